This design comes from an exercise in tuning for small area, a short achievable clock period and few clock cycles on the open sky130 flow, not from production work. At most, simulation tests tie the RTL to the original design; equivalence was not proved. Order is by start time. A run may have started before the one above it ended, and the first run may already hold edits. Not every run is shown, and edits may drop behaviour that the tests do not exercise. The RTL of runs 8, 13, 14, 19, 20, 25 and 28 was laid out without a check of its function. Power and IR drop assume default switching activity. No driver is modelled on the clock port, so clocking that relies on it looks cheaper here than on a real chip.

$ cat flow/constraint.sdc
create_clock -name core_clock -period 6.5 [get_ports {clk}]
set_input_delay 1.3000 -clock core_clock [delete_from_list [all_inputs] [get_ports {clk}]]
set_output_delay 1.3000 -clock core_clock [all_outputs]
set_load 0.01 [all_outputs]
$ cat flow/run.sh
#!/bin/bash
# synth_recipe.tcl (not shown) runs the flow's synth.tcl, then flattens the netlist and writes it again
# the make line also repeats each setting of config.mk as NAME=value (left out here)
make -C /OpenROAD-flow-scripts/flow DESIGN_CONFIG=/design/flow/config.mk WORK_HOME=/design/flow/orfs CLKGATE_MAP_FILE= SYNTH_SCRIPT=/design/flow/synth_recipe.tcl finish
$ cat flow/design.v
`timescale 1ns / 1ps
`default_nettype none
package rrd_pkg;
	localparam int VALUE_MAX   = 32;
	localparam int MESSAGE_MAX = 4096;
	localparam int DATA_W    = 8;
	localparam int STATUS_W  = 2;
	localparam int WORD_W    = 32;
	localparam int LENGTH_W  = 6;
	localparam int INDEX_W   = 5;
	localparam int ACC_W     = 64;
	localparam int GROUP_W   = 7;
	localparam int CNT_W     = 4;
	localparam int VARINT_MAX_BYTES = 10;
	localparam int TAG_SHIFT = 3;
	localparam int KW = $clog2(VALUE_MAX + 1);
	localparam int IW = $clog2(VALUE_MAX);
	localparam int AW = $clog2(2 * VALUE_MAX);
	localparam int BW = $clog2(MESSAGE_MAX);
	localparam logic [1:0] FC_OTHER    = 2'd0;
	localparam logic [1:0] FC_ERROR    = 2'd1;
	localparam logic [1:0] FC_THROTTLE = 2'd2;
	localparam logic [1:0] FC_VALUE    = 2'd3;
	localparam logic [2:0] WT_VARINT = 3'd0;
	localparam logic [2:0] WT_LEN    = 3'd2;
	localparam logic [STATUS_W-1:0] ST_FAILED = 2'd3;
	localparam logic [WORD_W-1:0] ERR_LAST_KNOWN = 32'd2;
	typedef enum logic [2:0] {
		PH_TAG,
		PH_VALUE,
		PH_LEN,
		PH_PAYLOAD,
		PH_DRAIN,
		PH_STOPPED
	} phase_t;
	typedef struct packed {
		logic                valid;
		logic [STATUS_W-1:0] status;
		logic [WORD_W-1:0]   throttle;
		logic                present;
		logic [KW-1:0]       len;
		logic                bank;
		logic                too_long;
		logic                stopped;
	} snap_t;
	typedef struct packed {
		logic              en;
		logic              bank;
		logic [AW-1:0]     addr;
		logic [DATA_W-1:0] data;
	} store_wr_t;
	typedef struct packed {
		logic free;
		logic bank;
	} emit_stat_t;
	typedef struct packed {
		logic [STATUS_W-1:0] status_code;
		logic [WORD_W-1:0]   throttle_ms;
		logic                value_present;
		logic [LENGTH_W-1:0] value_length;
		logic [DATA_W-1:0]   value_byte;
		logic [INDEX_W-1:0]  byte_index;
		logic                value_too_long;
		logic                stopped_early;
		logic                last_result;
	} result_t;
endpackage
`default_nettype wire
`timescale 1ns / 1ps
`default_nettype none
module rrd_parser (
	input  wire logic   clk,
	input  wire logic   arst_n,
	input  wire logic              rx_valid,
	output logic                   rx_ready,
	input  wire logic [rrd_pkg::DATA_W-1:0] rx_data_byte,
	input  wire logic              rx_end_of_message,
	input  rrd_pkg::emit_stat_t stat,
	output rrd_pkg::store_wr_t wr,
	output rrd_pkg::snap_t snap
);
	rrd_pkg::phase_t              phase_q, phase_n;
	logic [rrd_pkg::ACC_W-1:0]    accum_q, accum_n, accum_v;
	logic [rrd_pkg::CNT_W-1:0]    cnt_q, cnt_n, cnt_inc;
	logic [1:0]          class_q, class_n;
	logic [rrd_pkg::BW-1:0]       left_q, left_n;
	logic                fits_q, fits_n;
	logic [rrd_pkg::KW-1:0]       len_q, len_n;
	logic                bank_q, bank_n;
	logic [rrd_pkg::KW-1:0]       clen_q, clen_n;
	logic [rrd_pkg::WORD_W-1:0]   err_q, err_n;
	logic [rrd_pkg::WORD_W-1:0]   thr_q, thr_n;
	logic                present_q, present_n;
	logic                long_q, long_n;
	logic                stop_q, stop_n;
	logic                fin_commit, fin_drop;
	logic [rrd_pkg::KW-1:0]       fin_len;
	logic [rrd_pkg::WORD_W-1:0]   fnum;
	logic [2:0]          wtype;
	logic                wr_req;
	logic [rrd_pkg::AW-1:0]       wr_addr;
	logic [rrd_pkg::KW-1:0]       idx;
	logic                accept;
	assign rx_ready = stat.free || !(rx_end_of_message || (wr_req && (!bank_q == stat.bank)));
	assign accept = rx_valid && rx_ready;
	always_comb begin
		accum_v = (cnt_q == '0) ? '0 : accum_q;
		for (int i = 0; i < rrd_pkg::VARINT_MAX_BYTES - 1; i++) begin
			if (cnt_q == rrd_pkg::CNT_W'(i)) begin
				accum_v[rrd_pkg::GROUP_W*i +: rrd_pkg::GROUP_W] = rx_data_byte[rrd_pkg::GROUP_W-1:0];
			end
		end
		if (cnt_q == rrd_pkg::CNT_W'(rrd_pkg::VARINT_MAX_BYTES - 1)) begin
			accum_v[rrd_pkg::ACC_W-1] = rx_data_byte[0];
		end
	end
	assign cnt_inc = cnt_q + rrd_pkg::CNT_W'(1);
	assign fnum    = accum_v[rrd_pkg::TAG_SHIFT +: rrd_pkg::WORD_W];
	assign wtype   = accum_v[2:0];
	assign idx     = len_q - rrd_pkg::KW'(left_q);
	assign wr_addr = rrd_pkg::AW'(idx) + (bank_q ? rrd_pkg::AW'(0) : rrd_pkg::AW'(rrd_pkg::VALUE_MAX));
	assign wr_req  = (phase_q == rrd_pkg::PH_PAYLOAD) && fits_q;
	always_comb begin
		phase_n    = phase_q;
		accum_n    = accum_q;
		cnt_n      = cnt_q;
		class_n    = class_q;
		left_n     = left_q;
		fits_n     = fits_q;
		len_n      = len_q;
		err_n      = err_q;
		thr_n      = thr_q;
		stop_n     = stop_q;
		fin_commit = 1'b0;
		fin_drop   = 1'b0;
		fin_len    = len_q;
		case (phase_q)
			rrd_pkg::PH_TAG, rrd_pkg::PH_VALUE, rrd_pkg::PH_LEN: begin
				accum_n = accum_v;
				if (!rx_data_byte[rrd_pkg::DATA_W-1]) begin
					cnt_n = '0;
					case (phase_q)
						rrd_pkg::PH_TAG: begin
							class_n = (fnum >= 32'd1 && fnum <= 32'd3) ? fnum[1:0] : rrd_pkg::FC_OTHER;
							if (wtype == rrd_pkg::WT_VARINT) begin
								phase_n = rrd_pkg::PH_VALUE;
							end else if (wtype == rrd_pkg::WT_LEN) begin
								phase_n = rrd_pkg::PH_LEN;
							end else begin
								phase_n = rrd_pkg::PH_STOPPED;
								stop_n  = 1'b1;
							end
						end
						rrd_pkg::PH_VALUE: begin
							if (class_q == rrd_pkg::FC_ERROR) begin
								err_n = accum_v[rrd_pkg::WORD_W-1:0];
							end else if (class_q == rrd_pkg::FC_THROTTLE) begin
								thr_n = accum_v[rrd_pkg::WORD_W-1:0];
							end
							phase_n = rrd_pkg::PH_TAG;
						end
						default: begin
							if (accum_v == '0) begin
								fin_commit = (class_q == rrd_pkg::FC_VALUE);
								fin_len    = '0;
								phase_n    = rrd_pkg::PH_TAG;
							end else if (accum_v >= rrd_pkg::ACC_W'(rrd_pkg::MESSAGE_MAX)) begin
								phase_n = rrd_pkg::PH_DRAIN;
							end else begin
								left_n  = accum_v[rrd_pkg::BW-1:0];
								fits_n  = (class_q == rrd_pkg::FC_VALUE) && (accum_v <= rrd_pkg::ACC_W'(rrd_pkg::VALUE_MAX));
								len_n   = accum_v[rrd_pkg::KW-1:0];
								phase_n = rrd_pkg::PH_PAYLOAD;
							end
						end
					endcase
				end else if (cnt_inc >= rrd_pkg::CNT_W'(rrd_pkg::VARINT_MAX_BYTES)) begin
					cnt_n   = '0;
					phase_n = rrd_pkg::PH_STOPPED;
					stop_n  = 1'b1;
				end else begin
					cnt_n = cnt_inc;
				end
			end
			rrd_pkg::PH_PAYLOAD: begin
				left_n = left_q - rrd_pkg::BW'(1);
				if (left_q == rrd_pkg::BW'(1)) begin
					fin_commit = fits_q;
					fin_drop   = (class_q == rrd_pkg::FC_VALUE) && !fits_q;
					phase_n    = rrd_pkg::PH_TAG;
				end
			end
			default: begin
			end
		endcase
	end
	always_comb begin
		bank_n    = bank_q;
		clen_n    = clen_q;
		present_n = present_q;
		long_n    = long_q;
		if (fin_commit) begin
			bank_n    = !bank_q;
			clen_n    = fin_len;
			present_n = 1'b1;
			long_n    = 1'b0;
		end else if (fin_drop) begin
			clen_n    = '0;
			present_n = 1'b0;
			long_n    = 1'b1;
		end
	end
	always_comb begin
		wr.en         = accept && wr_req;
		wr.bank       = !bank_q;
		wr.addr       = wr_addr;
		wr.data       = rx_data_byte;
		snap.valid    = accept && rx_end_of_message;
		snap.status   = (err_n <= rrd_pkg::ERR_LAST_KNOWN) ? err_n[rrd_pkg::STATUS_W-1:0] : rrd_pkg::ST_FAILED;
		snap.throttle = thr_n;
		snap.present  = present_n;
		snap.len      = clen_n;
		snap.bank     = bank_n;
		snap.too_long = long_n;
		snap.stopped  = stop_n;
	end
	always_ff @(posedge clk or negedge arst_n) begin
		if (!arst_n) begin
			phase_q   <= rrd_pkg::PH_TAG;
			accum_q   <= '0;
			cnt_q     <= '0;
			class_q   <= rrd_pkg::FC_OTHER;
			left_q    <= '0;
			fits_q    <= 1'b0;
			len_q     <= '0;
			bank_q    <= 1'b0;
			clen_q    <= '0;
			err_q     <= '0;
			thr_q     <= '0;
			present_q <= 1'b0;
			long_q    <= 1'b0;
			stop_q    <= 1'b0;
		end else if (accept) begin
			bank_q <= bank_n;
			if (rx_end_of_message) begin
				phase_q   <= rrd_pkg::PH_TAG;
				accum_q   <= '0;
				cnt_q     <= '0;
				class_q   <= rrd_pkg::FC_OTHER;
				left_q    <= '0;
				fits_q    <= 1'b0;
				len_q     <= '0;
				clen_q    <= '0;
				err_q     <= '0;
				thr_q     <= '0;
				present_q <= 1'b0;
				long_q    <= 1'b0;
				stop_q    <= 1'b0;
			end else begin
				phase_q   <= phase_n;
				accum_q   <= accum_n;
				cnt_q     <= cnt_n;
				class_q   <= class_n;
				left_q    <= left_n;
				fits_q    <= fits_n;
				len_q     <= len_n;
				clen_q    <= clen_n;
				err_q     <= err_n;
				thr_q     <= thr_n;
				present_q <= present_n;
				long_q    <= long_n;
				stop_q    <= stop_n;
			end
		end
	end
endmodule
`default_nettype wire
`timescale 1ns / 1ps
`default_nettype none
module rrd_emit (
	input  wire logic    clk,
	input  wire logic    arst_n,
	input  rrd_pkg::store_wr_t    wr,
	input  rrd_pkg::snap_t        snap,
	output rrd_pkg::emit_stat_t   stat,
	output logic                tx_valid,
	input  wire logic           tx_ready,
	output logic [rrd_pkg::STATUS_W-1:0] tx_status_code,
	output logic [rrd_pkg::WORD_W-1:0]   tx_throttle_ms,
	output logic                tx_value_present,
	output logic [rrd_pkg::LENGTH_W-1:0] tx_value_length,
	output logic [rrd_pkg::DATA_W-1:0]   tx_value_byte,
	output logic [rrd_pkg::INDEX_W-1:0]  tx_byte_index,
	output logic                tx_value_too_long,
	output logic                tx_stopped_early,
	output logic                tx_last_result
);
	logic [rrd_pkg::DATA_W-1:0] mem [2*rrd_pkg::VALUE_MAX];
	logic                busy_q;
	logic [rrd_pkg::KW-1:0]       k_q;
	logic [rrd_pkg::KW-1:0]       count_q;
	logic                bank_q;
	logic [rrd_pkg::KW-1:0]       len_q;
	logic                present_q;
	logic [rrd_pkg::STATUS_W-1:0] status_q;
	logic [rrd_pkg::WORD_W-1:0]   thr_q;
	logic                long_q;
	logic                stop_q;
	logic                s1_v_q;
	rrd_pkg::result_t             meta_s1;
	logic                zero_s1;
	logic [rrd_pkg::DATA_W-1:0]   rdata_s1;
	logic                out_v_q;
	rrd_pkg::result_t             out_q;
	logic                s1_move, rd_en, last_item;
	logic [rrd_pkg::AW-1:0]       raddr;
	rrd_pkg::result_t             meta_n;
	rrd_pkg::result_t             out_n;
	assign s1_move   = s1_v_q && (!out_v_q || tx_ready);
	assign rd_en     = busy_q && (!s1_v_q || s1_move);
	assign last_item = (rrd_pkg::KW'(k_q + rrd_pkg::KW'(1)) == count_q);
	assign raddr     = rrd_pkg::AW'(k_q) + (bank_q ? rrd_pkg::AW'(rrd_pkg::VALUE_MAX) : rrd_pkg::AW'(0));
	assign stat.free = !busy_q || (rd_en && last_item);
	assign stat.bank = bank_q;
	always_comb begin
		meta_n.status_code    = status_q;
		meta_n.throttle_ms    = thr_q;
		meta_n.value_present  = present_q;
		meta_n.value_length   = present_q ? rrd_pkg::LENGTH_W'(len_q) : '0;
		meta_n.value_byte     = '0;
		meta_n.byte_index     = (present_q && len_q != '0) ? rrd_pkg::INDEX_W'(k_q) : '0;
		meta_n.value_too_long = long_q;
		meta_n.stopped_early  = stop_q;
		meta_n.last_result    = last_item;
	end
	always_ff @(posedge clk) begin
		if (wr.en) begin
			mem[wr.addr] <= wr.data;
		end
		if (rd_en) begin
			rdata_s1 <= mem[raddr];
		end
	end
	always_ff @(posedge clk or negedge arst_n) begin
		if (!arst_n) begin
			busy_q <= 1'b0;
			k_q    <= '0;
		end else if (snap.valid) begin
			busy_q <= 1'b1;
			k_q    <= '0;
		end else if (rd_en) begin
			if (last_item) begin
				busy_q <= 1'b0;
			end
			k_q <= k_q + rrd_pkg::KW'(1);
		end
	end
	always_ff @(posedge clk) begin
		if (snap.valid) begin
			bank_q    <= snap.bank;
			len_q     <= snap.len;
			present_q <= snap.present;
			count_q   <= (snap.present && snap.len != '0) ? snap.len : rrd_pkg::KW'(1);
			status_q  <= snap.status;
			thr_q     <= snap.throttle;
			long_q    <= snap.too_long;
			stop_q    <= snap.stopped;
		end
	end
	always_ff @(posedge clk or negedge arst_n) begin
		if (!arst_n) begin
			s1_v_q  <= 1'b0;
			out_v_q <= 1'b0;
		end else begin
			if (rd_en) begin
				s1_v_q <= 1'b1;
			end else if (s1_move) begin
				s1_v_q <= 1'b0;
			end
			if (s1_move) begin
				out_v_q <= 1'b1;
			end else if (tx_ready) begin
				out_v_q <= 1'b0;
			end
		end
	end
	always_comb begin
		out_n            = meta_s1;
		out_n.value_byte = zero_s1 ? '0 : rdata_s1;
	end
	always_ff @(posedge clk) begin
		if (rd_en) begin
			meta_s1 <= meta_n;
			zero_s1 <= !(present_q && k_q < len_q);
		end
		if (s1_move) begin
			out_q <= out_n;
		end
	end
	assign tx_valid          = out_v_q;
	assign tx_status_code    = out_q.status_code;
	assign tx_throttle_ms    = out_q.throttle_ms;
	assign tx_value_present  = out_q.value_present;
	assign tx_value_length   = out_q.value_length;
	assign tx_value_byte     = out_q.value_byte;
	assign tx_byte_index     = out_q.byte_index;
	assign tx_value_too_long = out_q.value_too_long;
	assign tx_stopped_early  = out_q.stopped_early;
	assign tx_last_result    = out_q.last_result;
endmodule
`default_nettype wire
`timescale 1ns / 1ps
`default_nettype none
module protobuf_read_reply_decoder_top (
	input  wire logic                   clk,
	input  wire logic                   arst_n,
	input  wire logic                   bytes_valid,
	output logic                        bytes_ready,
	input  wire logic [rrd_pkg::DATA_W-1:0]      bytes_data_byte,
	input  wire logic                   bytes_end_of_message,
	output logic                        results_valid,
	input  wire logic                   results_ready,
	output logic [rrd_pkg::STATUS_W-1:0]         results_status_code,
	output logic [rrd_pkg::WORD_W-1:0]           results_throttle_ms,
	output logic                        results_value_present,
	output logic [rrd_pkg::LENGTH_W-1:0]         results_value_length,
	output logic [rrd_pkg::DATA_W-1:0]           results_value_byte,
	output logic [rrd_pkg::INDEX_W-1:0]          results_byte_index,
	output logic                        results_value_too_long,
	output logic                        results_stopped_early,
	output logic                        results_last_result
);
	rrd_pkg::emit_stat_t stat;
	rrd_pkg::store_wr_t  wr;
	rrd_pkg::snap_t      snap;
	rrd_parser u_parser (
		.clk               (clk),
		.arst_n            (arst_n),
		.rx_valid          (bytes_valid),
		.rx_ready          (bytes_ready),
		.rx_data_byte      (bytes_data_byte),
		.rx_end_of_message (bytes_end_of_message),
		.stat              (stat),
		.wr                (wr),
		.snap              (snap)
	);
	rrd_emit u_emit (
		.clk               (clk),
		.arst_n            (arst_n),
		.wr                (wr),
		.snap              (snap),
		.stat              (stat),
		.tx_valid          (results_valid),
		.tx_ready          (results_ready),
		.tx_status_code    (results_status_code),
		.tx_throttle_ms    (results_throttle_ms),
		.tx_value_present  (results_value_present),
		.tx_value_length   (results_value_length),
		.tx_value_byte     (results_value_byte),
		.tx_byte_index     (results_byte_index),
		.tx_value_too_long (results_value_too_long),
		.tx_stopped_early  (results_stopped_early),
		.tx_last_result    (results_last_result)
	);
endmodule
`default_nettype wire
$ cat flow/config.mk
export PLATFORM = sky130hd
export DESIGN_NAME = protobuf_read_reply_decoder_top
export DESIGN_NICKNAME = protobuf_read_reply_decoder_top
export VERILOG_FILES = /design/flow/design.v
export SDC_FILE = /design/flow/constraint.sdc
export NUM_CORES = 4
export LEC_CHECK = 0
export CAP_MARGIN = 20
export CORE_MARGIN = 2
export CORE_UTILIZATION = 40
export SLEW_MARGIN = 20
==> flow_metrics.env, run 1 <==
export IMPL_hold_class="register to register"
export IMPL_worstSkewPairLatency_ns=0.65
export IMPL_synth_avg_cell_area_um2=15.6
export IMPL_syn_instance_count=2259
export IMPL_routabilityCongestion=0.894
export IMPL_n_fill_cell=7483
export IMPL_synthFlopType="edfxtp_1"
export IMPL_min_delay_start="u_emit.meta_s1[4]"
export IMPL_synth_area_top_cells="edfxtp_1, dfrtp_1, mux4_2"
export IMPL_cp_arrival_ns=3.59
export IMPL_drt_iter0_drc=2005
export IMPL_initial_core_util_pct=40.5
export IMPL_die_h_um=301
export IMPL_async_flop_share_pct=20.5
export IMPL_grt_use_total_pct=18.8
export IMPL_maxCapViolCount=0
export IMPL_grt_setup_unrepaired="false"
export IMPL_drive_above_1_share_pct=16.0
export IMPL_io_pins=72
export IMPL_wl_per_cell_um=23.8
export IMPL_cts_path_max_buffers=3
export IMPL_viasPerCell=5.63
export IMPL_setup_slack_ns=1.61
export IMPL_hold_viol=0
export IMPL_numPortBuffers=71
export IMPL_critical_path_class="register to primary output"
export IMPL_holdPathStages=0
export IMPL_ys_warn_count=2
export IMPL_die_area_mm2=0.0904
export IMPL_dpl_worst_slack_ns=1.77
export IMPL_critPathLaunch="u_emit.k_q[1]"
export IMPL_synth_edff_count=677
export IMPL_p_leak_nw=13.6
export IMPL_r2r_worst_path_cells=10
export IMPL_ys_types=80
export IMPL_ant_nets=0
export IMPL_multiInputGateArea_mm2=0.00988
export IMPL_cts_root_buffer="clkbuf_16"
export IMPL_cp_required_ns=5.20
export IMPL_vias=20000
export IMPL_r2r_start="u_parser.cnt_q[0]"
export IMPL_final_nets=2363
export IMPL_yosys_area_top_type="edfxtp_1"
export IMPL_cts_num_sinks=852
export IMPL_vdd_ir_drop_max_v=0.000220
export IMPL_grt_overflow_total=0
export IMPL_num_rows=108
export IMPL_ctsHoldBuffers=0
export IMPL_cp_start_kind="register"
export IMPL_grt_max_degree=98
export IMPL_drv_slew=0
export IMPL_status="finished clean"
export IMPL_whs_ns=0.417
export IMPL_grt_pass1_vias=20200
export IMPL_worst_slew_pin_slew_ns=1.06
export IMPL_ctsResizeCount=0
export IMPL_cts_setup_buffers=0
export IMPL_cts_tree="done"
export IMPL_hpwl_um=53300
export IMPL_syn_area_mm2=0.0352
export IMPL_drc=0
export IMPL_synth_top_area_share_pct=57.7
export IMPL_die_w_um=301
export IMPL_regArea_mm2=0.0247
export IMPL_grt_pass1_wl_um=129000
export IMPL_critical_path_cell_chain="ha_1, nor2b_1, a21bo_2, o31ai_1, o311ai_0, buf_4, clkdlybuf4s50_1"
export IMPL_fin_skew_ns=0.0324
export IMPL_drt_pass1_iterations=6
export IMPL_cp_end_kind="primary output"
export IMPL_htree_levels=3
export IMPL_tns_ns=0
export IMPL_seq_area_frac_synth_pct=70.2
export IMPL_setup_viol=0
export IMPL_coreArea_mm2=0.0870
export IMPL_wl_um=84700
export IMPL_crit_fanout=62
export IMPL_p_per_area_mw_per_mm2=402
export IMPL_path_clk_slew_ns=0.06
export IMPL_slew_headroom_pct=29.1
export IMPL_synthesis_nets=2295
export IMPL_crit_slowest_cell="dfrtp_4"
export IMPL_fmax_mhz=204
export IMPL_area_growth_pct=13.9
export IMPL_slowest_delay_ns=0.97
export IMPL_cts_buffers=86
export IMPL_antenna_found_initial=6
export IMPL_fin_crit_sh_pct=75.3
export IMPL_synth_seq_cells=852
export IMPL_period_needed_ns=4.89
==> logic make-up after synthesis <==
| logic type | after synthesis | synth area share [%] |
|---|---|---|
| AOI/OAI and AO/OA | 398 | 7.08 |
| xor gates and xnor gates | 25 | 0.622 |
| adders and majority gates | 23 | 0.838 |
| buffers and inverters | 169 | 1.90 |
| DFF | 852 | 70.2 |
| muxes | 189 | 11.4 |
| and+or+nand+nor | 603 | 8.05 |
==> area by class of cell <==
type / instances / area share [%]
Sequential cell: 852 / 61.6
Timing Repair Buffer: 113 / 2.53
Clock inverter: 57 / 1.57
Inverter: 36 / 0.337
Clock buffer: 104 / 5.66
Antenna cell: 2 / 0.0125
Tap cell: 1155 / 3.60
Multi-Input combinational cell: 1238 / 24.6
==> layout by cell type (no fill, tap or decap), drive strengths merged, types with 11 or more instances in the layout <==
cell / instances
nand2: 258
edfxtp: 677
a22oi: 33
nor4: 17
nor3: 36
o21ai: 192
buf: 52
mux4: 168
nand4: 12
a221oi: 13
clkinv: 43
and3: 11
xor2: 15
nor2: 134
ha: 22
clkdlybuf4s50: 61
mux2i: 15
dfrtp: 175
nand3: 14
and3b: 14
and2: 28
a21oi: 48
clkbuf: 104
a22o: 27
inv: 36
o31ai: 18
nor2b: 26
==> worst paths after layout <==
path	end	slack, ns
min in group asynchronous	u_parser.thr_q[20]	0.76
max reg2reg	u_parser.clen_q[1]	1.99
max in group asynchronous	u_parser.accum_q[35]	4.35
min	u_emit.out_q[4]	0.42
max	bytes_ready	1.61
min reg2reg	u_emit.out_q[4]	0.42
==> report_power, final <==
part           internal [W]  total [W]  switching (W)
combinational       0.00182    0.00422        0.00239
sequential          0.00645    0.00689       0.000438
clock               0.00288    0.00501        0.00213
total                0.0112     0.0161        0.00496
==> critical path: cells and delay by family (launching register included) <==
kind                     cells  cell delay [ns]
buffers and inverters        2             0.76
flip-flops                   1             0.97
AND/OR/NAND/NOR              1             0.23
adder cells (fa/ha/maj)      1             0.37
AO/OA/AOI/OAI                3             0.62
==> per-layer routing <==
layer,global-route usage [%],vias to the layer above,share of wire (%)
met2,31.2,679,50
met1,25.8,10300,42
li1,-,8866,-
met4,4.81,0,2.0
met5,0,-,0
met3,3.10,139,6.2
==> flip-flops by register name (all words and copies together), names as in the netlist, 8 cells and up <==
signal / count
u_emit.meta_s1: 49
u_emit.mem: 512
u_emit.thr_q: 32
u_parser.accum_q: 64
u_parser.thr_q: 32
u_emit.rdata_s1: 8
u_parser.err_q: 32
u_emit.out_q: 57
u_parser.left_q: 12
==> Yosys cell counts, types with 17 or more instances <==
| cell | count |
|---|---|
| edfxtp_1 | 677 |
| nand2_1 | 258 |
| o21ai_0 | 179 |
| dfrtp_1 | 175 |
| mux4_2 | 168 |
| nor2_1 | 133 |
| clkbuf_1 | 97 |
| a21oi_1 | 48 |
| nor3_1 | 36 |
| inv_1 | 35 |
| a22oi_1 | 33 |
| and2_1 | 28 |
| a22o_1 | 27 |
| buf_1 | 26 |
| nor2b_1 | 26 |
| ha_1 | 22 |
| o31ai_1 | 18 |
| nor4_1 | 17 |
==> metrics by stage <==
stage               instances  util, %  power [W]  instance area [um2]
CTS                      3554     46.0     0.0162                40100
finish                   3557     46.1     0.0161                40100
global placement         3393     42.7     0.0112                37200
global route             3556     46.1     0.0168                40100
floorplan                2259        -    0.00968                35200
detailed placement       3393     42.7     0.0112                37200
Testbench counts, summed over its fixed seeds: cycles 54,338.
==> inputs of run 2 (changes only) <==
==> flow/design.v (replaced) <==
`timescale 1ns / 1ps
`default_nettype none
package rrd_pkg;
	localparam int VALUE_MAX   = 32;
	localparam int MESSAGE_MAX = 4096;
	localparam int DATA_W      = 8;
	localparam int STATUS_W    = 2;
	localparam int WORD_W      = 32;
	localparam int LENGTH_W    = 6;
	localparam int INDEX_W     = 5;
	localparam int PTR_W       = 7;    
	localparam logic [1:0] FC_OTHER    = 2'd0;
	localparam logic [1:0] FC_ERROR    = 2'd1;
	localparam logic [1:0] FC_THROTTLE = 2'd2;
	localparam logic [1:0] FC_VALUE    = 2'd3;
endpackage
`default_nettype wire
`timescale 1ns / 1ps
`default_nettype none
module rrd_parser (
	input  wire logic        clk,
	input  wire logic        arst_n,
	input  wire logic        rx_valid,
	output logic             rx_ready,
	input  wire logic [7:0]  rx_data_byte,
	input  wire logic        rx_end_of_message,
	output logic             wr_en,
	output logic [5:0]       wr_addr,
	output logic [7:0]       wr_data,
	input  wire logic        p_busy,
	output logic             p_load,
	output logic [1:0]       p_status,
	output logic             p_thr_seen,
	output logic             p_present,
	output logic [5:0]       p_len,
	output logic             p_long,
	output logic             p_stop,
	output logic [6:0]       p_base,
	output logic [31:0]      thr,
	input  wire logic        old_v,
	input  wire logic [6:0]  old_ptr
);
	logic       s0_v, s1_v;
	logic [7:0] s0_d, s1_d;
	logic       s0_e, s1_e;
	logic       take, proc, stall;
	assign rx_ready = !s1_v;
	assign take     = rx_valid && !s1_v;
	assign proc     = s0_v && !stall;
	always_ff @(posedge clk or negedge arst_n) begin
		if (!arst_n) begin
			s0_v <= 1'b0;
			s1_v <= 1'b0;
		end else begin
			if (proc) begin
				s0_v <= s1_v || take;
				s1_v <= 1'b0;
			end else if (!s0_v) begin
				s0_v <= take;
			end else if (take) begin
				s1_v <= 1'b1;
			end
		end
	end
	always_ff @(posedge clk) begin
		if (proc && s1_v) begin
			s0_d <= s1_d;
			s0_e <= s1_e;
		end else if (take && (proc || !s0_v)) begin
			s0_d <= rx_data_byte;
			s0_e <= rx_end_of_message;
		end
		if (take && s0_v && !proc) begin
			s1_d <= rx_data_byte;
			s1_e <= rx_end_of_message;
		end
	end
	logic        ph_tag, ph_val, ph_len, ph_pay, ph_ign;
	logic [3:0]  cnt;
	logic [31:0] acc;
	logic        hz;
	logic [1:0]  cls;
	logic        fits;
	logic [5:0]  nlen;
	logic [6:0]  nbase;
	logic [6:0]  wptr;
	logic        room;
	logic [1:0]  st;
	logic        thr_seen;
	logic        present;
	logic [5:0]  clen;
	logic        long_q;
	logic        stop;
	logic [6:0]  m_old;
	wire [7:0] b   = s0_d;
	wire       eom = s0_e;
	wire       b7  = b[7];
	wire c0 = (cnt == 4'd0);
	wire c1 = (cnt == 4'd1);
	wire c2 = (cnt == 4'd2);
	wire c3 = (cnt == 4'd3);
	wire c4 = (cnt == 4'd4);
	wire c9 = (cnt == 4'd9);
	wire c123 = c1 || c2 || c3;
	wire c2to8 = !c0 && !c1 && !c9;
	wire ph_vint = ph_tag || ph_val || ph_len;
	wire cls_err = (cls == rrd_pkg::FC_ERROR);
	wire cls_thr = (cls == rrd_pkg::FC_THROTTLE);
	wire cls_val = (cls == rrd_pkg::FC_VALUE);
	logic [31:0] acc_v;
	always_comb begin
		acc_v = acc;
		if (c0) acc_v[6:0]   = acc[6:0]   | b[6:0];
		if (c1) acc_v[13:7]  = acc[13:7]  | b[6:0];
		if (c2) acc_v[20:14] = acc[20:14] | b[6:0];
		if (c3) acc_v[27:21] = acc[27:21] | b[6:0];
		if (c4) acc_v[31:28] = acc[31:28] | b[3:0];
	end
	wire any7 = |b[6:0];
	wire hib_tag = (c0 && (b[5] || b[6])) || ((c123 || c4) && any7);
	wire hib_err = (c0 && (|b[6:2])) || (c123 && any7) || (c4 && (|b[3:0]));
	wire hib_len = (c1 && (b[5] || b[6])) || (c2to8 && any7) || (c9 && b[0]);
	wire hi_tag  = hz || hib_tag;
	wire hi_err  = hz || hib_err;
	wire hi_len  = hz || hib_len;
	wire hib     = ph_tag ? hib_tag : (ph_val ? hib_err : hib_len);
	wire done    = ph_vint && !b7;            
	wire ovf     = ph_vint && b7 && c9;       
	wire [2:0] wt = acc_v[2:0];
	wire [1:0] cls_new = hi_tag ? rrd_pkg::FC_OTHER : acc_v[4:3];
	wire len_zero = !hi_len && (acc_v[11:0] == 12'd0);
	wire len_fit  = !hi_len && (acc_v[11:5] == 7'd0 || acc_v[11:0] == 12'd32);
	wire pay_last = (acc[11:0] == 12'd1);
	wire wr_req   = ph_pay && fits;
	wire thr_commit_try = ph_val && !b7 && cls_thr;
	assign stall = (p_busy && (eom || thr_commit_try)) || (wr_req && !room);
	wire t_done  = proc && ph_tag && !b7;
	wire v_done  = proc && ph_val && !b7;
	wire l_done  = proc && ph_len && !b7;
	wire p_byte  = proc && ph_pay;
	wire p_done  = p_byte && pay_last;
	wire commit_full  = p_done && fits;
	wire commit_empty = l_done && len_zero && cls_val;
	wire drop         = p_done && !fits && cls_val;
	wire err_commit   = v_done && cls_err;
	wire thr_commit   = v_done && cls_thr;
	assign wr_en   = proc && wr_req;
	assign wr_addr = wptr[5:0];
	assign wr_data = b;
	wire [6:0] wptr_n = wptr + {6'd0, wr_en};
	logic [1:0] st_n;
	logic       thr_seen_n, present_n, long_n, stop_n;
	logic [5:0] clen_n;
	logic [6:0] m_old_n;
	always_comb begin
		st_n       = st;
		thr_seen_n = thr_seen || thr_commit;
		present_n  = present;
		clen_n     = clen;
		long_n     = long_q;
		stop_n     = stop || (proc && (ovf || (ph_tag && !b7 && wt != 3'd0 && wt != 3'd2)));
		m_old_n    = m_old;
		if (err_commit) st_n = hi_err ? 2'd3 : acc_v[1:0];
		if (commit_full) begin
			present_n = 1'b1;
			clen_n    = nlen;
			long_n    = 1'b0;
			m_old_n   = nbase;
		end else if (commit_empty) begin
			present_n = 1'b1;
			clen_n    = 6'd0;
			long_n    = 1'b0;
			m_old_n   = wptr;
		end else if (drop) begin
			present_n = 1'b0;
			clen_n    = 6'd0;
			long_n    = 1'b1;
			m_old_n   = wptr;
		end
	end
	assign p_load     = proc && eom;
	assign p_status   = st_n;
	assign p_thr_seen = thr_seen_n;
	assign p_present  = present_n;
	assign p_len      = clen_n;
	assign p_long     = long_n;
	assign p_stop     = stop_n;
	assign p_base     = m_old_n;
	wire [6:0] used = wptr - (old_v ? old_ptr : m_old);
	always_ff @(posedge clk) begin
		if (thr_commit) thr <= acc_v;
		if (l_done) begin
			nlen  <= acc_v[5:0];
			nbase <= wptr;
		end
	end
	always_ff @(posedge clk or negedge arst_n) begin
		if (!arst_n) begin
			ph_tag   <= 1'b1;
			ph_val   <= 1'b0;
			ph_len   <= 1'b0;
			ph_pay   <= 1'b0;
			ph_ign   <= 1'b0;
			cnt      <= 4'd0;
			acc      <= 32'd0;
			hz       <= 1'b0;
			cls      <= rrd_pkg::FC_OTHER;
			fits     <= 1'b0;
			wptr     <= 7'd0;
			room     <= 1'b1;
			st       <= 2'd0;
			thr_seen <= 1'b0;
			present  <= 1'b0;
			clen     <= 6'd0;
			long_q   <= 1'b0;
			stop     <= 1'b0;
			m_old    <= 7'd0;
		end else begin
			wptr <= wptr_n;
			room <= !used[6] && !(wr_en && used[5:0] == 6'd63);
			if (proc) begin
				if (eom) begin
					ph_tag   <= 1'b1;
					ph_val   <= 1'b0;
					ph_len   <= 1'b0;
					ph_pay   <= 1'b0;
					ph_ign   <= 1'b0;
					cnt      <= 4'd0;
					acc      <= 32'd0;
					hz       <= 1'b0;
					cls      <= rrd_pkg::FC_OTHER;
					fits     <= 1'b0;
					st       <= 2'd0;
					thr_seen <= 1'b0;
					present  <= 1'b0;
					clen     <= 6'd0;
					long_q   <= 1'b0;
					stop     <= 1'b0;
					m_old    <= wptr_n;
				end else begin
					st       <= st_n;
					thr_seen <= thr_seen_n;
					present  <= present_n;
					clen     <= clen_n;
					long_q   <= long_n;
					stop     <= stop_n;
					m_old    <= m_old_n;
					if (ph_vint) begin
						if (!b7) begin
							cnt <= 4'd0;
							hz  <= 1'b0;
						end else begin
							cnt <= c9 ? 4'd0 : cnt + 4'd1;
							hz  <= hz || hib;
						end
					end
					if (ph_pay) begin
						acc[11:0] <= acc[11:0] - 12'd1;
					end else if (ph_vint) begin
						if (b7 || ph_len) acc <= acc_v;
						else acc <= 32'd0;
					end
					if (ph_tag && !b7) begin
						cls <= cls_new;
						ph_tag <= 1'b0;
						if (wt == 3'd0) ph_val <= 1'b1;
						else if (wt == 3'd2) ph_len <= 1'b1;
						else ph_ign <= 1'b1;
					end
					if (ph_val && !b7) begin
						ph_val <= 1'b0;
						ph_tag <= 1'b1;
					end
					if (ph_len && !b7) begin
						ph_len <= 1'b0;
						fits   <= cls_val && len_fit;
						if (len_zero) begin
							ph_tag <= 1'b1;
						end else if (hi_len) begin
							ph_ign <= 1'b1;
						end else begin
							ph_pay <= 1'b1;
						end
					end
					if (ovf) begin
						ph_tag <= 1'b0;
						ph_val <= 1'b0;
						ph_len <= 1'b0;
						ph_ign <= 1'b1;
					end
					if (ph_pay && pay_last) begin
						ph_pay <= 1'b0;
						ph_tag <= 1'b1;
					end
				end
			end
		end
	end
endmodule
`default_nettype wire
`timescale 1ns / 1ps
`default_nettype none
module rrd_emit (
	input  wire logic        clk,
	input  wire logic        arst_n,
	input  wire logic        wr_en,
	input  wire logic [5:0]  wr_addr,
	input  wire logic [7:0]  wr_data,
	output logic             p_busy,
	input  wire logic        p_load,
	input  wire logic [1:0]  p_status,
	input  wire logic        p_thr_seen,
	input  wire logic        p_present,
	input  wire logic [5:0]  p_len,
	input  wire logic        p_long,
	input  wire logic        p_stop,
	input  wire logic [6:0]  p_base,
	input  wire logic [31:0] thr,
	output logic             old_v,
	output logic [6:0]       old_ptr,
	output logic             tx_valid,
	input  wire logic        tx_ready,
	output logic [1:0]       tx_status_code,
	output logic [31:0]      tx_throttle_ms,
	output logic             tx_value_present,
	output logic [5:0]       tx_value_length,
	output logic [7:0]       tx_value_byte,
	output logic [4:0]       tx_byte_index,
	output logic             tx_value_too_long,
	output logic             tx_stopped_early,
	output logic             tx_last_result
);
	logic [7:0] mem [64];
	always_ff @(posedge clk) begin
		if (wr_en) mem[wr_addr] <= wr_data;
	end
	logic       q_v;
	logic [1:0] q_st;
	logic       q_ts, q_pr, q_lg, q_sp;
	logic [5:0] q_len;
	logic [6:0] q_base;
	logic       cv, cnew, czero;
	logic [4:0] ck, cend;
	logic [6:0] rptr;
	logic       o_v, o_last, o_pr, o_lg, o_sp;
	logic [7:0] o_byte;
	logic [4:0] o_idx;
	logic [1:0] o_st;
	logic [31:0] o_thr;
	logic [5:0] o_len;
	wire adv   = cv && (!o_v || tx_ready);
	wire clast = (ck == cend);
	wire cload = q_v && !(cv && cnew) && (!cv || (adv && clast));
	assign p_busy  = q_v;
	assign old_v   = cv || q_v;
	assign old_ptr = cv ? rptr : q_base;
	always_ff @(posedge clk or negedge arst_n) begin
		if (!arst_n) begin
			q_v <= 1'b0;
			cv  <= 1'b0;
			o_v <= 1'b0;
		end else begin
			if (p_load) q_v <= 1'b1;
			else if (adv && cnew) q_v <= 1'b0;
			if (cload) cv <= 1'b1;
			else if (adv && clast) cv <= 1'b0;
			if (adv) o_v <= 1'b1;
			else if (tx_ready) o_v <= 1'b0;
		end
	end
	always_ff @(posedge clk) begin
		if (p_load) begin
			q_st   <= p_status;
			q_ts   <= p_thr_seen;
			q_pr   <= p_present;
			q_len  <= p_len;
			q_lg   <= p_long;
			q_sp   <= p_stop;
			q_base <= p_base;
		end
		if (cload) begin
			cnew  <= 1'b1;
			czero <= (q_len == 6'd0);
			ck    <= 5'd0;
			cend  <= (q_len == 6'd0) ? 5'd0 : 5'(q_len - 6'd1);
			rptr  <= q_base;
		end else if (adv) begin
			cnew <= 1'b0;
			ck   <= ck + 5'd1;
			rptr <= rptr + 7'd1;
		end
		if (adv) begin
			o_byte <= czero ? 8'd0 : mem[rptr[5:0]];
			o_idx  <= ck;
			o_last <= clast;
			if (cnew) begin
				o_st  <= q_st;
				o_thr <= q_ts ? thr : 32'd0;
				o_pr  <= q_pr;
				o_len <= q_len;
				o_lg  <= q_lg;
				o_sp  <= q_sp;
			end
		end
	end
	assign tx_valid          = o_v;
	assign tx_status_code    = o_st;
	assign tx_throttle_ms    = o_thr;
	assign tx_value_present  = o_pr;
	assign tx_value_length   = o_len;
	assign tx_value_byte     = o_byte;
	assign tx_byte_index     = o_idx;
	assign tx_value_too_long = o_lg;
	assign tx_stopped_early  = o_sp;
	assign tx_last_result    = o_last;
endmodule
`default_nettype wire
`timescale 1ns / 1ps
`default_nettype none
module protobuf_read_reply_decoder_top (
	input  wire logic                   clk,
	input  wire logic                   arst_n,
	input  wire logic                   bytes_valid,
	output logic                        bytes_ready,
	input  wire logic [rrd_pkg::DATA_W-1:0]      bytes_data_byte,
	input  wire logic                   bytes_end_of_message,
	output logic                        results_valid,
	input  wire logic                   results_ready,
	output logic [rrd_pkg::STATUS_W-1:0]         results_status_code,
	output logic [rrd_pkg::WORD_W-1:0]           results_throttle_ms,
	output logic                        results_value_present,
	output logic [rrd_pkg::LENGTH_W-1:0]         results_value_length,
	output logic [rrd_pkg::DATA_W-1:0]           results_value_byte,
	output logic [rrd_pkg::INDEX_W-1:0]          results_byte_index,
	output logic                        results_value_too_long,
	output logic                        results_stopped_early,
	output logic                        results_last_result
);
	logic        wr_en;
	logic [5:0]  wr_addr;
	logic [7:0]  wr_data;
	logic        p_busy, p_load, p_thr_seen, p_present, p_long, p_stop;
	logic [1:0]  p_status;
	logic [5:0]  p_len;
	logic [6:0]  p_base;
	logic [31:0] thr;
	logic        old_v;
	logic [6:0]  old_ptr;
	rrd_parser u_parser (
		.clk               (clk),
		.arst_n            (arst_n),
		.rx_valid          (bytes_valid),
		.rx_ready          (bytes_ready),
		.rx_data_byte      (bytes_data_byte),
		.rx_end_of_message (bytes_end_of_message),
		.wr_en             (wr_en),
		.wr_addr           (wr_addr),
		.wr_data           (wr_data),
		.p_busy            (p_busy),
		.p_load            (p_load),
		.p_status          (p_status),
		.p_thr_seen        (p_thr_seen),
		.p_present         (p_present),
		.p_len             (p_len),
		.p_long            (p_long),
		.p_stop            (p_stop),
		.p_base            (p_base),
		.thr               (thr),
		.old_v             (old_v),
		.old_ptr           (old_ptr)
	);
	rrd_emit u_emit (
		.clk               (clk),
		.arst_n            (arst_n),
		.wr_en             (wr_en),
		.wr_addr           (wr_addr),
		.wr_data           (wr_data),
		.p_busy            (p_busy),
		.p_load            (p_load),
		.p_status          (p_status),
		.p_thr_seen        (p_thr_seen),
		.p_present         (p_present),
		.p_len             (p_len),
		.p_long            (p_long),
		.p_stop            (p_stop),
		.p_base            (p_base),
		.thr               (thr),
		.old_v             (old_v),
		.old_ptr           (old_ptr),
		.tx_valid          (results_valid),
		.tx_ready          (results_ready),
		.tx_status_code    (results_status_code),
		.tx_throttle_ms    (results_throttle_ms),
		.tx_value_present  (results_value_present),
		.tx_value_length   (results_value_length),
		.tx_value_byte     (results_value_byte),
		.tx_byte_index     (results_byte_index),
		.tx_value_too_long (results_value_too_long),
		.tx_stopped_early  (results_stopped_early),
		.tx_last_result    (results_last_result)
	);
endmodule
`default_nettype wire
==> flow_metrics.env, run 2 <==
export IMPL_status="finished clean"
export IMPL_grt_setup_unrepaired="false"
export IMPL_area_growth_pct=15.3
export IMPL_grt_pass1_vias=16700
export IMPL_p_per_area_mw_per_mm2=404
export IMPL_initial_core_util_pct=40.5
export IMPL_cp_start_kind="register"
export IMPL_power_w=0.0141
export IMPL_crit_fanout=18
export IMPL_coreArea_mm2=0.0746
export IMPL_hpwl_um=42300
export IMPL_path_clk_slew_ns=0.06
export IMPL_slowest_delay_ns=0.89
export IMPL_period_needed_ns=4.06
export IMPL_instances_no_fill=2916
export IMPL_fin_skew_ns=0.0311
export IMPL_ctsHoldBuffers=0
export IMPL_synthesis_nets=1821
export IMPL_cts_path_max_buffers=3
export IMPL_syn_area_mm2=0.0302
export IMPL_hold_class="register to register"
export IMPL_layout_common_cells="edfxtp_1, mux4_2, nor2_1, nand2_1, a21oi_1"
export IMPL_drive_above_1_share_pct=16.9
export IMPL_cp_required_ns=6.73
export IMPL_drc=0
export IMPL_seq_area_frac_synth_pct=72.7
export IMPL_min_delay_start="u_emit.q_st[1]"
export IMPL_cts_tree="done"
export IMPL_regArea_mm2=0.0220
export IMPL_critical_path_class="register to register"
export IMPL_numPortBuffers=71
export IMPL_p_leak_nw=11.7
export IMPL_largest_register="u_emit.mem"
export IMPL_num_rows=100
export IMPL_fin_crit_sh_pct=62.4
export IMPL_ys_types=73
export IMPL_grt_max_degree=129
export IMPL_cts_setup_buffers=0
export IMPL_cts_buffers=79
export IMPL_synth_seq_cells=746
export IMPL_cts_num_sinks=746
export IMPL_routabilityCongestion=0.846
export IMPL_worst_slew_pin_slew_ns=0.972
export IMPL_synth_common_cells="edfxtp_1, mux4_2, nor2_1"
export IMPL_grt_use_total_pct=18.2
export IMPL_dpl_worst_slack_ns=2.37
export IMPL_synth_avg_cell_area_um2=16.8
export IMPL_final_common_cell="edfxtp_1"
export IMPL_viasPerCell=5.61
export IMPL_wl_met2_um=32800
export IMPL_worstSkewPairLatency_ns=0.63
export IMPL_final_nets=1909
export IMPL_synth_most_common_cell="edfxtp_1"
export IMPL_setup_slack_ns=2.44
export IMPL_antenna_found_initial=0
export IMPL_crit_slowest_cell="nor2_1"
export IMPL_met3_length_um=4610
export IMPL_async_flop_share_pct=10.2
export IMPL_cp_arrival_ns=4.29
export IMPL_r2r_start="u_parser.s0_e"
export IMPL_wl_um=69900
export IMPL_synth_edff_count=664
export IMPL_holdPathStages=0
export IMPL_cp_end_kind="register"
export IMPL_hold_path_endpoint="u_emit.o_st[1]"
export IMPL_grt_pass1_wl_um=106000
export IMPL_multiInputGateArea_mm2=0.00772
export IMPL_n_antenna_cell=0
export IMPL_crit_top_cell="nor2_1"
export IMPL_vias=16300
export IMPL_maxCapViolCount=0
export IMPL_synth_top_area_share_pct=66.0
export IMPL_drt_iter0_drc=1635
export IMPL_hold_viol=0
export IMPL_cp_top_family="simple AND/OR/NAND/NOR gates"
export IMPL_ys_warn_count=2
export IMPL_grt_overflow_total=0
export IMPL_tns_ns=0
export IMPL_drt_pass1_iterations=5
export IMPL_syn_instance_count=1794
export IMPL_cts_root_buffer="clkbuf_16"
export IMPL_ctsResizeCount=0
export IMPL_io_pins=72
export IMPL_largest_reg_flops=512
export IMPL_synth_area_top_cells="edfxtp_1, mux4_2, dfrtp_1"
export IMPL_r2r_slack_ns=2.44
export IMPL_wl_per_cell_um=24.0
export IMPL_die_w_um=279
export IMPL_n_fill_cell=6334
export IMPL_yosys_area_top_type="edfxtp_1"
export IMPL_wirelength_met1_um=30800
export IMPL_drv_slew=0
export IMPL_r2r_end="u_emit.mem[46][3]"
export IMPL_die_h_um=279
export IMPL_critical_path_cell_chain="a21boi_0, o2111ai_1, nor2_1, nand4_1, nor2_1"
export IMPL_topRoutingLayerUsed="met4"
export IMPL_vdd_ir_drop_max_v=0.000216
export IMPL_synthFlopType="edfxtp_1"
export IMPL_slew_headroom_pct=33.5
export IMPL_setup_viol=0
export IMPL_ant_nets=0
export IMPL_htree_levels=3
export IMPL_worst_path_buf_inv=0
export IMPL_dpl_cell_count=2769
export IMPL_die_area_mm2=0.0778
export IMPL_fmax_mhz=246
export IMPL_r2r_worst_path_cells=5
-- run 2: cell types whose count changed after synthesis, sizes merged, moves of 17 or more --
| cell | delta |
|---|---|
| nand2 | -168 |
| o21ai | -129 |
| dfrtp | -101 |
| a21oi | +39 |
| clkbuf | -33 |
| mux4 | -32 |
| a22oi | -30 |
| inv | +17 |
-- run 2: final cells by class --
type | instances | area share (%)
clock inverters | 56 | 2.17
multi-input cells | 904 | 22.2
flip-flops and latches | 746 | 63.0
clock buffers | 90 | 5.94
well taps | 969 | 3.48
inverters | 54 | 0.581
repair buffers | 97 | 2.68
-- run 2: worst reg2reg max path: stages, from the launching register on --
cell and delay [ns]:
edfxtp_1 0.64, a21boi_0 0.50, o2111ai_1 0.35, nor2_1 0.43, nand4_1 0.85, nor2_1 0.90
-- run 2: metal layers --
| layer | vias up | track usage [%] |
|---|---|---|
| met5 | - | 0 |
| met4 | 0 | 5.13 |
| met3 | 121 | 3.98 |
| met2 | 560 | 28.4 |
| met1 | 8420 | 25.8 |
| li1 | 7245 | - |
-- run 2: per-stage QoR --
| stage | utilization (%) | cell area, um2 | hold slack [ns] |
|---|---|---|---|
| floorplan | - | 30200 | 0.400 |
| global placement | 42.9 | 32000 | 0.424 |
| detailed placement | 42.9 | 32000 | 0.421 |
| CTS | 46.7 | 34800 | 0.436 |
| global route | 46.8 | 34900 | 0.435 |
| finish | 46.8 | 34900 | 0.433 |
-- run 2: how the worst max path moves through the flow --
stage,from,end,slack [ns],cells past startpoint
global route,u_emit.q_v,u_emit.mem[45][4],2.17,5
detailed placement,u_emit.q_v,u_emit.mem[7][7],2.37,5
finish,u_parser.s0_e,u_emit.mem[46][3],2.44,5
floorplan,results_ready,u_emit.q_v,2.71,4
global placement,u_parser.s0_e,u_emit.mem[7][2],2.47,5
CTS,u_emit.q_v,u_emit.mem[39][5],2.37,5
-- run 2: kinds of logic after synthesis --
| logic type | after synthesis | synth area share [%] |
|---|---|---|
| AND/OR/NAND/NOR | 400 | 6.50 |
| multiplexers | 177 | 11.5 |
| XOR/XNOR | 29 | 0.840 |
| flip-flops | 746 | 72.7 |
| adder cells (fa/ha/maj) | 14 | 0.604 |
| AO/OA/AOI/OAI | 284 | 6.03 |
| buffers and inverters | 144 | 1.83 |
-- run 2: power by group --
group          switching [W]  total, W  leakage, nW  internal [W]
combinational        0.00198   0.00305         3.19       0.00107
sequential          0.000272   0.00617         7.11       0.00590
clock                0.00192   0.00487         1.36       0.00295
total                0.00417    0.0141         11.7       0.00992
Testbench counts for the RTL of run 2, summed over its fixed seeds: cycles 51,691.
==> inputs of run 3 (changes only) <==
--- a/flow/design.v
+++ b/flow/design.v
@@ -29,4 +29,5 @@
 	output logic [7:0]       wr_data,
 	input  wire logic        p_busy,
+	input  wire logic        p_thr_busy,
 	output logic             p_load,
 	output logic [1:0]       p_status,
@@ -134,5 +135,5 @@
 	wire wr_req   = ph_pay && fits;
 	wire thr_commit_try = ph_val && !b7 && cls_thr;
-	assign stall = (p_busy && (eom || thr_commit_try)) || (wr_req && !room);
+	assign stall = (p_busy && eom) || (p_thr_busy && thr_commit_try) || (wr_req && !room);
 	wire t_done  = proc && ph_tag && !b7;
 	wire v_done  = proc && ph_val && !b7;
@@ -145,8 +146,9 @@
 	wire err_commit   = v_done && cls_err;
 	wire thr_commit   = v_done && cls_thr;
-	assign wr_en   = proc && wr_req;
+	assign wr_en   = s0_v && wr_req && room;
 	assign wr_addr = wptr[5:0];
 	assign wr_data = b;
-	wire [6:0] wptr_n = wptr + {6'd0, wr_en};
+	wire       wr_go  = proc && wr_req;
+	wire [6:0] wptr_n = wptr + {6'd0, wr_go};
 	logic [1:0] st_n;
 	logic       thr_seen_n, present_n, long_n, stop_n;
@@ -218,5 +220,5 @@
 		end else begin
 			wptr <= wptr_n;
-			room <= !used[6] && !(wr_en && used[5:0] == 6'd63);
+			room <= !used[6] && !(wr_go && used[5:0] == 6'd63);
 			if (proc) begin
 				if (eom) begin
@@ -308,4 +310,5 @@
 	input  wire logic [7:0]  wr_data,
 	output logic             p_busy,
+	output logic             p_thr_busy,
 	input  wire logic        p_load,
 	input  wire logic [1:0]  p_status,
@@ -353,4 +356,5 @@
 	wire cload = q_v && !(cv && cnew) && (!cv || (adv && clast));
 	assign p_busy  = q_v;
+	assign p_thr_busy = q_v && q_ts;
 	assign old_v   = cv || q_v;
 	assign old_ptr = cv ? rptr : q_base;
@@ -440,5 +444,5 @@
 	logic [5:0]  wr_addr;
 	logic [7:0]  wr_data;
-	logic        p_busy, p_load, p_thr_seen, p_present, p_long, p_stop;
+	logic        p_busy, p_thr_busy, p_load, p_thr_seen, p_present, p_long, p_stop;
 	logic [1:0]  p_status;
 	logic [5:0]  p_len;
@@ -458,4 +462,5 @@
 		.wr_data           (wr_data),
 		.p_busy            (p_busy),
+		.p_thr_busy        (p_thr_busy),
 		.p_load            (p_load),
 		.p_status          (p_status),
@@ -477,4 +482,5 @@
 		.wr_data           (wr_data),
 		.p_busy            (p_busy),
+		.p_thr_busy        (p_thr_busy),
 		.p_load            (p_load),
 		.p_status          (p_status),
--- a/flow/config.mk
+++ b/flow/config.mk
@@ -9,3 +9,4 @@
 export CORE_MARGIN = 2
 export CORE_UTILIZATION = 40
+export SETUP_SLACK_MARGIN = 3.5
 export SLEW_MARGIN = 20
==> flow_metrics.env, run 3 <==
export IMPL_status="finished clean"
export IMPL_critical_path_class="register to register"
export IMPL_grt_pass1_vias=16000
export IMPL_tns_ns=0
export IMPL_synth_edff_count=664
export IMPL_power_w=0.0134
export IMPL_cp_end_kind="register"
export IMPL_viasPerCell=5.53
export IMPL_fmax_mhz=325
export IMPL_hold_viol=0
export IMPL_hpwl_um=39700
export IMPL_vdd_ir_drop_max_v=0.000333
export IMPL_n_fill_cell=6170
export IMPL_drt_iter0_drc=1502
export IMPL_synthesis_nets=1765
export IMPL_largest_reg_flops=512
export IMPL_die_h_um=278
export IMPL_antenna_found_initial=0
export IMPL_maxCapViolCount=0
export IMPL_io_pins=72
export IMPL_wl_per_cell_um=23.1
export IMPL_seq_area_frac_synth_pct=73.0
export IMPL_wl_um=66300
export IMPL_crit_fanout=22
export IMPL_numPortBuffers=71
export IMPL_fin_crit_sh_pct=47.4
export IMPL_ctsHoldBuffers=0
export IMPL_syn_area_mm2=0.0301
export IMPL_htree_levels=3
export IMPL_drv_slew=0
export IMPL_ant_nets=0
export IMPL_syn_instance_count=1738
export IMPL_drt_pass1_iterations=5
export IMPL_slew_headroom_pct=30.4
export IMPL_cts_path_max_buffers=3
export IMPL_min_delay_start="u_emit.q_sp"
export IMPL_grt_use_total_pct=17.1
export IMPL_ys_warn_count=2
export IMPL_synth_area_top_cells="edfxtp_1, mux4_2, dfrtp_1"
export IMPL_synth_most_common_cell="edfxtp_1"
export IMPL_final_nets=1863
export IMPL_initial_core_util_pct=40.4
export IMPL_ys_types=76
export IMPL_period_needed_ns=3.08
export IMPL_routabilityCongestion=0.831
export IMPL_path_clk_slew_ns=0.06
export IMPL_grt_max_degree=132
export IMPL_coreArea_mm2=0.0744
export IMPL_critPathLaunch="u_parser.ph_pay"
export IMPL_n_antenna_cell=0
export IMPL_cts_tree="done"
export IMPL_cts_buffers=79
export IMPL_synthFlopType="edfxtp_1"
export IMPL_area_growth_pct=15.1
export IMPL_drc=0
export IMPL_p_leak_nw=11.5
export IMPL_hold_class="register to register"
export IMPL_setup_viol=0
export IMPL_layout_common_cells="edfxtp_1, mux4_2, nand2_1"
export IMPL_die_area_mm2=0.0774
export IMPL_grt_overflow_total=0
export IMPL_cts_num_sinks=746
export IMPL_vias=15900
export IMPL_cts_root_buffer="clkbuf_16"
export IMPL_worst_slew_pin_slew_ns=1.04
export IMPL_r2r_start="u_parser.ph_pay"
export IMPL_largest_register="u_emit.mem"
export IMPL_yosys_area_top_type="edfxtp_1"
export IMPL_fin_util_pct=46.5
export IMPL_worstSkewPairLatency_ns=0.62
export IMPL_cp_arrival_ns=3.31
export IMPL_drive_above_1_share_pct=20.7
export IMPL_cp_required_ns=6.73
export IMPL_synth_common_cells="edfxtp_1, mux4_2, nor2_1"
export IMPL_fin_skew_ns=0.0271
export IMPL_grt_pass1_wl_um=100000
export IMPL_num_rows=100
export IMPL_synth_avg_cell_area_um2=17.3
export IMPL_die_w_um=278
export IMPL_synth_top_area_share_pct=66.3
export IMPL_grt_setup_unrepaired="true"
export IMPL_cp_start_kind="register"
export IMPL_final_common_cell="edfxtp_1"
export IMPL_p_per_area_mw_per_mm2=386
export IMPL_async_flop_share_pct=10.2
export IMPL_synth_seq_cells=746
[run 3: cell types whose count changed in the layout (fill, tap and decap cells not counted), moves of 13 or more]
cell / delta
a211oi_1: -13
o21ai_0: -15
o22ai_1: -16
a22oi_1: +18
o21ai_1: +16
nor2_2: +44
bufinv_16: -14
nor3_1: -15
nor2_1: -53
nand2_1: +26
mux4_2: +16
mux2i_1: -16
[run 3: kinds of logic after synthesis]
group | synth area share, %
xor+xnor | 0.815
compound gates | 5.10
buf+inv | 1.80
simple gates | 6.16
mux | 12.5
fa+ha+maj | 0.607
flops | 73.0
[run 3: power by group]
part           leakage (nW)  internal (W)  switching (W)
Sequential             7.10       0.00589       0.000263
Combinational          3.25       0.00111        0.00189
Clock                  1.19       0.00236        0.00184
Total                  11.5       0.00936        0.00399
[run 3: final timing paths]
kind | slack, ns | to | cells after the start
max in group asynchronous | 5.20 | u_emit.q_v | 1
setup / recovery | 3.42 | u_emit.mem[11][5] | 4
hold reg to reg | 0.44 | u_emit.o_sp | 0
setup reg to reg | 3.42 | u_emit.mem[11][5] | 4
hold / removal | 0.44 | u_emit.o_sp | 0
min in group asynchronous | 0.71 | u_parser.acc[24] | 1
[run 3: cell type report]
type                    count  area, um2  share of cell area [%]
clock buffers              95       2070                    5.97
repair buffers            100       1040                    3.01
flip-flops and latches    746      22000                    63.4
repair inverters            1       5.00                  0.0145
inverters                  51        196                   0.567
clock inverters            51        357                    1.03
multi-input cells         857       7790                    22.5
well taps                 969       1210                    3.50
[run 3: stage by stage]
| stage | cell area (um2) | instances | hold slack [ns] | worst slack [ns] |
|---|---|---|---|---|
| 5_1_grt | 34600 | 2870 | 0.447 | 3.35 |
| 6_report | 34600 | 2870 | 0.441 | 3.42 |
| 3_5_place_dp | 31900 | 2714 | 0.436 | 2.82 |
| 4_1_cts | 34500 | 2868 | 0.452 | 3.50 |
| 2_1_floorplan | 30100 | 1738 | 0.400 | 3.28 |
| 3_3_place_gp | 31900 | 2714 | 0.427 | 2.91 |
[run 3: layer usage]
metal / track usage [%] / vias up / share of wire, % / routed length [um]
li1: - / 7027 / - / -
met1: 23.6 / 8222 / 43 / 28500
met2: 27.6 / 485 / 48 / 32000
met3: 3.29 / 128 / 5.5 / 3630
met4: 5.45 / 0 / 3.2 / 2120
met5: 0 / - / 0 / 0
[run 3: what timing repair did]
| item | CTS | global route |
|---|---|---|
| pin swaps | 1 | 0 |
| cloned | 1 | 1 |
| setup buffers | 7 | 0 |
| resized for setup | 32 | 35 |
| endpoints found under the hold margin | 0 | 0 |
| endpoints found under the setup margin | 554 | 372 |
[run 3: worst max-delay path: stages, from the launching register on]
cell and delay [ns]:
dfrtp_2 0.63, nand4_1 0.35, nor2_1 0.34, nand2_1 0.46, nor2_1 0.89
Testbench counts for the RTL of run 3, summed over its fixed seeds: cycles 51,327.
==> inputs of run 4 (changes only) <==
--- a/flow/config.mk
+++ b/flow/config.mk
@@ -9,4 +9,4 @@
 export CORE_MARGIN = 2
 export CORE_UTILIZATION = 40
-export SETUP_SLACK_MARGIN = 3.5
+export SETUP_SLACK_MARGIN = 4.5
 export SLEW_MARGIN = 20
==> flow_metrics.env, run 4 <==
export IMPL_status="finished clean"
export IMPL_r2r_slack_ns=3.84
export IMPL_die_h_um=278
export IMPL_ys_warn_count=2
export IMPL_critPathLaunch="u_emit.rptr[0]"
export IMPL_vdd_ir_drop_max_v=0.000229
export IMPL_synthFlopType="edfxtp_1"
export IMPL_grt_max_degree=77
export IMPL_cp_endpoint="u_emit.o_byte[0]"
export IMPL_grt_pass1_wl_um=119000
export IMPL_io_pins=72
export IMPL_p_per_area_mw_per_mm2=390
export IMPL_yosys_area_top_type="edfxtp_1"
export IMPL_cp_arrival_ns=3.05
export IMPL_multiInputGateArea_mm2=0.00966
export IMPL_critical_path_class="register to register"
export IMPL_tns_ns=0
export IMPL_largest_reg_flops=512
export IMPL_drt_pass1_iterations=5
export IMPL_cts_num_sinks=746
export IMPL_r2r_end="u_emit.o_byte[0]"
export IMPL_cts_tree="done"
export IMPL_hold_class="register to register"
export IMPL_die_area_mm2=0.0774
export IMPL_async_flop_share_pct=10.2
export IMPL_slowest_delay_ns=0.55
export IMPL_htree_levels=3
export IMPL_grt_use_total_pct=21.0
export IMPL_synth_common_cells="edfxtp_1, mux4_2, nor2_1"
export IMPL_period_needed_ns=2.66
export IMPL_maxCapViolCount=0
export IMPL_seq_area_frac_synth_pct=73.0
export IMPL_r2r_worst_path_cells=8
export IMPL_synth_most_common_cell="edfxtp_1"
export IMPL_cp_end_kind="register"
export IMPL_cts_root_buffer="clkbuf_16"
export IMPL_synthesis_nets=1765
export IMPL_synth_edff_count=664
export IMPL_path_clk_slew_ns=0.07
export IMPL_ant_nets=0
export IMPL_fmax_mhz=375
export IMPL_syn_area_mm2=0.0301
export IMPL_viasPerCell=5.80
export IMPL_hold_viol=0
export IMPL_cp_required_ns=6.88
export IMPL_vias=18100
export IMPL_area_growth_pct=33.7
export IMPL_setup_slack_ns=3.84
export IMPL_slew_headroom_pct=32.4
export IMPL_largest_register="u_emit.mem"
export IMPL_critical_path_cell_chain="buf_12, buf_6, buf_8, buf_16, mux4_2, mux4_2, a22oi_2, o21ai_1"
export IMPL_synth_seq_cells=746
export IMPL_worst_path_buf_inv=4
export IMPL_p_leak_nw=13.9
export IMPL_grt_setup_unrepaired="true"
export IMPL_grt_overflow_total=0
export IMPL_crit_top_cell="mux4_2"
export IMPL_cp_start_kind="register"
export IMPL_worstSkewPairLatency_ns=0.65
export IMPL_synth_top_area_share_pct=66.3
export IMPL_synth_area_top_cells="edfxtp_1, mux4_2, dfrtp_1"
export IMPL_numPortBuffers=71
export IMPL_grt_pass1_vias=17800
export IMPL_num_rows=100
export IMPL_drc=0
export IMPL_crit_slowest_cell="mux4_2"
export IMPL_drt_iter0_drc=2095
export IMPL_cts_buffers=78
export IMPL_final_common_cell="edfxtp_1"
export IMPL_cp_depth=8
export IMPL_wl_per_cell_um=27.4
export IMPL_r2r_start="u_emit.rptr[0]"
export IMPL_layout_common_cells="edfxtp_1, mux4_2, buf_4, clkbuf_16, nor2_4"
export IMPL_fin_skew_ns=0.0372
export IMPL_wl_um=85700
export IMPL_final_nets=2122
export IMPL_n_antenna_cell=0
export IMPL_antenna_found_initial=3
export IMPL_n_fill_cell=5587
export IMPL_drv_slew=0
export IMPL_routabilityCongestion=0.853
export IMPL_drive_above_1_share_pct=44.4
export IMPL_worst_slew_pin_slew_ns=1.01
export IMPL_cp_top_family="multiplexers"
export IMPL_dpl_worst_slack_ns=2.79
export IMPL_hpwl_um=40500
export IMPL_setup_viol=0
export IMPL_cts_path_max_buffers=3
export IMPL_regArea_mm2=0.0220
export IMPL_crit_fanout=6
export IMPL_initial_core_util_pct=40.4
export IMPL_fin_crit_sh_pct=41.0
export IMPL_ys_types=76
export IMPL_die_w_um=278
export IMPL_coreArea_mm2=0.0744
export IMPL_syn_instance_count=1738
export IMPL_synth_avg_cell_area_um2=17.3
run 4: final cells by class:
class | instances | share of cell area (%)
clock buffers | 92 | 5.03
clock inverters | 46 | 1.42
inverters | 51 | 0.547
multi-input cells | 861 | 24.0
flip-flops and latches | 746 | 54.7
well taps | 969 | 3.01
repair buffers | 355 | 11.2
repair inverters | 2 | 0.0435
run 4: worst min-delay path by stage:
stage,to,startpoint,depth (start not counted)
floorplan,u_emit.o_lg,u_emit.q_lg,0
global route,u_emit.o_st[1],u_emit.q_st[1],0
global placement,u_emit.o_sp,u_emit.q_sp,0
CTS,u_emit.o_lg,u_emit.q_lg,0
detailed placement,u_emit.o_lg,u_emit.q_lg,0
finish,u_emit.o_lg,u_emit.q_lg,0
run 4: what timing repair did:
action,4_1_cts,5_1_grt
pin swaps,114,84
hold buffers,0,0
hold endpoints to repair,0,0
setup buffers,147,72
endpoints found under the setup margin,849,701
gates resized for setup,567,202
gates cloned,38,13
run 4: cells by family (layout without fill, tap and decap cells):
| kind of cell | Yosys count | count (layout) | synth area share [%] |
|---|---|---|---|
| xor gates and xnor gates | 28 | 28 | 0.815 |
| adders and majority gates | 14 | 14 | 0.607 |
| buffers and inverters | 135 | 546 | 1.80 |
| DFF | 746 | 746 | 73.0 |
| and+or+nand+nor | 384 | 387 | 6.16 |
| AOI/OAI and AO/OA | 247 | 248 | 5.10 |
| muxes | 184 | 184 | 12.5 |
run 4: per-stage QoR:
stage	hold WS, ns	cell area (um2)	cells	total power, W	utilization, %
after floorplan	0.400	30600	1738	0.00822	-
after global placement	0.424	32100	2713	0.00917	43.2
after detailed placement	0.414	32200	2714	0.00925	43.2
after CTS	0.429	38300	3037	0.0150	51.5
after global routing	0.439	40200	3122	0.0162	54.0
final	0.426	40200	3122	0.0157	54.0
run 4: metal layers:
layer	vias to the layer above	wire (um)	GRT usage, %
li1	7600	-	-
met1	9510	34600	28.6
met2	825	41700	33.8
met3	176	6570	4.26
met4	0	2760	7.00
met5	-	0	0
run 4: report_power, final:
group          switching (W)  internal, W  total (W)
clock                0.00189      0.00268    0.00457
combinational        0.00283      0.00218    0.00501
sequential          0.000226      0.00589    0.00611
total                0.00494       0.0107     0.0157
==> inputs of run 5 (changes only) <==
--- a/flow/config.mk
+++ b/flow/config.mk
@@ -9,4 +9,5 @@
 export CORE_MARGIN = 2
 export CORE_UTILIZATION = 40
-export SETUP_SLACK_MARGIN = 4.5
+export CTS_BUF_LIST = sky130_fd_sc_hd__clkbuf_8
+export SETUP_SLACK_MARGIN = 4.0
 export SLEW_MARGIN = 20
==> flow_metrics.env, run 5 <==
export IMPL_status="finished clean"
export IMPL_synth_fa_ha_area_share_pct=0.607
export IMPL_syn_area_mm2=0.0301
export IMPL_regArea_mm2=0.0220
export IMPL_drt_pass1_iterations=7
export IMPL_syn_instance_count=1738
export IMPL_setup_viol=0
export IMPL_grt_pass1_wl_um=107000
export IMPL_worstSkewPairLatency_ns=0.76
export IMPL_synth_area_top_cells="edfxtp_1, mux4_2, dfrtp_1"
export IMPL_whs_ns=0.424
export IMPL_p_per_area_mw_per_mm2=380
export IMPL_maxCapViolCount=0
export IMPL_grt_setup_unrepaired="true"
export IMPL_n_fill_cell=6116
export IMPL_r2r_worst_path_cells=2
export IMPL_area_growth_pct=20.5
export IMPL_cts_tree="done"
export IMPL_wl_per_cell_um=24.1
export IMPL_synth_common_cells="edfxtp_1, mux4_2, nor2_1"
export IMPL_io_pins=72
export IMPL_slew_headroom_pct=28.3
export IMPL_grt_max_degree=77
export IMPL_synth_top_area_share_pct=66.3
export IMPL_tns_ns=0
export IMPL_cts_root_buffer="clkbuf_8"
export IMPL_holdPathStages=0
export IMPL_die_area_mm2=0.0774
export IMPL_r2r_end="u_emit.mem[50][6]"
export IMPL_r2r_start="u_parser.wptr[4]"
export IMPL_largest_register="u_emit.mem"
export IMPL_cp_start_kind="register"
export IMPL_vdd_ir_drop_max_v=0.000185
export IMPL_setup_slack_ns=3.80
export IMPL_synthesis_nets=1765
export IMPL_drt_iter0_drc=1764
export IMPL_drc=0
export IMPL_grt_pass1_vias=17000
export IMPL_yosys_area_top_type="edfxtp_1"
export IMPL_cts_num_sinks=746
export IMPL_antenna_found_initial=2
export IMPL_synth_mux_area_share_pct=12.5
export IMPL_ys_types=76
export IMPL_routabilityCongestion=0.844
export IMPL_worst_path_buf_inv=1
export IMPL_cp_top_family="flip-flops"
export IMPL_synth_edff_count=664
export IMPL_synthFlopType="edfxtp_1"
export IMPL_cts_path_max_buffers=3
export IMPL_drive_above_1_share_pct=32.8
export IMPL_multiInputGateArea_mm2=0.00847
export IMPL_worst_slew_pin_slew_ns=1.07
export IMPL_drv_slew=0
export IMPL_cp_arrival_ns=1.40
export IMPL_seq_area_frac_synth_pct=73.0
export IMPL_hold_path_endpoint="u_emit.o_st[1]"
export IMPL_grt_overflow_total=0
export IMPL_synth_compound_area_share_pct=5.10
export IMPL_synth_seq_cells=746
export IMPL_p_leak_nw=12.4
export IMPL_fin_skew_ns=0.0484
export IMPL_synth_most_common_cell="edfxtp_1"
export IMPL_cp_required_ns=5.20
export IMPL_min_delay_start="u_emit.q_st[1]"
export IMPL_layout_common_cells="edfxtp_1, mux4_2, clkbuf_8, nand2_1, buf_4"
export IMPL_grt_use_total_pct=18.2
export IMPL_synth_simple_area_share_pct=6.16
export IMPL_initial_core_util_pct=40.4
export IMPL_crit_slowest_cell="edfxtp_1"
export IMPL_hpwl_um=41500
export IMPL_path_clk_slew_ns=0.07
export IMPL_fmax_mhz=370
export IMPL_slowest_delay_ns=0.46
export IMPL_period_needed_ns=2.70
export IMPL_coreArea_mm2=0.0744
export IMPL_cp_end_kind="primary output"
export IMPL_ys_warn_count=2
export IMPL_synth_comb_area_leader="multiplexers"
export IMPL_largest_reg_flops=512
export IMPL_viasPerCell=5.52
export IMPL_final_nets=1998
export IMPL_placed_cell_area_mm2=0.0319
export IMPL_crit_fanout=1
export IMPL_hold_viol=0
export IMPL_vias=16800
export IMPL_critical_path_cell_chain="buf_2"
export IMPL_numPortBuffers=71
export IMPL_critical_path_class="register to primary output"
export IMPL_dpl_worst_slack_ns=2.96
export IMPL_ant_nets=0
export IMPL_hold_class="register to register"
export IMPL_cts_buffers=118
export IMPL_die_w_um=278
export IMPL_htree_levels=3
export IMPL_final_common_cell="edfxtp_1"
export IMPL_wl_um=73400
export IMPL_num_rows=100
export IMPL_async_flop_share_pct=10.2
export IMPL_die_h_um=278
export IMPL_fin_crit_sh_pct=41.6
export IMPL_r2r_slack_ns=4.05
export IMPL_final_cell_area_mm2=0.0362
export IMPL_synth_avg_cell_area_um2=17.3
export IMPL_synth_xor_area_share_pct=0.815
run 5: kinds of logic (layout without fill, tap and decap cells):
family	after synthesis	count (layout)
compound gates	247	247
xor+xnor	28	28
fa+ha+maj	14	14
buf+inv	135	471
flops	746	746
mux	184	184
other cells	0	1
simple gates	384	384
run 5: through the flow:
stage | util, % | cells | power (W)
final | 48.7 | 3044 | 0.0138
after floorplan | - | 1738 | 0.00814
after detailed placement | 42.9 | 2715 | 0.00923
after global routing | 48.7 | 3044 | 0.0143
after global placement | 42.9 | 2714 | 0.00914
after CTS | 47.6 | 2977 | 0.0135
run 5: report_power, final:
group          total [W]  switching (W)  internal (W)
clock network    0.00404        0.00190       0.00213
registers        0.00617       0.000282       0.00589
logic            0.00357        0.00213       0.00143
total             0.0138        0.00432       0.00946
run 5: cell type report:
class	instances	share of cell area [%]
flip-flops and latches	746	60.6
inverters	51	0.559
multi-input cells	857	23.4
diodes	1	0.00690
well taps	969	3.35
clock buffers	126	4.79
repair buffers	197	5.41
clock inverters	97	1.87
run 5: how the worst max path moves through the flow:
stage	startpoint	end	slack (ns)	depth (start not counted)
final	u_emit.o_byte[2]	results_value_byte[2]	3.80	1
after global routing	u_emit.o_byte[2]	results_value_byte[2]	3.75	1
after CTS	u_emit.o_byte[2]	results_value_byte[2]	3.75	1
after detailed placement	u_emit.q_ts	u_parser.m_old[0]	2.96	7
after global placement	u_emit.q_ts	u_parser.m_old[6]	3.00	6
after floorplan	u_parser.s0_d[7]	u_parser.thr_seen	3.27	6
run 5: routing by layer:
layer / global-route usage, % / up-vias / routed length [um]
met3: 3.97 / 134 / 4840
li1: - / 7349 / -
met5: 0 / - / 0
met2: 30.2 / 596 / 36300
met1: 24.0 / 8728 / 30500
met4: 6.02 / 0 / 1720
run 5: what timing repair did:
action	4_1_cts	5_1_grt
pin swaps	12	28
endpoints found under the setup margin	730	197
setup buffers	34	57
gates cloned	5	9
gates resized for setup	441	45
hold buffers	0	0
==> inputs of run 6 (changes only) <==
--- a/flow/config.mk
+++ b/flow/config.mk
@@ -9,5 +9,4 @@
 export CORE_MARGIN = 2
 export CORE_UTILIZATION = 40
-export CTS_BUF_LIST = sky130_fd_sc_hd__clkbuf_8
 export SETUP_SLACK_MARGIN = 4.0
 export SLEW_MARGIN = 20
==> flow_metrics.env, run 6 <==
export IMPL_drt_pass1_iterations=5
export IMPL_largest_register="u_emit.mem"
export IMPL_n_fill_cell=6059
export IMPL_multiInputGateArea_mm2=0.00854
export IMPL_cts_tree="done"
export IMPL_initial_core_util_pct=40.4
export IMPL_area_growth_pct=21.0
export IMPL_grt_max_degree=77
export IMPL_synth_edff_count=664
export IMPL_cp_top_family="flip-flops"
export IMPL_seq_area_frac_synth_pct=73.0
export IMPL_min_delay_start="u_emit.q_st[1]"
export IMPL_grt_use_total_pct=18.2
export IMPL_fin_util_pct=48.9
export IMPL_vias=16600
export IMPL_cts_root_buffer="clkbuf_16"
export IMPL_async_flop_share_pct=10.2
export IMPL_cts_buffers=77
export IMPL_final_common_cell="edfxtp_1"
export IMPL_drt_iter0_drc=1675
export IMPL_worst_path_buf_inv=1
export IMPL_hold_viol=0
export IMPL_yosys_area_top_type="edfxtp_1"
export IMPL_critical_path_cell_chain="buf_2"
export IMPL_layout_common_cells="edfxtp_1, mux4_2, nand2_1, clkbuf_16"
export IMPL_synth_avg_cell_area_um2=17.3
export IMPL_power_w=0.0141
export IMPL_largest_reg_flops=512
export IMPL_dpl_worst_slack_ns=2.96
export IMPL_synthesis_nets=1765
export IMPL_routabilityCongestion=0.844
export IMPL_io_pins=72
export IMPL_hpwl_um=41500
export IMPL_setup_viol=0
export IMPL_antenna_found_initial=0
export IMPL_grt_pass1_vias=16700
export IMPL_die_h_um=278
export IMPL_cp_arrival_ns=1.28
export IMPL_synth_most_common_cell="edfxtp_1"
export IMPL_n_antenna_cell=0
export IMPL_critPathLaunch="u_emit.o_byte[2]"
export IMPL_numPortBuffers=71
export IMPL_hold_class="register to register"
export IMPL_cp_required_ns=5.20
export IMPL_drive_above_1_share_pct=31.7
export IMPL_synthFlopType="edfxtp_1"
export IMPL_critical_path_class="register to primary output"
export IMPL_r2r_start="u_emit.rptr[0]"
export IMPL_syn_instance_count=1738
export IMPL_drv_slew=0
export IMPL_tns_ns=0
export IMPL_ys_types=76
export IMPL_die_area_mm2=0.0774
export IMPL_wl_um=72600
export IMPL_cp_end_kind="primary output"
export IMPL_grt_setup_unrepaired="true"
export IMPL_viasPerCell=5.61
export IMPL_synth_area_top_cells="edfxtp_1, mux4_2, dfrtp_1"
export IMPL_slew_headroom_pct=27.2
export IMPL_worst_slew_pin_slew_ns=1.08
export IMPL_drc=0
export IMPL_ant_nets=0
export IMPL_setup_slack_ns=3.92
export IMPL_htree_levels=3
export IMPL_final_nets=1952
export IMPL_num_rows=100
export IMPL_grt_overflow_total=0
export IMPL_p_leak_nw=12.3
export IMPL_die_w_um=278
export IMPL_maxCapViolCount=0
export IMPL_vdd_ir_drop_max_v=0.000198
export IMPL_cts_num_sinks=746
export IMPL_coreArea_mm2=0.0744
export IMPL_crit_fanout=1
export IMPL_syn_area_mm2=0.0301
export IMPL_synth_seq_cells=746
export IMPL_p_per_area_mw_per_mm2=387
export IMPL_grt_pass1_wl_um=107000
export IMPL_fin_crit_sh_pct=39.8
export IMPL_wl_per_cell_um=24.5
export IMPL_crit_slowest_cell="edfxtp_1"
export IMPL_cp_start_kind="register"
export IMPL_regArea_mm2=0.0220
export IMPL_fin_skew_ns=0.0292
export IMPL_path_clk_slew_ns=0.06
export IMPL_cts_path_max_buffers=3
export IMPL_synth_common_cells="edfxtp_1, mux4_2, nor2_1"
export IMPL_fmax_mhz=387
export IMPL_ys_warn_count=2
export IMPL_period_needed_ns=2.58
export IMPL_status="finished clean"
export IMPL_worstSkewPairLatency_ns=0.63
export IMPL_synth_top_area_share_pct=66.3
export IMPL_slowest_delay_ns=0.47
==> run 6: layout make-up <==
type	instances	share of cell area, %
well taps	969	3.33
clock inverters	46	1.24
clock buffers	98	5.73
repair inverters	1	0.0206
inverters	51	0.557
multi-input cells	857	23.5
repair buffers	191	5.26
flip-flops and latches	746	60.4
==> run 6: kinds of logic after synthesis <==
kind of cell / count (synthesis) / synth area share [%]
AOI/OAI and AO/OA: 247 / 5.10
buffers and inverters: 135 / 1.80
adders and majority gates: 14 / 0.607
muxes: 184 / 12.5
DFF: 746 / 73.0
and+or+nand+nor: 384 / 6.16
xor gates and xnor gates: 28 / 0.815
==> run 6: power by group <==
part / internal [W] / switching, W / total, W / leakage [nW]
clock: 0.00254 / 0.00187 / 0.00441 / 1.24
combinational: 0.00139 / 0.00211 / 0.00351 / 4.01
sequential: 0.00589 / 0.000285 / 0.00617 / 7.08
==> run 6: repair_timing <==
item,CTS,global route
setup buffers,36,50
hold buffers,0,0
pin swaps,18,27
endpoints found under the hold margin,0,0
gates resized for setup,447,54
gates cloned,4,10
endpoints found under the setup margin,746,244
==> run 6: final timing paths <==
path,end,slack [ns],depth (start not counted)
worst max-delay path,results_value_byte[2],3.92,1
worst min-delay path,u_emit.o_st[1],0.42,0
worst max register to register,u_parser.room,4.01,13
worst min register to register,u_emit.o_st[1],0.42,0
max in group asynchronous,u_parser.ph_pay,5.20,1
min in group asynchronous,u_parser.acc[20],0.73,1
==> run 6: metal layers <==
metal / wire, um / GRT usage (%) / vias to the layer above
met2: 36500 / 30.8 / 590
met1: 30400 / 24.5 / 8676
met5: 0 / 0 / -
li1: - / - / 7231
met3: 4090 / 2.95 / 111
met4: 1620 / 4.70 / 0
==> run 6: stage by stage <==
step | area (um2) | hold WS [ns] | std cells
6_report | 36400 | 0.423 | 2959
5_1_grt | 36400 | 0.438 | 2959
4_1_cts | 35500 | 0.425 | 2899
3_5_place_dp | 31900 | 0.411 | 2715
3_3_place_gp | 31900 | 0.414 | 2714
2_1_floorplan | 30200 | 0.400 | 1738
==> inputs of run 7 (changes only) <==
==> flow/flow/run.sh (new file) <==
#!/bin/bash
set -euo pipefail
export CTS_ARGS="-sink_clustering_enable -repair_clock_nets -dont_use_dummy_load"
bash standard.sh > standard_flow.log 2>&1
==> flow/standard.sh (new file) <==
#!/bin/bash
# synth_recipe.tcl (not shown) runs the flow's synth.tcl, then flattens the netlist and writes it again
# the make line also repeats each setting of config.mk as NAME=value (left out here)
make -C /OpenROAD-flow-scripts/flow DESIGN_CONFIG=/design/flow/config.mk WORK_HOME=/design/flow/orfs CLKGATE_MAP_FILE= SYNTH_SCRIPT=/design/flow/synth_recipe.tcl "${@:-finish}"
removed: flow/run.sh
==> flow_metrics.env, run 7 <==
export IMPL_worstSkewPairLatency_ns=0.63
export IMPL_n_antenna_cell=0
export IMPL_cp_top_family="flip-flops"
export IMPL_drt_iter0_drc=1610
export IMPL_die_area_mm2=0.0774
export IMPL_grt_pass1_vias=16600
export IMPL_slowest_delay_ns=0.47
export IMPL_cts_root_buffer="clkbuf_16"
export IMPL_ant_nets=0
export IMPL_yosys_area_top_type="edfxtp_1"
export IMPL_period_needed_ns=2.56
export IMPL_grt_use_total_pct=18.0
export IMPL_io_pins=72
export IMPL_seq_area_frac_synth_pct=73.0
export IMPL_path_clk_slew_ns=0.06
export IMPL_setup_viol=0
export IMPL_routabilityCongestion=0.844
export IMPL_cts_num_sinks=746
export IMPL_layout_common_cells="edfxtp_1, mux4_2, nand2_1, clkbuf_16, a21oi_1"
export IMPL_synth_seq_cells=746
export IMPL_vdd_ir_drop_max_v=0.000188
export IMPL_critical_path_cell_chain="buf_2"
export IMPL_ys_warn_count=2
export IMPL_tns_ns=0
export IMPL_synth_avg_cell_area_um2=17.3
export IMPL_wl_um=71200
export IMPL_status="finished clean"
export IMPL_numPortBuffers=71
export IMPL_synth_top_area_share_pct=66.3
export IMPL_cp_end_kind="primary output"
export IMPL_maxCapViolCount=0
export IMPL_crit_fanout=1
export IMPL_drv_slew=0
export IMPL_drive_above_1_share_pct=29.9
export IMPL_drt_pass1_iterations=5
export IMPL_fin_skew_ns=0.0784
export IMPL_grt_setup_unrepaired="true"
export IMPL_fin_util_pct=47.8
export IMPL_largest_reg_flops=512
export IMPL_hold_class="register to register"
export IMPL_placed_cell_area_mm2=0.0319
export IMPL_cts_buffers=77
export IMPL_async_flop_share_pct=10.2
export IMPL_synthFlopType="edfxtp_1"
export IMPL_cp_arrival_ns=1.26
export IMPL_synth_edff_count=664
export IMPL_num_rows=100
export IMPL_p_leak_nw=11.9
export IMPL_final_nets=1945
export IMPL_largest_register="u_emit.mem"
export IMPL_drc=0
export IMPL_area_growth_pct=18.2
export IMPL_hold_viol=0
export IMPL_cp_start_kind="register"
export IMPL_hpwl_um=41500
export IMPL_die_h_um=278
export IMPL_die_w_um=278
export IMPL_coreArea_mm2=0.0744
export IMPL_final_common_cell="edfxtp_1"
export IMPL_antenna_found_initial=1
export IMPL_syn_instance_count=1738
export IMPL_cts_tree="done"
export IMPL_grt_pass1_wl_um=105000
export IMPL_grt_max_degree=77
export IMPL_syn_area_mm2=0.0301
export IMPL_critical_path_class="register to primary output"
export IMPL_ctsHoldBuffers=0
export IMPL_synth_common_cells="edfxtp_1, mux4_2, nor2_1"
export IMPL_final_cell_area_mm2=0.0356
export IMPL_fmax_mhz=390
export IMPL_vias=16300
export IMPL_initial_core_util_pct=40.4
export IMPL_n_fill_cell=6119
export IMPL_worst_path_buf_inv=1
export IMPL_cts_path_max_buffers=3
export IMPL_synth_area_top_cells="edfxtp_1, mux4_2, dfrtp_1"
export IMPL_worst_slew_pin_slew_ns=1.13
export IMPL_ys_types=76
export IMPL_viasPerCell=5.65
export IMPL_synthesis_nets=1765
export IMPL_wl_per_cell_um=24.7
export IMPL_crit_slowest_cell="edfxtp_1"
export IMPL_p_per_area_mw_per_mm2=375
export IMPL_slew_headroom_pct=24.7
export IMPL_htree_levels=3
export IMPL_synth_most_common_cell="edfxtp_1"
export IMPL_grt_overflow_total=0
export IMPL_cp_required_ns=5.20
export IMPL_fin_crit_sh_pct=39.4
## run 7: worst paths after layout
path,from,to,slack (ns),depth (start not counted)
min in group asynchronous,arst_n,u_parser.acc[20],0.75,1
setup / recovery,u_emit.o_byte[2],results_value_byte[2],3.94,1
setup reg to reg,u_emit.rptr[2],u_emit.o_byte[1],3.99,4
hold / removal,u_emit.q_st[1],u_emit.o_st[1],0.42,0
max in group asynchronous,arst_n,u_parser.cnt[2],5.15,1
hold reg to reg,u_emit.q_st[1],u_emit.o_st[1],0.42,0
## run 7: kinds of logic after synthesis
logic type | after synthesis | share of synthesized area, %
xor+xnor | 28 | 0.815
buf+inv | 135 | 1.80
compound gates | 247 | 5.10
fa+ha+maj | 14 | 0.607
mux | 184 | 12.5
simple gates | 384 | 6.16
flops | 746 | 73.0
## run 7: what timing repair did
| item | CTS | global route |
|---|---|---|
| pin swaps | 10 | 26 |
| setup buffers | 23 | 59 |
| endpoints found under the setup margin | 756 | 325 |
| cloned | 4 | 7 |
| gates resized for setup | 439 | 46 |
## run 7: cell type report
cell class / count / area (um2) / share of cell area (%)
well taps: 969 / 1210 / 3.41
repair buffers: 184 / 1770 / 4.97
clock buffers: 77 / 1930 / 5.42
inverters: 51 / 200 / 0.563
repair inverters: 1 / 7.51 / 0.0211
multi-input cells: 857 / 8460 / 23.8
flip-flops and latches: 746 / 22000 / 61.8
## run 7: metal layers
layer  vias up  GRT usage [%]  share of wire, %
met2       514           30.5                50
met4         0           4.32               1.9
li1       7135              -                 -
met5         -              0                 0
met1      8579           24.4                42
met3        86           2.85               5.7
## run 7: power breakdown
group | internal [W] | total, W | switching [W]
registers | 0.00589 | 0.00618 | 0.000283
logic | 0.00137 | 0.00344 | 0.00207
clock network | 0.00207 | 0.00371 | 0.00163
total | 0.00934 | 0.0133 | 0.00399
## run 7: stage by stage
stage	cells	hold slack [ns]	total power [W]	setup WS, ns
6_report	2885	0.422	0.0133	3.94
5_1_grt	2885	0.437	0.0139	3.91
4_1_cts	2819	0.424	0.0131	3.87
3_5_place_dp	2715	0.411	0.00923	2.96
3_3_place_gp	2714	0.414	0.00914	3.00
2_1_floorplan	1738	0.400	0.00814	3.27
==> inputs of run 8 (changes only) <==
--- a/flow/design.v
+++ b/flow/design.v
@@ -394,17 +394,18 @@
 			rptr <= rptr + 7'd1;
 		end
-		if (adv) begin
-			o_byte <= czero ? 8'd0 : mem[rptr[5:0]];
-			o_idx  <= ck;
-			o_last <= clast;
-			if (cnew) begin
-				o_st  <= q_st;
-				o_thr <= q_ts ? thr : 32'd0;
-				o_pr  <= q_pr;
-				o_len <= q_len;
-				o_lg  <= q_lg;
-				o_sp  <= q_sp;
-			end
-		end
+	end
+	wire       ld_r = adv;
+	wire       ld_m = adv && cnew;
+	wire [7:0] rd_b = mem[rptr[5:0]];
+	always_ff @(posedge clk) begin
+		o_byte <= (rd_b & {8{ld_r && !czero}}) | (o_byte & {8{!ld_r}});
+		o_idx  <= (ck & {5{ld_r}}) | (o_idx & {5{!ld_r}});
+		o_last <= (clast && ld_r) | (o_last && !ld_r);
+		o_st   <= (q_st & {2{ld_m}}) | (o_st & {2{!ld_m}});
+		o_thr  <= (thr & {32{ld_m && q_ts}}) | (o_thr & {32{!ld_m}});
+		o_pr   <= (q_pr && ld_m) | (o_pr && !ld_m);
+		o_len  <= (q_len & {6{ld_m}}) | (o_len & {6{!ld_m}});
+		o_lg   <= (q_lg && ld_m) | (o_lg && !ld_m);
+		o_sp   <= (q_sp && ld_m) | (o_sp && !ld_m);
 	end
 	assign tx_valid          = o_v;
==> flow_metrics.env, run 8 <==
export IMPL_htree_levels=3
export IMPL_die_h_um=280
export IMPL_synthesis_nets=1975
export IMPL_viasPerCell=5.72
export IMPL_synth_mux_area_share_pct=11.2
export IMPL_fin_util_pct=47.5
export IMPL_cp_required_ns=6.87
export IMPL_async_flop_share_pct=10.1
export IMPL_synth_simple_area_share_pct=7.83
export IMPL_fin_crit_sh_pct=40.1
export IMPL_drive_above_1_share_pct=28.0
export IMPL_die_area_mm2=0.0784
export IMPL_crit_fanout=6
export IMPL_grt_pass1_wl_um=112000
export IMPL_synth_seq_cells=752
export IMPL_status="finished clean"
export IMPL_critical_path_class="register to register"
export IMPL_drt_pass1_iterations=5
export IMPL_coreArea_mm2=0.0757
export IMPL_ant_nets=0
export IMPL_setup_slack_ns=3.89
export IMPL_syn_instance_count=1947
export IMPL_synth_common_cells="edfxtp_1, nand2_1, nor2_1"
export IMPL_ys_warn_count=2
export IMPL_num_rows=101
export IMPL_grt_use_total_pct=19.0
export IMPL_n_fill_cell=6319
export IMPL_die_w_um=280
export IMPL_grt_busiest_layer="met2"
export IMPL_area_growth_pct=18.1
export IMPL_period_needed_ns=2.61
export IMPL_wl_um=74900
export IMPL_r2r_worst_path_cells=7
export IMPL_dpl_worst_slack_ns=1.88
export IMPL_whs_ns=0.404
export IMPL_r2r_slack_ns=3.89
export IMPL_synthFlopType="edfxtp_1"
export IMPL_slew_headroom_pct=33.3
export IMPL_syn_area_mm2=0.0305
export IMPL_cts_tree="done"
export IMPL_layout_common_cells="edfxtp_1, nand2_1, mux4_2, nor2_1, buf_4"
export IMPL_synth_edff_count=624
export IMPL_hpwl_um=44100
export IMPL_hold_class="register to register"
export IMPL_worstSkewPairLatency_ns=0.63
export IMPL_grt_setup_unrepaired="true"
export IMPL_hold_viol=0
export IMPL_grt_pass1_vias=18000
export IMPL_synth_most_common_cell="edfxtp_1"
export IMPL_initial_core_util_pct=40.2
export IMPL_ctsHoldBuffers=0
export IMPL_synth_fa_ha_area_share_pct=0.641
export IMPL_wl_per_cell_um=24.2
export IMPL_globalRouteMet3Util_pct=2.89
export IMPL_routabilityCongestion=0.863
export IMPL_synth_area_top_cells="edfxtp_1, mux4_2, dfrtp_1"
export IMPL_synth_comb_area_leader="multiplexers"
export IMPL_met1_usage_pct=26.0
export IMPL_cp_arrival_ns=2.98
export IMPL_numPortBuffers=71
export IMPL_p_per_area_mw_per_mm2=409
export IMPL_fmax_mhz=383
export IMPL_ys_types=69
export IMPL_synth_top_area_share_pct=61.5
export IMPL_worst_slew_pin_slew_ns=1.00
export IMPL_largest_register="u_emit.mem"
export IMPL_cts_path_max_buffers=3
export IMPL_cts_buffers=79
export IMPL_drv_slew=0
export IMPL_synth_compound_area_share_pct=6.41
export IMPL_cp_start_kind="register"
export IMPL_fin_skew_ns=0.0700
export IMPL_drc=0
export IMPL_synth_avg_cell_area_um2=15.6
export IMPL_holdPathStages=0
export IMPL_io_pins=72
export IMPL_r2r_start="u_parser.acc[6]"
export IMPL_grt_max_degree=73
export IMPL_tns_ns=0
export IMPL_cp_end_kind="register"
export IMPL_p_leak_nw=12.2
export IMPL_seq_area_frac_synth_pct=71.2
export IMPL_cts_root_buffer="clkbuf_16"
export IMPL_n_antenna_cell=0
export IMPL_final_common_cell="edfxtp_1"
export IMPL_synth_xor_area_share_pct=0.949
export IMPL_final_nets=2147
export IMPL_path_clk_slew_ns=0.06
export IMPL_drt_iter0_drc=1760
export IMPL_maxCapViolCount=0
export IMPL_vias=17700
export IMPL_setup_viol=0
export IMPL_grt_overflow_total=0
export IMPL_vdd_ir_drop_max_v=0.000236
export IMPL_cts_num_sinks=752
export IMPL_yosys_area_top_type="edfxtp_1"
export IMPL_grt_use_met2_pct=31.1
export IMPL_antenna_found_initial=1
export IMPL_r2r_end="u_emit.q_len[1]"
export IMPL_min_delay_start="u_emit.q_sp"
export IMPL_largest_reg_flops=512
run 8: cell types whose count changed after synthesis, sizes merged, moves of 19 or more:
cell | before | now
a21oi | 80 | 54
and2 | 36 | 5
clkbuf | 41 | 71
dfxtp | 6 | 52
edfxtp | 664 | 624
mux4 | 152 | 128
nand2 | 116 | 220
nor2 | 127 | 162
nor3 | 15 | 34
o21ai | 65 | 87
o22ai | 5 | 27
run 8: worst max-delay path, cell delays in order, from the launching register on:
cell	delay (ns)
dfrtp_2	0.40
or3_4	0.40
a211o_1	0.29
a2111o_1	0.49
buf_4	0.18
nor4_4	0.26
a311oi_4	0.10
a22o_1	0.24
run 8: how the worst max path moves through the flow:
| stage | start | endpoint | slack [ns] |
|---|---|---|---|
| global placement | results_ready | register | 2.01 |
| detailed placement | results_ready | register | 1.88 |
| floorplan | u_parser.s0_d[7] | u_parser.m_old[6] | 3.38 |
| CTS | u_parser.acc[6] | u_emit.q_base[3] | 3.89 |
| global route | u_parser.acc[6] | u_emit.q_len[3] | 3.82 |
| finish | u_parser.acc[6] | u_emit.q_len[1] | 3.89 |
run 8: power by group:
part           switching (W)  internal [W]  total [W]
sequential          0.000441       0.00606    0.00651
combinational        0.00269       0.00173    0.00442
clock                0.00166       0.00213    0.00379
total                0.00479       0.00992     0.0147
run 8: kinds of logic after synthesis:
| family | after synthesis |
|---|---|
| compound gates | 300 |
| xor+xnor | 33 |
| fa+ha+maj | 15 |
| buf+inv | 134 |
| flops | 752 |
| mux | 177 |
| simple gates | 536 |
run 8: cell type report:
type	count	area, um2	area share [%]
Tap cell	978	1220	3.40
Multi-Input combinational cell	1065	9290	25.8
Timing Repair inverter	2	16.3	0.0452
Timing Repair Buffer	187	1580	4.40
Sequential cell	752	21700	60.4
Inverter	32	146	0.407
Clock buffer	79	1980	5.50
run 8: repair_timing:
action	4_1_cts	5_1_grt
hold endpoints to repair	0	0
pin swaps	18	13
endpoints found under the setup margin	773	238
setup buffers	48	38
resized for setup	466	34
gates cloned	7	2
run 8: routing by layer:
metal | up-vias | part of all wire (%)
li1 | 7830 | -
met1 | 9120 | 42
met2 | 631 | 48
met3 | 134 | 6.2
met4 | 0 | 3.2
met5 | - | 0
run 8: through the flow:
step,power [W],cells,instance area [um2]
after global routing,0.0154,3095,36000
final,0.0147,3095,36000
after CTS,0.0146,3055,35500
after floorplan,0.00908,1947,30700
after detailed placement,0.0106,2921,32300
after global placement,0.0105,2921,32300
==> inputs of run 9 (changes only) <==
--- a/flow/design.v
+++ b/flow/design.v
@@ -394,18 +394,17 @@
 			rptr <= rptr + 7'd1;
 		end
-	end
-	wire       ld_r = adv;
-	wire       ld_m = adv && cnew;
-	wire [7:0] rd_b = mem[rptr[5:0]];
-	always_ff @(posedge clk) begin
-		o_byte <= (rd_b & {8{ld_r && !czero}}) | (o_byte & {8{!ld_r}});
-		o_idx  <= (ck & {5{ld_r}}) | (o_idx & {5{!ld_r}});
-		o_last <= (clast && ld_r) | (o_last && !ld_r);
-		o_st   <= (q_st & {2{ld_m}}) | (o_st & {2{!ld_m}});
-		o_thr  <= (thr & {32{ld_m && q_ts}}) | (o_thr & {32{!ld_m}});
-		o_pr   <= (q_pr && ld_m) | (o_pr && !ld_m);
-		o_len  <= (q_len & {6{ld_m}}) | (o_len & {6{!ld_m}});
-		o_lg   <= (q_lg && ld_m) | (o_lg && !ld_m);
-		o_sp   <= (q_sp && ld_m) | (o_sp && !ld_m);
+		if (adv) begin
+			o_byte <= czero ? 8'd0 : mem[rptr[5:0]];
+			o_idx  <= ck;
+			o_last <= clast;
+			if (cnew) begin
+				o_st  <= q_st;
+				o_thr <= q_ts ? thr : 32'd0;
+				o_pr  <= q_pr;
+				o_len <= q_len;
+				o_lg  <= q_lg;
+				o_sp  <= q_sp;
+			end
+		end
 	end
 	assign tx_valid          = o_v;
--- a/flow/config.mk
+++ b/flow/config.mk
@@ -8,5 +8,5 @@
 export CAP_MARGIN = 20
 export CORE_MARGIN = 2
-export CORE_UTILIZATION = 40
+export CORE_UTILIZATION = 60
 export SETUP_SLACK_MARGIN = 4.0
 export SLEW_MARGIN = 20
==> flow_metrics.env, run 9 <==
export IMPL_cts_path_max_buffers=3
export IMPL_globalRouteMet3Util_pct=5.85
export IMPL_final_cell_area_mm2=0.0356
export IMPL_grt_pass1_wl_um=105000
export IMPL_period_needed_ns=2.73
export IMPL_drc=0
export IMPL_layout_common_cells="edfxtp_1, mux4_2, nand2_1, a21oi_1, clkbuf_16"
export IMPL_synth_avg_cell_area_um2=17.3
export IMPL_grt_use_met2_pct=43.0
export IMPL_cp_end_kind="register"
export IMPL_worst_slew_pin_slew_ns=1.09
export IMPL_p_per_area_mw_per_mm2=372
export IMPL_wl_per_cell_um=27.1
export IMPL_cp_required_ns=6.83
export IMPL_viasPerCell=6.39
export IMPL_synth_edff_count=664
export IMPL_initial_core_util_pct=60.3
export IMPL_cts_root_buffer="clkbuf_16"
export IMPL_slew_headroom_pct=26.7
export IMPL_syn_area_mm2=0.0301
export IMPL_numPortBuffers=71
export IMPL_synth_seq_cells=746
export IMPL_drt_iter0_drc=1641
export IMPL_n_fill_cell=3163
export IMPL_path_clk_slew_ns=0.06
export IMPL_die_area_mm2=0.0519
export IMPL_holdPathStages=0
export IMPL_final_nets=1956
export IMPL_hold_viol=0
export IMPL_drv_slew=0
export IMPL_hpwl_um=38700
export IMPL_seq_area_frac_synth_pct=73.0
export IMPL_die_h_um=228
export IMPL_grt_pass1_vias=16600
export IMPL_p_leak_nw=12.1
export IMPL_placed_cell_area_mm2=0.0316
export IMPL_ant_nets=0
export IMPL_largest_reg_flops=512
export IMPL_final_common_cell="edfxtp_1"
export IMPL_fin_crit_sh_pct=41.9
export IMPL_synth_most_common_cell="edfxtp_1"
export IMPL_htree_levels=3
export IMPL_wl_um=70300
export IMPL_setup_viol=0
export IMPL_vdd_ir_drop_max_v=0.000291
export IMPL_r2r_start="u_emit.rptr[0]"
export IMPL_r2r_worst_path_cells=9
export IMPL_grt_use_total_pct=27.2
export IMPL_syn_instance_count=1738
export IMPL_synth_top_area_share_pct=66.3
export IMPL_largest_register="u_emit.mem"
export IMPL_synth_area_top_cells="edfxtp_1, mux4_2, dfrtp_1"
export IMPL_hold_path_endpoint="u_emit.o_pr"
export IMPL_status="finished clean"
export IMPL_routabilityCongestion=0.874
export IMPL_ys_warn_count=2
export IMPL_ctsHoldBuffers=0
export IMPL_maxCapViolCount=0
export IMPL_cts_tree="done"
export IMPL_ys_types=76
export IMPL_fin_util_pct=71.4
export IMPL_grt_setup_unrepaired="true"
export IMPL_cp_arrival_ns=3.05
export IMPL_synthFlopType="edfxtp_1"
export IMPL_worstSkewPairLatency_ns=0.61
export IMPL_fmax_mhz=367
export IMPL_cts_num_sinks=746
export IMPL_synthesis_nets=1765
export IMPL_grt_overflow_total=0
export IMPL_synth_common_cells="edfxtp_1, mux4_2, nor2_1"
export IMPL_grt_busiest_layer="met2"
export IMPL_num_rows=82
export IMPL_io_pins=72
export IMPL_hold_class="register to register"
export IMPL_die_w_um=228
export IMPL_async_flop_share_pct=10.2
export IMPL_min_delay_start="u_emit.q_pr"
export IMPL_drt_pass1_iterations=6
export IMPL_r2r_slack_ns=3.77
export IMPL_fin_skew_ns=0.0420
export IMPL_coreArea_mm2=0.0499
export IMPL_cp_start_kind="register"
export IMPL_tns_ns=0
export IMPL_vias=16600
export IMPL_met1_usage_pct=39.3
export IMPL_n_antenna_cell=0
export IMPL_drive_above_1_share_pct=30.9
export IMPL_critical_path_class="register to register"
export IMPL_cts_buffers=74
export IMPL_crit_fanout=7
export IMPL_antenna_found_initial=1
export IMPL_yosys_area_top_type="edfxtp_1"
export IMPL_grt_max_degree=76
export IMPL_area_growth_pct=18.3
export IMPL_r2r_end="u_emit.o_byte[1]"
run 9: cell types whose count changed in the layout (fill, tap and decap cells not counted), moves of 29 or more:
cell	previous run	this run
edfxtp_1	624	664
dfxtp_1	35	6
nand2_1	207	107
and2_1	4	36
o21ai_0	80	45
a21oi_1	45	77
nor2_1	97	50
run 9: layout make-up:
class | count | area [um2] | share of cell area, %
tap | 672 | 841 | 2.36
inverter | 51 | 203 | 0.569
timing repair inverter | 2 | 12.5 | 0.0352
timing repair buffer | 197 | 2210 | 6.22
sequential | 746 | 22000 | 61.7
clock buffer | 74 | 1850 | 5.20
multi-input combinational | 857 | 8500 | 23.9
run 9: cell families after synthesis:
family / Yosys count / share of synthesized area [%]
adder cells (fa/ha/maj): 14 / 0.607
AND/OR/NAND/NOR: 384 / 6.16
XOR/XNOR: 28 / 0.815
buffers and inverters: 135 / 1.80
AO/OA/AOI/OAI: 247 / 5.10
flip-flops: 746 / 73.0
multiplexers: 184 / 12.5
run 9: metrics by stage:
step                      instances  power, W  hold WS [ns]  worst slack, ns
after floorplan                1738   0.00814         0.400             3.27
after global placement         2418   0.00906         0.408             2.88
after detailed placement       2419   0.00912         0.417             2.75
after CTS                      2548    0.0131         0.433             3.85
after global routing           2599    0.0138         0.436             3.73
final                          2599    0.0132         0.428             3.77
run 9: critical path, cell delays in order, from the launching register on:
cell and delay, ns:
edfxtp_1 0.42, buf_12 0.18, buf_6 0.12, buf_6 0.11, buf_12 0.12, buf_16 0.14, mux4_2 0.41, mux4_2 0.55
a22oi_2 0.27, o21ai_1 0.11
run 9: what timing repair did:
item                                    CTS  global route
resized for setup                       438            54
setup buffers                            39            45
pin swaps                                23            42
endpoints found under the setup margin  742           599
cloned                                   16             5
run 9: metal layers:
metal  routed length, um  vias up
li1                    -     7183
met1               28900     8709
met2               34400      603
met3                5430      120
met4                1610        0
met5                   0        -
run 9: how the worst max path moves through the flow:
stage               cells after the start           endpoint  slack (ns)        startpoint
global route                            8   u_emit.o_byte[7]        3.73    u_emit.rptr[0]
detailed placement                      7  u_parser.m_old[0]        2.75       u_emit.q_ts
CTS                                     4  u_emit.mem[59][4]        3.85  u_parser.wptr[5]
global placement                        7  u_parser.m_old[1]        2.88       u_emit.q_ts
floorplan                               6  u_parser.thr_seen        3.27  u_parser.s0_d[7]
finish                                  9   u_emit.o_byte[1]        3.77    u_emit.rptr[0]
run 9: power by group:
part	internal (W)	switching, W
Clock	0.00200	0.00157
Combinational	0.00145	0.00206
Sequential	0.00589	0.000260
Testbench counts for the RTL of run 9, summed over its fixed seeds: cycles 51,327.
==> inputs of run 10 (changes only) <==
==> flow/flow/run.sh (replaced) <==
#!/bin/bash
set -euo pipefail
export CTS_ARGS="-sink_clustering_enable -repair_clock_nets -dont_use_dummy_load -sink_clustering_size 30 -sink_clustering_max_diameter 200"
bash standard.sh > standard_flow.log 2>&1
--- a/flow/config.mk
+++ b/flow/config.mk
@@ -8,5 +8,5 @@
 export CAP_MARGIN = 20
 export CORE_MARGIN = 2
-export CORE_UTILIZATION = 60
+export CORE_UTILIZATION = 40
 export SETUP_SLACK_MARGIN = 4.0
 export SLEW_MARGIN = 20
==> flow_metrics.env, run 10 <==
export IMPL_grt_max_degree=77
export IMPL_cp_endpoint="results_value_byte[2]"
export IMPL_grt_use_total_pct=17.7
export IMPL_drt_iter0_drc=1846
export IMPL_cts_buffers=28
export IMPL_synth_edff_count=664
export IMPL_drive_above_1_share_pct=29.4
export IMPL_coreArea_mm2=0.0744
export IMPL_critical_path_class="register to primary output"
export IMPL_worstSkewPairLatency_ns=0.64
export IMPL_synthesis_nets=1765
export IMPL_synth_seq_cells=746
export IMPL_hold_class="register to register"
export IMPL_layout_common_cells="edfxtp_1, mux4_2, nand2_1, buf_4, a21oi_1"
export IMPL_die_area_mm2=0.0774
export IMPL_worst_path_buf_inv=1
export IMPL_grt_setup_unrepaired="true"
export IMPL_synth_mux_area_share_pct=12.5
export IMPL_critPathLaunch="u_emit.o_byte[2]"
export IMPL_initial_core_util_pct=40.4
export IMPL_largest_register="u_emit.mem"
export IMPL_maxCapViolCount=0
export IMPL_cts_tree="done"
export IMPL_die_w_um=278
export IMPL_io_pins=72
export IMPL_ys_warn_count=2
export IMPL_worst_slew_pin_slew_ns=1.09
export IMPL_cts_path_max_buffers=3
export IMPL_cts_num_sinks=746
export IMPL_instances_no_fill=2855
export IMPL_slowest_delay_ns=0.48
export IMPL_num_rows=100
export IMPL_synth_top_area_share_pct=66.3
export IMPL_cp_top_family="flip-flops"
export IMPL_grt_pass1_wl_um=104000
export IMPL_tns_ns=0
export IMPL_synth_area_top_cells="edfxtp_1, mux4_2, dfrtp_1"
export IMPL_path_clk_slew_ns=0.12
export IMPL_r2r_slack_ns=3.99
export IMPL_drt_pass1_iterations=6
export IMPL_routabilityCongestion=0.844
export IMPL_n_antenna_cell=0
export IMPL_synthFlopType="edfxtp_1"
export IMPL_synth_common_cells="edfxtp_1, mux4_2, nor2_1"
export IMPL_largest_reg_flops=512
export IMPL_numPortBuffers=71
export IMPL_cp_start_kind="register"
export IMPL_viasPerCell=5.70
export IMPL_dpl_cell_count=2715
export IMPL_final_nets=1915
export IMPL_cp_depth=1
export IMPL_hold_viol=0
export IMPL_final_common_cell="edfxtp_1"
export IMPL_crit_slowest_cell="edfxtp_1"
export IMPL_fin_skew_ns=0.0528
export IMPL_p_leak_nw=11.5
export IMPL_setup_viol=0
export IMPL_fin_util_pct=46.6
export IMPL_synth_simple_area_share_pct=6.16
export IMPL_fmax_mhz=383
export IMPL_vdd_ir_drop_max_v=0.000229
export IMPL_r2r_worst_path_cells=10
export IMPL_slew_headroom_pct=27.3
export IMPL_yosys_area_top_type="edfxtp_1"
export IMPL_period_needed_ns=2.61
export IMPL_r2r_end="u_parser.m_old[4]"
export IMPL_area_growth_pct=15.3
export IMPL_status="finished clean"
export IMPL_seq_area_frac_synth_pct=73.0
export IMPL_crit_fanout=1
export IMPL_drv_slew=0
export IMPL_cp_end_kind="primary output"
export IMPL_synth_avg_cell_area_um2=17.3
export IMPL_antenna_found_initial=1
export IMPL_async_flop_share_pct=10.2
export IMPL_wl_per_cell_um=25.4
export IMPL_critical_path_cell_chain="buf_2"
export IMPL_wl_um=72500
export IMPL_setup_slack_ns=3.89
export IMPL_n_fill_cell=6176
export IMPL_syn_area_mm2=0.0301
export IMPL_holdPathStages=0
export IMPL_ctsHoldBuffers=0
export IMPL_cts_root_buffer="clkbuf_16"
export IMPL_grt_pass1_vias=16400
export IMPL_drc=0
export IMPL_synth_comb_area_leader="multiplexers"
export IMPL_p_per_area_mw_per_mm2=344
export IMPL_synth_compound_area_share_pct=5.10
export IMPL_die_h_um=278
export IMPL_ys_types=76
export IMPL_cp_arrival_ns=1.31
export IMPL_ant_nets=0
export IMPL_htree_levels=1
export IMPL_vias=16300
export IMPL_hpwl_um=41500
export IMPL_r2r_start="u_parser.s0_d[4]"
export IMPL_synth_most_common_cell="edfxtp_1"
export IMPL_cp_required_ns=5.20
export IMPL_synth_xor_area_share_pct=0.815
export IMPL_grt_overflow_total=0
export IMPL_syn_instance_count=1738
export IMPL_fin_crit_sh_pct=40.1
export IMPL_synth_fa_ha_area_share_pct=0.607
export IMPL_dpl_worst_slack_ns=2.96
## run 10: cell types whose count changed in the layout (fill, tap and decap cells not counted), moves of 4 or more
cell,delta
buf_12,-11
buf_4,+19
clkbuf_16,-41
nor2_1,+5
o21ai_0,-4
buf_16,-7
## run 10: cell type report
| type | count | area (um2) | area share (%) |
|---|---|---|---|
| clock buffer | 28 | 701 | 2.02 |
| inverter | 51 | 200 | 0.577 |
| multi-input combinational | 858 | 8550 | 24.6 |
| sequential | 746 | 22000 | 63.4 |
| tap | 969 | 1210 | 3.50 |
| timing repair buffer | 202 | 2030 | 5.84 |
| timing repair inverter | 1 | 7.51 | 0.0217 |
## run 10: how the worst min path moves through the flow
stage	from	to	slack [ns]
finish	u_emit.q_st[1]	u_emit.o_st[1]	0.43
global placement	u_emit.q_st[1]	u_emit.o_st[1]	0.41
detailed placement	u_emit.q_st[1]	u_emit.o_st[1]	0.41
CTS	u_emit.q_st[1]	u_emit.o_st[1]	0.44
floorplan	u_emit.q_lg	u_emit.o_lg	0.40
global route	u_emit.q_lg	u_emit.o_lg	0.45
## run 10: through the flow
stage | total power (W) | area, um2 | hold slack (ns)
3_3_place_gp | 0.00914 | 31900 | 0.414
6_report | 0.0119 | 34700 | 0.434
4_1_cts | 0.0116 | 33700 | 0.436
2_1_floorplan | 0.00814 | 30200 | 0.400
3_5_place_dp | 0.00923 | 31900 | 0.411
5_1_grt | 0.0124 | 34700 | 0.450
## run 10: timing repair
action	4_1_cts	5_1_grt
setup endpoints to repair	745	157
setup buffers	31	64
pin swaps	10	37
gates resized for setup	458	50
cloned	7	10
## run 10: logic make-up after synthesis
logic type,Yosys count
compound gates,247
buf+inv,135
flops,746
simple gates,384
fa+ha+maj,14
mux,184
xor+xnor,28
## run 10: per-layer routing
metal / GRT usage (%) / wire length [um] / vias up
met5: 0 / 0 / -
met1: 24.3 / 30900 / 8648
li1: - / - / 7071
met2: 30.2 / 36300 / 484
met3: 2.44 / 3720 / 84
met4: 3.92 / 1500 / 0
## run 10: power breakdown
part           internal (W)  switching [W]
sequential          0.00588       0.000281
clock              0.000777        0.00135
combinational       0.00147        0.00217
total               0.00812        0.00381
==> inputs of run 11 (changes only) <==
==> flow/flow/run.sh (replaced) <==
#!/bin/bash
set -euo pipefail
export CTS_ARGS="-sink_clustering_enable -repair_clock_nets -dont_use_dummy_load -sink_clustering_size 24 -sink_clustering_max_diameter 200"
bash standard.sh > standard_flow.log 2>&1
==> flow_metrics.env, run 11 <==
export IMPL_cts_num_sinks=746
export IMPL_vias=16200
export IMPL_setup_viol=0
export IMPL_synthFlopType="edfxtp_1"
export IMPL_synthesis_nets=1765
export IMPL_status="finished clean"
export IMPL_synth_most_common_cell="edfxtp_1"
export IMPL_io_pins=72
export IMPL_grt_use_total_pct=17.9
export IMPL_grt_pass1_vias=16300
export IMPL_path_clk_slew_ns=0.09
export IMPL_grt_setup_unrepaired="true"
export IMPL_p_leak_nw=11.5
export IMPL_n_antenna_cell=0
export IMPL_worst_slew_pin_slew_ns=1.07
export IMPL_cp_top_family="flip-flops"
export IMPL_synth_edff_count=664
export IMPL_period_needed_ns=2.55
export IMPL_hold_class="register to register"
export IMPL_routabilityCongestion=0.844
export IMPL_die_h_um=278
export IMPL_synth_avg_cell_area_um2=17.3
export IMPL_cp_required_ns=5.20
export IMPL_layout_common_cells="edfxtp_1, mux4_2, nand2_1, buf_4, a21oi_1"
export IMPL_vdd_ir_drop_max_v=0.000204
export IMPL_drc=0
export IMPL_drt_iter0_drc=1607
export IMPL_area_growth_pct=15.2
export IMPL_seq_area_frac_synth_pct=73.0
export IMPL_maxCapViolCount=0
export IMPL_whs_ns=0.433
export IMPL_ant_nets=0
export IMPL_slowest_delay_ns=0.47
export IMPL_syn_area_mm2=0.0301
export IMPL_r2r_slack_ns=4.00
export IMPL_hpwl_um=41500
export IMPL_cp_end_kind="primary output"
export IMPL_viasPerCell=5.70
export IMPL_worstSkewPairLatency_ns=0.60
export IMPL_fin_crit_sh_pct=39.2
export IMPL_hold_viol=0
export IMPL_synth_top_area_share_pct=66.3
export IMPL_largest_reg_flops=512
export IMPL_cts_root_buffer="clkbuf_16"
export IMPL_cts_tree="done"
export IMPL_synth_area_top_cells="edfxtp_1, mux4_2, dfrtp_1"
export IMPL_crit_slowest_cell="edfxtp_1"
export IMPL_die_w_um=278
export IMPL_fin_util_pct=46.5
export IMPL_p_per_area_mw_per_mm2=349
export IMPL_final_nets=1909
export IMPL_worst_path_buf_inv=1
export IMPL_ys_types=76
export IMPL_crit_fanout=1
export IMPL_drt_pass1_iterations=5
export IMPL_wl_per_cell_um=24.9
export IMPL_ctsHoldBuffers=0
export IMPL_multiInputGateArea_mm2=0.00850
export IMPL_grt_pass1_wl_um=105000
export IMPL_yosys_area_top_type="edfxtp_1"
export IMPL_drv_slew=0
export IMPL_power_w=0.0121
export IMPL_coreArea_mm2=0.0744
export IMPL_placed_cell_area_mm2=0.0319
export IMPL_wl_um=70900
export IMPL_regArea_mm2=0.0220
export IMPL_num_rows=100
export IMPL_drive_above_1_share_pct=28.9
export IMPL_ys_warn_count=2
export IMPL_slew_headroom_pct=28.4
export IMPL_synth_seq_cells=746
export IMPL_htree_levels=2
export IMPL_fmax_mhz=393
export IMPL_cts_buffers=37
export IMPL_initial_core_util_pct=40.4
export IMPL_grt_max_degree=77
export IMPL_final_common_cell="edfxtp_1"
export IMPL_async_flop_share_pct=10.2
export IMPL_n_fill_cell=6191
export IMPL_antenna_found_initial=0
export IMPL_numPortBuffers=71
export IMPL_die_area_mm2=0.0774
export IMPL_cts_path_max_buffers=3
export IMPL_cp_arrival_ns=1.25
export IMPL_fin_skew_ns=0.109
export IMPL_synth_common_cells="edfxtp_1, mux4_2, nor2_1"
export IMPL_syn_instance_count=1738
export IMPL_tns_ns=0
export IMPL_grt_overflow_total=0
export IMPL_largest_register="u_emit.mem"
export IMPL_critical_path_cell_chain="buf_2"
export IMPL_final_cell_area_mm2=0.0347
export IMPL_critical_path_class="register to primary output"
export IMPL_cp_start_kind="register"
-- run 11: cell counts after synthesis --
No cell type changed its count.
-- run 11: path summary, 6_finish.rpt --
| kind | start | to | cells past startpoint |
|---|---|---|---|
| setup / recovery | u_emit.o_byte[2] | results_value_byte[2] | 1 |
| hold / removal | u_emit.q_st[1] | u_emit.o_st[1] | 0 |
| setup reg to reg | u_parser.acc[6] | u_emit.q_base[3] | 7 |
| hold reg to reg | u_emit.q_st[1] | u_emit.o_st[1] | 0 |
| max in group asynchronous | arst_n | u_parser.cnt[2] | 1 |
| min in group asynchronous | arst_n | u_parser.ph_pay | 1 |
-- run 11: final cells by class --
type                    instances  share of cell area [%]
well taps                     969                    3.50
clock buffers                  37                    2.67
repair buffers                187                    5.26
multi-input cells             858                    24.5
inverters                      51                   0.578
repair inverters                1                  0.0217
flip-flops and latches        746                    63.4
-- run 11: power by group --
group	leakage [nW]	internal, W	switching [W]
registers	7.08	0.00588	0.000277
clock network	0.456	0.00102	0.00143
logic	3.94	0.00139	0.00208
-- run 11: metal layers --
layer	wire length, um	global-route usage (%)	vias to the layer above
met3	4140	2.65	75
met2	36000	30.5	529
met5	0	0	-
li1	-	-	7059
met4	1110	3.44	0
met1	29700	24.6	8582
-- run 11: timing repair --
action,CTS,global route
resized for setup,446,43
setup endpoints to repair,749,176
gates cloned,6,5
setup buffers,35,51
pin swaps,12,24
-- run 11: metrics by stage --
stage / instances / setup slack [ns]
2_1_floorplan: 1738 / 3.27
3_3_place_gp: 2714 / 3.00
3_5_place_dp: 2715 / 2.96
4_1_cts: 2793 / 3.92
5_1_grt: 2849 / 3.89
6_report: 2849 / 3.95
-- run 11: logic make-up after synthesis --
logic type	after synthesis	synth area share, %
flops	746	73.0
simple gates	384	6.16
compound gates	247	5.10
mux	184	12.5
buf+inv	135	1.80
xor+xnor	28	0.815
fa+ha+maj	14	0.607
==> inputs of run 12 (changes only) <==
==> flow/flow/run.sh (replaced) <==
#!/bin/bash
set -euo pipefail
export CTS_ARGS="-sink_clustering_enable -repair_clock_nets -dont_use_dummy_load -sink_clustering_size 20 -sink_clustering_max_diameter 200"
bash standard.sh > standard_flow.log 2>&1
==> flow_metrics.env, run 12 <==
export IMPL_vdd_ir_drop_max_v=0.000220
export IMPL_routabilityCongestion=0.844
export IMPL_numPortBuffers=71
export IMPL_final_common_cell="edfxtp_1"
export IMPL_antenna_found_initial=0
export IMPL_htree_levels=2
export IMPL_synth_area_top_cells="edfxtp_1, mux4_2, dfrtp_1"
export IMPL_cts_tree="done"
export IMPL_num_rows=100
export IMPL_yosys_area_top_type="edfxtp_1"
export IMPL_coreArea_mm2=0.0744
export IMPL_cp_arrival_ns=1.26
export IMPL_topRoutingLayerUsed="met4"
export IMPL_initial_core_util_pct=40.4
export IMPL_regArea_mm2=0.0220
export IMPL_drt_pass1_iterations=6
export IMPL_path_clk_slew_ns=0.08
export IMPL_p_int_w=0.00841
export IMPL_n_antenna_cell=0
export IMPL_r2r_worst_path_cells=7
export IMPL_synth_top_area_share_pct=66.3
export IMPL_vias=16000
export IMPL_largest_reg_flops=512
export IMPL_cts_num_sinks=746
export IMPL_synthesis_nets=1765
export IMPL_cp_end_kind="primary output"
export IMPL_ys_warn_count=2
export IMPL_slew_headroom_pct=30.1
export IMPL_power_w=0.0122
export IMPL_ys_types=76
export IMPL_cp_depth=1
export IMPL_synth_avg_cell_area_um2=17.3
export IMPL_p_per_area_mw_per_mm2=353
export IMPL_p_sw_share_pct=31.1
export IMPL_power_frac_comb_pct=27.9
export IMPL_cts_path_max_buffers=3
export IMPL_grt_overflow_total=0
export IMPL_status="finished clean"
export IMPL_final_cell_area_mm2=0.0346
export IMPL_hold_viol=0
export IMPL_grt_use_total_pct=17.8
export IMPL_synth_seq_cells=746
export IMPL_whs_ns=0.427
export IMPL_fin_skew_ns=0.0945
export IMPL_placed_cell_area_mm2=0.0319
export IMPL_cts_root_buffer="clkbuf_16"
export IMPL_viasPerCell=5.64
export IMPL_wl_met2_um=35500
export IMPL_p_sw_w=0.00380
export IMPL_worst_path_buf_inv=1
export IMPL_drt_iter0_drc=1722
export IMPL_largest_register="u_emit.mem"
export IMPL_cp_start_kind="register"
export IMPL_area_growth_pct=15.0
export IMPL_fmax_mhz=390
export IMPL_multiInputGateArea_mm2=0.00847
export IMPL_holdPathStages=0
export IMPL_p_leak_nw=11.4
export IMPL_dpl_cell_count=2715
export IMPL_drv_slew=0
export IMPL_synth_common_cells="edfxtp_1, mux4_2, nor2_1"
export IMPL_cp_required_ns=5.20
export IMPL_critical_path_class="register to primary output"
export IMPL_ant_nets=0
export IMPL_slowest_delay_ns=0.47
export IMPL_hpwl_um=41500
export IMPL_syn_instance_count=1738
export IMPL_p_seq_share_pct=50.5
export IMPL_period_needed_ns=2.56
export IMPL_drc=0
export IMPL_synth_edff_count=664
export IMPL_wl_um=70200
export IMPL_synthFlopType="edfxtp_1"
export IMPL_async_flop_share_pct=10.2
export IMPL_setup_viol=0
export IMPL_crit_slowest_cell="edfxtp_1"
export IMPL_die_w_um=278
export IMPL_die_area_mm2=0.0774
export IMPL_drive_above_1_share_pct=28.1
export IMPL_grt_pass1_vias=16400
export IMPL_cp_top_family="flip-flops"
export IMPL_tns_ns=0
export IMPL_critical_path_cell_chain="buf_2"
export IMPL_grt_pass1_wl_um=105000
export IMPL_final_nets=1893
export IMPL_maxCapViolCount=0
export IMPL_n_fill_cell=6193
export IMPL_grt_max_degree=77
export IMPL_worstSkewPairLatency_ns=0.62
export IMPL_synth_most_common_cell="edfxtp_1"
export IMPL_seq_area_frac_synth_pct=73.0
export IMPL_grt_setup_unrepaired="true"
export IMPL_io_pins=72
export IMPL_instances_no_fill=2833
export IMPL_wirelength_met1_um=29500
export IMPL_syn_area_mm2=0.0301
export IMPL_cts_buffers=43
export IMPL_met3_length_um=4140
export IMPL_crit_fanout=1
export IMPL_worst_slew_pin_slew_ns=1.05
export IMPL_die_h_um=278
export IMPL_hold_class="register to register"
export IMPL_fin_crit_sh_pct=39.4
export IMPL_clkPwrFrac_pct=21.6
export IMPL_layout_common_cells="edfxtp_1, mux4_2, nand2_1, a21oi_1"
export IMPL_wl_per_cell_um=24.8
[run 12: per-layer routing]
| layer | GRT usage, % | up-vias |
|---|---|---|
| li1 | - | 7032 |
| met1 | 24.4 | 8401 |
| met2 | 30.3 | 470 |
| met3 | 2.90 | 84 |
| met4 | 3.48 | 0 |
| met5 | 0 | - |
[run 12: power groups by stage]
stage | logic [W] | registers [W] | clock network, W
after global routing | 0.00366 | 0.00618 | 0.00286
after floorplan | 0.00181 | 0.00633 | 0
after global placement | 0.00283 | 0.00631 | 0
final | 0.00341 | 0.00616 | 0.00264
after CTS | 0.00323 | 0.00616 | 0.00269
after detailed placement | 0.00290 | 0.00632 | 0
[run 12: cells by family (layout without fill, tap and decap cells)]
family                     after synthesis  after routing  share of synthesized area (%)
muxes                                  184            184                           12.5
and+or+nand+nor                        384            384                           6.16
adders and majority gates               14             14                          0.607
DFF                                    746            746                           73.0
buffers and inverters                  135            261                           1.80
AOI/OAI and AO/OA                      247            247                           5.10
xor gates and xnor gates                28             28                          0.815
[run 12: what timing repair did]
| action | in CTS | in global routing |
|---|---|---|
| setup endpoints to repair | 751 | 205 |
| resized for setup | 439 | 45 |
| cloned | 6 | 5 |
| pin swaps | 12 | 33 |
| setup buffers | 33 | 31 |
| hold buffers | 0 | 0 |
[run 12: final cells by class]
class	instances	area share, %
repair buffers	166	4.77
multi-input cells	857	24.5
well taps	969	3.50
repair inverters	1	0.0217
inverters	51	0.579
clock buffers	43	3.11
flip-flops and latches	746	63.5
[run 12: path summary, 6_finish.rpt]
check	startpoint	slack (ns)	endpoint
max in group asynchronous	arst_n	5.18	u_parser.cnt[2]
min in group asynchronous	arst_n	0.74	u_parser.st[0]
setup / recovery	u_emit.o_byte[2]	3.94	results_value_byte[2]
hold / removal	u_emit.q_st[1]	0.43	u_emit.o_st[1]
setup reg to reg	u_parser.acc[8]	4.00	u_emit.q_base[2]
hold reg to reg	u_emit.q_st[1]	0.43	u_emit.o_st[1]
[run 12: metrics by stage]
step	util (%)	setup WS (ns)
finish	46.5	3.94
global route	46.5	3.91
CTS	45.7	3.91
detailed placement	42.9	2.96
global placement	42.9	3.00
floorplan	-	3.27
==> inputs of run 13 (changes only) <==
--- a/flow/design.v
+++ b/flow/design.v
@@ -343,6 +343,6 @@
 	logic [5:0] q_len;
 	logic [6:0] q_base;
-	logic       cv, cnew, czero;
-	logic [4:0] ck, cend;
+	logic       cv, cnew;
+	logic [4:0] ck;
 	logic [6:0] rptr;
 	logic       o_v, o_last, o_pr, o_lg, o_sp;
@@ -353,5 +353,7 @@
 	logic [5:0] o_len;
 	wire adv   = cv && (!o_v || tx_ready);
-	wire clast = (ck == cend);
+	wire [5:0] ck_inc = {1'b0, ck} + 6'd1;
+	wire clast = cnew ? (q_len[5:1] == 5'd0) : (ck_inc == o_len);
+	wire czero = cnew && (q_len == 6'd0);
 	wire cload = q_v && !(cv && cnew) && (!cv || (adv && clast));
 	assign p_busy  = q_v;
@@ -385,11 +387,9 @@
 		if (cload) begin
 			cnew  <= 1'b1;
-			czero <= (q_len == 6'd0);
 			ck    <= 5'd0;
-			cend  <= (q_len == 6'd0) ? 5'd0 : 5'(q_len - 6'd1);
 			rptr  <= q_base;
 		end else if (adv) begin
 			cnew <= 1'b0;
-			ck   <= ck + 5'd1;
+			ck   <= ck_inc[4:0];
 			rptr <= rptr + 7'd1;
 		end
--- a/flow/config.mk
+++ b/flow/config.mk
@@ -9,4 +9,4 @@
 export CORE_MARGIN = 2
 export CORE_UTILIZATION = 40
-export SETUP_SLACK_MARGIN = 4.0
+export SETUP_SLACK_MARGIN = 3.9
 export SLEW_MARGIN = 20
==> flow_metrics.env, run 13 <==
export IMPL_status="finished clean"
export IMPL_synth_fa_ha_area_share_pct=0.563
export IMPL_maxCapViolCount=0
export IMPL_yosys_area_top_type="edfxtp_1"
export IMPL_period_needed_ns=2.63
export IMPL_grt_pass1_vias=17200
export IMPL_ant_nets=0
export IMPL_cts_buffers=42
export IMPL_p_per_area_mw_per_mm2=346
export IMPL_synth_mux_area_share_pct=10.1
export IMPL_synth_simple_area_share_pct=6.20
export IMPL_cts_path_max_buffers=3
export IMPL_hold_class="register to register"
export IMPL_cts_root_buffer="clkbuf_16"
export IMPL_p_seq_share_pct=50.4
export IMPL_io_pins=72
export IMPL_initial_core_util_pct=40.5
export IMPL_final_cell_area_mm2=0.0348
export IMPL_clkPwrFrac_pct=21.5
export IMPL_ys_types=75
export IMPL_critical_path_class="register to register"
export IMPL_wl_per_cell_um=25.5
export IMPL_grt_overflow_total=0
export IMPL_routabilityCongestion=0.862
export IMPL_fin_crit_sh_pct=40.4
export IMPL_synth_most_common_cell="edfxtp_1"
export IMPL_die_w_um=279
export IMPL_htree_levels=2
export IMPL_cp_start_kind="register"
export IMPL_tns_ns=0
export IMPL_numPortBuffers=71
export IMPL_setup_viol=0
export IMPL_setup_slack_ns=3.87
export IMPL_p_sw_w=0.00385
export IMPL_drt_iter0_drc=2086
export IMPL_die_area_mm2=0.0777
export IMPL_fmax_mhz=380
export IMPL_vias=17500
export IMPL_viasPerCell=5.85
export IMPL_syn_area_mm2=0.0302
export IMPL_cp_end_kind="register"
export IMPL_synthesis_nets=1932
export IMPL_grt_max_degree=79
export IMPL_cts_tree="done"
export IMPL_power_frac_comb_pct=28.1
export IMPL_synthFlopType="edfxtp_1"
export IMPL_crit_fanout=6
export IMPL_drt_pass1_iterations=6
export IMPL_cp_required_ns=6.85
export IMPL_fin_skew_ns=0.0581
export IMPL_coreArea_mm2=0.0746
export IMPL_p_leak_nw=11.9
export IMPL_hpwl_um=43400
export IMPL_multiInputGateArea_mm2=0.00869
export IMPL_grt_pass1_wl_um=112000
export IMPL_synth_compound_area_share_pct=8.33
export IMPL_largest_reg_flops=512
export IMPL_drc=0
export IMPL_final_common_cell="edfxtp_1"
export IMPL_drive_above_1_share_pct=19.4
export IMPL_grt_setup_unrepaired="true"
export IMPL_drv_slew=0
export IMPL_ys_warn_count=2
export IMPL_cts_num_sinks=740
export IMPL_p_int_w=0.00818
export IMPL_fin_util_pct=46.7
export IMPL_synth_xor_area_share_pct=0.812
export IMPL_vdd_ir_drop_max_v=0.000207
export IMPL_grt_use_total_pct=19.1
export IMPL_die_h_um=279
export IMPL_path_clk_slew_ns=0.08
export IMPL_worst_slew_pin_slew_ns=1.04
export IMPL_slew_headroom_pct=30.2
export IMPL_synth_area_top_cells="edfxtp_1, dfrtp_1, mux4_2"
export IMPL_hold_viol=0
export IMPL_synth_avg_cell_area_um2=15.8
export IMPL_worstSkewPairLatency_ns=0.61
export IMPL_synth_edff_count=658
export IMPL_async_flop_share_pct=10.3
export IMPL_n_antenna_cell=0
export IMPL_syn_instance_count=1906
export IMPL_antenna_found_initial=1
export IMPL_regArea_mm2=0.0218
export IMPL_layout_common_cells="edfxtp_1, mux2i_1, nand2_1, buf_4, a21oi_1"
export IMPL_synth_common_cells="edfxtp_1, mux2i_1, nor2_1"
export IMPL_synth_comb_area_leader="multiplexers"
export IMPL_synth_top_area_share_pct=65.4
export IMPL_num_rows=100
export IMPL_wl_um=76300
export IMPL_final_nets=2057
export IMPL_placed_cell_area_mm2=0.0321
export IMPL_p_sw_share_pct=32.0
export IMPL_synth_seq_cells=740
export IMPL_largest_register="u_emit.mem"
export IMPL_dpl_worst_slack_ns=2.95
export IMPL_area_growth_pct=15.2
export IMPL_n_fill_cell=6321
export IMPL_cp_arrival_ns=2.98
export IMPL_seq_area_frac_synth_pct=72.1
-- run 13: cell type report --
type                    instances  share of cell area [%]
flip-flops and latches        740                    62.7
inverters                      37                   0.421
well taps                     969                    3.48
repair buffers                183                    5.45
clock buffers                  42                    3.02
multi-input cells            1027                    25.0
-- run 13: layer usage --
| metal | GRT usage [%] | up-vias | wire length [um] |
|---|---|---|---|
| li1 | - | 7700 | - |
| met1 | 27.5 | 9045 | 33200 |
| met2 | 30.6 | 681 | 36300 |
| met3 | 2.54 | 119 | 4890 |
| met4 | 5.46 | 0 | 1960 |
| met5 | 0 | - | 0 |
-- run 13: kinds of logic after synthesis --
group	Yosys count
AOI/OAI and AO/OA	361
xor gates and xnor gates	28
adders and majority gates	13
buffers and inverters	141
DFF	740
muxes	223
and+or+nand+nor	400
-- run 13: critical path: stages, from the launching register on --
cell and delay, ns:
edfxtp_1 0.43, buf_12 0.15, or4_4 0.58, buf_6 0.15, o32ai_4 0.11, nand3_2 0.17
o41ai_4 0.35, buf_4 0.19, nor2_4 0.05, a22o_1 0.20
-- run 13: power by group through the flow --
stage / clock (W) / combinational (W) / sequential (W)
2_1_floorplan: 0 / 0.00172 / 0.00621
3_3_place_gp: 0 / 0.00270 / 0.00618
3_5_place_dp: 0 / 0.00276 / 0.00619
4_1_cts: 0.00266 / 0.00318 / 0.00604
5_1_grt: 0.00283 / 0.00360 / 0.00609
6_report: 0.00259 / 0.00338 / 0.00606
-- run 13: worst paths after layout --
path / startpoint / end / slack [ns] / cells after the start
worst max-delay path: u_parser.s0_d[2] / u_emit.q_len[2] / 3.87 / 9
worst min-delay path: u_emit.q_lg / u_emit.o_lg / 0.44 / 0
worst max register to register: u_parser.s0_d[2] / u_emit.q_len[2] / 3.87 / 9
worst min register to register: u_emit.q_lg / u_emit.o_lg / 0.44 / 0
max in group asynchronous: arst_n / u_emit.cv / 5.15 / 1
min in group asynchronous: arst_n / u_parser.s0_v / 0.72 / 1
-- run 13: what timing repair did --
action                     in CTS  in global routing
hold buffers                    0                  0
pin swaps                      18                 14
gates resized for setup       308                 55
setup endpoints to repair     776                104
cloned                         10                  5
setup buffers                  55                 16
-- run 13: stage by stage --
step,hold slack [ns],instances,total power [W]
after floorplan,0.400,1906,0.00794
after global placement,0.421,2870,0.00888
after detailed placement,0.409,2870,0.00895
after CTS,0.441,2977,0.0119
after global routing,0.449,2998,0.0125
final,0.442,2998,0.0120
==> inputs of run 14 (changes only) <==
--- a/flow/config.mk
+++ b/flow/config.mk
@@ -9,4 +9,4 @@
 export CORE_MARGIN = 2
 export CORE_UTILIZATION = 40
-export SETUP_SLACK_MARGIN = 3.9
+export SETUP_SLACK_MARGIN = 4.0
 export SLEW_MARGIN = 20
==> flow_metrics.env, run 14 <==
export IMPL_grt_use_total_pct=19.1
export IMPL_p_leak_nw=12.0
export IMPL_met1_usage_pct=26.7
export IMPL_n_antenna_cell=0
export IMPL_ant_nets=0
export IMPL_cp_required_ns=6.83
export IMPL_cp_arrival_ns=2.92
export IMPL_largest_reg_flops=512
export IMPL_grt_pass1_wl_um=112000
export IMPL_n_fill_cell=6355
export IMPL_numPortBuffers=71
export IMPL_largest_register="u_emit.mem"
export IMPL_multiInputGateArea_mm2=0.00887
export IMPL_cts_num_sinks=740
export IMPL_setup_viol=0
export IMPL_fin_skew_ns=0.0684
export IMPL_viasPerCell=5.81
export IMPL_grt_use_met2_pct=32.0
export IMPL_antenna_found_initial=1
export IMPL_synth_avg_cell_area_um2=15.8
export IMPL_yosys_area_top_type="edfxtp_1"
export IMPL_synth_common_cells="edfxtp_1, mux2i_1, nor2_1"
export IMPL_cts_root_buffer="clkbuf_16"
export IMPL_final_cell_area_mm2=0.0349
export IMPL_final_common_cell="edfxtp_1"
export IMPL_coreArea_mm2=0.0746
export IMPL_drv_slew=0
export IMPL_maxCapViolCount=0
export IMPL_seq_area_frac_synth_pct=72.1
export IMPL_worst_slew_pin_slew_ns=0.981
export IMPL_ys_warn_count=2
export IMPL_p_per_area_mw_per_mm2=348
export IMPL_cp_end_kind="register"
export IMPL_slew_headroom_pct=34.4
export IMPL_p_int_w=0.00824
export IMPL_synth_seq_cells=740
export IMPL_cp_start_kind="register"
export IMPL_grt_pass1_vias=17400
export IMPL_synth_most_common_cell="edfxtp_1"
export IMPL_synth_top_area_share_pct=65.4
export IMPL_synthesis_nets=1932
export IMPL_status="finished clean"
export IMPL_area_growth_pct=15.6
export IMPL_p_seq_share_pct=49.9
export IMPL_hold_class="register to register"
export IMPL_critical_path_class="register to register"
export IMPL_path_clk_slew_ns=0.08
export IMPL_drt_iter0_drc=1797
export IMPL_cts_buffers=42
export IMPL_period_needed_ns=2.59
export IMPL_drive_above_1_share_pct=23.2
export IMPL_worstSkewPairLatency_ns=0.62
export IMPL_p_sw_share_pct=32.2
export IMPL_layout_common_cells="edfxtp_1, mux2i_1, nand2_1, buf_4, a21oi_1"
export IMPL_grt_overflow_total=0
export IMPL_grt_max_degree=77
export IMPL_die_h_um=279
export IMPL_final_nets=2057
export IMPL_synthFlopType="edfxtp_1"
export IMPL_drt_pass1_iterations=7
export IMPL_regArea_mm2=0.0218
export IMPL_hold_viol=0
export IMPL_ys_types=75
export IMPL_power_w=0.0122
export IMPL_cts_path_max_buffers=3
export IMPL_placed_cell_area_mm2=0.0321
export IMPL_fmax_mhz=386
export IMPL_die_w_um=279
export IMPL_clkPwrFrac_pct=21.2
export IMPL_power_frac_comb_pct=28.9
export IMPL_initial_core_util_pct=40.5
export IMPL_cts_tree="done"
export IMPL_async_flop_share_pct=10.3
export IMPL_fin_crit_sh_pct=39.9
export IMPL_hpwl_um=42300
export IMPL_ctsHoldBuffers=0
export IMPL_routabilityCongestion=0.852
export IMPL_io_pins=72
export IMPL_syn_instance_count=1906
export IMPL_wl_um=75700
export IMPL_p_sw_w=0.00392
export IMPL_whs_ns=0.429
export IMPL_htree_levels=2
export IMPL_grt_busiest_layer="met2"
export IMPL_drc=0
export IMPL_grt_setup_unrepaired="true"
export IMPL_synth_edff_count=658
export IMPL_crit_fanout=17
export IMPL_vdd_ir_drop_max_v=0.000242
export IMPL_globalRouteMet3Util_pct=2.11
export IMPL_die_area_mm2=0.0777
export IMPL_num_rows=100
export IMPL_synth_area_top_cells="edfxtp_1, dfrtp_1, mux4_2"
export IMPL_syn_area_mm2=0.0302
export IMPL_vias=17400
export IMPL_tns_ns=0
export IMPL_wl_per_cell_um=25.3
## run 14: cell types whose count changed in the layout (fill, tap and decap cells not counted), moves of 5 or more
cell / delta
buf_12: +5
clkdlybuf4s15_1: -30
o21ai_2: +9
dfrtp_2: +5
nor2_2: +10
dlygate4sd2_1: -11
mux2_2: -5
buf_4: -7
o21ai_1: -8
buf_2: +42
a21oi_2: +8
nor2_1: -7
a21oi_1: -8
## run 14: path summary, 6_finish.rpt
check / endpoint / cells after the start / slack (ns) / startpoint
setup reg to reg: u_emit.q_len[3] / 8 / 3.91 / u_parser.cnt[2]
setup / recovery: u_emit.q_len[3] / 8 / 3.91 / u_parser.cnt[2]
hold reg to reg: u_emit.o_sp / 0 / 0.43 / u_emit.q_sp
min in group asynchronous: u_parser.s0_v / 1 / 0.76 / arst_n
hold / removal: u_emit.o_sp / 0 / 0.43 / u_emit.q_sp
max in group asynchronous: u_emit.cv / 1 / 5.15 / arst_n
## run 14: power by group through the flow
stage / Sequential [W] / Combinational (W) / Clock (W)
6_report: 0.00607 / 0.00352 / 0.00258
5_1_grt: 0.00610 / 0.00374 / 0.00280
4_1_cts: 0.00606 / 0.00339 / 0.00264
3_5_place_dp: 0.00618 / 0.00282 / 0
3_3_place_gp: 0.00617 / 0.00278 / 0
2_1_floorplan: 0.00621 / 0.00173 / 0
## run 14: stage by stage
stage	setup slack, ns	util (%)	instances
after CTS	3.85	46.4	2983
after global placement	3.17	43.0	2866
final	3.91	46.8	2998
after detailed placement	3.09	43.0	2866
after floorplan	3.42	-	1906
after global routing	3.81	46.8	2998
## run 14: area by class of cell
cell class | instances | share of cell area (%)
multi-input cells | 1029 | 25.4
repair buffers | 181 | 5.24
clock buffers | 42 | 3.01
well taps | 969 | 3.47
flip-flops and latches | 740 | 62.4
inverters | 37 | 0.430
## run 14: kinds of logic (layout without fill, tap and decap cells)
| kind of cell | Yosys count | after routing | synth area share [%] |
|---|---|---|---|
| AOI/OAI and AO/OA | 361 | 361 | 8.33 |
| xor gates and xnor gates | 28 | 28 | 0.812 |
| adders and majority gates | 13 | 13 | 0.563 |
| buffers and inverters | 141 | 260 | 1.85 |
| DFF | 740 | 740 | 72.1 |
| muxes | 223 | 223 | 10.1 |
| and+or+nand+nor | 400 | 404 | 6.20 |
## run 14: per-layer routing
| metal | up-vias | part of all wire (%) |
|---|---|---|
| li1 | 7713 | - |
| met1 | 8946 | 43 |
| met2 | 637 | 49 |
| met3 | 112 | 5.9 |
| met4 | 0 | 2.6 |
| met5 | - | 0 |
## run 14: timing repair
item,in CTS,in global routing
endpoints found under the hold margin,0,0
setup buffers,59,12
endpoints found under the setup margin,742,172
pin swaps,29,15
resized for setup,454,47
gates cloned,16,3
## run 14: worst max-delay path: stages (launching register included)
cell and delay, ns:
dfrtp_2 0.61, nor4_2 0.07, buf_4 0.20, a2111oi_4 0.44
nand4_1 0.22, o41ai_4 0.34, buf_6 0.17, nor2_4 0.05
a22o_1 0.23
==> inputs of run 15 (changes only) <==
--- a/flow/design.v
+++ b/flow/design.v
@@ -45,4 +45,5 @@
 	logic [7:0] s0_d, s1_d;
 	logic       s0_e, s1_e;
+	logic       s0_z, s1_z;      
 	logic       take, proc, stall;
 	assign rx_ready = !s1_v;
@@ -68,11 +69,14 @@
 			s0_d <= s1_d;
 			s0_e <= s1_e;
+			s0_z <= s1_z;
 		end else if (take && (proc || !s0_v)) begin
 			s0_d <= rx_data_byte;
 			s0_e <= rx_end_of_message;
+			s0_z <= (rx_data_byte[6:0] == 7'd0);
 		end
 		if (take && s0_v && !proc) begin
 			s1_d <= rx_data_byte;
 			s1_e <= rx_end_of_message;
+			s1_z <= (rx_data_byte[6:0] == 7'd0);
 		end
 	end
@@ -81,4 +85,6 @@
 	logic [31:0] acc;
 	logic        hz;
+	logic        nz;      
+	logic        pl;      
 	logic [1:0]  cls;
 	logic        fits;
@@ -130,15 +136,12 @@
 	wire [2:0] wt = acc_v[2:0];
 	wire [1:0] cls_new = hi_tag ? rrd_pkg::FC_OTHER : acc_v[4:3];
-	wire len_zero = !hi_len && (acc_v[11:0] == 12'd0);
+	wire len_zero = !nz && (c9 ? !b[0] : s0_z);
 	wire len_fit  = !hi_len && (acc_v[11:5] == 7'd0 || acc_v[11:0] == 12'd32);
-	wire pay_last = (acc[11:0] == 12'd1);
 	wire wr_req   = ph_pay && fits;
 	wire thr_commit_try = ph_val && !b7 && cls_thr;
 	assign stall = (p_busy && eom) || (p_thr_busy && thr_commit_try) || (wr_req && !room);
-	wire t_done  = proc && ph_tag && !b7;
-	wire v_done  = proc && ph_val && !b7;
-	wire l_done  = proc && ph_len && !b7;
-	wire p_byte  = proc && ph_pay;
-	wire p_done  = p_byte && pay_last;
+	wire v_done  = ph_val && !b7;
+	wire l_done  = ph_len && !b7;
+	wire p_done  = ph_pay && pl;
 	wire commit_full  = p_done && fits;
 	wire commit_empty = l_done && len_zero && cls_val;
@@ -149,6 +152,5 @@
 	assign wr_addr = wptr[5:0];
 	assign wr_data = b;
-	wire       wr_go  = proc && wr_req;
-	wire [6:0] wptr_n = wptr + {6'd0, wr_go};
+	wire [6:0] wptr_n = wptr + {6'd0, wr_req};
 	logic [1:0] st_n;
 	logic       thr_seen_n, present_n, long_n, stop_n;
@@ -161,5 +163,5 @@
 		clen_n     = clen;
 		long_n     = long_q;
-		stop_n     = stop || (proc && (ovf || (ph_tag && !b7 && wt != 3'd0 && wt != 3'd2)));
+		stop_n     = stop || ovf || (ph_tag && !b7 && wt != 3'd0 && wt != 3'd2);
 		m_old_n    = m_old;
 		if (err_commit) st_n = hi_err ? 2'd3 : acc_v[1:0];
@@ -191,6 +193,6 @@
 	wire [6:0] used = wptr - (old_v ? old_ptr : m_old);
 	always_ff @(posedge clk) begin
-		if (thr_commit) thr <= acc_v;
-		if (l_done) begin
+		if (proc && thr_commit) thr <= acc_v;
+		if (proc && l_done) begin
 			nlen  <= acc_v[5:0];
 			nbase <= wptr;
@@ -207,4 +209,6 @@
 			acc      <= 32'd0;
 			hz       <= 1'b0;
+			nz       <= 1'b0;
+			pl       <= 1'b0;
 			cls      <= rrd_pkg::FC_OTHER;
 			fits     <= 1'b0;
@@ -219,6 +223,6 @@
 			m_old    <= 7'd0;
 		end else begin
-			wptr <= wptr_n;
-			room <= !used[6] && !(wr_go && used[5:0] == 6'd63);
+			if (proc && wr_req) wptr <= wptr + 7'd1;
+			room <= !used[6] && !(s0_v && wr_req && room && used[5:0] == 6'd63);
 			if (proc) begin
 				if (eom) begin
@@ -231,4 +235,5 @@
 					acc      <= 32'd0;
 					hz       <= 1'b0;
+					nz       <= 1'b0;
 					cls      <= rrd_pkg::FC_OTHER;
 					fits     <= 1'b0;
@@ -252,9 +257,12 @@
 							cnt <= 4'd0;
 							hz  <= 1'b0;
+							nz  <= 1'b0;
 						end else begin
 							cnt <= c9 ? 4'd0 : cnt + 4'd1;
 							hz  <= hz || hib;
+							nz  <= nz || !s0_z;
 						end
 					end
+					pl <= ph_pay ? (acc[11:0] == 12'd2) : (acc_v[11:0] == 12'd1);
 					if (ph_pay) begin
 						acc[11:0] <= acc[11:0] - 12'd1;
@@ -291,5 +299,5 @@
 						ph_ign <= 1'b1;
 					end
-					if (ph_pay && pay_last) begin
+					if (ph_pay && pl) begin
 						ph_pay <= 1'b0;
 						ph_tag <= 1'b1;
@@ -343,6 +351,6 @@
 	logic [5:0] q_len;
 	logic [6:0] q_base;
-	logic       cv, cnew;
-	logic [4:0] ck;
+	logic       cv, cnew, czero;
+	logic [4:0] ck, cend;
 	logic [6:0] rptr;
 	logic       o_v, o_last, o_pr, o_lg, o_sp;
@@ -353,7 +361,5 @@
 	logic [5:0] o_len;
 	wire adv   = cv && (!o_v || tx_ready);
-	wire [5:0] ck_inc = {1'b0, ck} + 6'd1;
-	wire clast = cnew ? (q_len[5:1] == 5'd0) : (ck_inc == o_len);
-	wire czero = cnew && (q_len == 6'd0);
+	wire clast = (ck == cend);
 	wire cload = q_v && !(cv && cnew) && (!cv || (adv && clast));
 	assign p_busy  = q_v;
@@ -387,9 +393,11 @@
 		if (cload) begin
 			cnew  <= 1'b1;
+			czero <= (q_len == 6'd0);
 			ck    <= 5'd0;
+			cend  <= (q_len == 6'd0) ? 5'd0 : 5'(q_len - 6'd1);
 			rptr  <= q_base;
 		end else if (adv) begin
 			cnew <= 1'b0;
-			ck   <= ck_inc[4:0];
+			ck   <= ck + 5'd1;
 			rptr <= rptr + 7'd1;
 		end
--- a/flow/config.mk
+++ b/flow/config.mk
@@ -6,4 +6,5 @@
 export NUM_CORES = 4
 export LEC_CHECK = 0
+export ABC_AREA = 1
 export CAP_MARGIN = 20
 export CORE_MARGIN = 2
==> flow_metrics.env, run 15 <==
export IMPL_status="finished clean"
export IMPL_cp_arrival_ns=2.86
export IMPL_num_rows=104
export IMPL_critPathLaunch="u_parser.wptr[3]"
export IMPL_synth_common_cells="nand2_1, edfxtp_1, nor2_1"
export IMPL_async_flop_share_pct=10.4
export IMPL_die_h_um=289
export IMPL_syn_instance_count=3154
export IMPL_period_needed_ns=2.60
export IMPL_grt_max_degree=81
export IMPL_area_growth_pct=11.1
export IMPL_viasPerCell=5.14
export IMPL_fin_util_pct=44.8
export IMPL_hpwl_um=46300
export IMPL_r2r_worst_path_cells=3
export IMPL_worstSkewPairLatency_ns=0.61
export IMPL_tns_ns=0
export IMPL_cts_tree="done"
export IMPL_ys_types=44
export IMPL_vdd_ir_drop_max_v=0.000245
export IMPL_largest_reg_flops=512
export IMPL_path_clk_slew_ns=0.09
export IMPL_drt_iter0_drc=2024
export IMPL_initial_core_util_pct=40.4
export IMPL_n_antenna_cell=0
export IMPL_wl_per_cell_um=19.7
export IMPL_fin_crit_sh_pct=40.0
export IMPL_synth_seq_cells=750
export IMPL_seq_area_frac_synth_pct=68.0
export IMPL_cp_start_kind="register"
export IMPL_wl_um=84100
export IMPL_coreArea_mm2=0.0804
export IMPL_ant_nets=0
export IMPL_cp_endpoint="u_emit.mem[0][0]"
export IMPL_critical_path_class="register to register"
export IMPL_drive_above_1_share_pct=9.75
export IMPL_instances_no_fill=4270
export IMPL_synth_avg_cell_area_um2=10.3
export IMPL_synth_most_common_cell="nand2_1"
export IMPL_cts_root_buffer="clkbuf_16"
export IMPL_drt_pass1_iterations=6
export IMPL_power_w=0.0147
export IMPL_grt_overflow_total=0
export IMPL_cts_num_sinks=750
export IMPL_synthesis_nets=3183
export IMPL_fin_skew_ns=0.0776
export IMPL_fmax_mhz=384
export IMPL_crit_fanout=11
export IMPL_hold_viol=0
export IMPL_die_w_um=289
export IMPL_p_leak_nw=14.2
export IMPL_hold_class="register to register"
export IMPL_drc=0
export IMPL_layout_common_cells="nand2_1, edfxtp_1, inv_1, nand3_1, nor2_1"
export IMPL_r2r_slack_ns=3.90
export IMPL_maxCapViolCount=0
export IMPL_ctsHoldBuffers=0
export IMPL_worst_slew_pin_slew_ns=0.927
export IMPL_dpl_cell_count=4178
export IMPL_die_area_mm2=0.0835
export IMPL_routabilityCongestion=0.856
export IMPL_final_common_cell="nand2_1"
export IMPL_numPortBuffers=71
export IMPL_antenna_found_initial=0
export IMPL_synth_edff_count=666
export IMPL_io_pins=72
export IMPL_cp_required_ns=6.75
export IMPL_grt_pass1_wl_um=125000
export IMPL_synth_area_top_cells="edfxtp_1, nand2_1, dfrtp_1"
export IMPL_p_per_area_mw_per_mm2=409
export IMPL_grt_pass1_vias=20800
export IMPL_grt_use_total_pct=19.7
export IMPL_ys_warn_count=2
export IMPL_htree_levels=2
export IMPL_drv_slew=0
export IMPL_cts_buffers=43
export IMPL_setup_viol=0
export IMPL_synthFlopType="edfxtp_1"
export IMPL_cp_end_kind="register"
export IMPL_final_nets=3241
export IMPL_largest_register="u_emit.mem"
export IMPL_r2r_end="u_emit.mem[0][0]"
export IMPL_vias=21900
export IMPL_r2r_start="u_parser.wptr[3]"
export IMPL_synth_top_area_share_pct=61.6
export IMPL_slew_headroom_pct=38.2
export IMPL_yosys_area_top_type="edfxtp_1"
export IMPL_grt_setup_unrepaired="true"
export IMPL_syn_area_mm2=0.0325
export IMPL_cts_path_max_buffers=3
run 15: cell count changes after synthesis, sizes merged, moves of 132 or more:
cell and change:
o21ai +132, nand2 +847, inv +283, nand3 +274
nor2 +183, mux2i -139
run 15: area by class of cell:
type / count / area (um2)
multi-input cells: 1949 / 9030
clock buffers: 43 / 1080
repair buffers: 142 / 1240
inverters: 323 / 1280
repair inverters: 3 / 21.3
flip-flops and latches: 750 / 22100
fillers: 7569 / 44400
well taps: 1060 / 1330
run 15: timing repair:
| action | CTS | global route |
|---|---|---|
| pin swaps | 1 | 3 |
| setup buffers | 27 | 10 |
| cloned | 8 | 4 |
| endpoints found under the setup margin | 794 | 438 |
| gates resized for setup | 324 | 73 |
run 15: critical path, stage by stage (launching register included):
cell     delay (ns)
dfrtp_1        0.55
inv_1          0.29
nand3_1        0.60
nor2_1         0.79
run 15: how the worst min path moves through the flow:
| stage | from | endpoint | slack, ns | cells after the start |
|---|---|---|---|---|
| 2_1_floorplan | u_emit.q_lg | u_emit.o_lg | 0.40 | 0 |
| 3_3_place_gp | u_emit.q_st[0] | u_emit.o_st[0] | 0.40 | 0 |
| 3_5_place_dp | u_emit.q_st[0] | u_emit.o_st[0] | 0.41 | 0 |
| 4_1_cts | u_emit.q_st[0] | u_emit.o_st[0] | 0.43 | 0 |
| 5_1_grt | u_emit.q_sp | u_emit.o_sp | 0.44 | 0 |
| 6_report | u_emit.q_st[0] | u_emit.o_st[0] | 0.42 | 0 |
run 15: through the flow:
| step | worst slack [ns] | hold slack (ns) | instance area, um2 |
|---|---|---|---|
| 6_report | 3.90 | 0.425 | 36100 |
| 5_1_grt | 3.79 | 0.439 | 36100 |
| 4_1_cts | 3.88 | 0.426 | 35600 |
| 3_5_place_dp | 2.77 | 0.406 | 34200 |
| 3_3_place_gp | 2.76 | 0.404 | 34200 |
| 2_1_floorplan | 3.91 | 0.400 | 32600 |
run 15: kinds of logic after synthesis:
family | share of synthesized area [%]
compound gates | 4.32
buf+inv | 5.72
flops | 68.0
simple gates | 20.7
xor+xnor | 0.674
fa+ha+maj | 0.640
run 15: metal layers:
layer	routed length (um)	GRT usage, %	up-vias
li1	-	-	10500
met1	36500	27.2	10700
met2	40200	32.8	632
met3	5270	2.75	111
met4	2080	5.31	0
met5	0	0	-
run 15: report_power, final:
group	switching (W)	leakage, nW	internal (W)
logic	0.00416	6.59	0.00166
clock network	0.00150	0.530	0.00118
registers	0.000250	7.13	0.00598
Testbench counts for the RTL of run 15, summed over its fixed seeds: cycles 51,327.
==> inputs of run 16 (changes only) <==
--- a/flow/config.mk
+++ b/flow/config.mk
@@ -6,5 +6,4 @@
 export NUM_CORES = 4
 export LEC_CHECK = 0
-export ABC_AREA = 1
 export CAP_MARGIN = 20
 export CORE_MARGIN = 2
==> flow_metrics.env, run 16 <==
export IMPL_path_clk_slew_ns=0.09
export IMPL_antenna_found_initial=0
export IMPL_syn_area_mm2=0.0304
export IMPL_synth_most_common_cell="edfxtp_1"
export IMPL_p_per_area_mw_per_mm2=358
export IMPL_die_w_um=280
export IMPL_critical_path_cell_chain="buf_6"
export IMPL_area_growth_pct=14.7
export IMPL_final_common_cell="edfxtp_1"
export IMPL_routabilityCongestion=0.841
export IMPL_crit_slowest_cell="edfxtp_1"
export IMPL_async_flop_share_pct=10.4
export IMPL_fin_crit_sh_pct=39.5
export IMPL_crit_fanout=1
export IMPL_r2r_worst_path_cells=9
export IMPL_hold_viol=0
export IMPL_maxCapViolCount=0
export IMPL_period_needed_ns=2.57
export IMPL_ys_types=70
export IMPL_drt_iter0_drc=1660
export IMPL_synthFlopType="edfxtp_1"
export IMPL_drive_above_1_share_pct=24.6
export IMPL_layout_common_cells="edfxtp_1, nand2_1, mux4_2, a21oi_1, dfrtp_1"
export IMPL_synth_avg_cell_area_um2=16.5
export IMPL_worst_slew_pin_slew_ns=0.901
export IMPL_synth_common_cells="edfxtp_1, nor2_1, nand2_1"
export IMPL_cts_buffers=43
export IMPL_hold_class="register to register"
export IMPL_cp_required_ns=5.20
export IMPL_r2r_end="u_emit.o_byte[1]"
export IMPL_numPortBuffers=71
export IMPL_synthesis_nets=1872
export IMPL_critPathLaunch="u_emit.o_byte[5]"
export IMPL_setup_viol=0
export IMPL_slowest_delay_ns=0.48
export IMPL_fin_skew_ns=0.0716
export IMPL_num_rows=101
export IMPL_grt_pass1_vias=17000
export IMPL_worstSkewPairLatency_ns=0.62
export IMPL_cts_path_max_buffers=3
export IMPL_ant_nets=0
export IMPL_cts_root_buffer="clkbuf_16"
export IMPL_fin_util_pct=46.1
export IMPL_vias=16900
export IMPL_synth_area_top_cells="edfxtp_1, mux4_2, dfrtp_1"
export IMPL_wl_per_cell_um=25.3
export IMPL_status="finished clean"
export IMPL_synth_top_area_share_pct=65.8
export IMPL_cp_depth=1
export IMPL_drt_pass1_iterations=5
export IMPL_tns_ns=0
export IMPL_n_antenna_cell=0
export IMPL_coreArea_mm2=0.0756
export IMPL_synth_seq_cells=750
export IMPL_ys_warn_count=2
export IMPL_cp_end_kind="primary output"
export IMPL_critical_path_class="register to primary output"
export IMPL_htree_levels=2
export IMPL_grt_setup_unrepaired="true"
export IMPL_cp_start_kind="register"
export IMPL_largest_register="u_emit.mem"
export IMPL_grt_overflow_total=0
export IMPL_largest_reg_flops=512
export IMPL_io_pins=72
export IMPL_cts_tree="done"
export IMPL_drc=0
export IMPL_initial_core_util_pct=40.2
export IMPL_yosys_area_top_type="edfxtp_1"
export IMPL_cp_arrival_ns=1.27
export IMPL_synth_edff_count=666
export IMPL_die_h_um=280
export IMPL_p_leak_nw=11.8
export IMPL_die_area_mm2=0.0781
export IMPL_cts_num_sinks=750
export IMPL_grt_max_degree=79
export IMPL_syn_instance_count=1843
export IMPL_cp_top_family="flip-flops"
export IMPL_final_nets=1991
export IMPL_viasPerCell=5.76
export IMPL_hpwl_um=42000
export IMPL_vdd_ir_drop_max_v=0.000206
export IMPL_r2r_start="u_emit.rptr[0]"
export IMPL_ctsHoldBuffers=0
export IMPL_worst_path_buf_inv=1
export IMPL_cp_endpoint="results_value_byte[5]"
export IMPL_wl_um=74200
export IMPL_grt_pass1_wl_um=108000
export IMPL_fmax_mhz=389
export IMPL_r2r_slack_ns=4.01
export IMPL_grt_use_total_pct=18.6
export IMPL_slew_headroom_pct=39.9
export IMPL_seq_area_frac_synth_pct=72.7
export IMPL_drv_slew=0
run 16: area by class of cell:
class | count | area (um2)
tap | 978 | 1220
sequential | 750 | 22100
multi-input combinational | 967 | 8700
inverter | 36 | 144
timing repair inverter | 1 | 7.51
timing repair buffer | 163 | 1600
clock buffer | 43 | 1080
fill | 6395 | 40700
run 16: worst min-delay path by stage:
stage / cells after the start / start / to
floorplan: 0 / u_emit.q_lg / u_emit.o_lg
global placement: 0 / u_emit.q_st[1] / u_emit.o_st[1]
detailed placement: 0 / u_emit.q_sp / u_emit.o_sp
CTS: 0 / u_emit.q_st[1] / u_emit.o_st[1]
global route: 0 / u_emit.q_st[1] / u_emit.o_st[1]
finish: 0 / u_emit.q_st[1] / u_emit.o_st[1]
run 16: routing by layer:
| metal | routed length (um) | global-route usage (%) | vias up |
|---|---|---|---|
| li1 | - | - | 7427 |
| met1 | 31200 | 25.3 | 8805 |
| met2 | 36500 | 30.7 | 589 |
| met3 | 4370 | 2.83 | 112 |
| met4 | 2130 | 6.14 | 0 |
| met5 | 0 | 0 | - |
run 16: stage by stage:
stage               cells  area, um2  hold WS, ns  power (W)  setup WS [ns]
CTS                  2908      34400        0.429     0.0123           3.90
floorplan            1843      30500        0.400    0.00827           3.77
detailed placement   2825      32200        0.405    0.00938           2.87
global placement     2825      32200        0.403    0.00930           2.75
finish               2938      34800        0.425     0.0125           3.93
global route         2938      34800        0.450     0.0130           3.90
run 16: cells by family after synthesis:
kind of cell	Yosys count	synth area share, %
simple gates	411	6.36
flops	750	72.7
mux	173	10.2
compound gates	331	7.30
buf+inv	129	1.78
xor+xnor	33	0.952
fa+ha+maj	16	0.684
run 16: what timing repair did:
| action | in CTS | in global routing |
|---|---|---|
| pin swaps | 10 | 15 |
| setup endpoints to repair | 770 | 331 |
| cloned | 11 | 7 |
| resized for setup | 441 | 44 |
| setup buffers | 29 | 23 |
run 16: where the power goes:
part           internal [W]  switching, W
registers           0.00589      0.000260
logic               0.00136       0.00234
clock network       0.00118       0.00145
==> inputs of run 17 (changes only) <==
--- a/flow/config.mk
+++ b/flow/config.mk
@@ -11,2 +11,3 @@
 export SETUP_SLACK_MARGIN = 4.0
 export SLEW_MARGIN = 20
+export TNS_END_PERCENT = 30
==> flow_metrics.env, run 17 <==
export IMPL_ys_types=70
export IMPL_final_nets=2025
export IMPL_coreArea_mm2=0.0756
export IMPL_vias=17300
export IMPL_vdd_ir_drop_max_v=0.000259
export IMPL_worst_slew_pin_slew_ns=0.987
export IMPL_min_delay_start="u_emit.q_pr"
export IMPL_synthFlopType="edfxtp_1"
export IMPL_cp_arrival_ns=1.40
export IMPL_grt_pass1_wl_um=105000
export IMPL_hpwl_um=42900
export IMPL_cts_num_sinks=750
export IMPL_p_sw_w=0.00412
export IMPL_numPortBuffers=71
export IMPL_r2r_start="u_emit.rptr[0]"
export IMPL_syn_instance_count=1843
export IMPL_instances_no_fill=2973
export IMPL_grt_use_total_pct=17.8
export IMPL_die_area_mm2=0.0781
export IMPL_drt_iter0_drc=1716
export IMPL_placed_cell_area_mm2=0.0322
export IMPL_dpl_cell_count=2823
export IMPL_cts_tree="done"
export IMPL_p_seq_share_pct=48.6
export IMPL_cts_buffers=43
export IMPL_die_w_um=280
export IMPL_synth_avg_cell_area_um2=16.5
export IMPL_ys_warn_count=2
export IMPL_ant_nets=0
export IMPL_async_flop_share_pct=10.4
export IMPL_ctsHoldBuffers=0
export IMPL_num_rows=101
export IMPL_syn_area_mm2=0.0304
export IMPL_grt_setup_unrepaired="true"
export IMPL_synth_area_top_cells="edfxtp_1, mux4_2, dfrtp_1"
export IMPL_path_clk_slew_ns=0.09
export IMPL_seq_area_frac_synth_pct=72.7
export IMPL_grt_max_degree=93
export IMPL_synth_most_common_cell="edfxtp_1"
export IMPL_final_cell_area_mm2=0.0352
export IMPL_maxCapViolCount=0
export IMPL_synth_seq_cells=750
export IMPL_layout_common_cells="edfxtp_1, nand2_1, mux4_2, buf_4, a21oi_1"
export IMPL_hold_path_endpoint="u_emit.o_pr"
export IMPL_viasPerCell=5.80
export IMPL_cp_required_ns=5.20
export IMPL_setup_viol=0
export IMPL_p_int_w=0.00851
export IMPL_r2r_worst_path_cells=6
export IMPL_cp_top_family="flip-flops"
export IMPL_tns_ns=0
export IMPL_drt_pass1_iterations=5
export IMPL_critical_path_class="register to primary output"
export IMPL_routabilityCongestion=0.837
export IMPL_status="finished clean"
export IMPL_initial_core_util_pct=40.2
export IMPL_worst_path_buf_inv=1
export IMPL_final_common_cell="edfxtp_1"
export IMPL_wl_um=78300
export IMPL_largest_reg_flops=512
export IMPL_r2r_end="u_emit.o_byte[1]"
export IMPL_synth_edff_count=666
export IMPL_area_growth_pct=16.0
export IMPL_period_needed_ns=2.70
export IMPL_io_pins=72
export IMPL_cts_path_max_buffers=3
export IMPL_synthesis_nets=1872
export IMPL_p_leak_nw=12.2
export IMPL_cts_root_buffer="clkbuf_16"
export IMPL_r2r_slack_ns=3.90
export IMPL_holdPathStages=0
export IMPL_synth_top_area_share_pct=65.8
export IMPL_critical_path_cell_chain="dlygate4sd2_1"
export IMPL_worstSkewPairLatency_ns=0.61
export IMPL_die_h_um=280
export IMPL_p_per_area_mw_per_mm2=359
export IMPL_hold_class="register to register"
export IMPL_clkPwrFrac_pct=20.8
export IMPL_yosys_area_top_type="edfxtp_1"
export IMPL_synth_common_cells="edfxtp_1, nor2_1, nand2_1"
export IMPL_cp_start_kind="register"
export IMPL_drv_slew=0
export IMPL_grt_overflow_total=0
export IMPL_cp_end_kind="primary output"
export IMPL_crit_fanout=1
export IMPL_largest_register="u_emit.mem"
export IMPL_crit_slowest_cell="edfxtp_1"
export IMPL_htree_levels=2
export IMPL_critPathLaunch="u_emit.o_byte[2]"
export IMPL_fin_crit_sh_pct=41.6
export IMPL_hold_viol=0
export IMPL_fmax_mhz=370
export IMPL_power_frac_comb_pct=30.6
export IMPL_antenna_found_initial=0
export IMPL_slowest_delay_ns=0.47
export IMPL_fin_skew_ns=0.0593
export IMPL_slew_headroom_pct=34.2
export IMPL_drive_above_1_share_pct=24.4
export IMPL_grt_pass1_vias=16400
export IMPL_drc=0
export IMPL_wl_per_cell_um=26.3
export IMPL_p_sw_share_pct=32.6
run 17: worst max path at each step:
stage,end,slack (ns),depth (start not counted)
after CTS,u_parser.cnt[3],3.67,7
final,results_value_byte[2],3.80,1
after floorplan,u_parser.fits,3.77,7
after global routing,results_value_byte[2],3.76,1
after detailed placement,u_emit.mem[62][3],2.95,4
after global placement,u_emit.mem[62][1],3.06,4
run 17: power by group through the flow:
stage	clock network, W	logic [W]	registers [W]
2_1_floorplan	0	0.00192	0.00632
3_3_place_gp	0	0.00308	0.00625
3_5_place_dp	0	0.00313	0.00626
4_1_cts	0.00269	0.00315	0.00615
5_1_grt	0.00285	0.00411	0.00617
6_report	0.00263	0.00387	0.00614
run 17: routing by layer:
metal | global-route usage [%] | vias to the layer above | wire, um
li1 | - | 7473 | -
met1 | 24.9 | 9001 | 32200
met2 | 29.1 | 671 | 38700
met3 | 2.77 | 107 | 5550
met4 | 4.88 | 0 | 1800
met5 | 0 | - | 0
run 17: area by class of cell:
type | count | area [um2]
fillers | 6364 | 40300
flip-flops and latches | 750 | 22100
multi-input cells | 965 | 8520
repair buffers | 200 | 2170
well taps | 978 | 1220
clock buffers | 43 | 1080
inverters | 36 | 154
diodes | 1 | 2.50
run 17: kinds of logic after synthesis:
kind of cell | Yosys count | synth area share (%)
xor gates and xnor gates | 33 | 0.952
buffers and inverters | 129 | 1.78
and+or+nand+nor | 411 | 6.36
adders and majority gates | 16 | 0.684
muxes | 173 | 10.2
DFF | 750 | 72.7
AOI/OAI and AO/OA | 331 | 7.30
run 17: timing repair:
| action | in CTS | in global routing |
|---|---|---|
| setup endpoints to repair | 779 | 715 |
| gates cloned | 1 | 29 |
| pin swaps | 0 | 21 |
| gates resized for setup | 116 | 217 |
| setup buffers | 2 | 73 |
run 17: metrics by stage:
| step | utilization (%) | total power, W | hold slack (ns) | worst slack, ns |
|---|---|---|---|---|
| final | 46.6 | 0.0126 | 0.435 | 3.80 |
| after global routing | 46.6 | 0.0131 | 0.448 | 3.76 |
| after CTS | 44.5 | 0.0120 | 0.436 | 3.67 |
| after detailed placement | 42.6 | 0.00938 | 0.415 | 2.95 |
| after global placement | 42.6 | 0.00933 | 0.420 | 3.06 |
| after floorplan | - | 0.00823 | 0.400 | 3.77 |
==> inputs of run 18 (changes only) <==
--- a/flow/design.v
+++ b/flow/design.v
@@ -30,7 +30,10 @@
 	input  wire logic        p_busy,
 	input  wire logic        p_thr_busy,
+	input  wire logic        out_idle,
+	output logic             thr_backup,
 	output logic             p_load,
 	output logic [1:0]       p_status,
 	output logic             p_thr_seen,
+	output logic             p_thr_kept,
 	output logic             p_present,
 	output logic [5:0]       p_len,
@@ -83,5 +86,5 @@
 	logic        ph_tag, ph_val, ph_len, ph_pay, ph_ign;
 	logic [3:0]  cnt;
-	logic [31:0] acc;
+	logic [11:0] acc;
 	logic        hz;
 	logic        nz;      
@@ -95,4 +98,5 @@
 	logic [1:0]  st;
 	logic        thr_seen;
+	logic        thr_kept;    
 	logic        present;
 	logic [5:0]  clen;
@@ -115,12 +119,9 @@
 	wire cls_thr = (cls == rrd_pkg::FC_THROTTLE);
 	wire cls_val = (cls == rrd_pkg::FC_VALUE);
-	logic [31:0] acc_v;
+	logic [11:0] acc_v;
 	always_comb begin
 		acc_v = acc;
 		if (c0) acc_v[6:0]   = acc[6:0]   | b[6:0];
-		if (c1) acc_v[13:7]  = acc[13:7]  | b[6:0];
-		if (c2) acc_v[20:14] = acc[20:14] | b[6:0];
-		if (c3) acc_v[27:21] = acc[27:21] | b[6:0];
-		if (c4) acc_v[31:28] = acc[31:28] | b[3:0];
+		if (c1) acc_v[11:7]  = acc[11:7]  | b[4:0];
 	end
 	wire any7 = |b[6:0];
@@ -139,6 +140,8 @@
 	wire len_fit  = !hi_len && (acc_v[11:5] == 7'd0 || acc_v[11:0] == 12'd32);
 	wire wr_req   = ph_pay && fits;
-	wire thr_commit_try = ph_val && !b7 && cls_thr;
-	assign stall = (p_busy && eom) || (p_thr_busy && thr_commit_try) || (wr_req && !room);
+	wire thr_start = ph_val && cls_thr && c0;
+	assign stall = (p_busy && eom) || (thr_start && (p_thr_busy || (thr_seen && !out_idle)))
+	            || (wr_req && !room);
+	assign thr_backup = proc && thr_start && thr_seen;
 	wire v_done  = ph_val && !b7;
 	wire l_done  = ph_len && !b7;
@@ -154,5 +157,5 @@
 	wire [6:0] wptr_n = wptr + {6'd0, wr_req};
 	logic [1:0] st_n;
-	logic       thr_seen_n, present_n, long_n, stop_n;
+	logic       thr_seen_n, thr_kept_n, present_n, long_n, stop_n;
 	logic [5:0] clen_n;
 	logic [6:0] m_old_n;
@@ -160,4 +163,5 @@
 		st_n       = st;
 		thr_seen_n = thr_seen || thr_commit;
+		thr_kept_n = !thr_commit && (thr_kept || (thr_start && thr_seen));
 		present_n  = present;
 		clen_n     = clen;
@@ -186,4 +190,5 @@
 	assign p_status   = st_n;
 	assign p_thr_seen = thr_seen_n;
+	assign p_thr_kept = thr_kept_n;
 	assign p_present  = present_n;
 	assign p_len      = clen_n;
@@ -193,5 +198,11 @@
 	wire [6:0] used = wptr - (old_v ? old_ptr : m_old);
 	always_ff @(posedge clk) begin
-		if (proc && thr_commit) thr <= acc_v;
+		if (proc && ph_val && cls_thr) begin
+			if (c0)       thr[6:0]   <= b[6:0];
+			if (c0 || c1) thr[13:7]  <= {7{c1}} & b[6:0];
+			if (c0 || c2) thr[20:14] <= {7{c2}} & b[6:0];
+			if (c0 || c3) thr[27:21] <= {7{c3}} & b[6:0];
+			if (c0 || c4) thr[31:28] <= {4{c4}} & b[3:0];
+		end
 		if (proc && l_done) begin
 			nlen  <= acc_v[5:0];
@@ -207,5 +218,5 @@
 			ph_ign   <= 1'b0;
 			cnt      <= 4'd0;
-			acc      <= 32'd0;
+			acc      <= 12'd0;
 			hz       <= 1'b0;
 			nz       <= 1'b0;
@@ -217,4 +228,5 @@
 			st       <= 2'd0;
 			thr_seen <= 1'b0;
+			thr_kept <= 1'b0;
 			present  <= 1'b0;
 			clen     <= 6'd0;
@@ -233,5 +245,5 @@
 					ph_ign   <= 1'b0;
 					cnt      <= 4'd0;
-					acc      <= 32'd0;
+					acc      <= 12'd0;
 					hz       <= 1'b0;
 					nz       <= 1'b0;
@@ -240,4 +252,5 @@
 					st       <= 2'd0;
 					thr_seen <= 1'b0;
+					thr_kept <= 1'b0;
 					present  <= 1'b0;
 					clen     <= 6'd0;
@@ -248,4 +261,5 @@
 					st       <= st_n;
 					thr_seen <= thr_seen_n;
+					thr_kept <= thr_kept_n;
 					present  <= present_n;
 					clen     <= clen_n;
@@ -269,5 +283,5 @@
 					end else if (ph_vint) begin
 						if (b7 || ph_len) acc <= acc_v;
-						else acc <= 32'd0;
+						else acc <= 12'd0;
 					end
 					if (ph_tag && !b7) begin
@@ -319,7 +333,10 @@
 	output logic             p_busy,
 	output logic             p_thr_busy,
+	output logic             out_idle,
+	input  wire logic        thr_backup,
 	input  wire logic        p_load,
 	input  wire logic [1:0]  p_status,
 	input  wire logic        p_thr_seen,
+	input  wire logic        p_thr_kept,
 	input  wire logic        p_present,
 	input  wire logic [5:0]  p_len,
@@ -348,5 +365,5 @@
 	logic       q_v;
 	logic [1:0] q_st;
-	logic       q_ts, q_pr, q_lg, q_sp;
+	logic       q_ts, q_tk, q_pr, q_lg, q_sp;
 	logic [5:0] q_len;
 	logic [6:0] q_base;
@@ -364,5 +381,6 @@
 	wire cload = q_v && !(cv && cnew) && (!cv || (adv && clast));
 	assign p_busy  = q_v;
-	assign p_thr_busy = q_v && q_ts;
+	assign p_thr_busy = q_v && q_ts && !q_tk;
+	assign out_idle   = !o_v && !cv && !q_v;
 	assign old_v   = cv || q_v;
 	assign old_ptr = cv ? rptr : q_base;
@@ -385,4 +403,5 @@
 			q_st   <= p_status;
 			q_ts   <= p_thr_seen;
+			q_tk   <= p_thr_kept;
 			q_pr   <= p_present;
 			q_len  <= p_len;
@@ -402,4 +421,7 @@
 			rptr <= rptr + 7'd1;
 		end
+		if ((adv && cnew && !q_tk) || thr_backup) begin
+			o_thr <= thr & {32{q_ts || thr_backup}};
+		end
 		if (adv) begin
 			o_byte <= czero ? 8'd0 : mem[rptr[5:0]];
@@ -408,5 +430,4 @@
 			if (cnew) begin
 				o_st  <= q_st;
-				o_thr <= q_ts ? thr : 32'd0;
 				o_pr  <= q_pr;
 				o_len <= q_len;
@@ -452,5 +473,5 @@
 	logic [5:0]  wr_addr;
 	logic [7:0]  wr_data;
-	logic        p_busy, p_thr_busy, p_load, p_thr_seen, p_present, p_long, p_stop;
+	logic        p_busy, p_thr_busy, out_idle, thr_backup, p_load, p_thr_seen, p_thr_kept, p_present, p_long, p_stop;
 	logic [1:0]  p_status;
 	logic [5:0]  p_len;
@@ -471,7 +492,10 @@
 		.p_busy            (p_busy),
 		.p_thr_busy        (p_thr_busy),
+		.out_idle          (out_idle),
+		.thr_backup        (thr_backup),
 		.p_load            (p_load),
 		.p_status          (p_status),
 		.p_thr_seen        (p_thr_seen),
+		.p_thr_kept        (p_thr_kept),
 		.p_present         (p_present),
 		.p_len             (p_len),
@@ -491,7 +515,10 @@
 		.p_busy            (p_busy),
 		.p_thr_busy        (p_thr_busy),
+		.out_idle          (out_idle),
+		.thr_backup        (thr_backup),
 		.p_load            (p_load),
 		.p_status          (p_status),
 		.p_thr_seen        (p_thr_seen),
+		.p_thr_kept        (p_thr_kept),
 		.p_present         (p_present),
 		.p_len             (p_len),
--- a/flow/config.mk
+++ b/flow/config.mk
@@ -11,3 +11,2 @@
 export SETUP_SLACK_MARGIN = 4.0
 export SLEW_MARGIN = 20
-export TNS_END_PERCENT = 30
==> flow_metrics.env, run 18 <==
export IMPL_crit_slowest_cell="edfxtp_1"
export IMPL_setup_slack_ns=3.91
export IMPL_routabilityCongestion=0.875
export IMPL_htree_levels=2
export IMPL_ys_types=84
export IMPL_cts_buffers=42
export IMPL_cp_top_family="flip-flops"
export IMPL_synth_mux_area_share_pct=10.3
export IMPL_initial_core_util_pct=40.3
export IMPL_tns_ns=0
export IMPL_drt_iter0_drc=1435
export IMPL_cp_required_ns=5.20
export IMPL_fmax_mhz=385
export IMPL_p_leak_nw=11.3
export IMPL_grt_use_total_pct=19.2
export IMPL_antenna_found_initial=0
export IMPL_cts_path_max_buffers=3
export IMPL_p_per_area_mw_per_mm2=361
export IMPL_synth_avg_cell_area_um2=16.7
export IMPL_io_pins=72
export IMPL_synth_comb_area_leader="multiplexers"
export IMPL_path_clk_slew_ns=0.08
export IMPL_ant_nets=0
export IMPL_synth_fa_ha_area_share_pct=0.653
export IMPL_cp_start_kind="register"
export IMPL_hold_viol=0
export IMPL_slew_headroom_pct=39.7
export IMPL_vias=16700
export IMPL_worstSkewPairLatency_ns=0.62
export IMPL_largestRegisters="u_emit.mem (512), u_emit.o_thr (32), u_parser.thr (32)"
export IMPL_worst_path_buf_inv=1
export IMPL_grt_pass1_vias=16700
export IMPL_hpwl_um=44500
export IMPL_synthesis_nets=1822
export IMPL_synth_seq_cells=732
export IMPL_synth_common_cells="edfxtp_1, nor2_1, mux4_2"
export IMPL_yosys_area_top_type="edfxtp_1"
export IMPL_maxCapViolCount=0
export IMPL_cts_root_buffer="clkbuf_16"
export IMPL_drive_above_1_share_pct=25.6
export IMPL_drv_slew=0
export IMPL_drt_pass1_iterations=5
export IMPL_ctsHoldBuffers=0
export IMPL_status="finished clean"
export IMPL_syn_area_mm2=0.0299
export IMPL_grt_overflow_total=0
export IMPL_final_common_cell="edfxtp_1"
export IMPL_n_antenna_cell=0
export IMPL_area_growth_pct=14.6
export IMPL_dpl_worst_slack_ns=2.85
export IMPL_synth_area_top_cells="edfxtp_1, mux4_2, dfrtp_1"
export IMPL_largest_register="u_emit.mem"
export IMPL_synth_compound_area_share_pct=6.43
export IMPL_grt_setup_unrepaired="true"
export IMPL_critical_path_class="register to primary output"
export IMPL_numPortBuffers=71
export IMPL_wl_per_cell_um=26.2
export IMPL_ys_warn_count=2
export IMPL_grt_pass1_wl_um=110000
export IMPL_cts_tree="done"
export IMPL_syn_instance_count=1794
export IMPL_synth_xor_area_share_pct=0.967
export IMPL_critical_path_cell_chain="buf_6"
export IMPL_largest_reg_flops=512
export IMPL_final_nets=1955
export IMPL_worst_slew_pin_slew_ns=0.905
export IMPL_whs_ns=0.430
export IMPL_synth_edff_count=667
export IMPL_layout_common_cells="edfxtp_1, mux4_2, nand2_1, buf_4, nor2_1"
export IMPL_synthFlopType="edfxtp_1"
export IMPL_period_needed_ns=2.59
export IMPL_slowest_delay_ns=0.50
export IMPL_cp_end_kind="primary output"
export IMPL_grt_max_degree=72
export IMPL_die_h_um=277
export IMPL_die_area_mm2=0.0769
export IMPL_drc=0
export IMPL_cts_num_sinks=732
export IMPL_wl_um=75700
export IMPL_seq_area_frac_synth_pct=72.4
export IMPL_die_w_um=277
export IMPL_synth_simple_area_share_pct=7.39
export IMPL_fin_skew_ns=0.0636
export IMPL_setup_viol=0
export IMPL_viasPerCell=5.79
export IMPL_hold_class="register to register"
export IMPL_crit_fanout=1
export IMPL_num_rows=100
export IMPL_fin_crit_sh_pct=39.9
export IMPL_cp_arrival_ns=1.29
export IMPL_coreArea_mm2=0.0742
export IMPL_async_flop_share_pct=8.06
export IMPL_synth_most_common_cell="edfxtp_1"
export IMPL_synth_top_area_share_pct=67.0
export IMPL_fin_util_pct=46.2
export IMPL_vdd_ir_drop_max_v=0.000233
==> run 18: stage by stage <==
stage | cell area [um2] | total power (W) | cells
final | 34300 | 0.0124 | 2894
after global routing | 34300 | 0.0128 | 2894
after CTS | 33700 | 0.0122 | 2862
after detailed placement | 31600 | 0.00932 | 2772
after global placement | 31600 | 0.00928 | 2772
after floorplan | 30000 | 0.00812 | 1794
==> run 18: power breakdown <==
| group | internal, W | switching (W) | total, W |
|---|---|---|---|
| registers | 0.00580 | 0.000270 | 0.00607 |
| clock network | 0.00115 | 0.00143 | 0.00258 |
| logic | 0.00134 | 0.00236 | 0.00370 |
| total | 0.00829 | 0.00407 | 0.0124 |
==> run 18: timing repair <==
item,CTS,global route
endpoints found under the setup margin,838,572
setup buffers,38,26
pin swaps,9,17
gates resized for setup,396,69
cloned,10,6
==> run 18: cell families (layout without fill, tap and decap cells) <==
kind of cell,count (synthesis),after routing
buffers and inverters,120,247
DFF,732,732
AOI/OAI and AO/OA,280,284
muxes,176,176
and+or+nand+nor,438,438
adders and majority gates,15,15
xor gates and xnor gates,33,33
==> run 18: layout make-up <==
cell class	count	area (um2)
Tap cell	969	1210
Sequential cell	732	21700
Clock buffer	42	1050
Timing Repair Buffer	178	1710
Inverter	27	103
Multi-Input combinational cell	946	8530
Fill cell	6315	39900
==> run 18: metal layers <==
metal,vias to the layer above,GRT usage (%),wire (um)
met1,8675,25.9,31000
met2,638,32.3,38000
li1,7315,-,-
met3,114,2.34,4490
met5,-,0,0
met4,0,6.35,2270
==> run 18: final timing paths <==
kind | start | to | slack [ns] | cells after the start
worst min register to register | u_emit.q_pr | u_emit.o_pr | 0.43 | 0
worst max register to register | u_emit.rptr[0] | u_emit.o_byte[1] | 3.99 | 8
max in group asynchronous | arst_n | u_parser.cnt[1] | 5.01 | 2
min in group asynchronous | arst_n | u_parser.clen[3] | 0.87 | 2
worst max-delay path | u_emit.o_byte[3] | results_value_byte[3] | 3.91 | 1
worst min-delay path | u_emit.q_pr | u_emit.o_pr | 0.43 | 0
Testbench counts for the RTL of run 18, summed over its fixed seeds: cycles 51,353.
==> inputs of run 19 (changes only) <==
--- a/flow/design.v
+++ b/flow/design.v
@@ -363,5 +363,5 @@
 		if (wr_en) mem[wr_addr] <= wr_data;
 	end
-	logic       q_v;
+	logic       q_v, q_go;
 	logic [1:0] q_st;
 	logic       q_ts, q_tk, q_pr, q_lg, q_sp;
@@ -371,4 +371,7 @@
 	logic [4:0] ck, cend;
 	logic [6:0] rptr;
+	logic       r_v, r_last, r_first;
+	logic [7:0] r_byte;
+	logic [4:0] r_idx;
 	logic       o_v, o_last, o_pr, o_lg, o_sp;
 	logic [7:0] o_byte;
@@ -377,23 +380,31 @@
 	logic [31:0] o_thr;
 	logic [5:0] o_len;
-	wire adv   = cv && (!o_v || tx_ready);
+	wire mv_o  = r_v && (!o_v || tx_ready);
+	wire mv_r  = cv && (!r_v || mv_o);
 	wire clast = (ck == cend);
-	wire cload = q_v && !(cv && cnew) && (!cv || (adv && clast));
-	assign p_busy  = q_v;
+	wire cload = q_v && !q_go && (!cv || (mv_r && clast));
+	wire q_out = mv_o && r_first;
+	assign p_busy     = q_v;
 	assign p_thr_busy = q_v && q_ts && !q_tk;
-	assign out_idle   = !o_v && !cv && !q_v;
-	assign old_v   = cv || q_v;
-	assign old_ptr = cv ? rptr : q_base;
+	assign out_idle   = !o_v && !r_v && !cv && !q_v;
+	assign old_v      = cv || q_v;
+	assign old_ptr    = cv ? rptr : q_base;
 	always_ff @(posedge clk or negedge arst_n) begin
 		if (!arst_n) begin
 			q_v <= 1'b0;
+			q_go <= 1'b0;
 			cv  <= 1'b0;
+			r_v <= 1'b0;
 			o_v <= 1'b0;
 		end else begin
 			if (p_load) q_v <= 1'b1;
-			else if (adv && cnew) q_v <= 1'b0;
+			else if (q_out) q_v <= 1'b0;
+			if (p_load) q_go <= 1'b0;
+			else if (cload) q_go <= 1'b1;
 			if (cload) cv <= 1'b1;
-			else if (adv && clast) cv <= 1'b0;
-			if (adv) o_v <= 1'b1;
+			else if (mv_r && clast) cv <= 1'b0;
+			if (mv_r) r_v <= 1'b1;
+			else if (mv_o) r_v <= 1'b0;
+			if (mv_o) o_v <= 1'b1;
 			else if (tx_ready) o_v <= 1'b0;
 		end
@@ -416,17 +427,23 @@
 			cend  <= (q_len == 6'd0) ? 5'd0 : 5'(q_len - 6'd1);
 			rptr  <= q_base;
-		end else if (adv) begin
+		end else if (mv_r) begin
 			cnew <= 1'b0;
 			ck   <= ck + 5'd1;
 			rptr <= rptr + 7'd1;
 		end
-		if ((adv && cnew && !q_tk) || thr_backup) begin
+		if (mv_r) begin
+			r_byte  <= czero ? 8'd0 : mem[rptr[5:0]];
+			r_idx   <= ck;
+			r_last  <= clast;
+			r_first <= cnew;
+		end
+		if ((q_out && !q_tk) || thr_backup) begin
 			o_thr <= thr & {32{q_ts || thr_backup}};
 		end
-		if (adv) begin
-			o_byte <= czero ? 8'd0 : mem[rptr[5:0]];
-			o_idx  <= ck;
-			o_last <= clast;
-			if (cnew) begin
+		if (mv_o) begin
+			o_byte <= r_byte;
+			o_idx  <= r_idx;
+			o_last <= r_last;
+			if (r_first) begin
 				o_st  <= q_st;
 				o_pr  <= q_pr;
==> flow_metrics.env, run 19 <==
export IMPL_coreArea_mm2=0.0747
export IMPL_p_per_area_mw_per_mm2=378
export IMPL_cp_arrival_ns=2.90
export IMPL_ys_warn_count=2
export IMPL_wl_um=73000
export IMPL_area_growth_pct=13.5
export IMPL_largestRegisters="u_emit.mem (512), u_emit.o_thr (32), u_parser.thr (32)"
export IMPL_slew_headroom_pct=34.0
export IMPL_worst_slew_pin_slew_ns=0.982
export IMPL_layout_common_cells="edfxtp_1, mux4_2, nand2_1, nor2_1, a21oi_1"
export IMPL_async_flop_share_pct=8.14
export IMPL_synthFlopType="edfxtp_1"
export IMPL_cp_start_kind="register"
export IMPL_cp_end_kind="register"
export IMPL_grt_setup_unrepaired="true"
export IMPL_grt_pass1_vias=16600
export IMPL_drc=0
export IMPL_cts_buffers=43
export IMPL_io_pins=72
export IMPL_numPortBuffers=71
export IMPL_die_area_mm2=0.0780
export IMPL_grt_use_total_pct=18.5
export IMPL_r2r_end="u_emit.r_byte[6]"
export IMPL_synth_edff_count=682
export IMPL_antenna_found_initial=1
export IMPL_hold_viol=0
export IMPL_synth_area_top_cells="edfxtp_1, mux4_2, dfrtp_1"
export IMPL_syn_instance_count=1772
export IMPL_n_fill_cell=6265
export IMPL_hold_path_endpoint="u_emit.o_last"
export IMPL_seq_area_frac_synth_pct=73.0
export IMPL_crit_fanout=33
export IMPL_path_clk_slew_ns=0.09
export IMPL_fmax_mhz=389
export IMPL_synth_common_cells="edfxtp_1, nor2_1, mux4_2"
export IMPL_cts_path_max_buffers=3
export IMPL_synth_seq_cells=749
export IMPL_largest_reg_flops=512
export IMPL_holdPathStages=0
export IMPL_htree_levels=2
export IMPL_drt_pass1_iterations=5
export IMPL_grt_max_degree=70
export IMPL_setup_viol=0
export IMPL_status="finished clean"
export IMPL_final_common_cell="edfxtp_1"
export IMPL_fin_crit_sh_pct=39.5
export IMPL_whs_ns=0.422
export IMPL_p_leak_nw=11.3
export IMPL_ys_types=77
export IMPL_n_antenna_cell=0
export IMPL_synth_most_common_cell="edfxtp_1"
export IMPL_cts_num_sinks=749
export IMPL_min_delay_start="u_emit.r_last"
export IMPL_final_nets=1912
export IMPL_synth_avg_cell_area_um2=17.1
export IMPL_vdd_ir_drop_max_v=0.000232
export IMPL_vias=16400
export IMPL_worstSkewPairLatency_ns=0.62
export IMPL_r2r_worst_path_cells=5
export IMPL_num_rows=100
export IMPL_ant_nets=0
export IMPL_cp_required_ns=6.83
export IMPL_routabilityCongestion=0.829
export IMPL_grt_pass1_wl_um=108000
export IMPL_hold_class="register to register"
export IMPL_fin_skew_ns=0.0677
export IMPL_period_needed_ns=2.57
export IMPL_r2r_slack_ns=3.93
export IMPL_r2r_start="u_emit.rptr[1]"
export IMPL_drive_above_1_share_pct=25.3
export IMPL_critical_path_class="register to register"
export IMPL_synthesis_nets=1800
export IMPL_cts_tree="done"
export IMPL_grt_overflow_total=0
export IMPL_synth_top_area_share_pct=67.6
export IMPL_syn_area_mm2=0.0303
export IMPL_largest_register="u_emit.mem"
export IMPL_yosys_area_top_type="edfxtp_1"
export IMPL_initial_core_util_pct=40.6
export IMPL_drt_iter0_drc=1599
export IMPL_cts_root_buffer="clkbuf_16"
export IMPL_hpwl_um=43500
export IMPL_wl_per_cell_um=25.6
export IMPL_maxCapViolCount=0
export IMPL_die_h_um=279
export IMPL_viasPerCell=5.75
export IMPL_tns_ns=0
export IMPL_die_w_um=279
export IMPL_drv_slew=0
run 19: report_power, final:
| part | switching [W] | leakage (nW) | total, W | internal (W) |
|---|---|---|---|---|
| combinational | 0.00252 | 3.73 | 0.00408 | 0.00156 |
| clock | 0.00145 | 0.530 | 0.00263 | 0.00118 |
| sequential | 0.000304 | 7.01 | 0.00631 | 0.00600 |
run 19: worst max path at each step:
| stage | from | to | slack [ns] | depth (start not counted) |
|---|---|---|---|---|
| after global placement | results_ready | u_emit.rptr[1] | 2.69 | 7 |
| after floorplan | results_ready | u_emit.o_thr[0] | 3.78 | 4 |
| after detailed placement | results_ready | u_emit.rptr[1] | 2.68 | 7 |
| after CTS | u_emit.o_byte[0] | results_value_byte[0] | 3.90 | 1 |
| final | u_emit.rptr[1] | u_emit.r_byte[6] | 3.93 | 5 |
| after global routing | u_emit.o_byte[0] | results_value_byte[0] | 3.88 | 1 |
run 19: critical path, cell delays in order (launching register included):
cell       delay [ns]
edfxtp_1         0.72
clkbuf_16        0.38
mux4_2           0.34
a22o_1           0.27
a221oi_1         0.37
a221oi_1         0.16
run 19: cell families after synthesis:
group           share of synthesized area (%)
flops                                    73.0
fa+ha+maj                               0.644
buf+inv                                  1.73
xor+xnor                                0.982
compound gates                           5.66
simple gates                             7.22
mux                                      10.8
run 19: metrics by stage:
| stage | cells | setup WS [ns] | total power [W] | instance area [um2] | utilization [%] |
|---|---|---|---|---|---|
| 6_report | 2851 | 3.93 | 0.0130 | 34400 | 46.1 |
| 3_3_place_gp | 2749 | 2.69 | 0.0100 | 32100 | 43.0 |
| 4_1_cts | 2824 | 3.90 | 0.0129 | 34000 | 45.6 |
| 2_1_floorplan | 1772 | 3.78 | 0.00874 | 30400 | - |
| 5_1_grt | 2851 | 3.88 | 0.0136 | 34400 | 46.1 |
| 3_5_place_dp | 2749 | 2.68 | 0.0101 | 32100 | 43.0 |
run 19: layout make-up:
cell class	count	area, um2	share of cell area, %
Clock buffer	43	1080	3.13
Inverter	26	105	0.306
Sequential cell	749	22100	64.4
Multi-Input combinational cell	905	8410	24.4
Timing Repair Buffer	159	1450	4.22
Tap cell	969	1210	3.52
run 19: routing by layer:
| metal | GRT usage, % | wire (um) |
|---|---|---|
| met2 | 31.2 | 36200 |
| met1 | 25.5 | 31100 |
| met4 | 5.25 | 2080 |
| met3 | 2.19 | 3630 |
| met5 | 0 | 0 |
run 19: repair_timing:
| action | CTS | global route |
|---|---|---|
| endpoints found under the setup margin | 827 | 493 |
| hold buffers | 0 | 0 |
| pin swaps | 9 | 12 |
| resized for setup | 422 | 34 |
| setup buffers | 25 | 23 |
| cloned | 7 | 4 |
==> inputs of run 20 (changes only) <==
--- a/flow/design.v
+++ b/flow/design.v
@@ -387,5 +387,6 @@
 	assign p_busy     = q_v;
 	assign p_thr_busy = q_v && q_ts && !q_tk;
-	assign out_idle   = !o_v && !r_v && !cv && !q_v;
+	logic idle_q;
+	assign out_idle   = idle_q;
 	assign old_v      = cv || q_v;
 	assign old_ptr    = cv ? rptr : q_base;
@@ -393,4 +394,7 @@
 		if (!arst_n) begin
 			q_v <= 1'b0;
+			idle_q <= 1'b1;
+			rptr <= 7'd0;
+			o_byte <= 8'd0;
 			q_go <= 1'b0;
 			cv  <= 1'b0;
@@ -398,4 +402,8 @@
 			o_v <= 1'b0;
 		end else begin
+			if (cload) rptr <= q_base;
+			else if (mv_r) rptr <= rptr + 7'd1;
+			if (mv_o) o_byte <= r_byte;
+			idle_q <= !o_v && !r_v && !cv && !q_v;
 			if (p_load) q_v <= 1'b1;
 			else if (q_out) q_v <= 1'b0;
@@ -426,9 +434,7 @@
 			ck    <= 5'd0;
 			cend  <= (q_len == 6'd0) ? 5'd0 : 5'(q_len - 6'd1);
-			rptr  <= q_base;
 		end else if (mv_r) begin
 			cnew <= 1'b0;
 			ck   <= ck + 5'd1;
-			rptr <= rptr + 7'd1;
 		end
 		if (mv_r) begin
@@ -442,5 +448,4 @@
 		end
 		if (mv_o) begin
-			o_byte <= r_byte;
 			o_idx  <= r_idx;
 			o_last <= r_last;
==> flow_metrics.env, run 20 <==
export IMPL_area_growth_pct=18.2
export IMPL_seq_area_frac_synth_pct=72.2
export IMPL_synth_seq_cells=750
export IMPL_numPortBuffers=71
export IMPL_routabilityCongestion=0.830
export IMPL_cts_root_buffer="clkbuf_16"
export IMPL_io_pins=72
export IMPL_die_area_mm2=0.0787
export IMPL_vias=17400
export IMPL_hpwl_um=42800
export IMPL_syn_area_mm2=0.0306
export IMPL_synth_avg_cell_area_um2=16.6
export IMPL_crit_fanout=7
export IMPL_synth_common_cells="edfxtp_1, nor2_1, mux4_2"
export IMPL_tns_ns=0
export IMPL_synth_edff_count=667
export IMPL_period_needed_ns=2.52
export IMPL_largest_register="u_emit.mem"
export IMPL_cts_num_sinks=750
export IMPL_fin_crit_sh_pct=38.8
export IMPL_worst_slew_pin_slew_ns=0.986
export IMPL_drive_above_1_share_pct=29.4
export IMPL_yosys_area_top_type="edfxtp_1"
export IMPL_final_cell_area_mm2=0.0361
export IMPL_cts_path_max_buffers=3
export IMPL_n_antenna_cell=0
export IMPL_critical_path_cell_chain="or4_4, buf_4, o311ai_4, nand2b_4, buf_6, nor2_4, mux2_4"
export IMPL_p_per_area_mw_per_mm2=399
export IMPL_path_clk_slew_ns=0.09
export IMPL_hold_viol=0
export IMPL_slew_headroom_pct=34.3
export IMPL_wl_um=77600
export IMPL_vdd_ir_drop_max_v=0.000221
export IMPL_regArea_mm2=0.0221
export IMPL_antenna_found_initial=0
export IMPL_drv_slew=0
export IMPL_initial_core_util_pct=40.3
export IMPL_cp_required_ns=6.78
export IMPL_syn_instance_count=1843
export IMPL_synthFlopType="edfxtp_1"
export IMPL_critical_path_class="register to register"
export IMPL_fin_skew_ns=0.0793
export IMPL_crit_slowest_cell="or4_4"
export IMPL_ys_warn_count=2
export IMPL_largest_reg_flops=512
export IMPL_drt_iter0_drc=1683
export IMPL_drc=0
export IMPL_grt_setup_unrepaired="true"
export IMPL_cp_arrival_ns=2.80
export IMPL_multiInputGateArea_mm2=0.00908
export IMPL_synth_top_area_share_pct=65.5
export IMPL_viasPerCell=5.82
export IMPL_coreArea_mm2=0.0758
export IMPL_hold_class="register to register"
export IMPL_n_fill_cell=6264
export IMPL_p_leak_nw=12.2
export IMPL_ant_nets=0
export IMPL_htree_levels=2
export IMPL_grt_overflow_total=0
export IMPL_cts_buffers=43
export IMPL_async_flop_share_pct=10.3
export IMPL_setup_viol=0
export IMPL_largestRegisters="u_emit.mem (512), u_emit.o_thr (32), u_parser.thr (32)"
export IMPL_final_nets=2045
export IMPL_fmax_mhz=397
export IMPL_synthesis_nets=1871
export IMPL_status="finished clean"
export IMPL_power_w=0.0144
export IMPL_cts_tree="done"
export IMPL_slowest_delay_ns=0.57
export IMPL_synth_most_common_cell="edfxtp_1"
export IMPL_cp_end_kind="register"
export IMPL_cp_start_kind="register"
export IMPL_worstSkewPairLatency_ns=0.61
export IMPL_maxCapViolCount=0
export IMPL_ys_types=79
export IMPL_die_w_um=280
export IMPL_grt_use_total_pct=18.7
export IMPL_placed_cell_area_mm2=0.0323
export IMPL_grt_pass1_wl_um=110000
export IMPL_die_h_um=280
export IMPL_wl_per_cell_um=25.9
export IMPL_final_common_cell="edfxtp_1"
export IMPL_num_rows=101
export IMPL_grt_max_degree=76
export IMPL_synth_area_top_cells="edfxtp_1, mux4_2, dfrtp_1"
export IMPL_drt_pass1_iterations=7
export IMPL_layout_common_cells="edfxtp_1, mux4_2, nand2_1, buf_4, nor2_1"
export IMPL_whs_ns=0.424
export IMPL_grt_pass1_vias=16900
==> run 20: layer usage <==
layer	global-route usage (%)	vias to the layer above	share of wire, %
met5	0	-	0
met4	4.20	0	2.3
met3	2.71	105	6.1
met2	30.3	592	48
met1	26.7	9145	43
li1	-	7570	-
==> run 20: metrics by stage <==
step	utilization [%]	cells	setup slack [ns]
final	47.7	2993	3.98
after global routing	47.7	2993	3.92
after CTS	45.5	2902	3.89
after detailed placement	42.6	2814	2.58
after global placement	42.6	2814	2.61
after floorplan	-	1843	3.80
==> run 20: kinds of logic (layout without fill, tap and decap cells) <==
family | Yosys count | after routing | share of synthesized area, %
adders and majority gates | 15 | 15 | 0.638
muxes | 192 | 192 | 10.9
buffers and inverters | 132 | 299 | 1.88
AOI/OAI and AO/OA | 264 | 265 | 6.00
xor gates and xnor gates | 34 | 34 | 0.974
and+or+nand+nor | 456 | 460 | 7.37
DFF | 750 | 750 | 72.2
==> run 20: critical path, delay by kind of cell (launching register included) <==
family,cells,cell delay [ns]
AOI/OAI and AO/OA,1,0.23
muxes,1,0.30
and+or+nand+nor,3,0.86
buffers and inverters,2,0.32
DFF,1,0.53
==> run 20: path summary, 6_finish.rpt <==
kind	depth (start not counted)	end	from	slack (ns)
worst max-delay path	7	u_parser.s0_d[1]	u_parser.cnt[2]	3.98
worst min-delay path	0	u_emit.o_idx[2]	u_emit.r_idx[2]	0.42
worst max register to register	7	u_parser.s0_d[1]	u_parser.cnt[2]	3.98
worst min register to register	0	u_emit.o_idx[2]	u_emit.r_idx[2]	0.42
max in group asynchronous	2	u_emit.rptr[0]	arst_n	4.66
min in group asynchronous	1	u_parser.cnt[2]	arst_n	0.54
==> run 20: what timing repair did <==
action | 4_1_cts | 5_1_grt
gates cloned | 7 | 17
hold buffers | 0 | 0
pin swaps | 11 | 56
resized for setup | 450 | 114
setup buffers | 38 | 74
setup endpoints to repair | 830 | 634
==> run 20: cell type report <==
class                           instances  area share (%)
Timing Repair Buffer                  231            7.05
Inverter                               25           0.267
Tap cell                              978            3.39
Multi-Input combinational cell        966            25.1
Clock buffer                           43            2.98
Sequential cell                       750            61.2
==> run 20: power breakdown <==
| part | internal, W | switching [W] |
|---|---|---|
| clock network | 0.00118 | 0.00146 |
| registers | 0.00601 | 0.000310 |
| logic | 0.00227 | 0.00318 |
| total | 0.00946 | 0.00495 |
==> inputs of run 21 (changes only) <==
--- a/flow/design.v
+++ b/flow/design.v
@@ -363,5 +363,5 @@
 		if (wr_en) mem[wr_addr] <= wr_data;
 	end
-	logic       q_v, q_go;
+	logic       q_v;
 	logic [1:0] q_st;
 	logic       q_ts, q_tk, q_pr, q_lg, q_sp;
@@ -371,7 +371,4 @@
 	logic [4:0] ck, cend;
 	logic [6:0] rptr;
-	logic       r_v, r_last, r_first;
-	logic [7:0] r_byte;
-	logic [4:0] r_idx;
 	logic       o_v, o_last, o_pr, o_lg, o_sp;
 	logic [7:0] o_byte;
@@ -380,15 +377,13 @@
 	logic [31:0] o_thr;
 	logic [5:0] o_len;
-	wire mv_o  = r_v && (!o_v || tx_ready);
-	wire mv_r  = cv && (!r_v || mv_o);
+	wire adv   = cv && (!o_v || tx_ready);
 	wire clast = (ck == cend);
-	wire cload = q_v && !q_go && (!cv || (mv_r && clast));
-	wire q_out = mv_o && r_first;
-	assign p_busy     = q_v;
+	wire cload = q_v && !(cv && cnew) && (!cv || (adv && clast));
+	assign p_busy  = q_v;
 	assign p_thr_busy = q_v && q_ts && !q_tk;
 	logic idle_q;
 	assign out_idle   = idle_q;
-	assign old_v      = cv || q_v;
-	assign old_ptr    = cv ? rptr : q_base;
+	assign old_v   = cv || q_v;
+	assign old_ptr = cv ? rptr : q_base;
 	always_ff @(posedge clk or negedge arst_n) begin
 		if (!arst_n) begin
@@ -397,22 +392,16 @@
 			rptr <= 7'd0;
 			o_byte <= 8'd0;
-			q_go <= 1'b0;
 			cv  <= 1'b0;
-			r_v <= 1'b0;
 			o_v <= 1'b0;
 		end else begin
 			if (cload) rptr <= q_base;
-			else if (mv_r) rptr <= rptr + 7'd1;
-			if (mv_o) o_byte <= r_byte;
-			idle_q <= !o_v && !r_v && !cv && !q_v;
+			else if (adv) rptr <= rptr + 7'd1;
+			if (adv) o_byte <= czero ? 8'd0 : mem[rptr[5:0]];
+			idle_q <= !o_v && !cv && !q_v;
 			if (p_load) q_v <= 1'b1;
-			else if (q_out) q_v <= 1'b0;
-			if (p_load) q_go <= 1'b0;
-			else if (cload) q_go <= 1'b1;
+			else if (adv && cnew) q_v <= 1'b0;
 			if (cload) cv <= 1'b1;
-			else if (mv_r && clast) cv <= 1'b0;
-			if (mv_r) r_v <= 1'b1;
-			else if (mv_o) r_v <= 1'b0;
-			if (mv_o) o_v <= 1'b1;
+			else if (adv && clast) cv <= 1'b0;
+			if (adv) o_v <= 1'b1;
 			else if (tx_ready) o_v <= 1'b0;
 		end
@@ -434,21 +423,15 @@
 			ck    <= 5'd0;
 			cend  <= (q_len == 6'd0) ? 5'd0 : 5'(q_len - 6'd1);
-		end else if (mv_r) begin
+		end else if (adv) begin
 			cnew <= 1'b0;
 			ck   <= ck + 5'd1;
 		end
-		if (mv_r) begin
-			r_byte  <= czero ? 8'd0 : mem[rptr[5:0]];
-			r_idx   <= ck;
-			r_last  <= clast;
-			r_first <= cnew;
-		end
-		if ((q_out && !q_tk) || thr_backup) begin
+		if ((adv && cnew && !q_tk) || thr_backup) begin
 			o_thr <= thr & {32{q_ts || thr_backup}};
 		end
-		if (mv_o) begin
-			o_idx  <= r_idx;
-			o_last <= r_last;
-			if (r_first) begin
+		if (adv) begin
+			o_idx  <= ck;
+			o_last <= clast;
+			if (cnew) begin
 				o_st  <= q_st;
 				o_pr  <= q_pr;
--- a/flow/config.mk
+++ b/flow/config.mk
@@ -9,4 +9,4 @@
 export CORE_MARGIN = 2
 export CORE_UTILIZATION = 40
-export SETUP_SLACK_MARGIN = 4.0
+export SETUP_SLACK_MARGIN = 4.2
 export SLEW_MARGIN = 20
==> flow_metrics.env, run 21 <==
export IMPL_cp_required_ns=6.84
export IMPL_hpwl_um=44200
export IMPL_regArea_mm2=0.0216
export IMPL_io_pins=72
export IMPL_synth_common_cells="edfxtp_1, nor2_1, mux4_2"
export IMPL_critical_path_cell_chain="and3b_2, buf_4, buf_6, o211a_4, nor3_4, buf_6, buf_12, nand2_8, mux2_4"
export IMPL_cts_root_buffer="clkbuf_16"
export IMPL_vdd_ir_drop_max_v=0.000279
export IMPL_grt_use_met2_pct=31.9
export IMPL_antenna_found_initial=0
export IMPL_synth_simple_area_share_pct=7.44
export IMPL_synth_mux_area_share_pct=11.5
export IMPL_synth_fa_ha_area_share_pct=0.650
export IMPL_grt_setup_unrepaired="true"
export IMPL_fin_crit_sh_pct=39.0
export IMPL_cp_top_family="simple AND/OR/NAND/NOR gates"
export IMPL_cts_path_max_buffers=3
export IMPL_ctsHoldBuffers=0
export IMPL_worst_slew_pin_slew_ns=0.949
export IMPL_largest_register="u_emit.mem"
export IMPL_grt_max_degree=74
export IMPL_num_rows=100
export IMPL_syn_area_mm2=0.0300
export IMPL_slew_headroom_pct=36.8
export IMPL_path_clk_slew_ns=0.08
export IMPL_crit_slowest_cell="dfrtp_4"
export IMPL_cts_tree="done"
export IMPL_crit_top_cell="buf_6"
export IMPL_slowest_delay_ns=0.54
export IMPL_synthFlopType="edfxtp_1"
export IMPL_synth_top_area_share_pct=65.2
export IMPL_grt_overflow_total=0
export IMPL_initial_core_util_pct=40.4
export IMPL_ys_types=76
export IMPL_synth_area_top_cells="edfxtp_1, mux4_2, dfrtp_1"
export IMPL_routabilityCongestion=0.864
export IMPL_maxCapViolCount=0
export IMPL_wl_per_cell_um=26.6
export IMPL_drt_pass1_iterations=7
export IMPL_cp_depth=9
export IMPL_area_growth_pct=20.3
export IMPL_numPortBuffers=71
export IMPL_cp_arrival_ns=2.87
export IMPL_cts_num_sinks=733
export IMPL_layout_common_cells="edfxtp_1, mux4_2, buf_4, nand2_1, nor2_4"
export IMPL_ys_warn_count=2
export IMPL_holdPathStages=0
export IMPL_tns_ns=0
export IMPL_synth_xor_area_share_pct=0.934
export IMPL_synth_comb_area_leader="multiplexers"
export IMPL_worst_path_buf_inv=4
export IMPL_setup_viol=0
export IMPL_crit_fanout=6
export IMPL_viasPerCell=5.85
export IMPL_grt_pass1_vias=17000
export IMPL_grt_pass1_wl_um=115000
export IMPL_drc=0
export IMPL_hold_class="register to register"
export IMPL_fin_skew_ns=0.0421
export IMPL_largest_reg_flops=512
export IMPL_synth_seq_cells=733
export IMPL_dpl_cell_count=2759
export IMPL_met1_usage_pct=28.8
export IMPL_p_per_area_mw_per_mm2=395
export IMPL_drv_slew=0
export IMPL_cp_end_kind="register"
export IMPL_die_area_mm2=0.0772
export IMPL_grt_busiest_layer="met2"
export IMPL_instances_no_fill=2960
export IMPL_die_w_um=278
export IMPL_final_common_cell="edfxtp_1"
export IMPL_synth_compound_area_share_pct=5.73
export IMPL_synth_most_common_cell="edfxtp_1"
export IMPL_r2r_worst_path_cells=9
export IMPL_synth_edff_count=652
export IMPL_grt_use_total_pct=20.0
export IMPL_p_leak_nw=12.0
export IMPL_status="finished clean"
export IMPL_cts_buffers=42
export IMPL_htree_levels=2
export IMPL_synthesis_nets=1820
export IMPL_worstSkewPairLatency_ns=0.60
export IMPL_ant_nets=0
export IMPL_period_needed_ns=2.53
export IMPL_multiInputGateArea_mm2=0.00935
export IMPL_power_w=0.0143
export IMPL_largestRegisters="u_emit.mem (512), u_emit.o_thr (32), u_parser.thr (32)"
export IMPL_critical_path_class="register to register"
export IMPL_wl_um=78700
export IMPL_cp_start_kind="register"
export IMPL_seq_area_frac_synth_pct=71.9
export IMPL_n_fill_cell=6157
export IMPL_drt_iter0_drc=1809
export IMPL_final_nets=2019
export IMPL_yosys_area_top_type="edfxtp_1"
export IMPL_syn_instance_count=1792
export IMPL_coreArea_mm2=0.0743
export IMPL_hold_viol=0
export IMPL_die_h_um=278
export IMPL_async_flop_share_pct=10.2
export IMPL_vias=17300
export IMPL_globalRouteMet3Util_pct=2.75
export IMPL_synth_avg_cell_area_um2=16.7
export IMPL_drive_above_1_share_pct=33.8
export IMPL_fmax_mhz=395
-- run 21: cell count changes after synthesis, sizes merged, moves of 9 or more --
cell	change
clkbuf	-15
a221oi	+10
mux2i	-11
mux4	+17
nand3	+10
a22oi	-17
o221ai	-13
and3	-9
nor2b	+37
edfxtp	-15
nor2	-19
and2	-29
mux2	-9
o21ai	+25
-- run 21: worst reg2reg max path, cell delays in order (launching register included) --
cell and delay [ns]:
dfrtp_4 0.54, and3b_2 0.24, buf_4 0.14, buf_6 0.11
o211a_4 0.25, nor3_4 0.36, buf_6 0.17, buf_12 0.14
nand2_8 0.08, mux2_4 0.30
-- run 21: path summary, 6_finish.rpt --
path,slack (ns),endpoint,from
setup / recovery,3.97,u_parser.s0_d[1],u_emit.q_v
hold / removal,0.43,u_emit.o_lg,u_emit.q_lg
setup reg to reg,3.97,u_parser.s0_d[1],u_emit.q_v
hold reg to reg,0.43,u_emit.o_lg,u_emit.q_lg
max in group asynchronous,4.62,u_emit.q_v,arst_n
min in group asynchronous,0.55,u_emit.o_byte[0],arst_n
-- run 21: what timing repair did --
item	4_1_cts	5_1_grt
endpoints found under the setup margin	827	424
setup buffers	91	47
gates resized for setup	528	117
pin swaps	20	24
cloned	13	6
-- run 21: cell families after synthesis --
group,count (synthesis)
compound gates,253
xor+xnor,32
fa+ha+maj,15
buf+inv,125
flops,733
mux,189
simple gates,445
-- run 21: cell type report --
class                           instances  share of cell area, %
Tap cell                              969                   3.36
Multi-Input combinational cell        938                   25.9
Sequential cell                       733                   59.9
Timing Repair Buffer                  246                   7.52
Inverter                               30                  0.360
Antenna cell                            2                 0.0139
Clock buffer                           42                   2.91
-- run 21: where the power goes --
part           internal (W)  switching [W]
Clock               0.00115        0.00144
Sequential          0.00582       0.000316
Combinational       0.00238        0.00316
Total               0.00935        0.00492
-- run 21: layer usage --
metal  wire length, um  share of wire [%]  vias up
li1                  -                  -     7449
met1             33900                 43     9104
met2             37900                 48      650
met3              4740                6.0      119
met4              2200                2.8        0
met5                 0                  0        -
-- run 21: through the flow --
| step | setup WS (ns) | hold slack [ns] | utilization (%) | area, um2 |
|---|---|---|---|---|
| floorplan | 3.75 | 0.400 | - | 30300 |
| global placement | 2.67 | 0.414 | 42.9 | 31900 |
| detailed placement | 2.62 | 0.415 | 42.9 | 31900 |
| CTS | 3.96 | 0.432 | 47.2 | 35100 |
| global route | 3.94 | 0.448 | 48.6 | 36100 |
| finish | 3.97 | 0.427 | 48.6 | 36100 |
Testbench counts for the RTL of run 21, summed over its fixed seeds: cycles 51,353.
==> inputs of run 22 (changes only) <==
==> flow/flow/run.sh (replaced) <==
#!/bin/bash
set -euo pipefail
export CTS_ARGS="-sink_clustering_enable -repair_clock_nets -dont_use_dummy_load -sink_clustering_size 24 -sink_clustering_max_diameter 200"
bash standard.sh > standard_flow.log 2>&1
--- a/flow/config.mk
+++ b/flow/config.mk
@@ -9,4 +9,4 @@
 export CORE_MARGIN = 2
 export CORE_UTILIZATION = 40
-export SETUP_SLACK_MARGIN = 4.2
+export SETUP_SLACK_MARGIN = 4.0
 export SLEW_MARGIN = 20
==> flow_metrics.env, run 22 <==
export IMPL_period_needed_ns=2.52
export IMPL_vias=16600
export IMPL_hpwl_um=42900
export IMPL_grt_setup_unrepaired="true"
export IMPL_drv_slew=0
export IMPL_syn_instance_count=1792
export IMPL_worst_path_buf_inv=1
export IMPL_worstSkewPairLatency_ns=0.59
export IMPL_viasPerCell=5.73
export IMPL_synthFlopType="edfxtp_1"
export IMPL_die_h_um=278
export IMPL_grt_max_degree=74
export IMPL_num_rows=100
export IMPL_synth_common_cells="edfxtp_1, nor2_1, mux4_2"
export IMPL_maxCapViolCount=0
export IMPL_wl_um=72600
export IMPL_synth_avg_cell_area_um2=16.7
export IMPL_power_w=0.0132
export IMPL_worst_slew_pin_slew_ns=0.952
export IMPL_critical_path_class="register to primary output"
export IMPL_ys_types=76
export IMPL_die_area_mm2=0.0772
export IMPL_tns_ns=0
export IMPL_ys_warn_count=2
export IMPL_drt_iter0_drc=1851
export IMPL_synth_top_area_share_pct=65.2
export IMPL_synth_xor_area_share_pct=0.934
export IMPL_cts_root_buffer="clkbuf_16"
export IMPL_status="finished clean"
export IMPL_cts_tree="done"
export IMPL_area_growth_pct=14.4
export IMPL_grt_pass1_wl_um=109000
export IMPL_synth_simple_area_share_pct=7.44
export IMPL_grt_pass1_vias=16700
export IMPL_largest_reg_flops=512
export IMPL_synthesis_nets=1820
export IMPL_routabilityCongestion=0.832
export IMPL_grt_overflow_total=0
export IMPL_cts_buffers=36
export IMPL_synth_area_top_cells="edfxtp_1, mux4_2, dfrtp_1"
export IMPL_numPortBuffers=71
export IMPL_synth_most_common_cell="edfxtp_1"
export IMPL_final_common_cell="edfxtp_1"
export IMPL_initial_core_util_pct=40.4
export IMPL_largestRegisters="u_emit.mem (512), u_emit.o_thr (32), u_parser.thr (32)"
export IMPL_synth_fa_ha_area_share_pct=0.650
export IMPL_cp_top_family="flip-flops"
export IMPL_largest_register="u_emit.mem"
export IMPL_final_nets=1948
export IMPL_vdd_ir_drop_max_v=0.000247
export IMPL_crit_fanout=2
export IMPL_antenna_found_initial=0
export IMPL_yosys_area_top_type="edfxtp_1"
export IMPL_grt_use_total_pct=18.7
export IMPL_n_fill_cell=6367
export IMPL_setup_viol=0
export IMPL_fin_skew_ns=0.0384
export IMPL_critical_path_cell_chain="buf_2"
export IMPL_synth_edff_count=652
export IMPL_cts_num_sinks=733
export IMPL_hold_class="register to register"
export IMPL_fin_crit_sh_pct=38.8
export IMPL_cp_arrival_ns=1.22
export IMPL_synth_seq_cells=733
export IMPL_p_leak_nw=11.2
export IMPL_crit_slowest_cell="dfrtp_1"
export IMPL_path_clk_slew_ns=0.10
export IMPL_cp_required_ns=5.20
export IMPL_wl_per_cell_um=25.1
export IMPL_syn_area_mm2=0.0300
export IMPL_async_flop_share_pct=10.2
export IMPL_layout_common_cells="edfxtp_1, mux4_2, nand2_1, buf_4, o21ai_0"
export IMPL_slowest_delay_ns=0.46
export IMPL_fmax_mhz=396
export IMPL_n_antenna_cell=0
export IMPL_htree_levels=2
export IMPL_slew_headroom_pct=36.5
export IMPL_die_w_um=278
export IMPL_hold_viol=0
export IMPL_seq_area_frac_synth_pct=71.9
export IMPL_ant_nets=0
export IMPL_drt_pass1_iterations=5
export IMPL_synth_mux_area_share_pct=11.5
export IMPL_coreArea_mm2=0.0743
export IMPL_cts_path_max_buffers=3
export IMPL_drive_above_1_share_pct=27.5
export IMPL_synth_compound_area_share_pct=5.73
export IMPL_cp_start_kind="register"
export IMPL_cp_end_kind="primary output"
export IMPL_p_per_area_mw_per_mm2=385
export IMPL_drc=0
export IMPL_synth_comb_area_leader="multiplexers"
export IMPL_io_pins=72
==> run 22: cells by family (layout without fill, tap and decap cells) <==
logic type / count (synthesis) / count (layout)
flip-flops: 733 / 733
AND/OR/NAND/NOR: 445 / 445
AO/OA/AOI/OAI: 253 / 255
multiplexers: 189 / 189
buffers and inverters: 125 / 249
XOR/XNOR: 32 / 32
adder cells (fa/ha/maj): 15 / 15
==> run 22: power breakdown <==
part,switching (W),internal [W]
sequential,0.000302,0.00582
combinational,0.00274,0.00197
clock,0.00138,0.000997
total,0.00442,0.00879
==> run 22: layout make-up <==
type                    count  area [um2]  share of cell area (%)
multi-input cells         936        8740                    25.5
inverters                  30         125                   0.364
clock buffers              36         901                    2.62
well taps                 969        1210                    3.53
repair buffers            183        1730                    5.03
flip-flops and latches    733       21600                    63.0
==> run 22: path summary, 6_finish.rpt <==
| path | cells after the start | slack [ns] | end | startpoint |
|---|---|---|---|---|
| min | 0 | 0.43 | u_emit.o_lg | u_emit.q_lg |
| max | 1 | 3.98 | results_value_byte[4] | u_emit.o_byte[4] |
| max reg2reg | 6 | 4.03 | u_emit.o_byte[0] | u_emit.rptr[0] |
| max in group asynchronous | 2 | 4.71 | u_emit.rptr[0] | arst_n |
| min reg2reg | 0 | 0.43 | u_emit.o_lg | u_emit.q_lg |
| min in group asynchronous | 1 | 0.64 | u_parser.acc[7] | arst_n |
==> run 22: routing by layer <==
| layer | vias up | global-route usage [%] | wire [um] |
|---|---|---|---|
| met2 | 535 | 30.8 | 35600 |
| li1 | 7288 | - | - |
| met5 | - | 0 | 0 |
| met1 | 8621 | 26.1 | 31100 |
| met4 | 0 | 4.82 | 1820 |
| met3 | 107 | 2.80 | 4030 |
==> run 22: what timing repair did <==
action | CTS | global route
pin swaps | 11 | 6
setup buffers | 46 | 38
setup endpoints to repair | 812 | 379
gates resized for setup | 422 | 61
gates cloned | 5 | 2
hold buffers | 0 | 0
==> run 22: stage by stage <==
stage / std cells / util (%) / cell area (um2) / hold slack (ns) / worst slack [ns]
after floorplan: 1792 / - / 30200 / 0.400 / 3.75
after global placement: 2759 / 42.7 / 31800 / 0.412 / 2.68
after detailed placement: 2760 / 42.7 / 31800 / 0.407 / 2.61
after CTS: 2847 / 45.3 / 33700 / 0.429 / 3.82
after global routing: 2887 / 46.2 / 34300 / 0.437 / 3.91
final: 2887 / 46.2 / 34300 / 0.429 / 3.98
==> inputs of run 23 (changes only) <==
==> flow/flow/run.sh (replaced) <==
#!/bin/bash
set -euo pipefail
export CTS_ARGS="-sink_clustering_enable -repair_clock_nets -dont_use_dummy_load -sink_clustering_size 20 -sink_clustering_max_diameter 200"
bash standard.sh > standard_flow.log 2>&1
==> flow_metrics.env, run 23 <==
export IMPL_slew_headroom_pct=32.1
export IMPL_grt_overflow_total=0
export IMPL_hold_viol=0
export IMPL_synth_common_cells="edfxtp_1, nor2_1, mux4_2"
export IMPL_cts_buffers=42
export IMPL_coreArea_mm2=0.0743
export IMPL_synthesis_nets=1820
export IMPL_dpl_worst_slack_ns=2.61
export IMPL_hold_class="register to register"
export IMPL_syn_area_mm2=0.0300
export IMPL_cts_root_buffer="clkbuf_16"
export IMPL_final_nets=1957
export IMPL_cts_path_max_buffers=3
export IMPL_numPortBuffers=71
export IMPL_vdd_ir_drop_max_v=0.000248
export IMPL_slowest_delay_ns=0.46
export IMPL_antenna_found_initial=0
export IMPL_synth_edff_count=652
export IMPL_setup_slack_ns=3.96
export IMPL_ctsHoldBuffers=0
export IMPL_holdPathStages=0
export IMPL_critical_path_cell_chain="buf_2"
export IMPL_r2r_end="u_parser.thr[26]"
export IMPL_seq_area_frac_synth_pct=71.9
export IMPL_grt_pass1_wl_um=109000
export IMPL_p_leak_nw=11.3
export IMPL_synth_most_common_cell="edfxtp_1"
export IMPL_async_flop_share_pct=10.2
export IMPL_cp_required_ns=5.20
export IMPL_synth_seq_cells=733
export IMPL_cp_top_family="flip-flops"
export IMPL_min_delay_start="u_emit.q_lg"
export IMPL_drt_iter0_drc=1868
export IMPL_r2r_slack_ns=4.04
export IMPL_drv_slew=0
export IMPL_vias=16800
export IMPL_worstSkewPairLatency_ns=0.61
export IMPL_largestRegisters="u_emit.mem (512), u_emit.o_thr (32), u_parser.thr (32)"
export IMPL_syn_instance_count=1792
export IMPL_worst_slew_pin_slew_ns=1.02
export IMPL_largest_reg_flops=512
export IMPL_die_w_um=278
export IMPL_initial_core_util_pct=40.4
export IMPL_ys_types=76
export IMPL_synth_top_area_share_pct=65.2
export IMPL_crit_fanout=2
export IMPL_p_per_area_mw_per_mm2=389
export IMPL_crit_slowest_cell="dfrtp_1"
export IMPL_drt_pass1_iterations=6
export IMPL_num_rows=100
export IMPL_synthFlopType="edfxtp_1"
export IMPL_path_clk_slew_ns=0.08
export IMPL_drc=0
export IMPL_period_needed_ns=2.54
export IMPL_io_pins=72
export IMPL_synth_avg_cell_area_um2=16.7
export IMPL_synth_area_top_cells="edfxtp_1, mux4_2, dfrtp_1"
export IMPL_tns_ns=0
export IMPL_ant_nets=0
export IMPL_viasPerCell=5.79
export IMPL_grt_setup_unrepaired="true"
export IMPL_cts_num_sinks=733
export IMPL_worst_path_buf_inv=1
export IMPL_cp_arrival_ns=1.24
export IMPL_wl_per_cell_um=25.2
export IMPL_cp_end_kind="primary output"
export IMPL_grt_pass1_vias=16800
export IMPL_die_area_mm2=0.0772
export IMPL_r2r_worst_path_cells=8
export IMPL_drive_above_1_share_pct=28.0
export IMPL_power_w=0.0134
export IMPL_setup_viol=0
export IMPL_status="finished clean"
export IMPL_fin_skew_ns=0.0449
export IMPL_cp_start_kind="register"
export IMPL_critical_path_class="register to primary output"
export IMPL_cts_tree="done"
export IMPL_area_growth_pct=14.8
export IMPL_hold_path_endpoint="u_emit.o_lg"
export IMPL_maxCapViolCount=0
export IMPL_fmax_mhz=394
export IMPL_yosys_area_top_type="edfxtp_1"
export IMPL_layout_common_cells="edfxtp_1, mux4_2, buf_4, nand2_1, o21ai_0"
export IMPL_ys_warn_count=2
export IMPL_htree_levels=2
export IMPL_hpwl_um=42900
export IMPL_grt_use_total_pct=18.7
export IMPL_wl_um=72900
export IMPL_final_common_cell="edfxtp_1"
export IMPL_largest_register="u_emit.mem"
export IMPL_grt_max_degree=74
export IMPL_routabilityCongestion=0.832
export IMPL_fin_crit_sh_pct=39.0
export IMPL_n_antenna_cell=0
export IMPL_r2r_start="u_emit.q_v"
export IMPL_die_h_um=278
## run 23: cell counts after synthesis
No cell type changed its count.
## run 23: cells by family after synthesis
kind of cell / count (synthesis) / share of synthesized area [%]
buffers and inverters: 125 / 1.79
XOR/XNOR: 32 / 0.934
AND/OR/NAND/NOR: 445 / 7.44
adder cells (fa/ha/maj): 15 / 0.650
flip-flops: 733 / 71.9
multiplexers: 189 / 11.5
AO/OA/AOI/OAI: 253 / 5.73
## run 23: final cells by class
class                      count  area [um2]
clock buffer                  42        1050
tap                          969        1210
timing repair buffer         186        1700
multi-input combinational    936        8740
inverter                      30         126
sequential                   733       21600
fill                        6335       39900
## run 23: how the worst max path moves through the flow
stage,start,to,slack (ns),cells after the start
3_3_place_gp,results_ready,u_emit.o_thr[11],2.68,6
4_1_cts,u_parser.s0_v,u_emit.mem[43][6],3.81,4
3_5_place_dp,results_ready,u_emit.o_thr[11],2.61,6
2_1_floorplan,results_ready,u_emit.o_thr[0],3.75,6
6_report,u_emit.o_byte[4],results_value_byte[4],3.96,1
5_1_grt,u_emit.o_byte[4],results_value_byte[4],3.94,1
## run 23: through the flow
stage | instance area (um2) | cells | hold slack, ns | util [%]
final | 34400 | 2896 | 0.427 | 46.3
after global routing | 34400 | 2896 | 0.433 | 46.3
after CTS | 33800 | 2852 | 0.427 | 45.4
after detailed placement | 31800 | 2760 | 0.407 | 42.7
after global placement | 31800 | 2759 | 0.412 | 42.7
after floorplan | 30200 | 1792 | 0.400 | -
## run 23: power by group
part | switching, W | leakage [nW] | internal (W)
sequential | 0.000293 | 6.86 | 0.00582
combinational | 0.00275 | 3.94 | 0.00195
clock | 0.00143 | 0.518 | 0.00115
## run 23: what timing repair did
action                     CTS  global route
gates cloned                 4             2
pin swaps                   11            13
setup buffers               46            42
setup endpoints to repair  811           395
resized for setup          422            59
## run 23: routing by layer
layer | wire, um | vias up | GRT usage [%]
li1 | - | 7311 | -
met3 | 4240 | 103 | 2.60
met4 | 1920 | 0 | 4.81
met5 | 0 | - | 0
met2 | 35300 | 590 | 30.8
met1 | 31500 | 8758 | 26.4
==> inputs of run 24 (changes only) <==
--- a/flow/config.mk
+++ b/flow/config.mk
@@ -9,4 +9,5 @@
 export CORE_MARGIN = 2
 export CORE_UTILIZATION = 40
+export PLACE_DENSITY = 0.75
 export SETUP_SLACK_MARGIN = 4.0
 export SLEW_MARGIN = 20
==> flow_metrics.env, run 24 <==
export IMPL_instances_no_fill=2878
export IMPL_slowest_delay_ns=0.45
export IMPL_die_area_mm2=0.0772
export IMPL_antenna_found_initial=1
export IMPL_largestRegisters="u_emit.mem (512), u_emit.o_thr (32), u_parser.thr (32)"
export IMPL_vias=17000
export IMPL_grt_setup_unrepaired="true"
export IMPL_viasPerCell=5.91
export IMPL_fin_crit_sh_pct=39.1
export IMPL_crit_slowest_cell="dfrtp_1"
export IMPL_dpl_worst_slack_ns=2.66
export IMPL_yosys_area_top_type="edfxtp_1"
export IMPL_grt_overflow_total=0
export IMPL_drv_slew=0
export IMPL_die_h_um=278
export IMPL_cts_path_max_buffers=3
export IMPL_p_leak_nw=11.2
export IMPL_final_common_cell="edfxtp_1"
export IMPL_synth_area_top_cells="edfxtp_1, mux4_2, dfrtp_1"
export IMPL_drc=0
export IMPL_ctsHoldBuffers=0
export IMPL_routabilityCongestion=0.904
export IMPL_ant_nets=0
export IMPL_seq_area_frac_synth_pct=71.9
export IMPL_cp_end_kind="primary output"
export IMPL_num_rows=100
export IMPL_layout_common_cells="edfxtp_1, mux4_2, nand2_1, o21ai_0, nor2_4"
export IMPL_ys_types=76
export IMPL_worst_path_buf_inv=1
export IMPL_synth_top_area_share_pct=65.2
export IMPL_p_seq_share_pct=46.4
export IMPL_vdd_ir_drop_max_v=0.000231
export IMPL_cp_arrival_ns=1.24
export IMPL_wl_per_cell_um=24.6
export IMPL_largest_reg_flops=512
export IMPL_p_sw_w=0.00442
export IMPL_cts_root_buffer="clkbuf_16"
export IMPL_synth_common_cells="edfxtp_1, nor2_1, mux4_2"
export IMPL_grt_max_degree=76
export IMPL_wl_um=70800
export IMPL_setup_viol=0
export IMPL_critical_path_cell_chain="buf_2"
export IMPL_fin_skew_ns=0.0738
export IMPL_io_pins=72
export IMPL_period_needed_ns=2.54
export IMPL_hold_class="register to register"
export IMPL_n_antenna_cell=0
export IMPL_slew_headroom_pct=35.9
export IMPL_numPortBuffers=71
export IMPL_initial_core_util_pct=40.4
export IMPL_grt_pass1_vias=16600
export IMPL_synthesis_nets=1820
export IMPL_maxCapViolCount=0
export IMPL_p_per_area_mw_per_mm2=385
export IMPL_hpwl_um=41600
export IMPL_whs_ns=0.439
export IMPL_synth_avg_cell_area_um2=16.7
export IMPL_cp_top_family="flip-flops"
export IMPL_cts_tree="done"
export IMPL_crit_fanout=2
export IMPL_clkPwrFrac_pct=19.2
export IMPL_status="finished clean"
export IMPL_dpl_cell_count=2759
export IMPL_fin_util_pct=46.2
export IMPL_setup_slack_ns=3.96
export IMPL_coreArea_mm2=0.0743
export IMPL_cts_num_sinks=733
export IMPL_synth_most_common_cell="edfxtp_1"
export IMPL_final_nets=1939
export IMPL_cts_buffers=42
export IMPL_ys_warn_count=2
export IMPL_tns_ns=0
export IMPL_synth_edff_count=652
export IMPL_synthFlopType="edfxtp_1"
export IMPL_fmax_mhz=393
export IMPL_p_sw_share_pct=33.4
export IMPL_largest_register="u_emit.mem"
export IMPL_async_flop_share_pct=10.2
export IMPL_grt_use_total_pct=17.9
export IMPL_cp_required_ns=5.20
export IMPL_drt_pass1_iterations=6
export IMPL_die_w_um=278
export IMPL_path_clk_slew_ns=0.09
export IMPL_hold_viol=0
export IMPL_synth_seq_cells=733
export IMPL_critical_path_class="register to primary output"
export IMPL_worstSkewPairLatency_ns=0.63
export IMPL_drive_above_1_share_pct=27.0
export IMPL_worst_slew_pin_slew_ns=0.948
export IMPL_syn_instance_count=1792
export IMPL_syn_area_mm2=0.0300
export IMPL_area_growth_pct=14.5
export IMPL_power_frac_comb_pct=34.4
export IMPL_htree_levels=2
export IMPL_p_int_w=0.00881
export IMPL_cp_start_kind="register"
export IMPL_grt_pass1_wl_um=105000
export IMPL_drt_iter0_drc=1917
## run 24: final timing paths
kind / startpoint / end / slack (ns) / cells after the start
max: u_emit.o_byte[6] / results_value_byte[6] / 3.96 / 1
min: u_emit.q_st[0] / u_emit.o_st[0] / 0.44 / 0
max reg2reg: u_emit.rptr[2] / u_emit.o_byte[7] / 3.99 / 7
min reg2reg: u_emit.q_st[0] / u_emit.o_st[0] / 0.44 / 0
max in group asynchronous: arst_n / u_emit.rptr[0] / 5.14 / 1
min in group asynchronous: arst_n / u_emit.o_byte[6] / 0.75 / 1
## run 24: area by class of cell
type                       instances  area (um2)
clock buffer                      42        1050
fill                            6095       40000
inverter                          30         125
multi-input combinational        938        8760
sequential                       733       21600
tap                              969        1210
timing repair buffer             166        1590
## run 24: power by group through the flow
stage,clock network (W),logic (W),registers (W)
floorplan,0,0.00264,0.00628
global placement,0,0.00367,0.00640
detailed placement,0,0.00376,0.00642
CTS,0.00259,0.00430,0.00614
global route,0.00275,0.00483,0.00616
finish,0.00254,0.00455,0.00614
## run 24: routing by layer
layer / routed length [um] / vias up / GRT usage, %
li1: - / 7264 / -
met1: 27900 / 8765 / 24.7
met2: 34700 / 860 / 29.5
met3: 5950 / 129 / 2.91
met4: 2200 / 2 / 5.41
met5: 12 / - / 0
## run 24: repair_timing
item | 4_1_cts | 5_1_grt
pin swaps | 7 | 18
setup buffers | 33 | 36
gates resized for setup | 401 | 69
cloned | 4 | 3
setup endpoints to repair | 812 | 617
## run 24: logic make-up (layout without fill, tap and decap cells)
kind of cell / count (synthesis) / in the layout / share of synthesized area [%]
and+or+nand+nor: 445 / 445 / 7.44
muxes: 189 / 189 / 11.5
adders and majority gates: 15 / 15 / 0.650
AOI/OAI and AO/OA: 253 / 257 / 5.73
buffers and inverters: 125 / 238 / 1.79
DFF: 733 / 733 / 71.9
xor gates and xnor gates: 32 / 32 / 0.934
## run 24: stage by stage
stage | instance area [um2] | total power (W)
global route | 34400 | 0.0137
detailed placement | 31800 | 0.0102
global placement | 31700 | 0.0101
CTS | 33700 | 0.0130
floorplan | 30200 | 0.00892
finish | 34400 | 0.0132
==> inputs of run 25 (changes only) <==
--- a/flow/design.v
+++ b/flow/design.v
@@ -368,6 +368,6 @@
 	logic [5:0] q_len;
 	logic [6:0] q_base;
-	logic       cv, cnew, czero;
-	logic [4:0] ck, cend;
+	logic       cv, cnew;
+	logic [4:0] ck;
 	logic [6:0] rptr;
 	logic       o_v, o_last, o_pr, o_lg, o_sp;
@@ -378,5 +378,7 @@
 	logic [5:0] o_len;
 	wire adv   = cv && (!o_v || tx_ready);
-	wire clast = (ck == cend);
+	wire [5:0] ck_inc = {1'b0, ck} + 6'd1;
+	wire clast = cnew ? (q_len[5:1] == 5'd0) : (ck_inc == o_len);
+	wire czero = cnew && (q_len == 6'd0);
 	wire cload = q_v && !(cv && cnew) && (!cv || (adv && clast));
 	assign p_busy  = q_v;
@@ -420,10 +422,8 @@
 		if (cload) begin
 			cnew  <= 1'b1;
-			czero <= (q_len == 6'd0);
 			ck    <= 5'd0;
-			cend  <= (q_len == 6'd0) ? 5'd0 : 5'(q_len - 6'd1);
 		end else if (adv) begin
 			cnew <= 1'b0;
-			ck   <= ck + 5'd1;
+			ck   <= ck_inc[4:0];
 		end
 		if ((adv && cnew && !q_tk) || thr_backup) begin
--- a/flow/config.mk
+++ b/flow/config.mk
@@ -9,5 +9,4 @@
 export CORE_MARGIN = 2
 export CORE_UTILIZATION = 40
-export PLACE_DENSITY = 0.75
 export SETUP_SLACK_MARGIN = 4.0
 export SLEW_MARGIN = 20
==> flow_metrics.env, run 25 <==
export IMPL_r2r_slack_ns=3.92
export IMPL_num_rows=100
export IMPL_final_common_cell="edfxtp_1"
export IMPL_grt_busiest_layer="met2"
export IMPL_hold_viol=0
export IMPL_synth_most_common_cell="edfxtp_1"
export IMPL_cts_path_max_buffers=3
export IMPL_grt_max_degree=77
export IMPL_synth_top_area_share_pct=64.6
export IMPL_crit_slowest_cell="dfrtp_4"
export IMPL_fmax_mhz=388
export IMPL_ys_warn_count=2
export IMPL_cp_arrival_ns=2.82
export IMPL_n_fill_cell=6235
export IMPL_cp_required_ns=6.74
export IMPL_initial_core_util_pct=40.3
export IMPL_regArea_mm2=0.0214
export IMPL_seq_area_frac_synth_pct=71.2
export IMPL_synth_seq_cells=727
export IMPL_synth_common_cells="edfxtp_1, nor2_1, mux4_2"
export IMPL_met1_usage_pct=27.3
export IMPL_p_per_area_mw_per_mm2=394
export IMPL_worst_path_buf_inv=0
export IMPL_maxCapViolCount=0
export IMPL_power_frac_comb_pct=35.8
export IMPL_cp_end_kind="register"
export IMPL_vdd_ir_drop_max_v=0.000231
export IMPL_setup_viol=0
export IMPL_worst_slew_pin_slew_ns=0.914
export IMPL_grt_pass1_vias=16900
export IMPL_grt_overflow_total=0
export IMPL_largest_register="u_emit.mem"
export IMPL_fin_skew_ns=0.0588
export IMPL_final_cell_area_mm2=0.0346
export IMPL_cts_buffers=42
export IMPL_clkPwrFrac_pct=18.8
export IMPL_cts_root_buffer="clkbuf_16"
export IMPL_io_pins=72
export IMPL_die_w_um=278
export IMPL_p_leak_nw=11.4
export IMPL_drv_slew=0
export IMPL_routabilityCongestion=0.856
export IMPL_cp_start_kind="register"
export IMPL_yosys_area_top_type="edfxtp_1"
export IMPL_p_sw_share_pct=34.0
export IMPL_drt_iter0_drc=1844
export IMPL_grt_pass1_wl_um=112000
export IMPL_slowest_delay_ns=0.61
export IMPL_largest_reg_flops=512
export IMPL_synth_avg_cell_area_um2=16.8
export IMPL_multiInputGateArea_mm2=0.00887
export IMPL_die_h_um=278
export IMPL_ys_types=84
export IMPL_hold_path_endpoint="u_emit.o_st[0]"
export IMPL_crit_fanout=25
export IMPL_instances_no_fill=2899
export IMPL_async_flop_share_pct=10.3
export IMPL_synth_area_top_cells="edfxtp_1, mux4_2, dfrtp_1"
export IMPL_hold_class="register to register"
export IMPL_cts_tree="done"
export IMPL_syn_instance_count=1783
export IMPL_wl_um=75500
export IMPL_cts_num_sinks=727
export IMPL_dpl_cell_count=2746
export IMPL_layout_common_cells="edfxtp_1, mux4_2, buf_4, nand2_1, nor2_1"
export IMPL_vias=16800
export IMPL_antenna_found_initial=0
export IMPL_fin_crit_sh_pct=39.7
export IMPL_drc=0
export IMPL_synthFlopType="edfxtp_1"
export IMPL_numPortBuffers=71
export IMPL_syn_area_mm2=0.0300
export IMPL_min_delay_start="u_emit.q_st[0]"
export IMPL_largestRegisters="u_emit.mem (512), u_emit.o_thr (32), u_parser.thr (32)"
export IMPL_hpwl_um=43000
export IMPL_worstSkewPairLatency_ns=0.60
export IMPL_drive_above_1_share_pct=28.4
export IMPL_area_growth_pct=15.4
export IMPL_r2r_start="u_parser.ph_pay"
export IMPL_die_area_mm2=0.0773
export IMPL_ant_nets=0
export IMPL_grt_use_total_pct=19.3
export IMPL_p_int_w=0.00901
export IMPL_grt_setup_unrepaired="true"
export IMPL_drt_pass1_iterations=6
export IMPL_holdPathStages=0
export IMPL_placed_cell_area_mm2=0.0317
export IMPL_p_seq_share_pct=45.4
export IMPL_wl_per_cell_um=26.0
export IMPL_status="finished clean"
export IMPL_htree_levels=2
export IMPL_p_sw_w=0.00464
export IMPL_globalRouteMet3Util_pct=2.38
export IMPL_grt_use_met2_pct=31.6
export IMPL_path_clk_slew_ns=0.09
export IMPL_cp_top_family="simple AND/OR/NAND/NOR gates"
export IMPL_r2r_worst_path_cells=4
export IMPL_r2r_end="u_emit.mem[23][2]"
export IMPL_coreArea_mm2=0.0744
export IMPL_period_needed_ns=2.58
export IMPL_critical_path_cell_chain="and2_1, nand3_1, or2_2, nor2_2"
export IMPL_viasPerCell=5.81
export IMPL_slew_headroom_pct=39.1
export IMPL_synth_edff_count=646
export IMPL_synthesis_nets=1810
export IMPL_tns_ns=0
export IMPL_critical_path_class="register to register"
export IMPL_final_nets=1958
==> run 25: cell types whose count changed after synthesis, sizes merged, moves of 6 or more <==
| cell | delta |
|---|---|
| a221oi | -8 |
| a22o | -8 |
| and2 | +8 |
| buf | +15 |
| clkbuf | -12 |
| edfxtp | -6 |
| mux2i | +9 |
| nand3 | -13 |
| nor4 | -6 |
| o21ai | -12 |
| o221ai | +7 |
==> run 25: cell families after synthesis <==
family                     count (synthesis)  synth area share [%]
muxes                                    203                  12.0
buffers and inverters                    122                  2.02
xor gates and xnor gates                  32                 0.933
DFF                                      727                  71.2
AOI/OAI and AO/OA                        247                  5.81
adders and majority gates                 14                 0.608
and+or+nand+nor                          438                  7.35
==> run 25: metal layers <==
metal	part of all wire (%)	up-vias
met5	0	-
met4	2.5	0
met3	5.4	102
met2	49	588
met1	43	8880
li1	-	7279
==> run 25: how the worst max path moves through the flow <==
| stage | startpoint | to | slack [ns] | cells after the start |
|---|---|---|---|---|
| after floorplan | u_parser.ph_val | u_parser.thr[10] | 3.89 | 7 |
| after global placement | u_parser.cnt[0] | u_emit.o_thr[1] | 2.64 | 6 |
| after detailed placement | u_parser.cnt[3] | u_emit.o_thr[24] | 2.83 | 6 |
| after CTS | u_parser.ph_pay | u_emit.mem[63][2] | 3.89 | 4 |
| after global routing | u_parser.ph_pay | u_emit.mem[23][0] | 3.88 | 4 |
| final | u_parser.ph_pay | u_emit.mem[23][2] | 3.92 | 4 |
==> run 25: cell type report <==
type,instances,share of cell area (%)
multi-input combinational,938,25.6
tap,969,3.50
inverter,24,0.282
clock buffer,42,3.03
timing repair buffer,198,5.71
sequential,727,61.9
antenna,1,0.00722
==> run 25: power by group through the flow <==
stage | clock network, W | registers [W] | logic, W
after floorplan | 0 | 0.00628 | 0.00276
after global placement | 0 | 0.00637 | 0.00394
after detailed placement | 0 | 0.00638 | 0.00401
after CTS | 0.00264 | 0.00619 | 0.00461
after global routing | 0.00278 | 0.00623 | 0.00520
final | 0.00257 | 0.00620 | 0.00488
==> run 25: repair_timing <==
| action | 4_1_cts | 5_1_grt |
|---|---|---|
| endpoints found under the setup margin | 791 | 594 |
| hold buffers | 0 | 0 |
| cloned | 8 | 4 |
| setup buffers | 64 | 34 |
| resized for setup | 421 | 52 |
| pin swaps | 24 | 19 |
==> run 25: through the flow <==
step           util (%)  hold slack (ns)  total power (W)  worst slack [ns]
4_1_cts            45.7            0.422           0.0134              3.89
3_3_place_gp       42.6            0.411           0.0103              2.64
2_1_floorplan         -            0.400          0.00904              3.89
5_1_grt            46.5            0.434           0.0142              3.88
6_report           46.5            0.428           0.0137              3.92
3_5_place_dp       42.6            0.406           0.0104              2.83
==> inputs of run 26 (changes only) <==
--- a/flow/design.v
+++ b/flow/design.v
@@ -368,6 +368,6 @@
 	logic [5:0] q_len;
 	logic [6:0] q_base;
-	logic       cv, cnew;
-	logic [4:0] ck;
+	logic       cv, cnew, czero;
+	logic [4:0] ck, cend;
 	logic [6:0] rptr;
 	logic       o_v, o_last, o_pr, o_lg, o_sp;
@@ -378,7 +378,5 @@
 	logic [5:0] o_len;
 	wire adv   = cv && (!o_v || tx_ready);
-	wire [5:0] ck_inc = {1'b0, ck} + 6'd1;
-	wire clast = cnew ? (q_len[5:1] == 5'd0) : (ck_inc == o_len);
-	wire czero = cnew && (q_len == 6'd0);
+	wire clast = (ck == cend);
 	wire cload = q_v && !(cv && cnew) && (!cv || (adv && clast));
 	assign p_busy  = q_v;
@@ -422,8 +420,10 @@
 		if (cload) begin
 			cnew  <= 1'b1;
+			czero <= (q_len == 6'd0);
 			ck    <= 5'd0;
+			cend  <= (q_len == 6'd0) ? 5'd0 : 5'(q_len - 6'd1);
 		end else if (adv) begin
 			cnew <= 1'b0;
-			ck   <= ck_inc[4:0];
+			ck   <= ck + 5'd1;
 		end
 		if ((adv && cnew && !q_tk) || thr_backup) begin
--- a/flow/config.mk
+++ b/flow/config.mk
@@ -9,4 +9,4 @@
 export CORE_MARGIN = 2
 export CORE_UTILIZATION = 40
-export SETUP_SLACK_MARGIN = 4.0
+export SETUP_SLACK_MARGIN = 3.95
 export SLEW_MARGIN = 20
==> flow_metrics.env, run 26 <==
export IMPL_grt_setup_unrepaired="true"
export IMPL_r2r_worst_path_cells=7
export IMPL_cp_required_ns=6.99
export IMPL_ys_types=76
export IMPL_tns_ns=0
export IMPL_hold_class="register to register"
export IMPL_coreArea_mm2=0.0743
export IMPL_io_pins=72
export IMPL_yosys_area_top_type="edfxtp_1"
export IMPL_drv_slew=0
export IMPL_synth_seq_cells=733
export IMPL_placed_cell_area_mm2=0.0318
export IMPL_ant_nets=0
export IMPL_ys_warn_count=2
export IMPL_dpl_worst_slack_ns=2.65
export IMPL_syn_instance_count=1792
export IMPL_synth_common_cells="edfxtp_1, nor2_1, mux4_2"
export IMPL_worstSkewPairLatency_ns=0.61
export IMPL_final_nets=1924
export IMPL_wl_per_cell_um=25.3
export IMPL_ctsHoldBuffers=0
export IMPL_die_w_um=278
export IMPL_largest_reg_flops=512
export IMPL_syn_area_mm2=0.0300
export IMPL_power_w=0.0132
export IMPL_holdPathStages=0
export IMPL_cts_num_sinks=733
export IMPL_largestRegisters="u_emit.mem (512), u_emit.o_thr (32), u_parser.thr (32)"
export IMPL_period_needed_ns=2.55
export IMPL_n_antenna_cell=0
export IMPL_cts_buffers=42
export IMPL_initial_core_util_pct=40.4
export IMPL_layout_common_cells="edfxtp_1, mux4_2, nand2_1, o21ai_0, nor2_1"
export IMPL_worst_slew_pin_slew_ns=0.985
export IMPL_synth_most_common_cell="edfxtp_1"
export IMPL_hpwl_um=43300
export IMPL_path_clk_slew_ns=0.09
export IMPL_slowest_delay_ns=0.59
export IMPL_grt_max_degree=74
export IMPL_fin_skew_ns=0.0681
export IMPL_r2r_start="u_emit.rptr[0]"
export IMPL_slew_headroom_pct=34.3
export IMPL_vdd_ir_drop_max_v=0.000223
export IMPL_final_cell_area_mm2=0.0341
export IMPL_maxCapViolCount=0
export IMPL_synthFlopType="edfxtp_1"
export IMPL_setup_slack_ns=3.95
export IMPL_grt_use_total_pct=18.7
export IMPL_critical_path_cell_chain="buf_12, mux4_2, nor2b_1, a211oi_1, o21ai_0, o311ai_0, nand2_1"
export IMPL_r2r_slack_ns=3.95
export IMPL_cp_start_kind="register"
export IMPL_grt_pass1_vias=16600
export IMPL_final_common_cell="edfxtp_1"
export IMPL_crit_fanout=22
export IMPL_p_per_area_mw_per_mm2=387
export IMPL_grt_pass1_wl_um=108000
export IMPL_viasPerCell=5.73
export IMPL_num_rows=100
export IMPL_fin_crit_sh_pct=39.3
export IMPL_numPortBuffers=71
export IMPL_area_growth_pct=13.5
export IMPL_die_area_mm2=0.0772
export IMPL_synthesis_nets=1820
export IMPL_fmax_mhz=392
export IMPL_cts_path_max_buffers=3
export IMPL_synth_avg_cell_area_um2=16.7
export IMPL_p_leak_nw=11.1
export IMPL_whs_ns=0.426
export IMPL_grt_overflow_total=0
export IMPL_r2r_end="u_emit.o_byte[5]"
export IMPL_synth_edff_count=652
export IMPL_routabilityCongestion=0.879
export IMPL_htree_levels=2
export IMPL_drive_above_1_share_pct=24.4
export IMPL_min_delay_start="u_emit.q_lg"
export IMPL_cts_root_buffer="clkbuf_16"
export IMPL_hold_viol=0
export IMPL_synth_top_area_share_pct=65.2
export IMPL_synth_area_top_cells="edfxtp_1, mux4_2, dfrtp_1"
export IMPL_drt_pass1_iterations=6
export IMPL_cp_arrival_ns=3.04
export IMPL_crit_slowest_cell="dfrtp_4"
export IMPL_n_fill_cell=6318
export IMPL_vias=16400
export IMPL_antenna_found_initial=0
export IMPL_seq_area_frac_synth_pct=71.9
export IMPL_wl_um=72400
export IMPL_cp_end_kind="register"
export IMPL_async_flop_share_pct=10.2
export IMPL_cts_tree="done"
export IMPL_drt_iter0_drc=1906
export IMPL_largest_register="u_emit.mem"
export IMPL_critical_path_class="register to register"
export IMPL_die_h_um=278
export IMPL_hold_path_endpoint="u_emit.o_lg"
export IMPL_setup_viol=0
export IMPL_status="finished clean"
export IMPL_drc=0
run 26: critical path, delay by kind of cell, from the launching register on:
family / cells / cell delay, ns
AOI/OAI and AO/OA: 3 / 0.82
buffers and inverters: 1 / 0.26
DFF: 1 / 0.59
muxes: 1 / 0.55
and+or+nand+nor: 2 / 0.26
run 26: cell families (layout without fill, tap and decap cells):
| family | count (synthesis) | after routing | synth area share [%] |
|---|---|---|---|
| muxes | 189 | 189 | 11.5 |
| and+or+nand+nor | 445 | 445 | 7.44 |
| buffers and inverters | 125 | 224 | 1.79 |
| DFF | 733 | 733 | 71.9 |
| xor gates and xnor gates | 32 | 32 | 0.934 |
| adders and majority gates | 15 | 15 | 0.650 |
| AOI/OAI and AO/OA | 253 | 256 | 5.73 |
run 26: worst max-delay path by stage:
| stage | from | to | depth (start not counted) |
|---|---|---|---|
| finish | u_emit.rptr[0] | u_emit.o_byte[5] | 7 |
| detailed placement | results_ready | u_emit.o_thr[9] | 6 |
| CTS | u_parser.fits | u_emit.mem[62][3] | 6 |
| floorplan | results_ready | u_emit.o_thr[0] | 6 |
| global placement | results_ready | u_emit.o_thr[10] | 6 |
| global route | u_emit.q_v | u_parser.thr[25] | 7 |
run 26: report_power, final:
part | internal [W] | switching, W
sequential | 0.00583 | 0.000349
combinational | 0.00176 | 0.00267
clock | 0.00115 | 0.00142
total | 0.00873 | 0.00444
run 26: per-layer routing:
| layer | track usage [%] | vias to the layer above | part of all wire (%) |
|---|---|---|---|
| met5 | 0 | - | 0 |
| met4 | 3.66 | 0 | 1.6 |
| met3 | 2.86 | 72 | 5.9 |
| met2 | 30.9 | 523 | 49 |
| met1 | 26.3 | 8579 | 43 |
| li1 | - | 7231 | - |
run 26: what timing repair did:
item / in CTS / in global routing
resized for setup: 331 / 49
endpoints found under the setup margin: 802 / 503
hold endpoints to repair: 0 / 0
pin swaps: 5 / 2
setup buffers: 37 / 15
cloned: 4 / 3
run 26: area by class of cell:
cell class / count / area, um2 / share of cell area (%)
flip-flops and latches: 733 / 21600 / 63.5
inverters: 30 / 121 / 0.356
repair buffers: 152 / 1450 / 4.27
well taps: 969 / 1210 / 3.56
clock buffers: 42 / 1050 / 3.09
multi-input cells: 937 / 8600 / 25.3
run 26: through the flow:
| step | utilization [%] | instances |
|---|---|---|
| after CTS | 45.4 | 2845 |
| after global placement | 42.8 | 2762 |
| after floorplan | - | 1792 |
| final | 45.8 | 2863 |
| after global routing | 45.8 | 2863 |
| after detailed placement | 42.8 | 2762 |
Testbench counts for the RTL of run 26, summed over its fixed seeds: cycles 51,353.
==> inputs of run 27 (changes only) <==
--- a/flow/config.mk
+++ b/flow/config.mk
@@ -9,4 +9,4 @@
 export CORE_MARGIN = 2
 export CORE_UTILIZATION = 40
-export SETUP_SLACK_MARGIN = 3.95
+export SETUP_SLACK_MARGIN = 4.1
 export SLEW_MARGIN = 20
==> flow_metrics.env, run 27 <==
export IMPL_p_seq_share_pct=45.4
export IMPL_async_flop_share_pct=10.2
export IMPL_synthesis_nets=1820
export IMPL_viasPerCell=5.78
export IMPL_drt_iter0_drc=1692
export IMPL_routabilityCongestion=0.869
export IMPL_worst_path_buf_inv=1
export IMPL_grt_pass1_vias=16800
export IMPL_synth_area_top_cells="edfxtp_1, mux4_2, dfrtp_1"
export IMPL_setup_slack_ns=3.97
export IMPL_placed_cell_area_mm2=0.0318
export IMPL_numPortBuffers=71
export IMPL_cts_root_buffer="clkbuf_16"
export IMPL_wirelength_met1_um=32000
export IMPL_p_leak_nw=11.4
export IMPL_ys_warn_count=2
export IMPL_area_growth_pct=16.0
export IMPL_hold_viol=0
export IMPL_syn_instance_count=1792
export IMPL_final_common_cell="edfxtp_1"
export IMPL_cts_tree="done"
export IMPL_layout_common_cells="edfxtp_1, mux4_2, nand2_1, buf_4, nor2_4"
export IMPL_critical_path_cell_chain="buf_2"
export IMPL_p_per_area_mw_per_mm2=388
export IMPL_final_cell_area_mm2=0.0348
export IMPL_status="finished clean"
export IMPL_seq_area_frac_synth_pct=71.9
export IMPL_io_pins=72
export IMPL_grt_overflow_total=0
export IMPL_n_antenna_cell=0
export IMPL_drt_pass1_iterations=5
export IMPL_met3_length_um=4150
export IMPL_die_w_um=278
export IMPL_fmax_mhz=395
export IMPL_synthFlopType="edfxtp_1"
export IMPL_r2r_end="u_emit.o_byte[1]"
export IMPL_wl_um=73900
export IMPL_crit_slowest_cell="dfrtp_1"
export IMPL_cp_end_kind="primary output"
export IMPL_synth_edff_count=652
export IMPL_n_fill_cell=6359
export IMPL_synth_common_cells="edfxtp_1, nor2_1, mux4_2"
export IMPL_cp_start_kind="register"
export IMPL_slowest_delay_ns=0.45
export IMPL_fin_crit_sh_pct=38.9
export IMPL_final_nets=1965
export IMPL_tns_ns=0
export IMPL_p_sw_share_pct=33.8
export IMPL_coreArea_mm2=0.0743
export IMPL_vdd_ir_drop_max_v=0.000353
export IMPL_synth_seq_cells=733
export IMPL_largest_reg_flops=512
export IMPL_power_frac_comb_pct=35.5
export IMPL_grt_max_degree=74
export IMPL_ant_nets=0
export IMPL_worst_slew_pin_slew_ns=0.928
export IMPL_crit_fanout=2
export IMPL_slew_headroom_pct=38.0
export IMPL_yosys_area_top_type="edfxtp_1"
export IMPL_clkPwrFrac_pct=19.1
export IMPL_grt_setup_unrepaired="true"
export IMPL_wl_per_cell_um=25.4
export IMPL_synth_avg_cell_area_um2=16.7
export IMPL_grt_use_total_pct=18.9
export IMPL_cts_path_max_buffers=3
export IMPL_topRoutingLayerUsed="met4"
export IMPL_critical_path_class="register to primary output"
export IMPL_htree_levels=2
export IMPL_hpwl_um=43600
export IMPL_cts_buffers=42
export IMPL_worstSkewPairLatency_ns=0.61
export IMPL_setup_viol=0
export IMPL_synth_top_area_share_pct=65.2
export IMPL_antenna_found_initial=1
export IMPL_r2r_start="u_emit.rptr[0]"
export IMPL_dpl_worst_slack_ns=2.62
export IMPL_holdPathStages=0
export IMPL_cts_num_sinks=733
export IMPL_syn_area_mm2=0.0300
export IMPL_path_clk_slew_ns=0.09
export IMPL_cp_arrival_ns=1.23
export IMPL_period_needed_ns=2.53
export IMPL_hold_class="register to register"
export IMPL_die_area_mm2=0.0772
export IMPL_hold_path_endpoint="u_emit.o_st[1]"
export IMPL_whs_ns=0.432
export IMPL_min_delay_start="u_emit.q_st[1]"
export IMPL_vias=16800
export IMPL_synth_most_common_cell="edfxtp_1"
export IMPL_ys_types=76
export IMPL_maxCapViolCount=0
export IMPL_drc=0
export IMPL_cp_required_ns=5.20
export IMPL_num_rows=100
export IMPL_fin_skew_ns=0.0727
export IMPL_r2r_slack_ns=4.04
export IMPL_drv_slew=0
export IMPL_initial_core_util_pct=40.4
export IMPL_wl_met2_um=36300
export IMPL_grt_pass1_wl_um=110000
export IMPL_r2r_worst_path_cells=8
export IMPL_die_h_um=278
export IMPL_p_int_w=0.00893
export IMPL_largestRegisters="u_emit.mem (512), u_emit.o_thr (32), u_parser.thr (32)"
export IMPL_largest_register="u_emit.mem"
export IMPL_p_sw_w=0.00456
export IMPL_cp_top_family="flip-flops"
export IMPL_drive_above_1_share_pct=29.0
## run 27: cell counts after synthesis
Identical to the previous run, type by type.
## run 27: worst max path at each step
stage | from | end | cells past startpoint
after detailed placement | results_ready | u_emit.o_thr[12] | 6
after global routing | u_emit.o_byte[7] | results_value_byte[7] | 1
after global placement | results_ready | u_emit.o_thr[12] | 6
after CTS | u_emit.o_byte[0] | results_value_byte[0] | 1
after floorplan | results_ready | u_emit.o_thr[0] | 6
final | u_emit.o_byte[7] | results_value_byte[7] | 1
## run 27: power by group through the flow
stage / Clock (W) / Sequential, W / Combinational (W)
after global routing: 0.00279 / 0.00615 / 0.00510
after detailed placement: 0 / 0.00639 / 0.00389
final: 0.00258 / 0.00613 / 0.00479
after global placement: 0 / 0.00637 / 0.00383
after CTS: 0.00263 / 0.00611 / 0.00455
after floorplan: 0 / 0.00628 / 0.00265
## run 27: cell type report
cell class / instances / area [um2] / share of cell area, %
Sequential cell: 733 / 21600 / 62.1
Multi-Input combinational cell: 937 / 8940 / 25.7
Timing Repair Buffer: 193 / 1870 / 5.37
Tap cell: 969 / 1210 / 3.48
Clock buffer: 42 / 1050 / 3.02
Inverter: 30 / 125 / 0.359
## run 27: logic make-up after synthesis
family / Yosys count / synth area share, %
buf+inv: 125 / 1.79
fa+ha+maj: 15 / 0.650
compound gates: 253 / 5.73
mux: 189 / 11.5
simple gates: 445 / 7.44
xor+xnor: 32 / 0.934
flops: 733 / 71.9
## run 27: through the flow
stage,cells,util [%],power (W)
4_1_cts,2868,46.0,0.0133
3_3_place_gp,2760,42.8,0.0102
6_report,2904,46.9,0.0135
3_5_place_dp,2760,42.8,0.0103
2_1_floorplan,1792,-,0.00893
5_1_grt,2904,46.9,0.0140
## run 27: timing repair
action / 4_1_cts / 5_1_grt
setup endpoints to repair: 825 / 549
hold buffers: 0 / 0
setup buffers: 61 / 33
gates resized for setup: 470 / 53
pin swaps: 17 / 20
cloned: 5 / 3
## run 27: layer usage
metal	GRT usage, %	up-vias
met2	31.7	574
met5	0	-
li1	-	7332
met1	26.6	8803
met4	4.24	0
met3	2.33	81
==> inputs of run 28 (changes only) <==
--- a/flow/design.v
+++ b/flow/design.v
@@ -46,23 +46,25 @@
 );
 	logic       s0_v, s1_v;
+	logic       s1_free;         
 	logic [7:0] s0_d, s1_d;
 	logic       s0_e, s1_e;
 	logic       s0_z, s1_z;      
 	logic       take, proc, stall;
-	assign rx_ready = !s1_v;
-	assign take     = rx_valid && !s1_v;
+	assign s1_v     = !s1_free;
+	assign rx_ready = s1_free;
+	assign take     = rx_valid && s1_free;
 	assign proc     = s0_v && !stall;
 	always_ff @(posedge clk or negedge arst_n) begin
 		if (!arst_n) begin
-			s0_v <= 1'b0;
-			s1_v <= 1'b0;
+			s0_v    <= 1'b0;
+			s1_free <= 1'b1;
 		end else begin
 			if (proc) begin
-				s0_v <= s1_v || take;
-				s1_v <= 1'b0;
+				s0_v    <= s1_v || take;
+				s1_free <= 1'b1;
 			end else if (!s0_v) begin
-				s0_v <= take;
+				s0_v    <= take;
 			end else if (take) begin
-				s1_v <= 1'b1;
+				s1_free <= 1'b0;
 			end
 		end
--- a/flow/config.mk
+++ b/flow/config.mk
@@ -9,4 +9,4 @@
 export CORE_MARGIN = 2
 export CORE_UTILIZATION = 40
-export SETUP_SLACK_MARGIN = 4.1
+export SETUP_SLACK_MARGIN = 4.0
 export SLEW_MARGIN = 20
==> flow_metrics.env, run 28 <==
export IMPL_status="finished clean"
export IMPL_initial_core_util_pct=40.4
export IMPL_dpl_worst_slack_ns=2.72
export IMPL_cts_root_buffer="clkbuf_16"
export IMPL_hold_class="register to register"
export IMPL_min_delay_start="u_emit.q_pr"
export IMPL_r2r_slack_ns=4.02
export IMPL_hold_viol=0
export IMPL_drv_slew=0
export IMPL_setup_viol=0
export IMPL_layout_common_cells="edfxtp_1, mux4_2, nand2_1, nor2_1, nor2_4"
export IMPL_ys_types=81
export IMPL_seq_area_frac_synth_pct=71.7
export IMPL_async_flop_share_pct=10.2
export IMPL_ys_warn_count=2
export IMPL_r2r_end="u_emit.o_byte[2]"
export IMPL_p_per_area_mw_per_mm2=385
export IMPL_r2r_start="u_emit.rptr[0]"
export IMPL_largest_reg_flops=512
export IMPL_cp_top_family="flip-flops"
export IMPL_antenna_found_initial=1
export IMPL_synthFlopType="edfxtp_1"
export IMPL_fin_crit_sh_pct=39.4
export IMPL_syn_instance_count=1767
export IMPL_setup_slack_ns=3.94
export IMPL_cts_tree="done"
export IMPL_grt_pass1_vias=16300
export IMPL_tns_ns=0
export IMPL_viasPerCell=5.78
export IMPL_die_area_mm2=0.0775
export IMPL_fin_skew_ns=0.0379
export IMPL_grt_setup_unrepaired="true"
export IMPL_crit_slowest_cell="dfstp_2"
export IMPL_grt_overflow_total=0
export IMPL_drive_above_1_share_pct=28.5
export IMPL_slew_headroom_pct=38.5
export IMPL_wl_um=72900
export IMPL_io_pins=72
export IMPL_worstSkewPairLatency_ns=0.60
export IMPL_final_common_cell="edfxtp_1"
export IMPL_die_h_um=278
export IMPL_synth_edff_count=652
export IMPL_synthesis_nets=1795
export IMPL_worst_path_buf_inv=1
export IMPL_final_nets=1902
export IMPL_vdd_ir_drop_max_v=0.000272
export IMPL_maxCapViolCount=0
export IMPL_wl_per_cell_um=25.6
export IMPL_largest_register="u_emit.mem"
export IMPL_grt_pass1_wl_um=108000
export IMPL_critPathLaunch="u_parser.s1_free"
export IMPL_area_growth_pct=14.0
export IMPL_worst_slew_pin_slew_ns=0.922
export IMPL_cts_num_sinks=733
export IMPL_hpwl_um=42400
export IMPL_hold_path_endpoint="u_emit.o_pr"
export IMPL_ctsHoldBuffers=0
export IMPL_routabilityCongestion=0.845
export IMPL_cts_buffers=42
export IMPL_cp_end_kind="primary output"
export IMPL_synth_avg_cell_area_um2=17.0
export IMPL_num_rows=100
export IMPL_grt_max_degree=76
export IMPL_holdPathStages=0
export IMPL_cp_required_ns=5.20
export IMPL_slowest_delay_ns=0.56
export IMPL_path_clk_slew_ns=0.09
export IMPL_grt_use_total_pct=18.6
export IMPL_critical_path_cell_chain="buf_6"
export IMPL_numPortBuffers=71
export IMPL_drt_iter0_drc=1768
export IMPL_n_antenna_cell=0
export IMPL_largestRegisters="u_emit.mem (512), u_emit.o_thr (32), u_parser.thr (32)"
export IMPL_p_leak_nw=11.2
export IMPL_synth_common_cells="edfxtp_1, nor2_1, mux4_2"
export IMPL_drt_pass1_iterations=7
export IMPL_cts_path_max_buffers=3
export IMPL_synth_top_area_share_pct=65.0
export IMPL_yosys_area_top_type="edfxtp_1"
export IMPL_fin_util_pct=46.1
export IMPL_cp_arrival_ns=1.26
export IMPL_synth_seq_cells=733
export IMPL_die_w_um=278
export IMPL_fmax_mhz=390
export IMPL_period_needed_ns=2.56
export IMPL_power_w=0.0132
export IMPL_synth_most_common_cell="edfxtp_1"
export IMPL_drc=0
export IMPL_cp_start_kind="register"
export IMPL_r2r_worst_path_cells=8
export IMPL_crit_fanout=2
export IMPL_critical_path_class="register to primary output"
export IMPL_htree_levels=2
export IMPL_coreArea_mm2=0.0744
export IMPL_synth_area_top_cells="edfxtp_1, mux4_2, dfrtp_1"
export IMPL_vias=16400
export IMPL_ant_nets=0
export IMPL_syn_area_mm2=0.0301
[run 28: cell count changes after synthesis, sizes merged, moves of 9 or more]
cell,previous run,this run
buf,40,49
nand3,45,28
o21ai,71,60
nor2,127,137
[run 28: final cells by class]
cell class	instances	area, um2
fill	6240	40100
multi-input combinational	913	8710
sequential	733	21600
tap	969	1210
timing repair buffer	156	1610
inverter	28	114
clock buffer	42	1050
[run 28: what timing repair did]
item / 4_1_cts / 5_1_grt
setup buffers: 51 / 7
pin swaps: 13 / 3
gates cloned: 5 / 4
resized for setup: 434 / 43
endpoints found under the setup margin: 831 / 165
[run 28: worst register-to-register path, stage by stage (launching register included)]
cell and delay (ns):
dfrtp_4 0.55, buf_4 0.18, buf_8 0.20, or3b_2 0.62, o221ai_2 0.33, a21oi_1 0.06
o21ai_0 0.16, o311ai_0 0.22, nand2_1 0.12
[run 28: how the worst max path moves through the flow]
stage	endpoint	slack, ns	cells past startpoint
3_5_place_dp	u_emit.o_thr[7]	2.72	6
4_1_cts	bytes_ready	3.90	1
2_1_floorplan	u_emit.o_thr[0]	3.75	6
3_3_place_gp	u_emit.o_thr[7]	2.80	6
5_1_grt	bytes_ready	3.88	1
6_report	bytes_ready	3.94	1
[run 28: cell families after synthesis]
family | share of synthesized area [%]
AOI/OAI and AO/OA | 5.35
xor gates and xnor gates | 0.989
adders and majority gates | 0.648
buffers and inverters | 1.88
DFF | 71.7
muxes | 12.2
and+or+nand+nor | 7.24
[run 28: routing by layer]
| metal | vias to the layer above | global-route usage, % | part of all wire [%] |
|---|---|---|---|
| li1 | 7156 | - | - |
| met1 | 8569 | 26.6 | 43 |
| met2 | 599 | 30.2 | 48 |
| met3 | 103 | 2.33 | 6.0 |
| met4 | 0 | 5.50 | 2.8 |
| met5 | - | 0 | 0 |
[run 28: power breakdown]
| group | internal, W | switching [W] | total (W) |
|---|---|---|---|
| clock | 0.00115 | 0.00142 | 0.00257 |
| combinational | 0.00187 | 0.00273 | 0.00460 |
| sequential | 0.00580 | 0.000257 | 0.00606 |
| total | 0.00882 | 0.00441 | 0.0132 |
[run 28: metrics by stage]
stage	hold WS (ns)	area, um2	cells
6_report	0.432	34300	2841
5_1_grt	0.446	34300	2841
4_1_cts	0.435	34100	2830
3_5_place_dp	0.415	31800	2732
3_3_place_gp	0.413	31800	2731
2_1_floorplan	0.400	30200	1767
==> inputs of run 29 (changes only) <==
--- a/flow/design.v
+++ b/flow/design.v
@@ -46,25 +46,23 @@
 );
 	logic       s0_v, s1_v;
-	logic       s1_free;         
 	logic [7:0] s0_d, s1_d;
 	logic       s0_e, s1_e;
 	logic       s0_z, s1_z;      
 	logic       take, proc, stall;
-	assign s1_v     = !s1_free;
-	assign rx_ready = s1_free;
-	assign take     = rx_valid && s1_free;
+	assign rx_ready = !s1_v;
+	assign take     = rx_valid && !s1_v;
 	assign proc     = s0_v && !stall;
 	always_ff @(posedge clk or negedge arst_n) begin
 		if (!arst_n) begin
-			s0_v    <= 1'b0;
-			s1_free <= 1'b1;
+			s0_v <= 1'b0;
+			s1_v <= 1'b0;
 		end else begin
 			if (proc) begin
-				s0_v    <= s1_v || take;
-				s1_free <= 1'b1;
+				s0_v <= s1_v || take;
+				s1_v <= 1'b0;
 			end else if (!s0_v) begin
-				s0_v    <= take;
+				s0_v <= take;
 			end else if (take) begin
-				s1_free <= 1'b0;
+				s1_v <= 1'b1;
 			end
 		end
==> flow/flow/run.sh (replaced) <==
#!/bin/bash
set -euo pipefail
export CTS_ARGS="-sink_clustering_enable -repair_clock_nets -dont_use_dummy_load -sink_clustering_size 20 -sink_clustering_max_diameter 80"
bash standard.sh > standard_flow.log 2>&1
==> flow_metrics.env, run 29 <==
export IMPL_status="finished clean"
export IMPL_holdPathStages=0
export IMPL_maxCapViolCount=0
export IMPL_r2r_worst_path_cells=9
export IMPL_slowest_delay_ns=0.45
export IMPL_n_antenna_cell=0
export IMPL_die_w_um=278
export IMPL_grt_pass1_wl_um=108000
export IMPL_die_h_um=278
export IMPL_drc=0
export IMPL_synth_most_common_cell="edfxtp_1"
export IMPL_largest_reg_flops=512
export IMPL_seq_area_frac_synth_pct=71.9
export IMPL_coreArea_mm2=0.0743
export IMPL_synth_edff_count=652
export IMPL_cp_arrival_ns=1.25
export IMPL_synth_top_area_share_pct=65.2
export IMPL_cts_root_buffer="clkbuf_16"
export IMPL_syn_area_mm2=0.0300
export IMPL_synthesis_nets=1820
export IMPL_fin_crit_sh_pct=39.2
export IMPL_grt_setup_unrepaired="true"
export IMPL_synth_common_cells="edfxtp_1, nor2_1, mux4_2"
export IMPL_crit_slowest_cell="dfrtp_1"
export IMPL_die_area_mm2=0.0772
export IMPL_initial_core_util_pct=40.4
export IMPL_yosys_area_top_type="edfxtp_1"
export IMPL_cp_required_ns=5.20
export IMPL_cp_end_kind="primary output"
export IMPL_worst_slew_pin_slew_ns=0.971
export IMPL_cts_num_sinks=733
export IMPL_layout_common_cells="edfxtp_1, mux4_2, nand2_1, buf_4, o21ai_0"
export IMPL_hold_viol=0
export IMPL_p_per_area_mw_per_mm2=388
export IMPL_tns_ns=0
export IMPL_ys_types=76
export IMPL_slew_headroom_pct=35.3
export IMPL_largest_register="u_emit.mem"
export IMPL_synthFlopType="edfxtp_1"
export IMPL_cts_path_max_buffers=3
export IMPL_critical_path_cell_chain="buf_2"
export IMPL_ctsHoldBuffers=0
export IMPL_hpwl_um=42900
export IMPL_wl_per_cell_um=25.1
export IMPL_final_common_cell="edfxtp_1"
export IMPL_critical_path_class="register to primary output"
export IMPL_synth_seq_cells=733
export IMPL_cts_tree="done"
export IMPL_grt_max_degree=74
export IMPL_cts_buffers=44
export IMPL_final_nets=1949
export IMPL_syn_instance_count=1792
export IMPL_numPortBuffers=71
export IMPL_drt_pass1_iterations=7
export IMPL_area_growth_pct=14.3
export IMPL_num_rows=100
export IMPL_setup_viol=0
export IMPL_vias=16500
export IMPL_async_flop_share_pct=10.2
export IMPL_ys_warn_count=2
export IMPL_viasPerCell=5.73
export IMPL_p_leak_nw=11.3
export IMPL_synth_area_top_cells="edfxtp_1, mux4_2, dfrtp_1"
export IMPL_antenna_found_initial=0
export IMPL_fin_util_pct=46.2
export IMPL_largestRegisters="u_emit.mem (512), u_emit.o_thr (32), u_parser.thr (32)"
export IMPL_cp_start_kind="register"
export IMPL_crit_fanout=2
export IMPL_synth_avg_cell_area_um2=16.7
export IMPL_grt_overflow_total=0
export IMPL_hold_class="register to register"
export IMPL_io_pins=72
export IMPL_instances_no_fill=2888
export IMPL_vdd_ir_drop_max_v=0.000228
export IMPL_power_w=0.0133
export IMPL_worstSkewPairLatency_ns=0.63
export IMPL_grt_pass1_vias=16700
export IMPL_fmax_mhz=392
export IMPL_routabilityCongestion=0.832
export IMPL_cp_top_family="flip-flops"
export IMPL_ant_nets=0
export IMPL_path_clk_slew_ns=0.08
export IMPL_grt_use_total_pct=18.6
export IMPL_drive_above_1_share_pct=27.3
export IMPL_n_fill_cell=6358
export IMPL_dpl_cell_count=2760
export IMPL_whs_ns=0.426
export IMPL_wl_um=72500
export IMPL_worst_path_buf_inv=1
export IMPL_drv_slew=0
export IMPL_period_needed_ns=2.55
export IMPL_cp_depth=1
export IMPL_fin_skew_ns=0.0910
export IMPL_drt_iter0_drc=1866
export IMPL_htree_levels=2
## run 29: cell count changes in the layout (fill, tap and decap cells not counted), moves of 8 or more
cell / delta
o21a_1: -8
o22ai_1: -8
nor2b_2: -30
o21ai_0: +18
nor2_1: -11
buf_4: +35
nand3_1: +18
nor2b_1: +34
buf_12: -8
buf_6: -9
## run 29: final timing paths
check                                  from                    end  slack, ns
setup reg to reg                 u_emit.q_v       u_parser.thr[25]       4.02
min in group asynchronous            arst_n        u_parser.acc[9]       0.65
hold / removal                  u_emit.q_sp            u_emit.o_sp       0.43
max in group asynchronous            arst_n         u_emit.rptr[2]       4.70
setup / recovery           u_emit.o_byte[4]  results_value_byte[4]       3.95
hold reg to reg                 u_emit.q_sp            u_emit.o_sp       0.43
## run 29: layout make-up
class	instances	area (um2)	area share, %
sequential	733	21600	63.0
inverter	30	121	0.354
clock buffer	44	1100	3.21
timing repair buffer	176	1550	4.50
multi-input combinational	936	8710	25.4
tap	969	1210	3.53
## run 29: per-stage QoR
stage | setup slack (ns) | cell area [um2]
5_1_grt | 3.92 | 34300
3_5_place_dp | 2.61 | 31800
3_3_place_gp | 2.68 | 31800
4_1_cts | 3.84 | 33800
6_report | 3.95 | 34300
2_1_floorplan | 3.75 | 30200
## run 29: timing repair
action,in CTS,in global routing
gates resized for setup,410,60
setup buffers,43,36
endpoints found under the setup margin,812,605
pin swaps,10,8
cloned,3,2
## run 29: logic make-up (layout without fill, tap and decap cells)
| logic type | Yosys count | after routing | synth area share, % |
|---|---|---|---|
| flops | 733 | 733 | 71.9 |
| simple gates | 445 | 445 | 7.44 |
| compound gates | 253 | 255 | 5.73 |
| mux | 189 | 189 | 11.5 |
| buf+inv | 125 | 250 | 1.79 |
| xor+xnor | 32 | 32 | 0.934 |
| fa+ha+maj | 15 | 15 | 0.650 |
## run 29: power breakdown
part	internal [W]	total, W	switching, W	leakage, nW
logic	0.00185	0.00453	0.00269	3.85
registers	0.00582	0.00615	0.000326	6.86
clock network	0.00120	0.00264	0.00143	0.542
## run 29: per-layer routing
metal	GRT usage, %	routed length, um	up-vias
li1	-	-	7303
met1	25.6	30700	8637
met2	30.7	35700	505
met3	3.23	4420	98
met4	4.63	1690	0
met5	0	0	-
Testbench counts for the RTL of run 29, summed over its fixed seeds: cycles 51,353.
==> inputs of run 30 (changes only) <==
==> flow/flow/run.sh (replaced) <==
#!/bin/bash
set -euo pipefail
export CTS_ARGS="-sink_clustering_enable -repair_clock_nets -dont_use_dummy_load -sink_clustering_size 20 -sink_clustering_max_diameter 200"
bash standard.sh > standard_flow.log 2>&1
--- a/flow/config.mk
+++ b/flow/config.mk
@@ -6,7 +6,7 @@
 export NUM_CORES = 4
 export LEC_CHECK = 0
-export CAP_MARGIN = 20
+export CAP_MARGIN = 5
 export CORE_MARGIN = 2
 export CORE_UTILIZATION = 40
 export SETUP_SLACK_MARGIN = 4.0
-export SLEW_MARGIN = 20
+export SLEW_MARGIN = 5
==> flow_metrics.env, run 30 <==
export IMPL_cts_buffers=42
export IMPL_syn_area_mm2=0.0300
export IMPL_hold_class="register to register"
export IMPL_slew_headroom_pct=36.9
export IMPL_p_sw_w=0.00446
export IMPL_cp_arrival_ns=1.22
export IMPL_io_pins=72
export IMPL_period_needed_ns=2.52
export IMPL_largestRegisters="u_emit.mem (512), u_emit.o_thr (32), u_parser.thr (32)"
export IMPL_p_sw_share_pct=33.5
export IMPL_hpwl_um=42900
export IMPL_crit_fanout=2
export IMPL_final_cell_area_mm2=0.0343
export IMPL_placed_cell_area_mm2=0.0318
export IMPL_ys_warn_count=2
export IMPL_tns_ns=0
export IMPL_worst_slew_pin_slew_ns=0.946
export IMPL_p_per_area_mw_per_mm2=388
export IMPL_drt_pass1_iterations=5
export IMPL_coreArea_mm2=0.0743
export IMPL_cp_end_kind="primary output"
export IMPL_fmax_mhz=397
export IMPL_crit_slowest_cell="dfrtp_1"
export IMPL_largest_register="u_emit.mem"
export IMPL_p_seq_share_pct=46.0
export IMPL_routabilityCongestion=0.832
export IMPL_cp_start_kind="register"
export IMPL_num_rows=100
export IMPL_drive_above_1_share_pct=27.3
export IMPL_grt_overflow_total=0
export IMPL_die_w_um=278
export IMPL_vias=16600
export IMPL_setup_viol=0
export IMPL_final_nets=1942
export IMPL_synth_most_common_cell="edfxtp_1"
export IMPL_fin_crit_sh_pct=38.8
export IMPL_critPathLaunch="u_emit.o_byte[0]"
export IMPL_wl_per_cell_um=25.3
export IMPL_drv_slew=0
export IMPL_power_frac_comb_pct=34.6
export IMPL_critical_path_cell_chain="buf_2"
export IMPL_worst_path_buf_inv=1
export IMPL_ys_types=76
export IMPL_synth_area_top_cells="edfxtp_1, mux4_2, dfrtp_1"
export IMPL_synthesis_nets=1820
export IMPL_dpl_worst_slack_ns=2.62
export IMPL_die_area_mm2=0.0772
export IMPL_synth_common_cells="edfxtp_1, nor2_1, mux4_2"
export IMPL_yosys_area_top_type="edfxtp_1"
export IMPL_synth_edff_count=652
export IMPL_cts_root_buffer="clkbuf_16"
export IMPL_worstSkewPairLatency_ns=0.60
export IMPL_grt_use_total_pct=18.7
export IMPL_numPortBuffers=71
export IMPL_critical_path_class="register to primary output"
export IMPL_min_delay_start="u_emit.q_lg"
export IMPL_largest_reg_flops=512
export IMPL_drc=0
export IMPL_dpl_cell_count=2759
export IMPL_area_growth_pct=14.3
export IMPL_cp_top_family="flip-flops"
export IMPL_instances_no_fill=2881
export IMPL_slowest_delay_ns=0.45
export IMPL_synthFlopType="edfxtp_1"
export IMPL_ant_nets=0
export IMPL_r2r_start="u_emit.q_v"
export IMPL_wl_um=73000
export IMPL_die_h_um=278
export IMPL_cp_required_ns=5.20
export IMPL_clkPwrFrac_pct=19.4
export IMPL_drt_iter0_drc=1830
export IMPL_async_flop_share_pct=10.2
export IMPL_n_antenna_cell=0
export IMPL_initial_core_util_pct=40.4
export IMPL_synth_avg_cell_area_um2=16.7
export IMPL_hold_viol=0
export IMPL_htree_levels=2
export IMPL_vdd_ir_drop_max_v=0.000218
export IMPL_seq_area_frac_synth_pct=71.9
export IMPL_whs_ns=0.425
export IMPL_ctsHoldBuffers=0
export IMPL_cts_num_sinks=733
export IMPL_grt_setup_unrepaired="true"
export IMPL_grt_pass1_wl_um=108000
export IMPL_grt_max_degree=74
export IMPL_syn_instance_count=1792
export IMPL_antenna_found_initial=0
export IMPL_cts_path_max_buffers=3
export IMPL_p_leak_nw=11.2
export IMPL_viasPerCell=5.76
export IMPL_status="finished clean"
export IMPL_setup_slack_ns=3.98
export IMPL_grt_pass1_vias=16700
export IMPL_maxCapViolCount=0
export IMPL_synth_top_area_share_pct=65.2
export IMPL_fin_skew_ns=0.0469
export IMPL_cts_tree="done"
export IMPL_layout_common_cells="edfxtp_1, mux4_2, nand2_1, buf_4, o21ai_0"
export IMPL_synth_seq_cells=733
export IMPL_p_int_w=0.00885
export IMPL_final_common_cell="edfxtp_1"
export IMPL_path_clk_slew_ns=0.08
-- run 30: cell counts after synthesis --
No cell type changed its count.
-- run 30: repair_timing --
action                                  in CTS  in global routing
pin swaps                                    9                  3
gates resized for setup                    436                 48
setup buffers                               47                 27
endpoints found under the setup margin     812                353
cloned                                       3                  3
-- run 30: power groups by stage --
stage                     sequential (W)  combinational, W  clock [W]
final                            0.00613           0.00460    0.00258
after global routing             0.00616           0.00495    0.00280
after CTS                        0.00615           0.00434    0.00264
after detailed placement         0.00642           0.00382          0
after global placement           0.00640           0.00376          0
after floorplan                  0.00628           0.00264          0
-- run 30: final timing paths --
check | to | slack, ns | depth (start not counted)
setup / recovery | results_value_byte[0] | 3.98 | 1
hold / removal | u_emit.o_lg | 0.42 | 0
setup reg to reg | u_parser.thr[26] | 4.03 | 8
hold reg to reg | u_emit.o_lg | 0.42 | 0
max in group asynchronous | u_emit.rptr[0] | 4.71 | 2
min in group asynchronous | u_parser.acc[9] | 0.64 | 1
-- run 30: final cells by class --
class / instances / area [um2]
timing repair buffer: 171 / 1550
clock buffer: 42 / 1050
inverter: 30 / 121
fill: 6347 / 40000
sequential: 733 / 21600
multi-input combinational: 936 / 8730
tap: 969 / 1210
-- run 30: cell families after synthesis --
logic type / share of synthesized area (%)
multiplexers: 11.5
adder cells (fa/ha/maj): 0.650
flip-flops: 71.9
buffers and inverters: 1.79
AND/OR/NAND/NOR: 7.44
AO/OA/AOI/OAI: 5.73
XOR/XNOR: 0.934
-- run 30: metrics by stage --
step | power [W] | util [%]
2_1_floorplan | 0.00892 | -
3_3_place_gp | 0.0102 | 42.7
3_5_place_dp | 0.0102 | 42.7
4_1_cts | 0.0131 | 45.5
5_1_grt | 0.0139 | 46.1
6_report | 0.0133 | 46.1
-- run 30: metal layers --
metal  vias to the layer above  track usage (%)  wire length (um)
met2                       503             31.3             35900
met3                        90             2.52              3690
li1                       7272                -                 -
met4                         0             4.63              1680
met5                         -                0                 0
met1                      8722             25.9             31700

-- afterwards: timing with drivers on the ports --
No port has a modelled driver above. Below, the same layouts with a new extraction and two added sets of constraints. Step 1: set_driving_cell puts a clkbuf_16 on clk and a buf_2 on each other input, an assumption about the parent block. Step 2 times the ports against the registers' clock, not the clock port: input delays grow and output delays shrink by t, the midpoint of the rising clock arrivals with the driver on. Three values: ideal, step 1, step 2; two values: the first two.
| run | shift t [ns] | setup slack, ns | clock arrival spread, ns |
|---|---|---|---|
| run 1 | 0.704 | 1.607 / 1.538 / 1.972 | 0.038 / 0.038 |
| run 2 | 0.680 | 2.443 / 2.443 / 2.443 | 0.033 / 0.033 |
| run 3 | 0.680 | 3.421 / 3.421 / 2.962 | 0.030 / 0.030 |
| run 4 | 0.698 | 3.837 / 3.837 / 3.837 | 0.041 / 0.041 |
| run 5 | 0.802 | 3.799 / 3.731 / 3.370 | 0.050 / 0.050 |
| run 6 | 0.684 | 3.915 / 3.846 / 3.457 | 0.035 / 0.035 |
| run 7 | 0.661 | 3.937 / 3.867 / 3.473 | 0.080 / 0.080 |
| run 8 | 0.657 | 3.892 / 3.892 / 3.679 | 0.082 / 0.082 |
| run 9 | 0.653 | 3.775 / 3.775 / 3.499 | 0.042 / 0.042 |
| run 10 | 0.682 | 3.892 / 3.823 / 3.500 | 0.056 / 0.057 |
| run 11 | 0.616 | 3.953 / 3.885 / 3.543 | 0.110 / 0.110 |
| run 12 | 0.635 | 3.937 / 3.870 / 3.523 | 0.095 / 0.095 |
| run 13 | 0.644 | 3.871 / 3.837 / 3.440 | 0.060 / 0.060 |
| run 14 | 0.641 | 3.908 / 3.886 / 3.408 | 0.070 / 0.070 |
| run 15 | 0.635 | 3.897 / 3.882 / 3.549 | 0.081 / 0.081 |
| run 16 | 0.655 | 3.931 / 3.864 / 3.442 | 0.072 / 0.072 |
| run 17 | 0.642 | 3.798 / 3.736 / 3.453 | 0.059 / 0.060 |
| run 18 | 0.649 | 3.905 / 3.839 / 3.501 | 0.075 / 0.075 |
| run 19 | 0.644 | 3.930 / 3.888 / 3.532 | 0.075 / 0.076 |
| run 20 | 0.631 | 3.979 / 3.965 / 3.469 | 0.079 / 0.079 |
| run 21 | 0.637 | 3.968 / 3.911 / 3.633 | 0.043 / 0.043 |
| run 22 | 0.633 | 3.977 / 3.915 / 3.488 | 0.040 / 0.040 |
| run 23 | 0.645 | 3.962 / 3.902 / 3.436 | 0.048 / 0.048 |
| run 24 | 0.647 | 3.957 / 3.899 / 3.328 | 0.076 / 0.076 |
| run 25 | 0.631 | 3.922 / 3.922 / 3.438 | 0.061 / 0.061 |
| run 26 | 0.630 | 3.949 / 3.915 / 3.409 | 0.070 / 0.070 |
| run 27 | 0.624 | 3.970 / 3.915 / 3.623 | 0.074 / 0.074 |
| run 28 | 0.641 | 3.939 / 3.877 / 3.482 | 0.039 / 0.039 |
| run 29 | 0.637 | 3.950 / 3.894 / 3.427 | 0.093 / 0.093 |
| run 30 | 0.638 | 3.978 / 3.920 / 3.429 | 0.049 / 0.048 |
After both steps setup and hold are still met in every run listed. For run 24, which loses most, drivers alone change the setup slack by -0.058 ns; drivers and shift together by -0.629 ns.
